What follows belongs to an exercise in optimizing a design on an open flow for a short achievable clock period and few clock cycles; a production flow would make more cautious choices.
The RTL was checked by simulation tests, not by an equivalence proof against the original design.
The runs stand in the order in which they began. Some may have run side by side, so a run need not build on the results above it, and the first need not be the original design.
Some runs may be left out. An edit can pass the tests and still lose a function that they never use.
Power is estimated from default activity; no workload was simulated.

$ cat flow/design.v
`default_nettype none
package isa_pkg;
	typedef enum logic [5:0] {
		R_TYPE = 6'b000000,
		J      = 6'b000010,
		BEQ    = 6'b000100,
		BNE    = 6'b000101,
		ADDIU  = 6'b001001,
		ANDI   = 6'b001100,
		ORI    = 6'b001101,
		LUI    = 6'b001111,
		LW     = 6'b100011,
		SW     = 6'b101011,
		HALT   = 6'b111111
	} opcode_e;
	typedef enum logic [5:0] {
		SLL  = 6'b000000,
		ADDU = 6'b100001,
		SUBU = 6'b100011,
		AND  = 6'b100100,
		OR   = 6'b100101,
		XOR  = 6'b100110,
		SLT  = 6'b101010
	} funct_e;
	typedef enum logic [3:0] {
		ALU_ADD,
		ALU_SUB,
		ALU_AND,
		ALU_OR,
		ALU_XOR,
		ALU_SLT,
		ALU_SLL,
		ALU_LUI
	} alu_op_e;
	typedef struct packed {
		opcode_e                  opcode;
		logic [5-1:0]  rs;
		logic [5-1:0]  rt;
		logic [5-1:0]  rd;
		logic [5-1:0]  shamt;
		funct_e                   funct;
	} instr_t;
endpackage
`default_nettype wire
`default_nettype none
package pipe_pkg;
	typedef struct packed {
		logic [31:0]                 instruction;    
		logic [6-1:0]  pc_plus1;
	} if_id_t;
	typedef struct packed {
		logic                        valid;
		logic [3:0]                  alu_op;         
		logic                        alu_src_imm;    
		logic [5-1:0]     shamt;
		logic [5-1:0]     rs;
		logic [5-1:0]     rt;
		logic [5-1:0]     write_reg;
		logic [32-1:0]    data_ra;
		logic [32-1:0]    data_rb;
		logic [32-1:0]    imm_ext;
		logic                        mem_read;
		logic                        mem_write;
		logic                        reg_write;
		logic                        mem_to_reg;
		logic                        halt;
	} id_ex_t;
	typedef struct packed {
		logic                        valid;
		logic [32-1:0]    alu_result;     
		logic [32-1:0]    store_data;
		logic [5-1:0]     write_reg;
		logic                        mem_read;
		logic                        mem_write;
		logic                        reg_write;
		logic                        mem_to_reg;
		logic                        halt;
	} ex_mem_t;
	typedef struct packed {
		logic                        reg_write;
		logic [5-1:0]     write_reg;
		logic [32-1:0]    write_data;
	} wb_t;
	typedef struct packed {
		logic                        reg_write;      
		logic [5-1:0]     write_reg;
		logic [32-1:0]    data;
	} fwd_t;
endpackage
`default_nettype wire
`timescale 1ns/1ps
`default_nettype none
module run_ctrl (
	input  wire   clock,
	input  wire   i_arst_n,
	input  wire   i_start,
	input  wire   i_wb_halt,
	output logic  o_run_en,
	output logic  o_restart,
	output logic  o_halt
);
	typedef enum logic [1:0] {
		IDLE,
		RUN,
		HALTED
	} state_e;
	state_e state_q;
	always_ff @(posedge clock or negedge i_arst_n) begin
		if (!i_arst_n) begin
			state_q <= IDLE;
		end else begin
			case (state_q)
				IDLE, HALTED: begin
					if (i_start)
						state_q <= RUN;
				end
				RUN: begin
					if (i_wb_halt)
						state_q <= HALTED;    
				end
				default: state_q <= IDLE;
			endcase
		end
	end
	assign o_restart = i_start && (state_q != RUN);
	assign o_run_en  = (state_q == RUN);
	assign o_halt    = (state_q == HALTED);
endmodule
`default_nettype wire
`timescale 1ns/1ps
`default_nettype none
module fetch_stage (
	input  wire                         clock,
	input  wire                         i_arst_n,
	input  wire                         i_run_en,
	input  wire                         i_restart,
	input  wire                         i_stall,
	input  wire                         i_redirect,
	input  wire [6-1:0]   i_redirect_pc,
	input  wire                         i_im_we,
	input  wire [6-1:0]   i_im_addr,
	input  wire [32-1:0]     i_im_data,
	output pipe_pkg::if_id_t            o_if_id,
	output logic [6-1:0]  o_pc
);
	logic [32-1:0]   imem [64];
	logic [6-1:0] pc_q;
	logic [6-1:0] pc_plus1;
	pipe_pkg::if_id_t           if_id_q;
	always_ff @(posedge clock) begin
		if (i_im_we && !i_run_en)
			imem[i_im_addr] <= i_im_data;
	end
	assign pc_plus1 = pc_q + 1'b1;
	always_ff @(posedge clock or negedge i_arst_n) begin
		if (!i_arst_n) begin
			pc_q    <= '0;
			if_id_q <= '0;
		end else if (i_restart) begin
			pc_q    <= '0;
			if_id_q <= '0;                       
		end else if (i_run_en) begin
			if (i_redirect) begin
				pc_q    <= i_redirect_pc;
				if_id_q <= '0;                   
			end else if (!i_stall) begin
				pc_q                <= pc_plus1;
				if_id_q.instruction <= isa_pkg::instr_t'(imem[pc_q]);
				if_id_q.pc_plus1    <= pc_plus1;
			end
		end
	end
	assign o_if_id = if_id_q;
	assign o_pc    = pc_q;
endmodule
`default_nettype wire
`timescale 1ns/1ps
`default_nettype none
module decode_stage (
	input  wire                         clock,
	input  wire                         i_arst_n,
	input  wire                         i_run_en,
	input  wire                         i_restart,
	input  pipe_pkg::if_id_t            i_if_id,
	input  pipe_pkg::wb_t               i_wb,
	input  pipe_pkg::fwd_t              i_fwd,
	input  wire [5-1:0]      i_reg_dbg_addr,
	output pipe_pkg::id_ex_t            o_id_ex,
	output logic                        o_stall,
	output logic                        o_redirect,
	output logic [6-1:0]  o_redirect_pc,
	output logic [32-1:0]    o_reg_dbg_data
);
	logic [32-1:0] regs [32];
	isa_pkg::instr_t          ins;
	logic [15:0]              imm16;
	logic [32-1:0] rf_a, rf_b, br_a, br_b;
	pipe_pkg::id_ex_t         ctrl, id_ex_q;
	logic [5-1:0]  ld_dst_q;    
	logic uses_rs, uses_rt, is_beq, is_bne, is_jump, is_halt;
	logic load_use, branch_dep, branch_ld, hazard, taken;
	assign ins   = i_if_id.instruction;
	assign imm16 = ins[15:0];
	always_ff @(posedge clock or negedge i_arst_n) begin
		if (!i_arst_n) begin
			for (int i = 0; i < 32; i++)
				regs[i] <= '0;
		end else if (i_run_en && i_wb.reg_write && i_wb.write_reg != '0) begin
			regs[i_wb.write_reg] <= i_wb.write_data;
		end
	end
	always_ff @(posedge clock)
		o_reg_dbg_data <= regs[i_reg_dbg_addr];
	assign rf_a = (i_wb.reg_write && i_wb.write_reg != '0 && i_wb.write_reg == ins.rs) ?
		i_wb.write_data : regs[ins.rs];
	assign rf_b = (i_wb.reg_write && i_wb.write_reg != '0 && i_wb.write_reg == ins.rt) ?
		i_wb.write_data : regs[ins.rt];
	assign br_a = (i_fwd.reg_write && i_fwd.write_reg != '0 && i_fwd.write_reg == ins.rs) ?
		i_fwd.data : rf_a;
	assign br_b = (i_fwd.reg_write && i_fwd.write_reg != '0 && i_fwd.write_reg == ins.rt) ?
		i_fwd.data : rf_b;
	always_comb begin
		ctrl             = '0;
		ctrl.valid       = 1'b1;
		ctrl.alu_op      = isa_pkg::ALU_ADD;
		ctrl.shamt       = ins.shamt;
		ctrl.rs          = ins.rs;
		ctrl.rt          = ins.rt;
		ctrl.write_reg   = ins.rt;
		ctrl.data_ra     = rf_a;
		ctrl.data_rb     = rf_b;
		ctrl.imm_ext     = {{16{imm16[15]}}, imm16};
		uses_rs = 1'b1;
		uses_rt = 1'b0;
		is_beq  = 1'b0;
		is_bne  = 1'b0;
		is_jump = 1'b0;
		is_halt = 1'b0;
		case (ins.opcode)
			isa_pkg::R_TYPE: begin
				ctrl.write_reg = ins.rd;
				ctrl.reg_write = 1'b1;
				uses_rt        = 1'b1;
				case (ins.funct)
					isa_pkg::ADDU: ctrl.alu_op = isa_pkg::ALU_ADD;
					isa_pkg::SUBU: ctrl.alu_op = isa_pkg::ALU_SUB;
					isa_pkg::AND:  ctrl.alu_op = isa_pkg::ALU_AND;
					isa_pkg::OR:   ctrl.alu_op = isa_pkg::ALU_OR;
					isa_pkg::XOR:  ctrl.alu_op = isa_pkg::ALU_XOR;
					isa_pkg::SLT:  ctrl.alu_op = isa_pkg::ALU_SLT;
					isa_pkg::SLL: begin
						ctrl.alu_op = isa_pkg::ALU_SLL;
						uses_rs     = 1'b0;
					end
					default: ctrl.reg_write = 1'b0;   
				endcase
			end
			isa_pkg::ADDIU: begin
				ctrl.alu_src_imm = 1'b1;
				ctrl.reg_write   = 1'b1;
			end
			isa_pkg::ANDI, isa_pkg::ORI, isa_pkg::LUI: begin
				ctrl.alu_src_imm = 1'b1;
				ctrl.reg_write   = 1'b1;
				ctrl.imm_ext     = {16'b0, imm16};   
				if (ins.opcode == isa_pkg::ANDI)
					ctrl.alu_op = isa_pkg::ALU_AND;
				else if (ins.opcode == isa_pkg::ORI)
					ctrl.alu_op = isa_pkg::ALU_OR;
				else
					ctrl.alu_op = isa_pkg::ALU_LUI;
				uses_rs = (ins.opcode != isa_pkg::LUI);
			end
			isa_pkg::LW: begin
				ctrl.alu_src_imm = 1'b1;
				ctrl.mem_read    = 1'b1;
				ctrl.mem_to_reg  = 1'b1;
				ctrl.reg_write   = 1'b1;
			end
			isa_pkg::SW: begin
				ctrl.alu_src_imm = 1'b1;
				ctrl.mem_write   = 1'b1;
				uses_rt          = 1'b1;
			end
			isa_pkg::BEQ: begin
				is_beq  = 1'b1;
				uses_rt = 1'b1;
			end
			isa_pkg::BNE: begin
				is_bne  = 1'b1;
				uses_rt = 1'b1;
			end
			isa_pkg::J: begin
				is_jump = 1'b1;
				uses_rs = 1'b0;
			end
			isa_pkg::HALT: begin
				ctrl.halt = 1'b1;
				is_halt   = 1'b1;
				uses_rs   = 1'b0;
			end
			default: ctrl.valid = 1'b0;   
		endcase
	end
	assign load_use = id_ex_q.valid && id_ex_q.mem_read && id_ex_q.write_reg != '0 &&
		((uses_rs && id_ex_q.write_reg == ins.rs) || (uses_rt && id_ex_q.write_reg == ins.rt));
	assign branch_dep = (is_beq || is_bne) && id_ex_q.valid && id_ex_q.reg_write &&
		id_ex_q.write_reg != '0 && (id_ex_q.write_reg == ins.rs || id_ex_q.write_reg == ins.rt);
	assign branch_ld = (is_beq || is_bne) && ld_dst_q != '0 &&
		(ld_dst_q == ins.rs || ld_dst_q == ins.rt);
	assign hazard = load_use || branch_dep || branch_ld;
	assign taken = is_jump || (is_beq && br_a == br_b) || (is_bne && br_a != br_b);
	assign o_stall       = hazard || is_halt;   
	assign o_redirect    = taken && !hazard;
	assign o_redirect_pc = is_jump ? ins[6-1:0] :
		i_if_id.pc_plus1 + imm16[6-1:0];
	always_ff @(posedge clock or negedge i_arst_n) begin
		if (!i_arst_n) begin
			id_ex_q  <= '0;
			ld_dst_q <= '0;
		end else if (i_restart) begin
			id_ex_q  <= '0;
			ld_dst_q <= '0;
		end else if (i_run_en) begin
			id_ex_q  <= hazard ? '0 : ctrl;
			ld_dst_q <= (id_ex_q.valid && id_ex_q.mem_read) ? id_ex_q.write_reg : '0;
		end
	end
	assign o_id_ex = id_ex_q;
endmodule
`default_nettype wire
`timescale 1ns/1ps
`default_nettype none
module execute_stage (
	input  wire                 clock,
	input  wire                 i_arst_n,
	input  wire                 i_run_en,
	input  wire                 i_restart,
	input  pipe_pkg::id_ex_t    i_id_ex,
	input  pipe_pkg::wb_t       i_wb,
	output pipe_pkg::ex_mem_t   o_ex_mem,
	output pipe_pkg::fwd_t      o_fwd
);
	pipe_pkg::ex_mem_t        ex_mem_d, ex_mem_q;
	logic [32-1:0] src_a, src_b, op_b, result;
	always_comb begin
		if (o_fwd.reg_write && o_fwd.write_reg != '0 && o_fwd.write_reg == i_id_ex.rs)
			src_a = o_fwd.data;
		else if (i_wb.reg_write && i_wb.write_reg != '0 && i_wb.write_reg == i_id_ex.rs)
			src_a = i_wb.write_data;
		else
			src_a = i_id_ex.data_ra;
		if (o_fwd.reg_write && o_fwd.write_reg != '0 && o_fwd.write_reg == i_id_ex.rt)
			src_b = o_fwd.data;
		else if (i_wb.reg_write && i_wb.write_reg != '0 && i_wb.write_reg == i_id_ex.rt)
			src_b = i_wb.write_data;
		else
			src_b = i_id_ex.data_rb;
	end
	assign op_b = i_id_ex.alu_src_imm ? i_id_ex.imm_ext : src_b;
	always_comb begin
		case (i_id_ex.alu_op)
			isa_pkg::ALU_ADD: result = src_a + op_b;
			isa_pkg::ALU_SUB: result = src_a - op_b;
			isa_pkg::ALU_AND: result = src_a & op_b;
			isa_pkg::ALU_OR:  result = src_a | op_b;
			isa_pkg::ALU_XOR: result = src_a ^ op_b;
			isa_pkg::ALU_SLT: result = {{(32-1){1'b0}}, $signed(src_a) < $signed(op_b)};
			isa_pkg::ALU_SLL: result = src_b << i_id_ex.shamt;   
			isa_pkg::ALU_LUI: result = {op_b[15:0], 16'b0};
			default:          result = op_b;
		endcase
	end
	always_comb begin
		ex_mem_d.valid      = i_id_ex.valid;
		ex_mem_d.alu_result = result;
		ex_mem_d.store_data = src_b;
		ex_mem_d.write_reg  = i_id_ex.write_reg;
		ex_mem_d.mem_read   = i_id_ex.mem_read;
		ex_mem_d.mem_write  = i_id_ex.mem_write;
		ex_mem_d.reg_write  = i_id_ex.reg_write;
		ex_mem_d.mem_to_reg = i_id_ex.mem_to_reg;
		ex_mem_d.halt       = i_id_ex.halt;
	end
	always_ff @(posedge clock or negedge i_arst_n) begin
		if (!i_arst_n)
			ex_mem_q <= '0;
		else if (i_restart)
			ex_mem_q <= '0;
		else if (i_run_en)
			ex_mem_q <= ex_mem_d;
	end
	assign o_ex_mem = ex_mem_q;
	assign o_fwd.reg_write = ex_mem_q.valid && ex_mem_q.reg_write && !ex_mem_q.mem_read;
	assign o_fwd.write_reg = ex_mem_q.write_reg;
	assign o_fwd.data      = ex_mem_q.alu_result;
endmodule
`default_nettype wire
`timescale 1ns/1ps
`default_nettype none
module memory_stage (
	input  wire                         clock,
	input  wire                         i_arst_n,
	input  wire                         i_run_en,
	input  wire                         i_restart,
	input  pipe_pkg::ex_mem_t           i_ex_mem,
	input  wire [6-1:0]   i_dm_dbg_addr,
	output pipe_pkg::wb_t               o_wb,
	output logic                        o_wb_halt,
	output logic [32-1:0]    o_dm_dbg_data
);
	logic [32-1:0]   dmem [64];
	logic [6-1:0] addr;
	logic [32-1:0]   load_data;
	pipe_pkg::wb_t              wb_q;
	logic                       halt_q;
	assign addr      = i_ex_mem.alu_result[6-1:0];   
	assign load_data = dmem[addr];
	always_ff @(posedge clock) begin
		if (i_run_en && i_ex_mem.valid && i_ex_mem.mem_write)
			dmem[addr] <= i_ex_mem.store_data;
		o_dm_dbg_data <= dmem[i_dm_dbg_addr];   
	end
	always_ff @(posedge clock or negedge i_arst_n) begin
		if (!i_arst_n) begin
			wb_q   <= '0;
			halt_q <= 1'b0;
		end else if (i_restart) begin
			wb_q   <= '0;
			halt_q <= 1'b0;
		end else if (i_run_en) begin
			wb_q.reg_write  <= i_ex_mem.valid && i_ex_mem.reg_write;
			wb_q.write_reg  <= i_ex_mem.write_reg;
			wb_q.write_data <= i_ex_mem.mem_to_reg ? load_data : i_ex_mem.alu_result;
			halt_q          <= i_ex_mem.valid && i_ex_mem.halt;
		end
	end
	assign o_wb      = wb_q;
	assign o_wb_halt = halt_q;
endmodule
`default_nettype wire
`timescale 1ns/1ps
`default_nettype none
module pipeline (
	input  wire                         clock,
	input  wire                         i_arst_n,
	input  wire                         i_start,
	input  wire                         i_im_we,
	input  wire [6-1:0]   i_im_addr,
	input  wire [32-1:0]     i_im_data,
	input  wire [5-1:0]      i_reg_dbg_addr,
	input  wire [6-1:0]   i_dm_dbg_addr,
	output logic [32-1:0]    o_reg_dbg_data,
	output logic [32-1:0]    o_dm_dbg_data,
	output logic [6-1:0]  o_pc,
	output logic                        o_halt
);
	logic                       run_en;
	logic                       restart;
	logic                       wb_halt;
	logic                       stall;
	logic                       redirect;
	logic [6-1:0] redirect_pc;
	pipe_pkg::if_id_t           if_id;
	pipe_pkg::id_ex_t           id_ex;
	pipe_pkg::ex_mem_t          ex_mem;
	pipe_pkg::wb_t              wb;
	pipe_pkg::fwd_t             fwd;
	run_ctrl run_ctrl_i (
		.clock      (clock),
		.i_arst_n   (i_arst_n),
		.i_start    (i_start),
		.i_wb_halt  (wb_halt),
		.o_run_en   (run_en),
		.o_restart  (restart),
		.o_halt     (o_halt)
	);
	fetch_stage fetch_i (
		.clock          (clock),
		.i_arst_n       (i_arst_n),
		.i_run_en       (run_en),
		.i_restart      (restart),
		.i_stall        (stall),
		.i_redirect     (redirect),
		.i_redirect_pc  (redirect_pc),
		.i_im_we        (i_im_we),
		.i_im_addr      (i_im_addr),
		.i_im_data      (i_im_data),
		.o_if_id        (if_id),
		.o_pc           (o_pc)
	);
	decode_stage decode_i (
		.clock           (clock),
		.i_arst_n        (i_arst_n),
		.i_run_en        (run_en),
		.i_restart       (restart),
		.i_if_id         (if_id),
		.i_wb            (wb),
		.i_fwd           (fwd),
		.i_reg_dbg_addr  (i_reg_dbg_addr),
		.o_id_ex         (id_ex),
		.o_stall         (stall),
		.o_redirect      (redirect),
		.o_redirect_pc   (redirect_pc),
		.o_reg_dbg_data  (o_reg_dbg_data)
	);
	execute_stage execute_i (
		.clock      (clock),
		.i_arst_n   (i_arst_n),
		.i_run_en   (run_en),
		.i_restart  (restart),
		.i_id_ex    (id_ex),
		.i_wb       (wb),
		.o_ex_mem   (ex_mem),
		.o_fwd      (fwd)
	);
	memory_stage memory_i (
		.clock          (clock),
		.i_arst_n       (i_arst_n),
		.i_run_en       (run_en),
		.i_restart      (restart),
		.i_ex_mem       (ex_mem),
		.i_dm_dbg_addr  (i_dm_dbg_addr),
		.o_wb           (wb),
		.o_wb_halt      (wb_halt),
		.o_dm_dbg_data  (o_dm_dbg_data)
	);
endmodule
`default_nettype wire
$ cat flow/config.mk
export PLATFORM = sky130hd
export DESIGN_NAME = pipeline
export DESIGN_NICKNAME = pipeline
export VERILOG_FILES = /design/flow/design.v
export SDC_FILE = /design/flow/constraint.sdc
export NUM_CORES = 8
export LEC_CHECK = 0
export CAP_MARGIN = 20
export CORE_MARGIN = 2
export CORE_UTILIZATION = 30
export PLACE_DENSITY = 0.45
export SLEW_MARGIN = 20
$ cat flow/run.sh
#!/bin/bash
# synth_recipe.tcl (not shown) runs the flow's synth.tcl, then flattens the netlist and writes it again
# the make line also repeats each setting of config.mk as NAME=value (left out here)
make -C /OpenROAD-flow-scripts/flow DESIGN_CONFIG=/design/flow/config.mk WORK_HOME=/design/flow/orfs CLKGATE_MAP_FILE= SYNTH_SCRIPT=/design/flow/synth_recipe.tcl finish
$ cat flow/constraint.sdc
create_clock -name core_clock -period 8.0 [get_ports {clock}]
set_input_delay 1.6000 -clock core_clock [delete_from_list [all_inputs] [get_ports {clock}]]
set_output_delay 1.6000 -clock core_clock [all_outputs]
set_load 0.01 [all_outputs]
==> run summary, run 1 <==
maximum vdd drop approximately 0.00029 V; Setup WS post-layout 0.474 ns; Slew Limit Headroom 0.100; Leakage a little under 100 nW; post-DP HPWL approximately 750 mm; Primary FF master, synth edfxtp_1; CP endpoint fetch_i.pc_q[3]; Synth Warn # 6; GRT Total Usage 0.276; mux contribution to synthesized area 0.160; Hold/Removal Path Class primary input to asynchronous set/reset pin; CP delay by family, top compound AO/OA/AOI/OAI gates; Final nets around 17000; Placed Area 267000 sq um; number of buffers and inverters on the critical path 3; CTS tree done; status no timing/DRC/antenna violations; # setup viols final 0; total congestion overflow 0; post-place setup slack about 0.45 ns; share of synthesized registers carrying an async set or reset 0.237; sequential area share after synthesis 0.631; commonest non-fill, non-tap cell in the layout edfxtp_1; wire per inst about 42 um; Area contributors post-synth edfxtp_1, dfrtp_1, mux4_2, mux2_2, a22oi_1; Pint 56.7 mW; clock power share 0.316; CP Class flop to flop; r2r setup slk 0.47 ns; largest family of logic cells by synthesized area multiplexers; Worst path max stage delay ~1.1 ns; number of remaining DRC errors 0; Max Buffers Root-to-Sink 4; Slew Viols, Final 0; complex-gate fraction of the synthesized area 0.128; via/cell ratio about 6.4; fin crit share 0.941; Max Freq roughly 130 MHz; Port Buffers ~120; switching share of power 0.374; xor/xnor share of the synthesized area 0.00466; first-pass GRT wire length approximately 1600 mm; setup TNS 0 ns; Num CTS Buffers approximately 620; Initial DRC Count between 20000 and 30000; initial antenna violation count approximately 150; Flop pwr share 0.376; RSZ-0062 raised after global routing false; initial core utilization 0.301; Filler cells 78800; Syn Inst Count about 17000; clock sink count around 5500; critical path peak fanout 37; Crit. End Element flop; first-pass iteration count of the detailed router 12; CP Launch Point fetch_i.if_id_q[30]; routed length on met2 519 mm; antenna viol nets, final 0; Max Cap Viol 0; Slowest-stage cell, CP dfrtp_2; synthesized area between 200000 and 250000 sq um; Netlist cell types 96; adder-cell share of the synthesized area 0.00589; Cell Pwr Density between 300 and 400 nW/um^2; worst skew pair latency about 1.2 ns; synthesized area per cell approximately 15 sq um; FF-to-FF Start fetch_i.if_id_q[30]; largest area contributor in the netlist edfxtp_1; critical-path cell list nand3b_1 > nor2_4 > buf_4 > a22oi_1 > nand4_1 > nor4_1 > o21ai_1 > a22o_1 > mux2i_1 > a32o_1 > a211oi_1 > nand4_1 > o31ai_1 > buf_4 > a21boi_2 > o21ai_4 > buf_4 > and2_1 > o22ai_1; Psw ~34 mW; WP depth 19; synthesized flop and latch total approximately 5500; post-route cell area 287000 sq um; WP data required ~9.0 ns; largest net degree at the start of global routing ~160; Max Used Layer met5; synthesized net count 16800; vias in the first global route 172000; core box area between 800000 and 900000 sq um; gpl congestion approximately 1; Post-synth EDFFs between 4000 and 5000; root buffer cell clkbuf_16; clk slew on worst S/H paths roughly 0.060 ns; Worst Reg-to-Reg Cells 19; Layout area overhead 15.8%; clock skew 0.103 ns; Die Y 914 um; startpoint types flop; Hold Fails Final Rpt 0; r2r endpoint fetch_i.pc_q[3]; htree depth 6; Ports around 120; total number of vias roughly 180k; Worst Max-Slew Pin Slew ~1.3 ns; routed length on met3 about 120 mm; most frequent cells in the layout edfxtp_1, a22oi_1, dfrtp_1, mux2_2, mux4_2; share of cells above drive strength 1 0.248; CP arrival 8.53 ns; Final Util 0.348; Site Rows between 300 and 400; WL final 1200 mm; post-CTS setup buffer count 0; Comb pwr share 0.308; post-synth top area share 0.495; DIE AREA 835000 sq um; post-synthesis simple-gate area fraction 0.0454; most frequent CP cell buf_4; M1 wire length around 490 mm; Period minus WS final between 7 and 8 ns; die span in x just over 900 um
[layout make-up]
cell class | instances | area [sq um] | area share
Tap cell | 10900 | 13700 | 0.0475
Multi-Input combinational cell | 9537 | 87700 | 0.305
Clock buffer | 837 | 17000 | 0.0591
Sequential cell | 5453 | 157000 | 0.545
Inverter | 118 | 443 | 0.00154
Timing Repair Buffer | 960 | 8530 | 0.0297
Clock inverter | 282 | 3010 | 0.0105
Antenna cell | 153 | 383 | 0.00133
[worst min-delay path by stage]
| stage | slack (ns) | cells past startpoint | startpoint | end |
|---|---|---|---|---|
| after floorplan | 0.44 | 2 | decode_i.id_ex_q[0] | execute_i.ex_mem_q[0] |
| after global placement | 0.47 | 0 | decode_i.regs[0][9] | decode_i.regs[0][9] |
| after detailed placement | 0.46 | 0 | decode_i.regs[0][9] | decode_i.regs[0][9] |
| after CTS | 0.36 | 1 | i_arst_n | decode_i.regs[5][16] |
| after global routing | 0.39 | 1 | i_arst_n | decode_i.regs[5][16] |
| final | 0.32 | 1 | i_arst_n | decode_i.regs[5][16] |
[kinds of logic after synthesis]
logic type / Yosys count
compound gates: 4415
xor+xnor: 132
flops: 5453
simple gates: 2248
buf+inv: 1603
mux: 2627
fa+ha+maj: 115
[synthesized netlist by cell type, drive strengths merged, types with 59 or more instances]
cell,instances
a2111oi,85
a21oi,448
a221oi,493
a22o,412
a22oi,1679
a31oi,137
and3,250
buf,401
clkbuf,1084
dfrtp,1293
dfxtp,64
edfxtp,4096
ha,112
inv,116
mux2,1133
mux2i,535
mux4,959
nand2,528
nand3,226
nand4,357
nor2,529
nor3,79
o211ai,59
o21ai,686
o22ai,59
xnor2,74
[power by group through the flow]
stage / Combinational (mW) / Sequential (mW) / Clock [mW]
final: 27.9 / 34.0 / 28.6
after global routing: 28.8 / 34.1 / 30.1
after CTS: 27.3 / 34.0 / 29.0
after detailed placement: 27.2 / 34.6 / 0
after global placement: 27.2 / 34.6 / 0
after floorplan: 14.7 / 33.7 / 0
[worst register-to-register path, cell delays in order (launching register included)]
cell	delay, ns
dfrtp_2	1.06
nand3b_1	0.92
nor2_4	0.95
buf_4	0.59
a22oi_1	0.17
nand4_1	0.14
nor4_1	0.07
o21ai_1	1.00
a22o_1	0.27
mux2i_1	0.13
a32o_1	0.32
a211oi_1	0.23
nand4_1	0.26
o31ai_1	0.33
buf_4	0.18
a21boi_2	0.08
o21ai_4	0.24
buf_4	0.22
and2_1	0.17
o22ai_1	0.08
[what timing repair did]
item	in CTS	in global routing
gates resized for setup	0	2
endpoints found under the setup margin	0	3
hold buffers	0	0
[layer usage]
layer | track usage | up-vias
met1 | 0.377 | 95300
met3 | 0.0742 | 3323
met2 | 0.411 | 12500
met5 | 0.000565 | -
li1 | - | 68400
met4 | 0.126 | 36
[flip-flops by register name (all words and copies together), names as in the netlist]
register,count
execute_i.ex_mem_q,74
memory_i.wb_q,38
decode_i.id_ex_q,105
run_ctrl_i.state_q,2
memory_i.dmem,2048
fetch_i.if_id_q,38
memory_i.o_dm_dbg_data,32
decode_i.o_reg_dbg_data,32
fetch_i.imem,2048
decode_i.ld_dst_q,5
memory_i.halt_q,1
fetch_i.pc_q,6
decode_i.regs,1024
[metrics by stage]
stage                     power (mW)  hold WS, ns  cells
after global routing            93.0        0.385  28200
after global placement          61.8        0.469  27000
after CTS                       90.3        0.363  28100
after detailed placement        61.8        0.462  27000
after floorplan                 48.4        0.439  16600
final                           90.5        0.323  28300
Testbench counts, summed over its fixed seeds: cycles 55,314.
==> inputs of run 2 (changes only) <==
==> flow/design.v (replaced) <==
`default_nettype none
package isa_pkg;
	typedef enum logic [5:0] {
		R_TYPE = 6'b000000,
		J      = 6'b000010,
		BEQ    = 6'b000100,
		BNE    = 6'b000101,
		ADDIU  = 6'b001001,
		ANDI   = 6'b001100,
		ORI    = 6'b001101,
		LUI    = 6'b001111,
		LW     = 6'b100011,
		SW     = 6'b101011,
		HALT   = 6'b111111
	} opcode_e;
	typedef enum logic [5:0] {
		SLL  = 6'b000000,
		ADDU = 6'b100001,
		SUBU = 6'b100011,
		AND  = 6'b100100,
		OR   = 6'b100101,
		XOR  = 6'b100110,
		SLT  = 6'b101010
	} funct_e;
	typedef enum logic [3:0] {
		ALU_ADD,
		ALU_SUB,
		ALU_AND,
		ALU_OR,
		ALU_XOR,
		ALU_SLT,
		ALU_SLL,
		ALU_LUI
	} alu_op_e;
	typedef struct packed {
		opcode_e                  opcode;
		logic [5-1:0]  rs;
		logic [5-1:0]  rt;
		logic [5-1:0]  rd;
		logic [5-1:0]  shamt;
		funct_e                   funct;
	} instr_t;
endpackage
`default_nettype wire
`default_nettype none
package pipe_pkg;
	typedef struct packed {
		logic [31:0]                 instruction;    
		logic [6-1:0]  pc_plus1;
	} if_id_t;
	typedef struct packed {
		logic                        valid;
		logic [3:0]                  alu_op;         
		logic                        alu_src_imm;    
		logic [5-1:0]     shamt;
		logic [5-1:0]     rs;
		logic [5-1:0]     rt;
		logic [5-1:0]     write_reg;
		logic [32-1:0]    data_ra;
		logic [32-1:0]    data_rb;
		logic [32-1:0]    imm_ext;
		logic                        mem_read;
		logic                        mem_write;
		logic                        reg_write;
		logic                        mem_to_reg;
		logic                        halt;
	} id_ex_t;
	typedef struct packed {
		logic                        valid;
		logic [32-1:0]    alu_result;     
		logic [32-1:0]    store_data;
		logic [5-1:0]     write_reg;
		logic                        mem_read;
		logic                        mem_write;
		logic                        reg_write;
		logic                        mem_to_reg;
		logic                        halt;
	} ex_mem_t;
	typedef struct packed {
		logic                        reg_write;
		logic [5-1:0]     write_reg;
		logic [32-1:0]    write_data;
	} wb_t;
	typedef struct packed {
		logic                        reg_write;      
		logic [5-1:0]     write_reg;
		logic [32-1:0]    data;
	} fwd_t;
endpackage
`default_nettype wire
`timescale 1ns/1ps
`default_nettype none
module pipeline (
	input  wire                         clock,
	input  wire                         i_arst_n,
	input  wire                         i_start,
	input  wire                         i_im_we,
	input  wire [6-1:0]   i_im_addr,
	input  wire [32-1:0]     i_im_data,
	input  wire [5-1:0]      i_reg_dbg_addr,
	input  wire [6-1:0]   i_dm_dbg_addr,
	output logic [32-1:0]    o_reg_dbg_data,
	output logic [32-1:0]    o_dm_dbg_data,
	output logic [6-1:0]  o_pc,
	output logic                        o_halt
);
	localparam [5:0] OP_R = 6'h00, OP_J = 6'h02, OP_BEQ = 6'h04, OP_BNE = 6'h05,
		OP_ADDIU = 6'h09, OP_ANDI = 6'h0c, OP_ORI = 6'h0d, OP_LUI = 6'h0f,
		OP_LW = 6'h23, OP_SW = 6'h2b, OP_HALT = 6'h3f;
	localparam int R_ADD = 0, R_SUB = 1, R_AND = 2, R_OR = 3, R_XOR = 4, R_SLT = 5,
		R_SLL = 6, R_B = 7, NR = 8;
	function automatic logic w_rtype_ok(input logic [31:0] w);
		case (w[5:0])
			6'h21, 6'h23, 6'h24, 6'h25, 6'h26, 6'h2a, 6'h00: w_rtype_ok = 1'b1;
			default: w_rtype_ok = 1'b0;
		endcase
	endfunction
	function automatic logic [4:0] wd_dst(input logic [31:0] w);
		case (w[31:26])
			OP_R: wd_dst = w_rtype_ok(w) ? w[15:11] : 5'd0;
			OP_ADDIU, OP_ANDI, OP_ORI, OP_LUI, OP_LW: wd_dst = w[20:16];
			default: wd_dst = 5'd0;
		endcase
	endfunction
	function automatic logic w_uses_rs(input logic [31:0] w);
		case (w[31:26])
			OP_R: w_uses_rs = w_rtype_ok(w) && (w[5:0] != 6'h00);
			OP_ADDIU, OP_ANDI, OP_ORI, OP_LW, OP_SW, OP_BEQ, OP_BNE: w_uses_rs = 1'b1;
			default: w_uses_rs = 1'b0;
		endcase
	endfunction
	function automatic logic w_uses_rt(input logic [31:0] w);
		case (w[31:26])
			OP_R: w_uses_rt = w_rtype_ok(w);
			OP_SW, OP_BEQ, OP_BNE: w_uses_rt = 1'b1;
			default: w_uses_rt = 1'b0;
		endcase
	endfunction
	function automatic logic pair_ok(input logic [31:0] a, input logic [31:0] b);
		logic [4:0] d;
		logic       ctl, raw, fuse, memc;
		d    = wd_dst(a);
		ctl  = (a[31:26] == OP_J) || (a[31:26] == OP_BEQ) || (a[31:26] == OP_BNE) ||
			(a[31:26] == OP_HALT);
		raw  = (d != 5'd0) && ((w_uses_rs(b) && b[25:21] == d) || (w_uses_rt(b) && b[20:16] == d));
		fuse = (a[31:26] == OP_ADDIU) && (d != 5'd0) &&
			((b[31:26] == OP_BEQ) || (b[31:26] == OP_BNE)) &&
			((b[25:21] == d && b[20:16] == 5'd0) || (b[20:16] == d && b[25:21] == 5'd0));
		memc = (a[31:26] == OP_SW) && ((b[31:26] == OP_SW) || (b[31:26] == OP_LW));
		pair_ok = !ctl && (b[31:26] != OP_HALT) && (!raw || fuse) && !memc;
	endfunction
	function automatic logic [31:0] ks_add(input logic [31:0] a, input logic [31:0] b,
		input logic cin);
		logic [31:0] t, g, gg, pp, gn, pn, c;
		t     = a | b;
		g     = a & b;
		gg    = g;
		pp    = t;
		gg[0] = g[0] | (t[0] & cin);
		for (int d = 1; d < 32; d = d * 2) begin
			gn = gg;
			pn = pp;
			for (int i = d; i < 32; i++) begin
				gn[i] = gg[i] | (pp[i] & gg[i-d]);
				pn[i] = pp[i] & pp[i-d];
			end
			gg = gn;
			pp = pn;
		end
		c      = {gg[30:0], cin};
		ks_add = (a ^ c) ^ b;
	endfunction
	function automatic logic sum_is(input logic [5:0] a, input logic [5:0] b,
		input logic [5:0] k);
		logic [5:0] cr;
		logic       ok;
		cr[0] = 1'b0;
		for (int i = 1; i < 6; i++)
			cr[i] = k[i-1] ? (a[i-1] & b[i-1]) : (a[i-1] | b[i-1]);
		ok = 1'b1;
		for (int i = 0; i < 6; i++)
			ok = ok & ~(((a[i] ^ cr[i]) ^ b[i]) ^ k[i]);
		sum_is = ok;
	endfunction
	logic run_q;       
	logic halt_q;      
	logic ex_halt;     
	logic start;
	assign start = i_start && !run_q;
	always_ff @(posedge clock or negedge i_arst_n) begin
		if (!i_arst_n) begin
			run_q  <= 1'b0;
			halt_q <= 1'b0;
		end else if (start) begin
			run_q  <= 1'b1;
			halt_q <= 1'b0;
		end else if (ex_halt) begin
			run_q  <= 1'b0;
			halt_q <= 1'b1;
		end
	end
	assign o_halt = halt_q;
	logic [31:0] im_w    [64];
	logic [5:0]  im_tgt  [64];    
	logic        im_j    [64];    
	logic        im_br   [64];    
	logic        im_h    [64];    
	logic [1:0]  im_bp   [64];    
	logic        im_pair [64];    
	logic        lq_we;
	logic [5:0]  lq_a;
	logic [31:0] lq_d;
	logic [5:0]  lq_op;
	logic        bp_we_q;
	logic [5:0]  bp_wa_q;
	logic [1:0]  bp_wd_q;
	always_ff @(posedge clock or negedge i_arst_n) begin
		if (!i_arst_n)
			lq_we <= 1'b0;
		else
			lq_we <= i_im_we && !run_q;
	end
	always_ff @(posedge clock) begin
		lq_a <= i_im_addr;
		lq_d <= i_im_data;
	end
	assign lq_op = lq_d[31:26];
	always_ff @(posedge clock) begin
		if (lq_we) begin
			im_w[lq_a]   <= lq_d;
			im_tgt[lq_a] <= (lq_op == OP_J) ? lq_d[5:0] : lq_a + 6'd1 + lq_d[5:0];
			im_j[lq_a]   <= (lq_op == OP_J);
			im_br[lq_a]  <= (lq_op == OP_BEQ) || (lq_op == OP_BNE);
			im_h[lq_a]   <= (lq_op == OP_HALT);
		end
	end
	always_ff @(posedge clock) begin
		for (int k = 0; k < 64; k++) begin
			if (lq_we && lq_a == 6'(k))
				im_pair[k] <= pair_ok(lq_d, im_w[(k + 1) % 64]);
			else if (lq_we && lq_a == 6'((k + 1) % 64))
				im_pair[k] <= pair_ok(im_w[k], lq_d);
		end
	end
	always_ff @(posedge clock) begin
		if (lq_we)
			im_bp[lq_a] <= (lq_op == OP_BNE) ? 2'd2 : 2'd1;
		else if (bp_we_q)
			im_bp[bp_wa_q] <= bp_wd_q;
	end
	logic        g_n2  [64];
	logic        g_pt  [64];
	logic [5:0]  g_npc [64];
	logic [5:0]  g_alt [64];
	logic [1:0]  g_bp  [64];
	always_comb begin
		for (int k = 0; k < 64; k++) begin
			logic [5:0] k1, k2, ft2;
			logic       a_nt;
			k1  = 6'(k + 1);
			k2  = 6'(k + 2);
			ft2 = im_j[(k + 2) % 64] ? im_tgt[(k + 2) % 64] : k2;
			a_nt = im_br[k] && !im_bp[k][1] && !im_br[(k + 1) % 64] && !im_h[(k + 1) % 64];
			g_n2[k]  = im_pair[k] || a_nt;
			g_bp[k]  = im_bp[k];
			if (im_pair[k]) begin
				g_pt[k]  = im_j[(k + 1) % 64] || (im_br[(k + 1) % 64] && im_bp[(k + 1) % 64][1]);
				g_npc[k] = g_pt[k] ? im_tgt[(k + 1) % 64] : ft2;
				g_alt[k] = g_pt[k] ? ft2 : im_tgt[(k + 1) % 64];
				g_bp[k]  = im_bp[(k + 1) % 64];
			end else if (a_nt) begin
				g_pt[k]  = 1'b0;
				g_npc[k] = im_j[(k + 1) % 64] ? im_tgt[(k + 1) % 64] : ft2;
				g_alt[k] = im_tgt[k];
			end else begin
				g_pt[k]  = im_j[k] || (im_br[k] && im_bp[k][1]);
				g_npc[k] = g_pt[k] ? im_tgt[k] : k1;
				g_alt[k] = g_pt[k] ? k1 : im_tgt[k];
			end
		end
	end
	logic [5:0]  pc_q;           
	logic [63:0] pc_oh;          
	logic [31:0] fa_w, fb_w;
	logic        f_n2;           
	logic        f_pt;           
	logic [5:0]  f_npc, f_alt;
	logic [1:0]  f_bp;
	logic [5:0]  pc_d;
	logic        f_stale;        
	logic        redirect;       
	logic [5:0]  redirect_pc;
	always_comb begin
		fa_w  = '0;
		fb_w  = '0;
		f_n2  = 1'b0;
		f_pt  = 1'b0;
		f_npc = '0;
		f_alt = '0;
		f_bp  = '0;
		for (int k = 0; k < 64; k++) begin
			fa_w  = fa_w  | ({32{pc_oh[k]}} & im_w[k]);
			fb_w  = fb_w  | ({32{pc_oh[k]}} & im_w[(k + 1) % 64]);
			f_n2  = f_n2  | (pc_oh[k] & g_n2[k]);
			f_pt  = f_pt  | (pc_oh[k] & g_pt[k]);
			f_npc = f_npc | ({6{pc_oh[k]}} & g_npc[k]);
			f_alt = f_alt | ({6{pc_oh[k]}} & g_alt[k]);
			f_bp  = f_bp  | ({2{pc_oh[k]}} & g_bp[k]);
		end
	end
	logic        fd_v;
	logic        fd_n2;
	logic [31:0] fd_wa, fd_wb;
	logic [5:0]  fd_pc;
	logic [5:0]  fd_alt;
	logic [1:0]  fd_bp;
	logic        fd_pt;
	assign f_stale = lq_we && lq_a <= 6'd2;
	always_comb begin
		if (!run_q)
			pc_d = (start && !f_stale) ? f_npc : 6'd0;
		else if (ex_halt)
			pc_d = 6'd0;
		else if (redirect)
			pc_d = ea_npc;
		else
			pc_d = f_npc;
	end
	always_ff @(posedge clock or negedge i_arst_n) begin
		if (!i_arst_n) begin
			pc_q  <= '0;
			pc_oh <= 64'd1;
			fd_v  <= 1'b0;
		end else begin
			pc_q  <= pc_d;
			pc_oh <= 64'd1 << pc_d;
			if (!run_q)
				fd_v <= !f_stale;
			else
				fd_v <= !ex_halt;
		end
	end
	logic [63:0] fd_alt_oh;
	logic [31:0] ag_wa, ag_wb;
	logic        ag_n2, ag_pt;
	logic [5:0]  ag_npc, ag_alt;
	logic [1:0]  ag_bp;
	logic [31:0] ea_wa, ea_wb;
	logic        ea_n2, ea_pt;
	logic [5:0]  ea_npc, ea_alt, ea_pc;
	logic [1:0]  ea_bp;
	always_comb begin
		ag_wa  = '0;
		ag_wb  = '0;
		ag_n2  = 1'b0;
		ag_pt  = 1'b0;
		ag_npc = '0;
		ag_alt = '0;
		ag_bp  = '0;
		for (int k = 0; k < 64; k++) begin
			ag_wa  = ag_wa  | ({32{fd_alt_oh[k]}} & im_w[k]);
			ag_wb  = ag_wb  | ({32{fd_alt_oh[k]}} & im_w[(k + 1) % 64]);
			ag_n2  = ag_n2  | (fd_alt_oh[k] & g_n2[k]);
			ag_pt  = ag_pt  | (fd_alt_oh[k] & g_pt[k]);
			ag_npc = ag_npc | ({6{fd_alt_oh[k]}} & g_npc[k]);
			ag_alt = ag_alt | ({6{fd_alt_oh[k]}} & g_alt[k]);
			ag_bp  = ag_bp  | ({2{fd_alt_oh[k]}} & g_bp[k]);
		end
	end
	always_ff @(posedge clock) begin
		ea_wa  <= ag_wa;
		ea_wb  <= ag_wb;
		ea_n2  <= ag_n2;
		ea_pt  <= ag_pt;
		ea_npc <= ag_npc;
		ea_alt <= ag_alt;
		ea_bp  <= ag_bp;
		ea_pc  <= fd_alt;
	end
	always_ff @(posedge clock) begin
		if (redirect) begin
			fd_n2     <= ea_n2;
			fd_wa     <= ea_wa;
			fd_wb     <= ea_wb;
			fd_pc     <= ea_pc;
			fd_alt    <= ea_alt;
			fd_alt_oh <= 64'd1 << ea_alt;
			fd_bp     <= ea_bp;
			fd_pt     <= ea_pt;
		end else begin
			fd_n2     <= f_n2;
			fd_wa     <= fa_w;
			fd_wb     <= fb_w;
			fd_pc     <= pc_q;
			fd_alt    <= f_alt;
			fd_alt_oh <= 64'd1 << f_alt;
			fd_bp     <= f_bp;
			fd_pt     <= f_pt;
		end
	end
	logic [31:0] regs [32];
	logic [4:0]  w_dst [2];      
	logic [31:0] w_res [2];
	logic [4:0]  e_dst [2];
	logic [31:0] d_w    [2];
	logic        d_v    [2];
	logic [4:0]  d_rs   [2];
	logic [4:0]  d_rt   [2];
	logic [31:0] d_ra   [2];
	logic [31:0] d_rb   [2];
	logic [4:0]  d_dst  [2];
	logic [NR-1:0] d_sel [2];
	logic        d_ld   [2];
	logic        d_immb [2];     
	logic [31:0] d_bimm [2];
	logic        d_sw   [2];
	logic        d_br   [2];
	logic        d_bne  [2];
	logic        d_halt [2];
	logic        d_fuse;         
	logic        d_go;           
	assign d_w[0] = fd_wa;
	assign d_w[1] = fd_wb;
	assign d_v[0] = 1'b1;
	assign d_v[1] = fd_n2;
	function automatic logic [31:0] rf_read(input logic [4:0] r,
		input logic [4:0] wd0, input logic [31:0] wr0,
		input logic [4:0] wd1, input logic [31:0] wr1,
		input logic [31:0] rv);
		if (wd1 != 5'd0 && wd1 == r)
			rf_read = wr1;
		else if (wd0 != 5'd0 && wd0 == r)
			rf_read = wr0;
		else if (r == 5'd0)
			rf_read = 32'd0;
		else
			rf_read = rv;
	endfunction
	always_comb begin
		for (int s = 0; s < 2; s++) begin
			d_rs[s]   = d_w[s][25:21];
			d_rt[s]   = d_w[s][20:16];
			d_ra[s]   = rf_read(d_rs[s], w_dst[0], w_res[0], w_dst[1], w_res[1], regs[d_rs[s]]);
			d_rb[s]   = rf_read(d_rt[s], w_dst[0], w_res[0], w_dst[1], w_res[1], regs[d_rt[s]]);
			d_dst[s]  = 5'd0;
			d_sel[s]  = '0;
			d_ld[s]   = 1'b0;
			d_immb[s] = 1'b1;
			d_bimm[s] = {{16{d_w[s][15]}}, d_w[s][15:0]};
			d_sw[s]   = 1'b0;
			d_br[s]   = 1'b0;
			d_bne[s]  = 1'b0;
			d_halt[s] = 1'b0;
			case (d_w[s][31:26])
				OP_R: begin
					d_immb[s] = 1'b0;
					d_dst[s]  = d_w[s][15:11];
					case (d_w[s][5:0])
						6'h21: d_sel[s][R_ADD] = 1'b1;
						6'h23: d_sel[s][R_SUB] = 1'b1;
						6'h24: d_sel[s][R_AND] = 1'b1;
						6'h25: d_sel[s][R_OR]  = 1'b1;
						6'h26: d_sel[s][R_XOR] = 1'b1;
						6'h2a: d_sel[s][R_SLT] = 1'b1;
						6'h00: d_sel[s][R_SLL] = 1'b1;
						default: d_dst[s] = 5'd0;
					endcase
				end
				OP_ADDIU: begin
					d_dst[s] = d_rt[s];
					d_sel[s][R_ADD] = 1'b1;
				end
				OP_ANDI: begin
					d_dst[s]  = d_rt[s];
					d_bimm[s] = {16'd0, d_w[s][15:0]};
					d_sel[s][R_AND] = 1'b1;
				end
				OP_ORI: begin
					d_dst[s]  = d_rt[s];
					d_bimm[s] = {16'd0, d_w[s][15:0]};
					d_sel[s][R_OR] = 1'b1;
				end
				OP_LUI: begin
					d_dst[s]  = d_rt[s];
					d_bimm[s] = {d_w[s][15:0], 16'd0};
					d_sel[s][R_B] = 1'b1;
				end
				OP_LW: begin
					d_dst[s] = d_rt[s];
					d_ld[s]  = 1'b1;
				end
				OP_SW: d_sw[s] = 1'b1;
				OP_BEQ: begin
					d_immb[s] = 1'b0;
					d_br[s]   = 1'b1;
				end
				OP_BNE: begin
					d_immb[s] = 1'b0;
					d_br[s]   = 1'b1;
					d_bne[s]  = 1'b1;
				end
				OP_HALT: d_halt[s] = 1'b1;
				default: ;
			endcase
		end
	end
	assign d_fuse = d_br[1] && (d_w[0][31:26] == OP_ADDIU) && d_dst[0] != 5'd0 &&
		((d_rs[1] == d_dst[0] && d_rt[1] == 5'd0) || (d_rt[1] == d_dst[0] && d_rs[1] == 5'd0));
	logic [NR-1:0] e_sel [2];
	logic        e_ld   [2];
	logic [5:0]  e_imm6 [2];
	logic [31:0] e_a    [2];
	logic [31:0] e_b    [2];
	logic [31:0] e_sd   [2];
	logic [2:0]  e_fa   [2];     
	logic [2:0]  e_fb   [2];
	logic [2:0]  e_fsd  [2];
	logic [3:0]  e_tt   [2];     
	logic [4:0]  e_sh   [2];
	logic        e_sw   [2];
	logic        e_br   [2];
	logic        e_bne  [2];
	logic        e_halt [2];
	logic        e_pt;
	logic [1:0]  e_bp;
	logic [5:0]  e_pc, e_alt;
	assign d_go = run_q && fd_v && !redirect && !ex_halt;
	function automatic logic [2:0] fwd_sel(input logic [4:0] r,
		input logic [4:0] ed0, input logic [4:0] ed1);
		fwd_sel[1] = (ed1 != 5'd0) && (ed1 == r);
		fwd_sel[0] = !fwd_sel[1] && (ed0 != 5'd0) && (ed0 == r);
		fwd_sel[2] = !fwd_sel[1] && !fwd_sel[0];
	endfunction
	always_ff @(posedge clock or negedge i_arst_n) begin
		if (!i_arst_n) begin
			for (int s = 0; s < 2; s++) begin
				e_dst[s]  <= '0;
				e_sw[s]   <= 1'b0;
				e_br[s]   <= 1'b0;
				e_halt[s] <= 1'b0;
			end
		end else begin
			for (int s = 0; s < 2; s++) begin
				e_dst[s]  <= (d_go && d_v[s]) ? d_dst[s] : 5'd0;
				e_sw[s]   <= d_go && d_v[s] && d_sw[s];
				e_br[s]   <= d_go && d_v[s] && d_br[s];
				e_halt[s] <= d_go && d_v[s] && d_halt[s];
			end
		end
	end
	always_ff @(posedge clock) begin
		for (int s = 0; s < 2; s++) begin
			e_sel[s]  <= d_sel[s];
			e_ld[s]   <= d_ld[s];
			e_imm6[s] <= d_bimm[s][5:0];
			e_a[s]    <= d_ra[s];
			e_b[s]    <= d_immb[s] ? d_bimm[s] : d_rb[s];
			e_sd[s]   <= d_rb[s];
			e_fa[s]   <= fwd_sel(d_rs[s], e_dst[0], e_dst[1]);
			e_fb[s]   <= d_immb[s] ? 3'b100 : fwd_sel(d_rt[s], e_dst[0], e_dst[1]);
			e_tt[s]   <= d_sel[s][R_AND] ? 4'b1000 : d_sel[s][R_OR] ? 4'b1110 :
				d_sel[s][R_XOR] ? 4'b0110 : d_sel[s][R_B] ? 4'b1010 : 4'b0000;
			e_fsd[s]  <= fwd_sel(d_rt[s], e_dst[0], e_dst[1]);
			e_sh[s]   <= d_w[s][10:6];
			e_bne[s]  <= d_bne[s];
		end
		if (d_fuse) begin
			e_a[1]  <= d_ra[0];
			e_fa[1] <= fwd_sel(d_rs[0], e_dst[0], e_dst[1]);
			e_b[1]  <= 32'd0 - d_bimm[0];
			e_fb[1] <= 3'b100;
		end
		e_pt  <= fd_pt;
		e_bp  <= fd_bp;
		e_pc  <= fd_pc;
		e_alt <= fd_alt;
	end
	logic [31:0] dmem [64];
	logic [31:0] dmv  [64];      
	logic        st_v;           
	logic [5:0]  st_a;
	logic [31:0] st_d;
	logic [31:0] x_a    [2];
	logic [31:0] x_b    [2];
	logic [31:0] x_sd   [2];
	logic [31:0] x_add  [2];
	logic [31:0] x_sub  [2];
	logic [31:0] x_sll  [2];
	logic [31:0] x_ld   [2];
	logic [31:0] x_alu  [2];
	logic [31:0] x_res  [2];
	logic [63:0] x_row  [2];
	logic        x_slt  [2];
	logic        x_eq   [2];
	logic [5:0]  x_addr [2];
	logic        x_taken[2];
	logic        x_misp [2];
	function automatic logic [31:0] fwd(input logic [2:0] f, input logic [31:0] v,
		input logic [31:0] r0, input logic [31:0] r1);
		fwd = ({32{f[2]}} & v) | ({32{f[1]}} & r1) | ({32{f[0]}} & r0);
	endfunction
	always_comb begin
		for (int k = 0; k < 64; k++)
			dmv[k] = (st_v && st_a == 6'(k)) ? st_d : dmem[k];
	end
	always_comb begin
		for (int s = 0; s < 2; s++) begin
			x_a[s]    = fwd(e_fa[s],  e_a[s],  w_res[0], w_res[1]);
			x_b[s]    = fwd(e_fb[s],  e_b[s],  w_res[0], w_res[1]);
			x_sd[s]   = fwd(e_fsd[s], e_sd[s], w_res[0], w_res[1]);
			x_add[s]  = ks_add(x_a[s], x_b[s], 1'b0);
			x_sub[s]  = ks_add(x_a[s], ~x_b[s], 1'b1);
			x_slt[s]  = (x_a[s][31] != x_b[s][31]) ? x_a[s][31] : x_sub[s][31];
			x_sll[s]  = x_b[s] << e_sh[s];
			x_addr[s] = x_a[s][5:0] + e_imm6[s];
			for (int k = 0; k < 64; k++)
				x_row[s][k] = e_ld[s] && (
					(e_fa[s][2]       && sum_is(e_a[s][5:0],    e_imm6[s], 6'(k))) ||
					(e_fa[s][1]       && sum_is(w_res[1][5:0],  e_imm6[s], 6'(k))) ||
					(e_fa[s][0]       && sum_is(w_res[0][5:0],  e_imm6[s], 6'(k))));
			x_ld[s] = '0;
			for (int k = 0; k < 64; k++)
				x_ld[s] = x_ld[s] | ({32{x_row[s][k]}} & dmv[k]);
			for (int i = 0; i < 32; i++)
				x_alu[s][i] = x_b[s][i] ? (x_a[s][i] ? e_tt[s][3] : e_tt[s][1]) :
					(x_a[s][i] ? e_tt[s][2] : e_tt[s][0]);
			if (e_sel[s][R_ADD]) x_alu[s] = x_alu[s] | x_add[s];
			if (e_sel[s][R_SUB]) x_alu[s] = x_alu[s] | x_sub[s];
			if (e_sel[s][R_SLT]) x_alu[s] = x_alu[s] | {31'd0, x_slt[s]};
			if (e_sel[s][R_SLL]) x_alu[s] = x_alu[s] | x_sll[s];
			x_res[s] = x_alu[s] | x_ld[s];
			x_eq[s] = (e_fa[s][2] && e_fb[s][2] && e_a[s] == e_b[s]) ||
				(e_fa[s][2] && e_fb[s][0] && e_a[s] == w_res[0]) ||
				(e_fa[s][2] && e_fb[s][1] && e_a[s] == w_res[1]) ||
				(e_fa[s][0] && e_fb[s][2] && w_res[0] == e_b[s]) ||
				(e_fa[s][1] && e_fb[s][2] && w_res[1] == e_b[s]) ||
				(((e_fa[s][0] && e_fb[s][1]) || (e_fa[s][1] && e_fb[s][0])) &&
					w_res[0] == w_res[1]) ||
				(e_fa[s][0] && e_fb[s][0]) || (e_fa[s][1] && e_fb[s][1]);
			x_taken[s] = x_eq[s] ^ e_bne[s];
			x_misp[s]  = e_br[s] && (x_taken[s] != e_pt);
		end
	end
	assign redirect    = x_misp[0] || x_misp[1];
	assign redirect_pc = e_alt;
	assign ex_halt     = e_halt[0] || e_halt[1];
	logic x_bt;
	assign x_bt = e_br[1] ? x_taken[1] : x_taken[0];
	always_ff @(posedge clock or negedge i_arst_n) begin
		if (!i_arst_n)
			bp_we_q <= 1'b0;
		else
			bp_we_q <= e_br[0] || e_br[1];
	end
	always_ff @(posedge clock) begin
		bp_wa_q <= e_pc + {5'd0, e_br[1]};
		bp_wd_q <= x_bt ? ((e_bp == 2'd3) ? 2'd3 : e_bp + 2'd1) :
			((e_bp == 2'd0) ? 2'd0 : e_bp - 2'd1);
	end
	always_ff @(posedge clock or negedge i_arst_n) begin
		if (!i_arst_n)
			st_v <= 1'b0;
		else
			st_v <= e_sw[0] || (e_sw[1] && !x_misp[0]);
	end
	always_ff @(posedge clock) begin
		st_a <= e_sw[0] ? x_addr[0] : x_addr[1];
		st_d <= e_sw[0] ? x_sd[0] : x_sd[1];
		if (st_v)
			dmem[st_a] <= st_d;
		o_dm_dbg_data <= dmem[i_dm_dbg_addr];
	end
	always_ff @(posedge clock or negedge i_arst_n) begin
		if (!i_arst_n) begin
			w_dst[0] <= '0;
			w_dst[1] <= '0;
		end else begin
			w_dst[0] <= e_dst[0];
			w_dst[1] <= x_misp[0] ? 5'd0 : e_dst[1];
		end
	end
	always_ff @(posedge clock) begin
		w_res[0] <= x_res[0];
		w_res[1] <= x_res[1];
	end
	logic [5:0] opc_q;
	always_ff @(posedge clock or negedge i_arst_n) begin
		if (!i_arst_n)
			opc_q <= '0;
		else if (ex_halt)
			opc_q <= e_pc + (e_halt[1] ? 6'd2 : 6'd1);
	end
	assign o_pc = opc_q;
	always_ff @(posedge clock or negedge i_arst_n) begin
		if (!i_arst_n) begin
			for (int i = 0; i < 32; i++)
				regs[i] <= '0;
		end else begin
			for (int i = 1; i < 32; i++) begin
				if (w_dst[1] == 5'(i))
					regs[i] <= w_res[1];
				else if (w_dst[0] == 5'(i))
					regs[i] <= w_res[0];
			end
		end
	end
	always_ff @(posedge clock)
		o_reg_dbg_data <= (i_reg_dbg_addr == 5'd0) ? 32'd0 : regs[i_reg_dbg_addr];
endmodule
`default_nettype wire
--- a/flow/config.mk
+++ b/flow/config.mk
@@ -9,4 +9,7 @@
 export CORE_MARGIN = 2
-export CORE_UTILIZATION = 30
-export PLACE_DENSITY = 0.45
+export CORE_UTILIZATION = 60
+export CTS_CLUSTER_DIAMETER = 200
+export CTS_CLUSTER_SIZE = 50
+export PLACE_DENSITY = 0.7
+export SETUP_SLACK_MARGIN = 3.5
 export SLEW_MARGIN = 20
==> run summary, run 2 <==
vias in the first global route 580000; synthesized net count 46500 (was 16800); GRT Total Usage 1.05; Primary FF master, synth edfxtp_1 (unchanged); CTS hold repair buffers 0 (unchanged); Max Buffers Root-to-Sink 4 (unchanged); status aborted with a tool error (was no timing/DRC/antenna violations); Halt Stage global routing; Area contributors post-synth edfxtp_1, mux2i_1, dfrtp_1, a22oi_1, a22o_1 (was edfxtp_1, dfrtp_1, mux4_2, mux2_2, a22oi_1); share of synthesized registers carrying an async set or reset 0.165 (was 0.237); htree depth 4 (was 6); post-DP HPWL 2560 mm (was 753 mm); synthesized area per cell 9.71 sq um (was 15.0 sq um); Synth Warn # 57 (was 6); die span in x 870 um (was 914 um); synthesized area 450000 sq um (was 248000 sq um); synthesized flop and latch total 6665 (was 5453); count leader, synth edfxtp_1 (unchanged); total congestion overflow about 51000; Port Buffers 123 (unchanged); Err [ERROR GRT-0116] Global routing finished with congestion. Check the congestion regions in the DRC Viewer.; clock sink count 6665 (was 5453); top post-synthesis cells by count edfxtp_1, clkbuf_1, a22oi_1 (was edfxtp_1, a22oi_1, dfrtp_1); sequential area share after synthesis 0.417 (was 0.631); Syn Inst Count 46400 (was 16600); post-synth top area share 0.324 (was 0.495); Num CTS Buffers 160 (was 622); gpl congestion 1.61 (was 1.02); first-pass GRT wire length approximately 5600 mm; Netlist cell types 102 (was 96); initial core utilization 0.601 (was 0.301); Post-synth EDFFs 4864 (was 4096); Ports 124 (unchanged); largest net degree at the start of global routing 176; Die Y 870 um (was 914 um); root buffer cell clkbuf_16 (unchanged); largest area contributor in the netlist edfxtp_1 (unchanged); Site Rows 318 (was 334)
## run 2: cell count changes after synthesis, sizes merged, moves of 1499 or more
| cell | previous run | this run |
|---|---|---|
| nor2 | 529 | 3145 |
| o21ai | 686 | 2221 |
| o22ai | 59 | 2151 |
| nand2 | 528 | 2696 |
| a221oi | 493 | 2265 |
| mux2i | 535 | 3232 |
| a22oi | 1679 | 3294 |
| a22o | 412 | 2284 |
| a21oi | 448 | 1947 |
| clkbuf | 1084 | 4150 |
## run 2: repair_timing
action	CTS
pin swaps	238
setup buffers	634
setup endpoints to repair	583
cloned	18
resized for setup	752
## run 2: cell families after synthesis
logic type                 Yosys count  synth area share
AOI/OAI and AO/OA                16300             0.258
and+or+nand+nor                  11700             0.125
muxes                             4128             0.111
DFF                               6665             0.417
buffers and inverters             5519            0.0462
adders and majority gates          183           0.00447
xor gates and xnor gates          1956            0.0381
## run 2: per-stage QoR
step,worst slack [ns],hold slack (ns),std cells,cell area (sq um)
after floorplan,3.04,0.310,46400,451000
after global placement,0.151,0.312,53800,472000
after detailed placement,1.73,0.312,53800,473000
after CTS,3.25,0.345,54800,488000
## run 2: per-layer routing
layer / overflow / global-route usage
met2: 23600 / 1.13
met5: 977 / 0.935
met3: 7294 / 1.01
met4: 10400 / 1.07
met1: 8852 / 1.02
## run 2: worst max path at each step
stage / slack [ns] / cells after the start / start / endpoint
after floorplan: 3.04 / 22 / e_fb[0][2] / w_res[0][24]
after global placement: 0.15 / 9 / st_a[3] / w_res[0][4]
after detailed placement: 1.73 / 15 / w_res[1][3] / w_res[1][10]
after CTS: 3.25 / 13 / e_a[0][2] / w_res[0][29]
## run 2: power by group through the flow
stage / sequential [mW] / combinational [mW] / clock, mW
4_1_cts: 44.9 / 48.1 / 14.8
2_1_floorplan: 41.8 / 26.2 / 0
3_5_place_dp: 45.8 / 46.0 / 0
3_3_place_gp: 45.8 / 45.4 / 0
Testbench counts for the RTL of run 2, summed over its fixed seeds: cycles 28,808.
==> inputs of run 3 (changes only) <==
==> flow/design.v (replaced) <==
`default_nettype none
package isa_pkg;
	typedef enum logic [5:0] {
		R_TYPE = 6'b000000,
		J      = 6'b000010,
		BEQ    = 6'b000100,
		BNE    = 6'b000101,
		ADDIU  = 6'b001001,
		ANDI   = 6'b001100,
		ORI    = 6'b001101,
		LUI    = 6'b001111,
		LW     = 6'b100011,
		SW     = 6'b101011,
		HALT   = 6'b111111
	} opcode_e;
	typedef enum logic [5:0] {
		SLL  = 6'b000000,
		ADDU = 6'b100001,
		SUBU = 6'b100011,
		AND  = 6'b100100,
		OR   = 6'b100101,
		XOR  = 6'b100110,
		SLT  = 6'b101010
	} funct_e;
	typedef enum logic [3:0] {
		ALU_ADD,
		ALU_SUB,
		ALU_AND,
		ALU_OR,
		ALU_XOR,
		ALU_SLT,
		ALU_SLL,
		ALU_LUI
	} alu_op_e;
	typedef struct packed {
		opcode_e                  opcode;
		logic [5-1:0]  rs;
		logic [5-1:0]  rt;
		logic [5-1:0]  rd;
		logic [5-1:0]  shamt;
		funct_e                   funct;
	} instr_t;
endpackage
`default_nettype wire
`default_nettype none
package pipe_pkg;
	typedef struct packed {
		logic [31:0]                 instruction;    
		logic [6-1:0]  pc_plus1;
	} if_id_t;
	typedef struct packed {
		logic                        valid;
		logic [3:0]                  alu_op;         
		logic                        alu_src_imm;    
		logic [5-1:0]     shamt;
		logic [5-1:0]     rs;
		logic [5-1:0]     rt;
		logic [5-1:0]     write_reg;
		logic [32-1:0]    data_ra;
		logic [32-1:0]    data_rb;
		logic [32-1:0]    imm_ext;
		logic                        mem_read;
		logic                        mem_write;
		logic                        reg_write;
		logic                        mem_to_reg;
		logic                        halt;
	} id_ex_t;
	typedef struct packed {
		logic                        valid;
		logic [32-1:0]    alu_result;     
		logic [32-1:0]    store_data;
		logic [5-1:0]     write_reg;
		logic                        mem_read;
		logic                        mem_write;
		logic                        reg_write;
		logic                        mem_to_reg;
		logic                        halt;
	} ex_mem_t;
	typedef struct packed {
		logic                        reg_write;
		logic [5-1:0]     write_reg;
		logic [32-1:0]    write_data;
	} wb_t;
	typedef struct packed {
		logic                        reg_write;      
		logic [5-1:0]     write_reg;
		logic [32-1:0]    data;
	} fwd_t;
endpackage
`default_nettype wire
`timescale 1ns/1ps
`default_nettype none
module pipeline (
	input  wire                         clock,
	input  wire                         i_arst_n,
	input  wire                         i_start,
	input  wire                         i_im_we,
	input  wire [6-1:0]   i_im_addr,
	input  wire [32-1:0]     i_im_data,
	input  wire [5-1:0]      i_reg_dbg_addr,
	input  wire [6-1:0]   i_dm_dbg_addr,
	output logic [32-1:0]    o_reg_dbg_data,
	output logic [32-1:0]    o_dm_dbg_data,
	output logic [6-1:0]  o_pc,
	output logic                        o_halt
);
	localparam int NS = 3;    
	localparam [5:0] OP_R = 6'h00, OP_J = 6'h02, OP_BEQ = 6'h04, OP_BNE = 6'h05,
		OP_ADDIU = 6'h09, OP_ANDI = 6'h0c, OP_ORI = 6'h0d, OP_LUI = 6'h0f,
		OP_LW = 6'h23, OP_SW = 6'h2b, OP_HALT = 6'h3f;
	localparam int R_ADD = 0, R_SUB = 1, R_AND = 2, R_OR = 3, R_XOR = 4, R_SLT = 5,
		R_SLL = 6, R_B = 7, NR = 8;
	function automatic logic w_rtype_ok(input logic [31:0] w);
		case (w[5:0])
			6'h21, 6'h23, 6'h24, 6'h25, 6'h26, 6'h2a, 6'h00: w_rtype_ok = 1'b1;
			default: w_rtype_ok = 1'b0;
		endcase
	endfunction
	function automatic logic [4:0] wd_dst(input logic [31:0] w);
		case (w[31:26])
			OP_R: wd_dst = w_rtype_ok(w) ? w[15:11] : 5'd0;
			OP_ADDIU, OP_ANDI, OP_ORI, OP_LUI, OP_LW: wd_dst = w[20:16];
			default: wd_dst = 5'd0;
		endcase
	endfunction
	function automatic logic w_uses_rs(input logic [31:0] w);
		case (w[31:26])
			OP_R: w_uses_rs = w_rtype_ok(w) && (w[5:0] != 6'h00);
			OP_ADDIU, OP_ANDI, OP_ORI, OP_LW, OP_SW, OP_BEQ, OP_BNE: w_uses_rs = 1'b1;
			default: w_uses_rs = 1'b0;
		endcase
	endfunction
	function automatic logic w_uses_rt(input logic [31:0] w);
		case (w[31:26])
			OP_R: w_uses_rt = w_rtype_ok(w);
			OP_SW, OP_BEQ, OP_BNE: w_uses_rt = 1'b1;
			default: w_uses_rt = 1'b0;
		endcase
	endfunction
	function automatic logic pair_ok(input logic [31:0] a, input logic [31:0] b);
		logic [4:0] d;
		logic       ctl, raw, fuse, memc;
		d    = wd_dst(a);
		ctl  = (a[31:26] == OP_J) || (a[31:26] == OP_BEQ) || (a[31:26] == OP_BNE) ||
			(a[31:26] == OP_HALT);
		raw  = (d != 5'd0) && ((w_uses_rs(b) && b[25:21] == d) || (w_uses_rt(b) && b[20:16] == d));
		fuse = (a[31:26] == OP_ADDIU) && (d != 5'd0) &&
			((b[31:26] == OP_BEQ) || (b[31:26] == OP_BNE)) &&
			((b[25:21] == d && b[20:16] == 5'd0) || (b[20:16] == d && b[25:21] == 5'd0));
		memc = (a[31:26] == OP_SW) && ((b[31:26] == OP_SW) || (b[31:26] == OP_LW));
		pair_ok = !ctl && (b[31:26] != OP_HALT) && (!raw || fuse) && !memc;
	endfunction
	function automatic logic skip_ok(input logic [31:0] a, input logic [31:0] c);
		logic [4:0] d;
		logic       raw, memc;
		d    = wd_dst(a);
		raw  = (d != 5'd0) && ((w_uses_rs(c) && c[25:21] == d) || (w_uses_rt(c) && c[20:16] == d));
		memc = (a[31:26] == OP_SW) && ((c[31:26] == OP_SW) || (c[31:26] == OP_LW));
		skip_ok = !raw && !memc;
	endfunction
	function automatic logic fuse_ok(input logic [31:0] a, input logic [31:0] b);
		logic [4:0] d;
		d = wd_dst(a);
		fuse_ok = (a[31:26] == OP_ADDIU) && (d != 5'd0) &&
			((b[31:26] == OP_BEQ) || (b[31:26] == OP_BNE)) &&
			((b[25:21] == d && b[20:16] == 5'd0) || (b[20:16] == d && b[25:21] == 5'd0));
	endfunction
	logic run_q;       
	logic halt_q;      
	logic ex_halt;     
	logic start;
	assign start = i_start && !run_q;
	always_ff @(posedge clock or negedge i_arst_n) begin
		if (!i_arst_n) begin
			run_q  <= 1'b0;
			halt_q <= 1'b0;
		end else if (start) begin
			run_q  <= 1'b1;
			halt_q <= 1'b0;
		end else if (ex_halt) begin
			run_q  <= 1'b0;
			halt_q <= 1'b1;
		end
	end
	assign o_halt = halt_q;
	logic [31:0] im_w    [64];
	logic [5:0]  im_tgt  [64];    
	logic        im_j    [64];    
	logic        im_br   [64];    
	logic        im_h    [64];    
	logic [1:0]  im_bp   [64];    
	logic        im_p01  [64];    
	logic        im_r02  [64];    
	logic        im_f01  [64];    
	logic [5:0]  nx_tgt  [64];
	logic        nx_j    [64];
	logic        nx_br   [64];
	logic        nx_h    [64];
	logic [1:0]  nx_bp   [64];
	logic        nx_p01  [64];
	logic        nx_r02  [64];
	logic        lq_we;
	logic [5:0]  lq_a;
	logic [31:0] lq_d;
	logic [5:0]  lq_op;
	logic [5:0]  lq_tgt;
	logic        bp_we_q;
	logic [5:0]  bp_wa_q;
	logic [1:0]  bp_wd_q;
	always_ff @(posedge clock or negedge i_arst_n) begin
		if (!i_arst_n)
			lq_we <= 1'b0;
		else
			lq_we <= i_im_we && !run_q;
	end
	always_ff @(posedge clock) begin
		lq_a <= i_im_addr;
		lq_d <= i_im_data;
	end
	assign lq_op  = lq_d[31:26];
	assign lq_tgt = (lq_op == OP_J) ? lq_d[5:0] : lq_a + 6'd1 + lq_d[5:0];
	always_comb begin
		for (int k = 0; k < 64; k++) begin
			nx_tgt[k] = im_tgt[k];
			nx_j[k]   = im_j[k];
			nx_br[k]  = im_br[k];
			nx_h[k]   = im_h[k];
			nx_bp[k]  = im_bp[k];
			nx_p01[k] = im_p01[k];
			nx_r02[k] = im_r02[k];
			if (lq_we && lq_a == 6'(k)) begin
				nx_tgt[k] = lq_tgt;
				nx_j[k]   = (lq_op == OP_J);
				nx_br[k]  = (lq_op == OP_BEQ) || (lq_op == OP_BNE);
				nx_h[k]   = (lq_op == OP_HALT);
				nx_bp[k]  = (lq_op == OP_BNE) ? 2'd2 : 2'd1;
			end else if (bp_we_q && bp_wa_q == 6'(k)) begin
				nx_bp[k]  = bp_wd_q;
			end
			if (lq_we && lq_a == 6'(k))
				nx_p01[k] = pair_ok(lq_d, im_w[(k + 1) % 64]);
			else if (lq_we && lq_a == 6'((k + 1) % 64))
				nx_p01[k] = pair_ok(im_w[k], lq_d);
			if (lq_we && lq_a == 6'(k))
				nx_r02[k] = skip_ok(lq_d, im_w[(k + 2) % 64]);
			else if (lq_we && lq_a == 6'((k + 2) % 64))
				nx_r02[k] = skip_ok(im_w[k], lq_d);
		end
	end
	always_ff @(posedge clock) begin
		for (int k = 0; k < 64; k++) begin
			im_tgt[k] <= nx_tgt[k];
			im_j[k]   <= nx_j[k];
			im_br[k]  <= nx_br[k];
			im_h[k]   <= nx_h[k];
			im_bp[k]  <= nx_bp[k];
			im_p01[k] <= nx_p01[k];
			im_r02[k] <= nx_r02[k];
			if (lq_we && lq_a == 6'(k)) begin
				im_w[k]   <= lq_d;
				im_f01[k] <= fuse_ok(lq_d, im_w[(k + 1) % 64]);
			end else if (lq_we && lq_a == 6'((k + 1) % 64)) begin
				im_f01[k] <= fuse_ok(im_w[k], lq_d);
			end
		end
	end
	logic [1:0]  g_n   [64];     
	logic        g_pt  [64];
	logic [5:0]  g_npc [64];
	logic [5:0]  g_alt [64];
	logic [1:0]  g_bp  [64];
	always_ff @(posedge clock) begin
		for (int k = 0; k < 64; k++) begin
			int          b, c, d;
			logic [5:0]  k1, k2, k3, ft2, ft3;
			logic        pta, ptb, ptc;
			b   = (k + 1) % 64;
			c   = (k + 2) % 64;
			d   = (k + 3) % 64;
			k1  = 6'(k + 1);
			k2  = 6'(k + 2);
			k3  = 6'(k + 3);
			ft2 = nx_j[c] ? nx_tgt[c] : k2;
			ft3 = nx_j[d] ? nx_tgt[d] : k3;
			pta = nx_j[k] || (nx_br[k] && nx_bp[k][1]);
			ptb = nx_j[b] || (nx_br[b] && nx_bp[b][1]);
			ptc = nx_j[c] || (nx_br[c] && nx_bp[c][1]);
			g_bp[k] <= nx_bp[k];
			if (pta || nx_h[k]) begin
				g_n[k]   <= 2'd0;
				g_pt[k]  <= pta;
				g_npc[k] <= pta ? nx_tgt[k] : k1;
				g_alt[k] <= k1;
			end else if (nx_br[k]) begin
				g_pt[k]  <= 1'b0;
				g_alt[k] <= nx_tgt[k];
				if (nx_br[b] || nx_h[b]) begin
					g_n[k]   <= 2'd0;
					g_npc[k] <= k1;
				end else if (nx_j[b]) begin
					g_n[k]   <= 2'd1;
					g_npc[k] <= nx_tgt[b];
				end else if (nx_p01[b] && !nx_br[c]) begin
					g_n[k]   <= 2'd2;
					g_npc[k] <= nx_j[c] ? nx_tgt[c] : ft3;
				end else begin
					g_n[k]   <= 2'd1;
					g_npc[k] <= ft2;
				end
			end else if (!nx_p01[k]) begin
				g_n[k]   <= 2'd0;
				g_pt[k]  <= 1'b0;
				g_npc[k] <= k1;
				g_alt[k] <= k1;
			end else if (ptb) begin
				g_n[k]   <= 2'd1;
				g_pt[k]  <= 1'b1;
				g_npc[k] <= nx_tgt[b];
				g_alt[k] <= k2;
				g_bp[k]  <= nx_bp[b];
			end else if (nx_br[b]) begin
				g_pt[k]  <= 1'b0;
				g_alt[k] <= nx_tgt[b];
				g_bp[k]  <= nx_bp[b];
				if (!nx_br[c] && !nx_h[c] && nx_r02[k]) begin
					g_n[k]   <= 2'd2;
					g_npc[k] <= nx_j[c] ? nx_tgt[c] : ft3;
				end else begin
					g_n[k]   <= 2'd1;
					g_npc[k] <= k2;
				end
			end else if (nx_p01[b] && nx_r02[k]) begin
				g_n[k]   <= 2'd2;
				g_pt[k]  <= ptc;
				g_npc[k] <= ptc ? nx_tgt[c] : ft3;
				g_alt[k] <= ptc ? k3 : nx_tgt[c];
				g_bp[k]  <= nx_bp[c];
			end else begin
				g_n[k]   <= 2'd1;
				g_pt[k]  <= 1'b0;
				g_npc[k] <= ft2;
				g_alt[k] <= k2;
			end
		end
	end
	logic [5:0]  pc_q;           
	logic [63:0] pc_oh;          
	logic [31:0] f_w [NS];
	logic [1:0]  f_n;
	logic        f_pt;           
	logic [5:0]  f_npc, f_alt;
	logic [1:0]  f_bp;
	logic [1:0]  f_fuse;         
	logic [5:0]  pc_d;
	logic        f_stale;        
	logic        redirect;       
	always_comb begin
		for (int s = 0; s < NS; s++)
			f_w[s] = '0;
		f_n    = '0;
		f_pt   = 1'b0;
		f_npc  = '0;
		f_alt  = '0;
		f_bp   = '0;
		f_fuse = '0;
		for (int k = 0; k < 64; k++) begin
			for (int s = 0; s < NS; s++)
				f_w[s] = f_w[s] | ({32{pc_oh[k]}} & im_w[(k + s) % 64]);
			f_n       = f_n    | ({2{pc_oh[k]}} & g_n[k]);
			f_pt      = f_pt   | (pc_oh[k] & g_pt[k]);
			f_npc     = f_npc  | ({6{pc_oh[k]}} & g_npc[k]);
			f_alt     = f_alt  | ({6{pc_oh[k]}} & g_alt[k]);
			f_bp      = f_bp   | ({2{pc_oh[k]}} & g_bp[k]);
			f_fuse[0] = f_fuse[0] | (pc_oh[k] & im_f01[k]);
			f_fuse[1] = f_fuse[1] | (pc_oh[k] & im_f01[(k + 1) % 64]);
		end
	end
	logic        fd_v;
	logic [1:0]  fd_n;
	logic [31:0] fd_w [NS];
	logic [5:0]  fd_pc;
	logic [5:0]  fd_alt;
	logic [63:0] fd_alt_oh;
	logic [1:0]  fd_bp;
	logic        fd_pt;
	logic [1:0]  fd_fuse;
	logic [31:0] ag_w [NS];
	logic [1:0]  ag_n;
	logic        ag_pt;
	logic [5:0]  ag_npc, ag_alt;
	logic [1:0]  ag_bp;
	logic [1:0]  ag_fuse;
	logic [31:0] ea_w [NS];
	logic [1:0]  ea_n;
	logic        ea_pt;
	logic [5:0]  ea_npc, ea_alt, ea_pc;
	logic [63:0] ea_npc_oh;
	logic [1:0]  ea_bp;
	logic [1:0]  ea_fuse;
	assign f_stale = lq_we && lq_a <= 6'd3;
	always_comb begin
		if (!run_q)
			pc_d = (start && !f_stale) ? f_npc : 6'd0;
		else if (ex_halt)
			pc_d = 6'd0;
		else
			pc_d = f_npc;
	end
	always_ff @(posedge clock or negedge i_arst_n) begin
		if (!i_arst_n) begin
			pc_q  <= '0;
			pc_oh <= 64'd1;
			fd_v  <= 1'b0;
		end else begin
			if (run_q && !ex_halt && redirect) begin
				pc_q  <= ea_npc;
				pc_oh <= ea_npc_oh;
			end else if (id_redirect) begin
				pc_q  <= ag_npc;
				pc_oh <= 64'd1 << ag_npc;
			end else begin
				pc_q  <= pc_d;
				pc_oh <= 64'd1 << pc_d;
			end
			if (!run_q)
				fd_v <= !f_stale;
			else
				fd_v <= !ex_halt;
		end
	end
	always_comb begin
		for (int s = 0; s < NS; s++)
			ag_w[s] = '0;
		ag_n    = '0;
		ag_pt   = 1'b0;
		ag_npc  = '0;
		ag_alt  = '0;
		ag_bp   = '0;
		ag_fuse = '0;
		for (int k = 0; k < 64; k++) begin
			for (int s = 0; s < NS; s++)
				ag_w[s] = ag_w[s] | ({32{fd_alt_oh[k]}} & im_w[(k + s) % 64]);
			ag_n       = ag_n   | ({2{fd_alt_oh[k]}} & g_n[k]);
			ag_pt      = ag_pt  | (fd_alt_oh[k] & g_pt[k]);
			ag_npc     = ag_npc | ({6{fd_alt_oh[k]}} & g_npc[k]);
			ag_alt     = ag_alt | ({6{fd_alt_oh[k]}} & g_alt[k]);
			ag_bp      = ag_bp  | ({2{fd_alt_oh[k]}} & g_bp[k]);
			ag_fuse[0] = ag_fuse[0] | (fd_alt_oh[k] & im_f01[k]);
			ag_fuse[1] = ag_fuse[1] | (fd_alt_oh[k] & im_f01[(k + 1) % 64]);
		end
	end
	always_ff @(posedge clock) begin
		for (int s = 0; s < NS; s++)
			ea_w[s] <= ag_w[s];
		ea_n      <= ag_n;
		ea_pt     <= ag_pt;
		ea_npc    <= ag_npc;
		ea_npc_oh <= 64'd1 << ag_npc;
		ea_alt    <= ag_alt;
		ea_bp     <= ag_bp;
		ea_fuse   <= ag_fuse;
		ea_pc     <= fd_alt;
	end
	always_ff @(posedge clock) begin
		if (redirect) begin
			for (int s = 0; s < NS; s++)
				fd_w[s] <= ea_w[s];
			fd_n      <= ea_n;
			fd_pc     <= ea_pc;
			fd_alt    <= ea_alt;
			fd_alt_oh <= 64'd1 << ea_alt;
			fd_bp     <= ea_bp;
			fd_pt     <= ea_pt;
			fd_fuse   <= ea_fuse;
		end else if (id_redirect) begin
			for (int s = 0; s < NS; s++)
				fd_w[s] <= ag_w[s];
			fd_n      <= ag_n;
			fd_pc     <= fd_alt;
			fd_alt    <= ag_alt;
			fd_alt_oh <= 64'd1 << ag_alt;
			fd_bp     <= ag_bp;
			fd_pt     <= ag_pt;
			fd_fuse   <= ag_fuse;
		end else begin
			for (int s = 0; s < NS; s++)
				fd_w[s] <= f_w[s];
			fd_n      <= f_n;
			fd_pc     <= pc_q;
			fd_alt    <= f_alt;
			fd_alt_oh <= 64'd1 << f_alt;
			fd_bp     <= f_bp;
			fd_pt     <= f_pt;
			fd_fuse   <= f_fuse;
		end
	end
	logic [31:0] regs [32];
	logic [4:0]  w_dst [NS];     
	logic [31:0] w_res [NS];
	logic [4:0]  e_dst [NS];
	logic [31:0] d_w    [NS];
	logic        d_v    [NS];
	logic [4:0]  d_rs   [NS];
	logic [4:0]  d_rt   [NS];
	logic [31:0] d_ra   [NS];
	logic [31:0] d_rb   [NS];
	logic [4:0]  d_dst  [NS];
	logic [NR-1:0] d_sel [NS];
	logic        d_ld   [NS];
	logic        d_immb [NS];    
	logic [31:0] d_bimm [NS];
	logic        d_sw   [NS];
	logic        d_br   [NS];
	logic        d_bne  [NS];
	logic        d_halt [NS];
	logic        d_go;           
	always_comb
		for (int s = 0; s < NS; s++)
			d_w[s] = fd_w[s];
	assign d_v[0] = 1'b1;
	assign d_v[1] = fd_n != 2'd0;
	assign d_v[2] = fd_n == 2'd2;
	function automatic logic [31:0] rf_read(input logic [4:0] r,
		input logic [4:0] wd0, input logic [31:0] wr0,
		input logic [4:0] wd1, input logic [31:0] wr1,
		input logic [4:0] wd2, input logic [31:0] wr2,
		input logic [31:0] rv);
		if (wd2 != 5'd0 && wd2 == r)
			rf_read = wr2;
		else if (wd1 != 5'd0 && wd1 == r)
			rf_read = wr1;
		else if (wd0 != 5'd0 && wd0 == r)
			rf_read = wr0;
		else if (r == 5'd0)
			rf_read = 32'd0;
		else
			rf_read = rv;
	endfunction
	always_comb begin
		for (int s = 0; s < NS; s++) begin
			d_rs[s]   = d_w[s][25:21];
			d_rt[s]   = d_w[s][20:16];
			d_ra[s]   = rf_read(d_rs[s], w_dst[0], w_res[0], w_dst[1], w_res[1],
				w_dst[2], w_res[2], regs[d_rs[s]]);
			d_rb[s]   = rf_read(d_rt[s], w_dst[0], w_res[0], w_dst[1], w_res[1],
				w_dst[2], w_res[2], regs[d_rt[s]]);
			d_dst[s]  = 5'd0;
			d_sel[s]  = '0;
			d_ld[s]   = 1'b0;
			d_immb[s] = 1'b1;
			d_bimm[s] = {{16{d_w[s][15]}}, d_w[s][15:0]};
			d_sw[s]   = 1'b0;
			d_br[s]   = 1'b0;
			d_bne[s]  = 1'b0;
			d_halt[s] = 1'b0;
			case (d_w[s][31:26])
				OP_R: begin
					d_immb[s] = 1'b0;
					d_dst[s]  = d_w[s][15:11];
					case (d_w[s][5:0])
						6'h21: d_sel[s][R_ADD] = 1'b1;
						6'h23: d_sel[s][R_SUB] = 1'b1;
						6'h24: d_sel[s][R_AND] = 1'b1;
						6'h25: d_sel[s][R_OR]  = 1'b1;
						6'h26: d_sel[s][R_XOR] = 1'b1;
						6'h2a: d_sel[s][R_SLT] = 1'b1;
						6'h00: d_sel[s][R_SLL] = 1'b1;
						default: d_dst[s] = 5'd0;
					endcase
				end
				OP_ADDIU: begin
					d_dst[s] = d_rt[s];
					d_sel[s][R_ADD] = 1'b1;
				end
				OP_ANDI: begin
					d_dst[s]  = d_rt[s];
					d_bimm[s] = {16'd0, d_w[s][15:0]};
					d_sel[s][R_AND] = 1'b1;
				end
				OP_ORI: begin
					d_dst[s]  = d_rt[s];
					d_bimm[s] = {16'd0, d_w[s][15:0]};
					d_sel[s][R_OR] = 1'b1;
				end
				OP_LUI: begin
					d_dst[s]  = d_rt[s];
					d_bimm[s] = {d_w[s][15:0], 16'd0};
					d_sel[s][R_B] = 1'b1;
				end
				OP_LW: begin
					d_dst[s] = d_rt[s];
					d_ld[s]  = 1'b1;
				end
				OP_SW: d_sw[s] = 1'b1;
				OP_BEQ: begin
					d_immb[s] = 1'b0;
					d_br[s]   = 1'b1;
				end
				OP_BNE: begin
					d_immb[s] = 1'b0;
					d_br[s]   = 1'b1;
					d_bne[s]  = 1'b1;
				end
				OP_HALT: d_halt[s] = 1'b1;
				default: ;
			endcase
		end
	end
	logic [NR-1:0] e_sel [NS];
	logic        e_ld   [NS];
	logic        e_sw   [NS];
	logic [5:0]  e_imm6 [NS];
	logic [31:0] e_a    [NS];
	logic [31:0] e_b    [NS];
	logic [31:0] e_sd   [NS];
	logic [3:0]  e_fa   [NS];    
	logic [3:0]  e_fb   [NS];
	logic [3:0]  e_fsd  [NS];
	logic [3:0]  e_tt   [NS];    
	logic [4:0]  e_sh   [NS];
	logic        e_br   [NS];
	logic        e_bne  [NS];
	logic        e_halt [NS];
	logic        e_pt;
	logic [1:0]  e_bp;
	logic [5:0]  e_pc;
	assign d_go = run_q && fd_v && !redirect && !ex_halt;
	logic [31:0] d_ca   [NS];    
	logic [31:0] d_cb   [NS];
	logic        d_crdy [NS];    
	logic        d_ctk  [NS];    
	logic        d_cmis [NS];    
	logic        d_kill [NS];    
	logic        id_redirect;
	always_comb begin
		for (int s = 0; s < NS; s++) begin
			logic [3:0] fa, fb;
			d_ca[s] = d_ra[s];
			d_cb[s] = d_rb[s];
			fa = fwd_sel(d_rs[s], e_dst[0], e_dst[1], e_dst[2]);
			fb = fwd_sel(d_rt[s], e_dst[0], e_dst[1], e_dst[2]);
			if (s > 0 && fd_fuse[s-1]) begin
				d_ca[s] = d_ra[s-1];
				d_cb[s] = 32'd0 - d_bimm[s-1];
				fa = fwd_sel(d_rs[s-1], e_dst[0], e_dst[1], e_dst[2]);
				fb = 4'b1000;
			end
			d_crdy[s] = fa[3] && fb[3];
			d_ctk[s]  = (d_ca[s] == d_cb[s]) ^ d_bne[s];
			d_cmis[s] = d_v[s] && d_br[s] && d_crdy[s] && (d_ctk[s] != fd_pt);
		end
		d_kill[0] = 1'b0;
		for (int s = 1; s < NS; s++)
			d_kill[s] = d_kill[s-1] || d_cmis[s-1];
	end
	assign id_redirect = d_go && (d_cmis[0] || d_cmis[1] || d_cmis[2]);
	function automatic logic [3:0] fwd_sel(input logic [4:0] r,
		input logic [4:0] ed0, input logic [4:0] ed1, input logic [4:0] ed2);
		fwd_sel[2] = (ed2 != 5'd0) && (ed2 == r);
		fwd_sel[1] = !fwd_sel[2] && (ed1 != 5'd0) && (ed1 == r);
		fwd_sel[0] = !fwd_sel[2] && !fwd_sel[1] && (ed0 != 5'd0) && (ed0 == r);
		fwd_sel[3] = !fwd_sel[2] && !fwd_sel[1] && !fwd_sel[0];
	endfunction
	always_ff @(posedge clock or negedge i_arst_n) begin
		if (!i_arst_n) begin
			for (int s = 0; s < NS; s++) begin
				e_dst[s]  <= '0;
				e_br[s]   <= 1'b0;
				e_halt[s] <= 1'b0;
				e_sw[s]   <= 1'b0;
			end
		end else begin
			for (int s = 0; s < NS; s++) begin
				e_dst[s]  <= (d_go && d_v[s] && !d_kill[s]) ? d_dst[s] : 5'd0;
				e_br[s]   <= d_go && d_v[s] && !d_kill[s] && d_br[s];
				e_halt[s] <= d_go && d_v[s] && !d_kill[s] && d_halt[s];
				e_sw[s]   <= d_go && d_v[s] && !d_kill[s] && d_sw[s];
			end
		end
	end
	always_ff @(posedge clock) begin
		for (int s = 0; s < NS; s++) begin
			e_sel[s]  <= d_sel[s];
			e_ld[s]   <= d_ld[s];
			e_imm6[s] <= d_bimm[s][5:0];
			e_a[s]    <= d_ra[s];
			e_b[s]    <= d_immb[s] ? d_bimm[s] : d_rb[s];
			e_sd[s]   <= d_rb[s];
			e_fa[s]   <= fwd_sel(d_rs[s], e_dst[0], e_dst[1], e_dst[2]);
			e_fb[s]   <= d_immb[s] ? 4'b1000 : fwd_sel(d_rt[s], e_dst[0], e_dst[1], e_dst[2]);
			e_tt[s]   <= d_sel[s][R_AND] ? 4'b1000 : d_sel[s][R_OR] ? 4'b1110 :
				d_sel[s][R_XOR] ? 4'b0110 : d_sel[s][R_B] ? 4'b1010 : 4'b0000;
			e_fsd[s]  <= fwd_sel(d_rt[s], e_dst[0], e_dst[1], e_dst[2]);
			e_sh[s]   <= d_w[s][10:6];
			e_bne[s]  <= d_bne[s];
		end
		for (int s = 1; s < NS; s++) begin
			if (fd_fuse[s-1]) begin
				e_a[s]  <= d_ra[s-1];
				e_fa[s] <= fwd_sel(d_rs[s-1], e_dst[0], e_dst[1], e_dst[2]);
				e_b[s]  <= 32'd0 - d_bimm[s-1];
				e_fb[s] <= 4'b1000;
			end
		end
		e_pt <= fd_pt ^ (d_cmis[0] || d_cmis[1] || d_cmis[2]);
		e_bp <= fd_bp;
		e_pc <= fd_pc;
	end
	logic [31:0] dmem [64];
	logic [31:0] x_a    [NS];
	logic [31:0] x_b    [NS];
	logic [31:0] x_sd   [NS];
	logic [31:0] x_add  [NS];
	logic [31:0] x_sub  [NS];
	logic [31:0] x_sll  [NS];
	logic [31:0] x_ld   [NS];
	logic [31:0] x_alu  [NS];
	logic [31:0] x_res  [NS];
	logic [5:0]  x_addr [NS];      
	logic        x_slt  [NS];
	logic        x_eq   [NS];
	logic        x_taken[NS];
	logic        x_misp [NS];
	logic        x_sq   [NS];      
	logic        wq     [NS][NS];  
	function automatic logic [31:0] fwd(input logic [3:0] f, input logic [31:0] v,
		input logic [31:0] r0, input logic [31:0] r1, input logic [31:0] r2);
		fwd = ({32{f[3]}} & v) | ({32{f[0]}} & r0) | ({32{f[1]}} & r1) | ({32{f[2]}} & r2);
	endfunction
	always_comb begin
		for (int i = 0; i < NS; i++)
			for (int j = 0; j < NS; j++)
				wq[i][j] = (i == j) || (w_res[i] == w_res[j]);
	end
	always_comb begin
		for (int s = 0; s < NS; s++) begin
			x_a[s]    = fwd(e_fa[s],  e_a[s],  w_res[0], w_res[1], w_res[2]);
			x_b[s]    = fwd(e_fb[s],  e_b[s],  w_res[0], w_res[1], w_res[2]);
			x_sd[s]   = fwd(e_fsd[s], e_sd[s], w_res[0], w_res[1], w_res[2]);
			x_add[s]  = x_a[s] + x_b[s];
			x_sub[s]  = x_a[s] - x_b[s];
			x_slt[s]  = (x_a[s][31] != x_b[s][31]) ? x_a[s][31] : x_sub[s][31];
			x_sll[s]  = x_b[s] << e_sh[s];
			x_addr[s] = x_a[s][5:0] + e_imm6[s];
			x_ld[s]   = e_ld[s] ? dmem[x_addr[s]] : 32'd0;
			for (int i = 0; i < 32; i++)
				x_alu[s][i] = x_b[s][i] ? (x_a[s][i] ? e_tt[s][3] : e_tt[s][1]) :
					(x_a[s][i] ? e_tt[s][2] : e_tt[s][0]);
			if (e_sel[s][R_ADD]) x_alu[s] = x_alu[s] | x_add[s];
			if (e_sel[s][R_SUB]) x_alu[s] = x_alu[s] | x_sub[s];
			if (e_sel[s][R_SLT]) x_alu[s] = x_alu[s] | {31'd0, x_slt[s]};
			if (e_sel[s][R_SLL]) x_alu[s] = x_alu[s] | x_sll[s];
			x_res[s] = x_alu[s] | x_ld[s];
			x_eq[s] = e_fa[s][3] && e_fb[s][3] && (e_a[s] == e_b[s]);
			for (int j = 0; j < NS; j++) begin
				x_eq[s] = x_eq[s] | (e_fa[s][3] && e_fb[s][j] && (e_a[s] == w_res[j]));
				x_eq[s] = x_eq[s] | (e_fa[s][j] && e_fb[s][3] && (w_res[j] == e_b[s]));
				for (int i = 0; i < NS; i++)
					x_eq[s] = x_eq[s] | (e_fa[s][i] && e_fb[s][j] && wq[i][j]);
			end
			x_taken[s] = x_eq[s] ^ e_bne[s];
			x_misp[s]  = e_br[s] && (x_taken[s] != e_pt);
		end
		x_sq[0] = 1'b0;
		for (int s = 1; s < NS; s++)
			x_sq[s] = x_sq[s-1] || x_misp[s-1];
	end
	assign redirect = x_misp[0] || x_misp[1] || x_misp[2];
	assign ex_halt  = e_halt[0];
	logic       x_bt;
	logic [5:0] x_bpc;
	always_comb begin
		if (e_br[0]) begin
			x_bt  = x_taken[0];
			x_bpc = e_pc;
		end else if (e_br[1]) begin
			x_bt  = x_taken[1];
			x_bpc = e_pc + 6'd1;
		end else begin
			x_bt  = x_taken[2];
			x_bpc = e_pc + 6'd2;
		end
	end
	always_ff @(posedge clock or negedge i_arst_n) begin
		if (!i_arst_n)
			bp_we_q <= 1'b0;
		else
			bp_we_q <= e_br[0] || e_br[1] || e_br[2];
	end
	always_ff @(posedge clock) begin
		bp_wa_q <= x_bpc;
		bp_wd_q <= x_bt ? ((e_bp == 2'd3) ? 2'd3 : e_bp + 2'd1) :
			((e_bp == 2'd0) ? 2'd0 : e_bp - 2'd1);
	end
	always_ff @(posedge clock) begin
		for (int k = 0; k < 64; k++) begin
			if (e_sw[0] && x_addr[0] == 6'(k))
				dmem[k] <= x_sd[0];
			else if (e_sw[1] && !x_sq[1] && x_addr[1] == 6'(k))
				dmem[k] <= x_sd[1];
			else if (e_sw[2] && !x_sq[2] && x_addr[2] == 6'(k))
				dmem[k] <= x_sd[2];
		end
		o_dm_dbg_data <= dmem[i_dm_dbg_addr];
	end
	always_ff @(posedge clock or negedge i_arst_n) begin
		if (!i_arst_n) begin
			for (int s = 0; s < NS; s++)
				w_dst[s] <= '0;
		end else begin
			for (int s = 0; s < NS; s++)
				w_dst[s] <= x_sq[s] ? 5'd0 : e_dst[s];
		end
	end
	always_ff @(posedge clock) begin
		for (int s = 0; s < NS; s++)
			w_res[s] <= x_res[s];
	end
	logic [5:0] opc_q;
	always_ff @(posedge clock or negedge i_arst_n) begin
		if (!i_arst_n)
			opc_q <= '0;
		else if (ex_halt)
			opc_q <= e_pc + 6'd1;
	end
	assign o_pc = opc_q;
	always_ff @(posedge clock or negedge i_arst_n) begin
		if (!i_arst_n) begin
			for (int i = 0; i < 32; i++)
				regs[i] <= '0;
		end else begin
			for (int i = 1; i < 32; i++) begin
				if (w_dst[2] == 5'(i))
					regs[i] <= w_res[2];
				else if (w_dst[1] == 5'(i))
					regs[i] <= w_res[1];
				else if (w_dst[0] == 5'(i))
					regs[i] <= w_res[0];
			end
		end
	end
	always_ff @(posedge clock)
		o_reg_dbg_data <= (i_reg_dbg_addr == 5'd0) ? 32'd0 : regs[i_reg_dbg_addr];
endmodule
`default_nettype wire
--- a/flow/config.mk
+++ b/flow/config.mk
@@ -9,6 +9,6 @@
 export CORE_MARGIN = 2
-export CORE_UTILIZATION = 60
+export CORE_UTILIZATION = 35
 export CTS_CLUSTER_DIAMETER = 200
 export CTS_CLUSTER_SIZE = 50
-export PLACE_DENSITY = 0.7
+export PLACE_DENSITY = 0.5
 export SETUP_SLACK_MARGIN = 3.5
==> run summary, run 3 <==
post-DP HPWL 5920 mm (was 2560 mm); gpl congestion 1.42 (was 1.61); Post-synth EDFFs 4160 (was 4864); Cells after DPL 100000 (was 53800); total congestion overflow 73100; Max Buffers Root-to-Sink 5 (was 4); share of synthesized registers carrying an async set or reset 0.136 (was 0.165); die span in x 1.33 mm (was 870 um); status aborted with a tool error (unchanged); initial core utilization 0.350 (was 0.601); htree depth 4 (unchanged); Port Buffers 123 (unchanged); Area contributors post-synth edfxtp_1, dfxtp_1, a22oi_1, a221oi_1, a22o_1 (was edfxtp_1, mux2i_1, dfrtp_1, a22oi_1, a22o_1); Halt Stage global routing (unchanged); post-synth top area share 0.202 (was 0.324); count leader, synth clkbuf_1 (was edfxtp_1); synthesized net count 78600 (was 46500); top post-synthesis cells by count clkbuf_1, nand2_1, nor2_1 (was edfxtp_1, clkbuf_1, a22oi_1); root buffer cell clkbuf_16 (unchanged); Placed Area 699000 sq um (was 473000 sq um); Die Y 1.33 mm (was 870 um); synthesized area per cell 7.89 sq um (was 9.71 sq um); sequential area share after synthesis 0.341 (was 0.417); synthesized area 618000 sq um (was 450000 sq um); largest net degree at the start of global routing approximately 150; first-pass GRT wire length approximately 12000 mm; synthesized flop and latch total 8153 (was 6665); Netlist cell types 117 (was 102); Synth Warn # 84 (was 57); vias in the first global route 1020000; Ports 124 (unchanged); Err [ERROR GRT-0116] Global routing finished with congestion. Check the congestion regions in the DRC Viewer. (unchanged); clock sink count 8153 (was 6665); GRT Total Usage 1.00; Num CTS Buffers 221 (was 160); Primary FF master, synth edfxtp_1 (unchanged); Syn Inst Count 78300 (was 46400); largest area contributor in the netlist edfxtp_1 (unchanged); Site Rows 488 (was 318)
run 3: how the worst max path moves through the flow:
stage / depth (start not counted) / slack [ns] / end / startpoint
2_1_floorplan: 26 / 2.73 / fd_alt_oh[12] / fd_w[0][30]
3_3_place_gp: 22 / -2.23 / fd_w[1][20] / fd_w[1][23]
3_5_place_dp: 23 / -0.91 / fd_w[1][20] / fd_w[1][23]
4_1_cts: 19 / 0.74 / w_res[0][20] / w_res[0][1]
run 3: power groups by stage:
stage | Sequential [mW] | Clock (mW) | Combinational [mW]
4_1_cts | 60.7 | 21.5 | 163
3_3_place_gp | 62.2 | 0 | 156
3_5_place_dp | 62.1 | 0 | 156
2_1_floorplan | 50.1 | 0 | 67.5
run 3: kinds of logic after synthesis:
family / after synthesis / share of synthesized area
compound gates: 31000 / 0.355
simple gates: 24400 / 0.187
buf+inv: 11800 / 0.0726
flops: 8153 / 0.341
xor+xnor: 1963 / 0.0279
mux: 709 / 0.0117
fa+ha+maj: 287 / 0.00571
run 3: what timing repair did:
item	CTS
hold buffers	0
pin swaps	121
setup buffers	247
resized for setup	543
cloned	26
endpoints found under the setup margin	6396
run 3: metal layers:
layer  GRT overflow  global-route usage
met5           1339               0.869
met4          16500                1.02
met3           9711               0.957
met2          35700                1.07
met1           9806               0.976
run 3: stage by stage:
stage / setup TNS (ns) / setup WS [ns]
after CTS: 0 / 0.737
after detailed placement: -152.99 / -0.914
after global placement: -483.94 / -2.23
after floorplan: 0 / 2.73
Testbench counts for the RTL of run 3, summed over its fixed seeds: cycles 23,630.
==> inputs of run 4 (changes only) <==
--- a/flow/design.v
+++ b/flow/design.v
@@ -149,3 +149,4 @@
 			((b[25:21] == d && b[20:16] == 5'd0) || (b[20:16] == d && b[25:21] == 5'd0));
-		memc = (a[31:26] == OP_SW) && ((b[31:26] == OP_SW) || (b[31:26] == OP_LW));
+		memc = ((a[31:26] == OP_SW) || (a[31:26] == OP_LW)) &&
+			((b[31:26] == OP_SW) || (b[31:26] == OP_LW));
 		pair_ok = !ctl && (b[31:26] != OP_HALT) && (!raw || fuse) && !memc;
@@ -157,5 +158,29 @@
 		raw  = (d != 5'd0) && ((w_uses_rs(c) && c[25:21] == d) || (w_uses_rt(c) && c[20:16] == d));
-		memc = (a[31:26] == OP_SW) && ((c[31:26] == OP_SW) || (c[31:26] == OP_LW));
+		memc = ((a[31:26] == OP_SW) || (a[31:26] == OP_LW)) &&
+			((c[31:26] == OP_SW) || (c[31:26] == OP_LW));
 		skip_ok = !raw && !memc;
 	endfunction
+	localparam int NI = 23;
+	function automatic logic [NI-1:0] winfo(input logic [31:0] w);
+		logic [5:0] op;
+		op = w[31:26];
+		winfo = {wd_dst(w), w[25:21], w[20:16], w_uses_rs(w), w_uses_rt(w),
+			op == OP_ADDIU, (op == OP_BEQ) || (op == OP_BNE),
+			(op == OP_LW) || (op == OP_SW), op == OP_SW,
+			(op == OP_J) || (op == OP_BEQ) || (op == OP_BNE) || (op == OP_HALT),
+			op == OP_HALT};
+	endfunction
+	function automatic logic i_raw(input logic [NI-1:0] a, input logic [NI-1:0] b);
+		i_raw = (a[22:18] != 5'd0) && ((b[7] && b[17:13] == a[22:18]) || (b[6] && b[12:8] == a[22:18]));
+	endfunction
+	function automatic logic i_fuse(input logic [NI-1:0] a, input logic [NI-1:0] b);
+		i_fuse = a[5] && (a[22:18] != 5'd0) && b[4] &&
+			((b[17:13] == a[22:18] && b[12:8] == 5'd0) || (b[12:8] == a[22:18] && b[17:13] == 5'd0));
+	endfunction
+	function automatic logic i_pair(input logic [NI-1:0] a, input logic [NI-1:0] b);
+		i_pair = !a[1] && !b[0] && (!i_raw(a, b) || i_fuse(a, b)) && !(a[3] && b[3]);
+	endfunction
+	function automatic logic i_skip(input logic [NI-1:0] a, input logic [NI-1:0] c);
+		i_skip = !i_raw(a, c) && !(a[3] && c[3]);
+	endfunction
 	function automatic logic fuse_ok(input logic [31:0] a, input logic [31:0] b);
@@ -206,2 +231,4 @@
 	logic [5:0]  lq_tgt;
+	logic [NI-1:0] lq_inf;
+	logic [NI-1:0] im_inf [64];
 	logic        bp_we_q;
@@ -218,2 +245,3 @@
 		lq_d <= i_im_data;
+		lq_inf <= winfo(i_im_data);
 	end
@@ -240,9 +268,9 @@
 			if (lq_we && lq_a == 6'(k))
-				nx_p01[k] = pair_ok(lq_d, im_w[(k + 1) % 64]);
+				nx_p01[k] = i_pair(lq_inf, im_inf[(k + 1) % 64]);
 			else if (lq_we && lq_a == 6'((k + 1) % 64))
-				nx_p01[k] = pair_ok(im_w[k], lq_d);
+				nx_p01[k] = i_pair(im_inf[k], lq_inf);
 			if (lq_we && lq_a == 6'(k))
-				nx_r02[k] = skip_ok(lq_d, im_w[(k + 2) % 64]);
+				nx_r02[k] = i_skip(lq_inf, im_inf[(k + 2) % 64]);
 			else if (lq_we && lq_a == 6'((k + 2) % 64))
-				nx_r02[k] = skip_ok(im_w[k], lq_d);
+				nx_r02[k] = i_skip(im_inf[k], lq_inf);
 		end
@@ -260,5 +288,6 @@
 				im_w[k]   <= lq_d;
-				im_f01[k] <= fuse_ok(lq_d, im_w[(k + 1) % 64]);
+				im_inf[k] <= lq_inf;
+				im_f01[k] <= i_fuse(lq_inf, im_inf[(k + 1) % 64]);
 			end else if (lq_we && lq_a == 6'((k + 1) % 64)) begin
-				im_f01[k] <= fuse_ok(im_w[k], lq_d);
+				im_f01[k] <= i_fuse(im_inf[k], lq_inf);
 			end
@@ -417,5 +446,2 @@
 				pc_oh <= ea_npc_oh;
-			end else if (id_redirect) begin
-				pc_q  <= ag_npc;
-				pc_oh <= 64'd1 << ag_npc;
 			end else begin
@@ -474,12 +500,2 @@
 			fd_fuse   <= ea_fuse;
-		end else if (id_redirect) begin
-			for (int s = 0; s < NS; s++)
-				fd_w[s] <= ag_w[s];
-			fd_n      <= ag_n;
-			fd_pc     <= fd_alt;
-			fd_alt    <= ag_alt;
-			fd_alt_oh <= 64'd1 << ag_alt;
-			fd_bp     <= ag_bp;
-			fd_pt     <= ag_pt;
-			fd_fuse   <= ag_fuse;
 		end else begin
@@ -609,16 +625,9 @@
 	logic [NR-1:0] e_sel [NS];
-	logic        e_ld   [NS];
-	logic        e_sw   [NS];
-	logic [5:0]  e_imm6 [NS];
 	logic [31:0] e_a    [NS];
 	logic [31:0] e_b    [NS];
-	logic [31:0] e_sd   [NS];
 	logic [3:0]  e_fa   [NS];    
 	logic [3:0]  e_fb   [NS];
-	logic [3:0]  e_fsd  [NS];
 	logic [3:0]  e_tt   [NS];    
 	logic [4:0]  e_sh   [NS];
-	logic        e_br   [NS];
-	logic        e_bne  [NS];
-	logic        e_halt [NS];
+	logic        e_halt;
 	logic        e_pt;
@@ -626,32 +635,16 @@
 	logic [5:0]  e_pc;
+	logic        e_mld;
+	logic        e_msw;
+	logic [NS-1:0] e_mslot;
+	logic [5:0]  e_mbase;
+	logic [3:0]  e_mfa;
+	logic [5:0]  e_mimm;
+	logic [31:0] e_msd;
+	logic [3:0]  e_mfsd;
+	logic        e_bv;
+	logic [NS-1:0] e_bslot;
+	logic [31:0] e_ba, e_bb;
+	logic [3:0]  e_bfa, e_bfb;
+	logic        e_bne;
 	assign d_go = run_q && fd_v && !redirect && !ex_halt;
-	logic [31:0] d_ca   [NS];    
-	logic [31:0] d_cb   [NS];
-	logic        d_crdy [NS];    
-	logic        d_ctk  [NS];    
-	logic        d_cmis [NS];    
-	logic        d_kill [NS];    
-	logic        id_redirect;
-	always_comb begin
-		for (int s = 0; s < NS; s++) begin
-			logic [3:0] fa, fb;
-			d_ca[s] = d_ra[s];
-			d_cb[s] = d_rb[s];
-			fa = fwd_sel(d_rs[s], e_dst[0], e_dst[1], e_dst[2]);
-			fb = fwd_sel(d_rt[s], e_dst[0], e_dst[1], e_dst[2]);
-			if (s > 0 && fd_fuse[s-1]) begin
-				d_ca[s] = d_ra[s-1];
-				d_cb[s] = 32'd0 - d_bimm[s-1];
-				fa = fwd_sel(d_rs[s-1], e_dst[0], e_dst[1], e_dst[2]);
-				fb = 4'b1000;
-			end
-			d_crdy[s] = fa[3] && fb[3];
-			d_ctk[s]  = (d_ca[s] == d_cb[s]) ^ d_bne[s];
-			d_cmis[s] = d_v[s] && d_br[s] && d_crdy[s] && (d_ctk[s] != fd_pt);
-		end
-		d_kill[0] = 1'b0;
-		for (int s = 1; s < NS; s++)
-			d_kill[s] = d_kill[s-1] || d_cmis[s-1];
-	end
-	assign id_redirect = d_go && (d_cmis[0] || d_cmis[1] || d_cmis[2]);
 	function automatic logic [3:0] fwd_sel(input logic [4:0] r,
@@ -663,17 +656,40 @@
 	endfunction
+	logic [NS-1:0] d_ms, d_bs;   
+	logic [3:0]  d_fa [NS];
+	logic [3:0]  d_fb [NS];
+	logic [31:0] d_ca [NS];      
+	logic [31:0] d_cb [NS];
+	logic [3:0]  d_cfa [NS];
+	logic [3:0]  d_cfb [NS];
+	always_comb begin
+		for (int s = 0; s < NS; s++) begin
+			d_ms[s] = d_v[s] && (d_ld[s] || d_sw[s]);
+			d_bs[s] = d_v[s] && d_br[s];
+			d_fa[s] = fwd_sel(d_rs[s], e_dst[0], e_dst[1], e_dst[2]);
+			d_fb[s] = fwd_sel(d_rt[s], e_dst[0], e_dst[1], e_dst[2]);
+			d_ca[s]  = d_ra[s];
+			d_cb[s]  = d_rb[s];
+			d_cfa[s] = d_fa[s];
+			d_cfb[s] = d_fb[s];
+			if (s > 0 && fd_fuse[s-1]) begin
+				d_ca[s]  = d_ra[s-1];
+				d_cb[s]  = 32'd0 - d_bimm[s-1];
+				d_cfa[s] = fwd_sel(d_rs[s-1], e_dst[0], e_dst[1], e_dst[2]);
+				d_cfb[s] = 4'b1000;
+			end
+		end
+	end
 	always_ff @(posedge clock or negedge i_arst_n) begin
 		if (!i_arst_n) begin
-			for (int s = 0; s < NS; s++) begin
-				e_dst[s]  <= '0;
-				e_br[s]   <= 1'b0;
-				e_halt[s] <= 1'b0;
-				e_sw[s]   <= 1'b0;
-			end
+			for (int s = 0; s < NS; s++)
+				e_dst[s] <= '0;
+			e_halt <= 1'b0;
+			e_msw  <= 1'b0;
+			e_bv   <= 1'b0;
 		end else begin
-			for (int s = 0; s < NS; s++) begin
-				e_dst[s]  <= (d_go && d_v[s] && !d_kill[s]) ? d_dst[s] : 5'd0;
-				e_br[s]   <= d_go && d_v[s] && !d_kill[s] && d_br[s];
-				e_halt[s] <= d_go && d_v[s] && !d_kill[s] && d_halt[s];
-				e_sw[s]   <= d_go && d_v[s] && !d_kill[s] && d_sw[s];
-			end
+			for (int s = 0; s < NS; s++)
+				e_dst[s] <= (d_go && d_v[s]) ? d_dst[s] : 5'd0;
+			e_halt <= d_go && d_halt[0];
+			e_msw  <= d_go && ((d_ms & {d_sw[2], d_sw[1], d_sw[0]}) != '0);
+			e_bv   <= d_go && (d_bs != '0);
 		end
@@ -683,24 +699,40 @@
 			e_sel[s]  <= d_sel[s];
-			e_ld[s]   <= d_ld[s];
-			e_imm6[s] <= d_bimm[s][5:0];
 			e_a[s]    <= d_ra[s];
 			e_b[s]    <= d_immb[s] ? d_bimm[s] : d_rb[s];
-			e_sd[s]   <= d_rb[s];
-			e_fa[s]   <= fwd_sel(d_rs[s], e_dst[0], e_dst[1], e_dst[2]);
-			e_fb[s]   <= d_immb[s] ? 4'b1000 : fwd_sel(d_rt[s], e_dst[0], e_dst[1], e_dst[2]);
+			e_fa[s]   <= d_fa[s];
+			e_fb[s]   <= d_immb[s] ? 4'b1000 : d_fb[s];
 			e_tt[s]   <= d_sel[s][R_AND] ? 4'b1000 : d_sel[s][R_OR] ? 4'b1110 :
 				d_sel[s][R_XOR] ? 4'b0110 : d_sel[s][R_B] ? 4'b1010 : 4'b0000;
-			e_fsd[s]  <= fwd_sel(d_rt[s], e_dst[0], e_dst[1], e_dst[2]);
 			e_sh[s]   <= d_w[s][10:6];
-			e_bne[s]  <= d_bne[s];
 		end
-		for (int s = 1; s < NS; s++) begin
-			if (fd_fuse[s-1]) begin
-				e_a[s]  <= d_ra[s-1];
-				e_fa[s] <= fwd_sel(d_rs[s-1], e_dst[0], e_dst[1], e_dst[2]);
-				e_b[s]  <= 32'd0 - d_bimm[s-1];
-				e_fb[s] <= 4'b1000;
+		e_mld   <= (d_ms & {d_ld[2], d_ld[1], d_ld[0]}) != '0;
+		e_mslot <= d_ms;
+		e_mbase <= '0;
+		e_mfa   <= '0;
+		e_mimm  <= '0;
+		e_msd   <= '0;
+		e_mfsd  <= '0;
+		e_bslot <= d_bs;
+		e_ba    <= '0;
+		e_bb    <= '0;
+		e_bfa   <= '0;
+		e_bfb   <= '0;
+		e_bne   <= 1'b0;
+		for (int s = 0; s < NS; s++) begin
+			if (d_ms[s]) begin
+				e_mbase <= d_ra[s][5:0];
+				e_mfa   <= d_fa[s];
+				e_mimm  <= d_bimm[s][5:0];
+				e_msd   <= d_rb[s];
+				e_mfsd  <= d_fb[s];
+			end
+			if (d_bs[s]) begin
+				e_ba  <= d_ca[s];
+				e_bb  <= d_cb[s];
+				e_bfa <= d_cfa[s];
+				e_bfb <= d_cfb[s];
+				e_bne <= d_bne[s];
 			end
 		end
-		e_pt <= fd_pt ^ (d_cmis[0] || d_cmis[1] || d_cmis[2]);
+		e_pt <= fd_pt;
 		e_bp <= fd_bp;
@@ -709,5 +741,9 @@
 	logic [31:0] dmem [64];
+	logic [31:0] dmv  [64];      
+	logic        x_st;
+	logic        st_v;
+	logic [63:0] st_oh;
+	logic [31:0] st_d;
 	logic [31:0] x_a    [NS];
 	logic [31:0] x_b    [NS];
-	logic [31:0] x_sd   [NS];
 	logic [31:0] x_add  [NS];
@@ -715,11 +751,9 @@
 	logic [31:0] x_sll  [NS];
-	logic [31:0] x_ld   [NS];
 	logic [31:0] x_alu  [NS];
 	logic [31:0] x_res  [NS];
-	logic [5:0]  x_addr [NS];      
 	logic        x_slt  [NS];
-	logic        x_eq   [NS];
-	logic        x_taken[NS];
-	logic        x_misp [NS];
 	logic        x_sq   [NS];      
+	logic [5:0]  x_mbase, x_maddr;
+	logic [31:0] x_ld, x_msd;
+	logic        x_eq, x_taken, x_misp;
 	logic        wq     [NS][NS];  
@@ -735,2 +769,21 @@
 	always_comb begin
+		x_mbase = ({6{e_mfa[3]}} & e_mbase) | ({6{e_mfa[0]}} & w_res[0][5:0]) |
+			({6{e_mfa[1]}} & w_res[1][5:0]) | ({6{e_mfa[2]}} & w_res[2][5:0]);
+		x_maddr = x_mbase + e_mimm;
+		for (int k = 0; k < 64; k++)
+			dmv[k] = (st_v && st_oh[k]) ? st_d : dmem[k];
+		x_ld    = dmv[x_maddr];
+		x_msd   = fwd(e_mfsd, e_msd, w_res[0], w_res[1], w_res[2]);
+		x_eq = e_bfa[3] && e_bfb[3] && (e_ba == e_bb);
+		for (int j = 0; j < NS; j++) begin
+			x_eq = x_eq | (e_bfa[3] && e_bfb[j] && (e_ba == w_res[j]));
+			x_eq = x_eq | (e_bfa[j] && e_bfb[3] && (w_res[j] == e_bb));
+			for (int i = 0; i < NS; i++)
+				x_eq = x_eq | (e_bfa[i] && e_bfb[j] && wq[i][j]);
+		end
+		x_taken = x_eq ^ e_bne;
+		x_misp  = e_bv && (x_taken != e_pt);
+		x_sq[0] = 1'b0;
+		for (int s = 1; s < NS; s++)
+			x_sq[s] = x_sq[s-1] || (x_misp && e_bslot[s-1]);
 		for (int s = 0; s < NS; s++) begin
@@ -738,3 +791,2 @@
 			x_b[s]    = fwd(e_fb[s],  e_b[s],  w_res[0], w_res[1], w_res[2]);
-			x_sd[s]   = fwd(e_fsd[s], e_sd[s], w_res[0], w_res[1], w_res[2]);
 			x_add[s]  = x_a[s] + x_b[s];
@@ -743,4 +795,2 @@
 			x_sll[s]  = x_b[s] << e_sh[s];
-			x_addr[s] = x_a[s][5:0] + e_imm6[s];
-			x_ld[s]   = e_ld[s] ? dmem[x_addr[s]] : 32'd0;
 			for (int i = 0; i < 32; i++)
@@ -752,33 +802,7 @@
 			if (e_sel[s][R_SLL]) x_alu[s] = x_alu[s] | x_sll[s];
-			x_res[s] = x_alu[s] | x_ld[s];
-			x_eq[s] = e_fa[s][3] && e_fb[s][3] && (e_a[s] == e_b[s]);
-			for (int j = 0; j < NS; j++) begin
-				x_eq[s] = x_eq[s] | (e_fa[s][3] && e_fb[s][j] && (e_a[s] == w_res[j]));
-				x_eq[s] = x_eq[s] | (e_fa[s][j] && e_fb[s][3] && (w_res[j] == e_b[s]));
-				for (int i = 0; i < NS; i++)
-					x_eq[s] = x_eq[s] | (e_fa[s][i] && e_fb[s][j] && wq[i][j]);
-			end
-			x_taken[s] = x_eq[s] ^ e_bne[s];
-			x_misp[s]  = e_br[s] && (x_taken[s] != e_pt);
-		end
-		x_sq[0] = 1'b0;
-		for (int s = 1; s < NS; s++)
-			x_sq[s] = x_sq[s-1] || x_misp[s-1];
-	end
-	assign redirect = x_misp[0] || x_misp[1] || x_misp[2];
-	assign ex_halt  = e_halt[0];
-	logic       x_bt;
-	logic [5:0] x_bpc;
-	always_comb begin
-		if (e_br[0]) begin
-			x_bt  = x_taken[0];
-			x_bpc = e_pc;
-		end else if (e_br[1]) begin
-			x_bt  = x_taken[1];
-			x_bpc = e_pc + 6'd1;
-		end else begin
-			x_bt  = x_taken[2];
-			x_bpc = e_pc + 6'd2;
+			x_res[s] = x_alu[s] | ((e_mld && e_mslot[s]) ? x_ld : 32'd0);
 		end
 	end
+	assign redirect = x_misp;
+	assign ex_halt  = e_halt;
 	always_ff @(posedge clock or negedge i_arst_n) begin
@@ -787,18 +811,22 @@
 		else
-			bp_we_q <= e_br[0] || e_br[1] || e_br[2];
+			bp_we_q <= e_bv;
 	end
 	always_ff @(posedge clock) begin
-		bp_wa_q <= x_bpc;
-		bp_wd_q <= x_bt ? ((e_bp == 2'd3) ? 2'd3 : e_bp + 2'd1) :
+		bp_wa_q <= e_pc + (e_bslot[1] ? 6'd1 : e_bslot[2] ? 6'd2 : 6'd0);
+		bp_wd_q <= x_taken ? ((e_bp == 2'd3) ? 2'd3 : e_bp + 2'd1) :
 			((e_bp == 2'd0) ? 2'd0 : e_bp - 2'd1);
 	end
+	assign x_st = e_msw && !(e_mslot[1] && x_sq[1]) && !(e_mslot[2] && x_sq[2]);
+	always_ff @(posedge clock or negedge i_arst_n) begin
+		if (!i_arst_n)
+			st_v <= 1'b0;
+		else
+			st_v <= x_st;
+	end
 	always_ff @(posedge clock) begin
-		for (int k = 0; k < 64; k++) begin
-			if (e_sw[0] && x_addr[0] == 6'(k))
-				dmem[k] <= x_sd[0];
-			else if (e_sw[1] && !x_sq[1] && x_addr[1] == 6'(k))
-				dmem[k] <= x_sd[1];
-			else if (e_sw[2] && !x_sq[2] && x_addr[2] == 6'(k))
-				dmem[k] <= x_sd[2];
-		end
+		st_oh <= 64'd1 << x_maddr;
+		st_d  <= x_msd;
+		for (int k = 0; k < 64; k++)
+			if (st_v && st_oh[k])
+				dmem[k] <= st_d;
 		o_dm_dbg_data <= dmem[i_dm_dbg_addr];
==> run summary, run 4 <==
Area contributors post-synth dfxtp_1, edfxtp_1, a22oi_1, a221oi_1, a22o_1 (was edfxtp_1, dfxtp_1, a22oi_1, a221oi_1, a22o_1); post-synth top area share 0.183 (was 0.202); synthesized area per cell 8.80 sq um (was 7.89 sq um); Err [ERROR GRT-0116] Global routing finished with congestion. Check the congestion regions in the DRC Viewer. (unchanged); Placed Area 593000 sq um (was 699000 sq um); initial core utilization 0.351 (was 0.350); mux contribution to synthesized area 0.0650 (was 0.0117); clock sink count 9026 (was 8153); post-synthesis simple-gate area fraction 0.142 (was 0.187); count leader, synth a22oi_1 (was clkbuf_1); post-DP HPWL 4210 mm (was 5920 mm); first-pass GRT wire length about 8100 mm; Synth Warn # 72 (was 84); Halt Stage global routing (unchanged); die span in x 1.26 mm (was 1.33 mm); htree depth 4 (unchanged); largest area contributor in the netlist dfxtp_1 (was edfxtp_1); Post-synth EDFFs 2880 (was 4160); largest net degree at the start of global routing 124; vias in the first global route around 700k; synthesized flop and latch total 9026 (was 8153); GRT Total Usage 0.772; Primary FF master, synth dfxtp_1 (was edfxtp_1); Die Y 1.26 mm (was 1.33 mm); Syn Inst Count 62500 (was 78300); Ports 124 (unchanged); sequential area share after synthesis 0.391 (was 0.341); share of synthesized registers carrying an async set or reset 0.123 (was 0.136); total congestion overflow 1090; Max Buffers Root-to-Sink 5 (unchanged); gpl congestion 1.26 (was 1.42); xor/xnor share of the synthesized area 0.0308 (was 0.0279); adder-cell share of the synthesized area 0.00508 (was 0.00571); complex-gate fraction of the synthesized area 0.307 (was 0.355); Port Buffers 123 (unchanged); Site Rows 460 (was 488); synthesized net count 62700 (was 78600); synthesized area 550000 sq um (was 618000 sq um); largest family of logic cells by synthesized area compound AO/OA/AOI/OAI gates (unchanged); top post-synthesis cells by count a22oi_1, nand2_1, clkbuf_1 (was clkbuf_1, nand2_1, nor2_1); Netlist cell types 115 (was 117); CTS hold repair buffers 0 (unchanged); root buffer cell clkbuf_16 (unchanged); Num CTS Buffers 232 (was 221); status aborted with a tool error (unchanged)
run 4: cell types whose count changed after synthesis, moves of 861 or more:
cell	previous run	this run
a221oi_1	4572	3240
o21ai_0	4730	2583
nor2_1	6031	3258
clkbuf_1	8283	5260
nand2_1	7811	5775
inv_1	1756	895
dfxtp_1	2883	5039
a22o_1	4346	3188
edfxtp_1	4160	2880
a21oi_1	5576	2949
and3_1	1597	342
mux2_2	52	2236
run 4: kinds of logic after synthesis:
| family | count (synthesis) |
|---|---|
| AO/OA/AOI/OAI | 23100 |
| XOR/XNOR | 1929 |
| adder cells (fa/ha/maj) | 217 |
| buffers and inverters | 8485 |
| flip-flops | 9026 |
| multiplexers | 3285 |
| AND/OR/NAND/NOR | 16400 |
run 4: power by group through the flow:
| stage | Clock [mW] | Combinational [mW] | Sequential, mW |
|---|---|---|---|
| 4_1_cts | 22.6 | 83.0 | 57.1 |
| 2_1_floorplan | 0 | 35.2 | 51.6 |
| 3_3_place_gp | 0 | 78.9 | 58.5 |
| 3_5_place_dp | 0 | 78.7 | 58.4 |
run 4: how the worst max path moves through the flow:
stage / to / cells past startpoint
3_3_place_gp: g_alt[0][0] / 11
4_1_cts: w_res[1][12] / 10
3_5_place_dp: w_res[0][0] / 19
2_1_floorplan: w_res[1][31] / 20
run 4: stage by stage:
| step | total power, mW | std cells | utilization | setup WS [ns] |
|---|---|---|---|---|
| 4_1_cts | 163 | 81500 | 0.396 | 2.83 |
| 3_5_place_dp | 137 | 80100 | 0.378 | 1.32 |
| 3_3_place_gp | 137 | 80100 | 0.377 | 0.652 |
| 2_1_floorplan | 86.9 | 62500 | - | 3.44 |
run 4: layer usage:
| layer | track usage | GRT overflow |
|---|---|---|
| met3 | 0.655 | 178 |
| met5 | 0.375 | 14 |
| met4 | 0.728 | 407 |
| met2 | 0.880 | 386 |
| met1 | 0.806 | 105 |
run 4: timing repair:
action,4_1_cts
endpoints found under the hold margin,0
setup endpoints to repair,2037
gates resized for setup,2424
cloned,48
pin swaps,398
setup buffers,977
Testbench counts for the RTL of run 4, summed over its fixed seeds: cycles 24,496.
==> inputs of run 5 (changes only) <==
==> flow/design.v (replaced) <==
`default_nettype none
package isa_pkg;
	typedef enum logic [5:0] {
		R_TYPE = 6'b000000,
		J      = 6'b000010,
		BEQ    = 6'b000100,
		BNE    = 6'b000101,
		ADDIU  = 6'b001001,
		ANDI   = 6'b001100,
		ORI    = 6'b001101,
		LUI    = 6'b001111,
		LW     = 6'b100011,
		SW     = 6'b101011,
		HALT   = 6'b111111
	} opcode_e;
	typedef enum logic [5:0] {
		SLL  = 6'b000000,
		ADDU = 6'b100001,
		SUBU = 6'b100011,
		AND  = 6'b100100,
		OR   = 6'b100101,
		XOR  = 6'b100110,
		SLT  = 6'b101010
	} funct_e;
	typedef enum logic [3:0] {
		ALU_ADD,
		ALU_SUB,
		ALU_AND,
		ALU_OR,
		ALU_XOR,
		ALU_SLT,
		ALU_SLL,
		ALU_LUI
	} alu_op_e;
	typedef struct packed {
		opcode_e                  opcode;
		logic [5-1:0]  rs;
		logic [5-1:0]  rt;
		logic [5-1:0]  rd;
		logic [5-1:0]  shamt;
		funct_e                   funct;
	} instr_t;
endpackage
`default_nettype wire
`default_nettype none
package pipe_pkg;
	typedef struct packed {
		logic [31:0]                 instruction;    
		logic [6-1:0]  pc_plus1;
	} if_id_t;
	typedef struct packed {
		logic                        valid;
		logic [3:0]                  alu_op;         
		logic                        alu_src_imm;    
		logic [5-1:0]     shamt;
		logic [5-1:0]     rs;
		logic [5-1:0]     rt;
		logic [5-1:0]     write_reg;
		logic [32-1:0]    data_ra;
		logic [32-1:0]    data_rb;
		logic [32-1:0]    imm_ext;
		logic                        mem_read;
		logic                        mem_write;
		logic                        reg_write;
		logic                        mem_to_reg;
		logic                        halt;
	} id_ex_t;
	typedef struct packed {
		logic                        valid;
		logic [32-1:0]    alu_result;     
		logic [32-1:0]    store_data;
		logic [5-1:0]     write_reg;
		logic                        mem_read;
		logic                        mem_write;
		logic                        reg_write;
		logic                        mem_to_reg;
		logic                        halt;
	} ex_mem_t;
	typedef struct packed {
		logic                        reg_write;
		logic [5-1:0]     write_reg;
		logic [32-1:0]    write_data;
	} wb_t;
	typedef struct packed {
		logic                        reg_write;      
		logic [5-1:0]     write_reg;
		logic [32-1:0]    data;
	} fwd_t;
endpackage
`default_nettype wire
`timescale 1ns/1ps
`default_nettype none
module pipeline (
	input  wire                         clock,
	input  wire                         i_arst_n,
	input  wire                         i_start,
	input  wire                         i_im_we,
	input  wire [6-1:0]   i_im_addr,
	input  wire [32-1:0]     i_im_data,
	input  wire [5-1:0]      i_reg_dbg_addr,
	input  wire [6-1:0]   i_dm_dbg_addr,
	output logic [32-1:0]    o_reg_dbg_data,
	output logic [32-1:0]    o_dm_dbg_data,
	output logic [6-1:0]  o_pc,
	output logic                        o_halt
);
	localparam [5:0] OP_R = 6'h00, OP_J = 6'h02, OP_BEQ = 6'h04, OP_BNE = 6'h05,
		OP_ADDIU = 6'h09, OP_ANDI = 6'h0c, OP_ORI = 6'h0d, OP_LUI = 6'h0f,
		OP_LW = 6'h23, OP_SW = 6'h2b, OP_HALT = 6'h3f;
	localparam int R_ADD = 0, R_SUB = 1, R_AND = 2, R_OR = 3, R_XOR = 4, R_SLT = 5,
		R_SLL = 6, R_B = 7, R_LD = 8, NR = 9;
	logic run_q;       
	logic halt_q;      
	logic ex_halt;     
	logic start;
	assign start = i_start && !run_q;
	always_ff @(posedge clock or negedge i_arst_n) begin
		if (!i_arst_n) begin
			run_q  <= 1'b0;
			halt_q <= 1'b0;
		end else if (start) begin
			run_q  <= 1'b1;
			halt_q <= 1'b0;
		end else if (ex_halt) begin
			run_q  <= 1'b0;
			halt_q <= 1'b1;
		end
	end
	assign o_halt = halt_q;
	logic [31:0] im_w   [64];
	logic [5:0]  im_tgt [64];    
	logic        im_j   [64];    
	logic        im_br  [64];    
	logic [1:0]  im_bp  [64];    
	logic [5:0]  ld_op;
	logic [5:0]  ld_tgt;
	logic        bp_we;
	logic [5:0]  bp_wa;
	logic [1:0]  bp_wd;
	assign ld_op  = i_im_data[31:26];
	assign ld_tgt = (ld_op == OP_J) ? i_im_data[5:0] : i_im_addr + 6'd1 + i_im_data[5:0];
	always_ff @(posedge clock) begin
		if (i_im_we && !run_q) begin
			im_w[i_im_addr]   <= i_im_data;
			im_tgt[i_im_addr] <= ld_tgt;
			im_j[i_im_addr]   <= (ld_op == OP_J);
			im_br[i_im_addr]  <= (ld_op == OP_BEQ) || (ld_op == OP_BNE);
		end
	end
	always_ff @(posedge clock) begin
		if (i_im_we && !run_q)
			im_bp[i_im_addr] <= (ld_op == OP_BNE) ? 2'd2 : 2'd1;
		else if (bp_we)
			im_bp[bp_wa] <= bp_wd;
	end
	logic [5:0]  pc_q;           
	logic [5:0]  pc_inc;
	logic [31:0] f_w;
	logic [5:0]  f_tgt;
	logic        f_j, f_br;
	logic [1:0]  f_bp;
	logic        f_pt;           
	logic [5:0]  f_npc, f_alt;
	logic        redirect;       
	logic [5:0]  redirect_pc;
	assign pc_inc = pc_q + 6'd1;
	assign f_w    = im_w[pc_q];
	assign f_tgt  = im_tgt[pc_q];
	assign f_j    = im_j[pc_q];
	assign f_br   = im_br[pc_q];
	assign f_bp   = im_bp[pc_q];
	assign f_pt   = f_j || (f_br && f_bp[1]);
	assign f_npc  = f_pt ? f_tgt : pc_inc;
	assign f_alt  = f_pt ? pc_inc : f_tgt;
	logic        fd_v;
	logic [31:0] fd_w;
	logic [5:0]  fd_pc;
	logic [5:0]  fd_alt;
	logic [1:0]  fd_bp;
	logic        fd_pt;
	always_ff @(posedge clock or negedge i_arst_n) begin
		if (!i_arst_n) begin
			pc_q <= '0;
			fd_v <= 1'b0;
		end else if (!run_q) begin
			pc_q <= start ? f_npc : 6'd0;
			fd_v <= 1'b1;
		end else if (ex_halt) begin
			pc_q <= 6'd0;
			fd_v <= 1'b0;
		end else if (redirect) begin
			pc_q <= redirect_pc;
			fd_v <= 1'b0;
		end else begin
			pc_q <= f_npc;
			fd_v <= 1'b1;
		end
	end
	always_ff @(posedge clock) begin
		fd_w   <= f_w;
		fd_pc  <= pc_q;
		fd_alt <= f_alt;
		fd_bp  <= f_bp;
		fd_pt  <= f_pt;
	end
	logic [31:0] regs [32];
	logic [4:0]  d_rs, d_rt, d_rd;
	logic [5:0]  d_op, d_fn;
	logic [15:0] d_imm;
	logic [31:0] d_ra, d_rb;
	logic [4:0]  d_dst;
	logic [NR-1:0] d_sel;
	logic        d_imm_b;        
	logic [31:0] d_bimm;
	logic        d_sw, d_br, d_bne, d_halt;
	logic [4:0]  w_dst;          
	logic [31:0] w_res;
	assign d_op  = fd_w[31:26];
	assign d_rs  = fd_w[25:21];
	assign d_rt  = fd_w[20:16];
	assign d_rd  = fd_w[15:11];
	assign d_fn  = fd_w[5:0];
	assign d_imm = fd_w[15:0];
	assign d_ra = (w_dst != 5'd0 && w_dst == d_rs) ? w_res :
		(d_rs == 5'd0) ? 32'd0 : regs[d_rs];
	assign d_rb = (w_dst != 5'd0 && w_dst == d_rt) ? w_res :
		(d_rt == 5'd0) ? 32'd0 : regs[d_rt];
	always_comb begin
		d_dst   = 5'd0;
		d_sel   = '0;
		d_imm_b = 1'b1;
		d_bimm  = {{16{d_imm[15]}}, d_imm};
		d_sw    = 1'b0;
		d_br    = 1'b0;
		d_bne   = 1'b0;
		d_halt  = 1'b0;
		case (d_op)
			OP_R: begin
				d_imm_b = 1'b0;
				d_dst   = d_rd;
				case (d_fn)
					6'h21: d_sel[R_ADD] = 1'b1;
					6'h23: d_sel[R_SUB] = 1'b1;
					6'h24: d_sel[R_AND] = 1'b1;
					6'h25: d_sel[R_OR]  = 1'b1;
					6'h26: d_sel[R_XOR] = 1'b1;
					6'h2a: d_sel[R_SLT] = 1'b1;
					6'h00: d_sel[R_SLL] = 1'b1;
					default: d_dst = 5'd0;
				endcase
			end
			OP_ADDIU: begin
				d_dst = d_rt;
				d_sel[R_ADD] = 1'b1;
			end
			OP_ANDI: begin
				d_dst  = d_rt;
				d_bimm = {16'd0, d_imm};
				d_sel[R_AND] = 1'b1;
			end
			OP_ORI: begin
				d_dst  = d_rt;
				d_bimm = {16'd0, d_imm};
				d_sel[R_OR] = 1'b1;
			end
			OP_LUI: begin
				d_dst  = d_rt;
				d_bimm = {d_imm, 16'd0};
				d_sel[R_B] = 1'b1;
			end
			OP_LW: begin
				d_dst = d_rt;
				d_sel[R_LD] = 1'b1;
			end
			OP_SW: d_sw = 1'b1;
			OP_BEQ: begin
				d_imm_b = 1'b0;
				d_br    = 1'b1;
			end
			OP_BNE: begin
				d_imm_b = 1'b0;
				d_br    = 1'b1;
				d_bne   = 1'b1;
			end
			OP_HALT: d_halt = 1'b1;
			default: ;
		endcase
	end
	logic [4:0]  e_dst;
	logic [NR-1:0] e_sel;
	logic [31:0] e_a, e_b, e_sd;
	logic        e_fa, e_fb, e_fsd;    
	logic [4:0]  e_sh;
	logic        e_sw, e_br, e_bne, e_halt, e_pt;
	logic [1:0]  e_bp;
	logic [5:0]  e_pc, e_alt;
	logic        d_go;                 
	assign d_go = run_q && fd_v && !redirect && !ex_halt;
	always_ff @(posedge clock or negedge i_arst_n) begin
		if (!i_arst_n) begin
			e_dst  <= '0;
			e_sw   <= 1'b0;
			e_br   <= 1'b0;
			e_halt <= 1'b0;
		end else begin
			e_dst  <= d_go ? d_dst : 5'd0;
			e_sw   <= d_go && d_sw;
			e_br   <= d_go && d_br;
			e_halt <= d_go && d_halt;
		end
	end
	always_ff @(posedge clock) begin
		e_sel <= d_sel;
		e_a   <= d_ra;
		e_b   <= d_imm_b ? d_bimm : d_rb;
		e_sd  <= d_rb;
		e_fa  <= (e_dst != 5'd0) && (e_dst == d_rs);
		e_fb  <= !d_imm_b && (e_dst != 5'd0) && (e_dst == d_rt);
		e_fsd <= (e_dst != 5'd0) && (e_dst == d_rt);
		e_sh  <= fd_w[10:6];
		e_bne <= d_bne;
		e_pt  <= fd_pt;
		e_bp  <= fd_bp;
		e_pc  <= fd_pc;
		e_alt <= fd_alt;
	end
	logic [31:0] dmem [64];
	logic [31:0] x_a, x_b, x_sd;
	logic [31:0] x_add, x_sub, x_sll, x_ld, x_res;
	logic        x_slt;
	logic [5:0]  x_addr;
	logic        x_taken;
	assign x_a  = e_fa  ? w_res : e_a;
	assign x_b  = e_fb  ? w_res : e_b;
	assign x_sd = e_fsd ? w_res : e_sd;
	assign x_add  = x_a + x_b;
	assign x_sub  = x_a - x_b;
	assign x_slt  = (x_a[31] != x_b[31]) ? x_a[31] : x_sub[31];
	assign x_sll  = x_b << e_sh;
	assign x_addr = x_a[5:0] + x_b[5:0];
	assign x_ld   = dmem[x_addr];
	always_comb begin
		x_res = '0;
		if (e_sel[R_ADD]) x_res = x_res | x_add;
		if (e_sel[R_SUB]) x_res = x_res | x_sub;
		if (e_sel[R_AND]) x_res = x_res | (x_a & x_b);
		if (e_sel[R_OR])  x_res = x_res | (x_a | x_b);
		if (e_sel[R_XOR]) x_res = x_res | (x_a ^ x_b);
		if (e_sel[R_SLT]) x_res = x_res | {31'd0, x_slt};
		if (e_sel[R_SLL]) x_res = x_res | x_sll;
		if (e_sel[R_B])   x_res = x_res | x_b;
		if (e_sel[R_LD])  x_res = x_res | x_ld;
	end
	assign x_taken     = (x_a == x_b) ^ e_bne;
	assign redirect    = e_br && (x_taken != e_pt);
	assign redirect_pc = e_alt;
	assign ex_halt     = e_halt;
	assign bp_we = e_br;
	assign bp_wa = e_pc;
	assign bp_wd = x_taken ? ((e_bp == 2'd3) ? 2'd3 : e_bp + 2'd1) :
		((e_bp == 2'd0) ? 2'd0 : e_bp - 2'd1);
	always_ff @(posedge clock) begin
		if (e_sw)
			dmem[x_addr] <= x_sd;
		o_dm_dbg_data <= dmem[i_dm_dbg_addr];
	end
	always_ff @(posedge clock or negedge i_arst_n) begin
		if (!i_arst_n)
			w_dst <= '0;
		else
			w_dst <= e_dst;
	end
	always_ff @(posedge clock)
		w_res <= x_res;
	logic [5:0] opc_q;
	always_ff @(posedge clock or negedge i_arst_n) begin
		if (!i_arst_n)
			opc_q <= '0;
		else if (ex_halt)
			opc_q <= e_pc + 6'd1;
	end
	assign o_pc = opc_q;
	always_ff @(posedge clock or negedge i_arst_n) begin
		if (!i_arst_n) begin
			for (int i = 0; i < 32; i++)
				regs[i] <= '0;
		end else if (w_dst != 5'd0) begin
			regs[w_dst] <= w_res;
		end
	end
	always_ff @(posedge clock)
		o_reg_dbg_data <= (i_reg_dbg_addr == 5'd0) ? 32'd0 : regs[i_reg_dbg_addr];
endmodule
`default_nettype wire
--- a/flow/config.mk
+++ b/flow/config.mk
@@ -9,6 +9,4 @@
 export CORE_MARGIN = 2
-export CORE_UTILIZATION = 35
-export CTS_CLUSTER_DIAMETER = 200
-export CTS_CLUSTER_SIZE = 50
-export PLACE_DENSITY = 0.5
+export CORE_UTILIZATION = 30
+export PLACE_DENSITY = 0.45
 export SETUP_SLACK_MARGIN = 3.5
==> run summary, run 5 <==
startpoint types flop; most frequent CP cell buf_12; synthesized net count 16700 (was 62700); WL final around 1300 mm; via/cell ratio between 6 and 7; sequential area share after synthesis 0.649 (was 0.391); Cell Pwr Density 375 nW/um^2; post-synth top area share 0.533 (was 0.183); share of synthesized registers carrying an async set or reset 0.169 (was 0.123); top post-synthesis cells by count edfxtp_1, mux4_2, mux2_2 (was a22oi_1, nand2_1, clkbuf_1); Site Rows 346 (was 460); RSZ-0062 raised after global routing true; post-place setup slack 1.40 ns (was 1.32 ns); CTS tree done; Max Cap Viol 0; vias in the first global route approximately 180k; htree depth 6 (was 4); post-DP HPWL 724 mm (was 4210 mm); critical path peak fanout 11; Worst Max-Slew Pin Slew ~1.4 ns; largest net degree at the start of global routing 150; Initial DRC Count between 30000 and 40000; share of cells above drive strength 1 0.309; clock sink count 6028 (was 9026); status no timing/DRC/antenna violations (was aborted with a tool error); CP arrival between 5 and 6 ns; post-route cell area ~320000 sq um; initial core utilization 0.301 (was 0.351); Num CTS Buffers 685 (was 232); initial antenna violation count 110; root buffer cell clkbuf_16 (unchanged); Max Buffers Root-to-Sink 4 (was 5); Area contributors post-synth edfxtp_1, mux4_2, dfrtp_1, mux2_2, a22oi_1 (was dfxtp_1, edfxtp_1, a22oi_1, a221oi_1, a22o_1); synthesized area 267000 sq um (was 550000 sq um); largest area contributor in the netlist edfxtp_1 (was dfxtp_1); Layout area overhead 19.1%; Die Y 947 um (was 1.26 mm); Ports 124 (unchanged); Max Freq just over 200 MHz; critical-path cell list buf_12 > mux2i_4 > inv_2 > ha_4 > fa_4 > xnor2_4 > buf_6 > buf_12 > buf_16 > nor2_1 > a211oi_2 > o22ai_2 > o41ai_4 > o2111ai_1 > a221o_1; Hold Fails Final Rpt 0; Primary FF master, synth edfxtp_1 (was dfxtp_1); clk slew on worst S/H paths approximately 0.060 ns; first-pass GRT wire length between 1500 and 2000 mm; synthesized flop and latch total 6028 (was 9026); worst skew pair latency about 1.2 ns; Port Buffers 123 (unchanged); total number of vias between 150k and 200k; clock skew around 0.13 ns; most frequent cells in the layout edfxtp_1, mux4_2, mux2_2, dfrtp_1, nand2_1; Slowest-stage cell, CP o41ai_4; DIE AREA about 900000 sq um; Syn Inst Count 16600 (was 62500); Period minus WS final roughly 4.8 ns; GRT Total Usage 0.267; commonest non-fill, non-tap cell in the layout edfxtp_1; number of remaining DRC errors 0; die span in x 947 um (was 1.26 mm); CP Class flop to flop; # setup viols final 0; Filler cells roughly 83000; core box area approximately 890000 sq um; first-pass iteration count of the detailed router 14; Setup WS post-layout roughly 3.2 ns; wire per inst 42.2 um; Netlist cell types 90 (was 115); Slew Limit Headroom 0.0962; Synth Warn # 2 (was 72); Final nets ~17000; total congestion overflow 0; Crit. End Element flop; Hold/Removal Path Class flop to flop; synthesized area per cell 16.1 sq um (was 8.80 sq um); Post-synth EDFFs 4736 (was 2880); Slew Viols, Final 0; Top Registers dmem (2048), im_w (2048), regs (992); Leakage 109 nW; maximum vdd drop between 0.0003 and 0.0004 V; count leader, synth edfxtp_1 (was a22oi_1); WP data required about 9.0 ns; Worst path max stage delay between 0.9 and 1 ns; gpl congestion 0.951 (was 1.26); fin crit share 0.606; Placed Area 288000 sq um (was 593000 sq um); antenna viol nets, final 0; setup TNS 0 ns
-- run 5: report_power, final --
part	switching [mW]	leakage (nW)	internal [mW]
sequential	1.62	59.5	36.3
clock	13.7	10.8	17.9
combinational	32.6	39.2	17.0
-- run 5: worst max-delay path, delay by kind of cell, from the launching register on --
family	cells	cell delay (ns)
mux	1	0.22
simple gates	1	0.08
xor+xnor	1	0.49
buf+inv	5	0.71
fa+ha+maj	2	0.73
flops	1	0.40
compound gates	5	2.03
-- run 5: path summary, 6_finish.rpt --
check / startpoint / endpoint / slack, ns / depth (start not counted)
setup / recovery: e_fb / w_res[30] / 3.15 / 15
hold / removal: fd_pt / e_pt / 0.32 / 0
setup reg to reg: e_fb / w_res[30] / 3.15 / 15
hold reg to reg: fd_pt / e_pt / 0.32 / 0
max in group asynchronous: i_arst_n / regs[19][30] / 5.49 / 3
min in group asynchronous: i_arst_n / regs[16][15] / 0.39 / 1
-- run 5: stage by stage --
stage / power [mW] / util / std cells / hold WS (ns)
CTS: 116 / 0.355 / 29400 / 0.324
floorplan: 60.0 / - / 16600 / 0.310
global route: 122 / 0.358 / 29600 / 0.330
finish: 119 / 0.358 / 29700 / 0.317
detailed placement: 79.5 / 0.324 / 28000 / 0.312
global placement: 79.5 / 0.324 / 28000 / 0.310
-- run 5: area by class of cell --
class	count	area, sq um	area share
flip-flops and latches	6028	173000	0.545
multi-input cells	9037	92600	0.291
clock buffers	907	18700	0.0588
well taps	11800	14800	0.0466
repair buffers	1314	14200	0.0448
clock inverters	344	3450	0.0108
inverters	135	541	0.00170
diodes	99	248	0.000780
-- run 5: logic make-up (layout without fill, tap and decap cells) --
kind of cell / after synthesis / after routing / synth area share
AO/OA/AOI/OAI: 3373 / 3376 / 0.0909
multiplexers: 3060 / 3060 / 0.188
XOR/XNOR: 53 / 53 / 0.00180
buffers and inverters: 1499 / 2700 / 0.0228
AND/OR/NAND/NOR: 2428 / 2429 / 0.0414
adder cells (fa/ha/maj): 119 / 119 / 0.00570
other: 0 / 99 / 0
flip-flops: 6028 / 6028 / 0.649
-- run 5: what timing repair did --
| action | CTS | global route |
|---|---|---|
| pin swaps | 114 | 137 |
| hold buffers | 0 | 0 |
| gates cloned | 29 | 23 |
| gates resized for setup | 432 | 303 |
| setup endpoints to repair | 2229 | 297 |
| setup buffers | 188 | 129 |
-- run 5: layer usage --
metal  up-vias  part of all wire  global-route usage
li1      69400                 -                   -
met1     99200              0.40               0.358
met2     14500              0.43               0.396
met3      4116              0.11              0.0806
met4        74             0.062               0.128
met5         -           0.00063             0.00259
Testbench counts for the RTL of run 5, summed over its fixed seeds: cycles 43,838.
==> inputs of run 6 (changes only) <==
==> flow/design.v (replaced) <==
`default_nettype none
package isa_pkg;
	typedef enum logic [5:0] {
		R_TYPE = 6'b000000,
		J      = 6'b000010,
		BEQ    = 6'b000100,
		BNE    = 6'b000101,
		ADDIU  = 6'b001001,
		ANDI   = 6'b001100,
		ORI    = 6'b001101,
		LUI    = 6'b001111,
		LW     = 6'b100011,
		SW     = 6'b101011,
		HALT   = 6'b111111
	} opcode_e;
	typedef enum logic [5:0] {
		SLL  = 6'b000000,
		ADDU = 6'b100001,
		SUBU = 6'b100011,
		AND  = 6'b100100,
		OR   = 6'b100101,
		XOR  = 6'b100110,
		SLT  = 6'b101010
	} funct_e;
	typedef enum logic [3:0] {
		ALU_ADD,
		ALU_SUB,
		ALU_AND,
		ALU_OR,
		ALU_XOR,
		ALU_SLT,
		ALU_SLL,
		ALU_LUI
	} alu_op_e;
	typedef struct packed {
		opcode_e                  opcode;
		logic [5-1:0]  rs;
		logic [5-1:0]  rt;
		logic [5-1:0]  rd;
		logic [5-1:0]  shamt;
		funct_e                   funct;
	} instr_t;
endpackage
`default_nettype wire
`default_nettype none
package pipe_pkg;
	typedef struct packed {
		logic [31:0]                 instruction;    
		logic [6-1:0]  pc_plus1;
	} if_id_t;
	typedef struct packed {
		logic                        valid;
		logic [3:0]                  alu_op;         
		logic                        alu_src_imm;    
		logic [5-1:0]     shamt;
		logic [5-1:0]     rs;
		logic [5-1:0]     rt;
		logic [5-1:0]     write_reg;
		logic [32-1:0]    data_ra;
		logic [32-1:0]    data_rb;
		logic [32-1:0]    imm_ext;
		logic                        mem_read;
		logic                        mem_write;
		logic                        reg_write;
		logic                        mem_to_reg;
		logic                        halt;
	} id_ex_t;
	typedef struct packed {
		logic                        valid;
		logic [32-1:0]    alu_result;     
		logic [32-1:0]    store_data;
		logic [5-1:0]     write_reg;
		logic                        mem_read;
		logic                        mem_write;
		logic                        reg_write;
		logic                        mem_to_reg;
		logic                        halt;
	} ex_mem_t;
	typedef struct packed {
		logic                        reg_write;
		logic [5-1:0]     write_reg;
		logic [32-1:0]    write_data;
	} wb_t;
	typedef struct packed {
		logic                        reg_write;      
		logic [5-1:0]     write_reg;
		logic [32-1:0]    data;
	} fwd_t;
endpackage
`default_nettype wire
`timescale 1ns/1ps
`default_nettype none
module pipeline (
	input  wire                         clock,
	input  wire                         i_arst_n,
	input  wire                         i_start,
	input  wire                         i_im_we,
	input  wire [6-1:0]   i_im_addr,
	input  wire [32-1:0]     i_im_data,
	input  wire [5-1:0]      i_reg_dbg_addr,
	input  wire [6-1:0]   i_dm_dbg_addr,
	output logic [32-1:0]    o_reg_dbg_data,
	output logic [32-1:0]    o_dm_dbg_data,
	output logic [6-1:0]  o_pc,
	output logic                        o_halt
);
	localparam int NS = 3;    
	localparam [5:0] OP_R = 6'h00, OP_J = 6'h02, OP_BEQ = 6'h04, OP_BNE = 6'h05,
		OP_ADDIU = 6'h09, OP_ANDI = 6'h0c, OP_ORI = 6'h0d, OP_LUI = 6'h0f,
		OP_LW = 6'h23, OP_SW = 6'h2b, OP_HALT = 6'h3f;
	localparam int R_ADD = 0, R_SUB = 1, R_AND = 2, R_OR = 3, R_XOR = 4, R_SLT = 5,
		R_SLL = 6, R_B = 7, NR = 8;
	function automatic logic w_rtype_ok(input logic [31:0] w);
		case (w[5:0])
			6'h21, 6'h23, 6'h24, 6'h25, 6'h26, 6'h2a, 6'h00: w_rtype_ok = 1'b1;
			default: w_rtype_ok = 1'b0;
		endcase
	endfunction
	function automatic logic [4:0] wd_dst(input logic [31:0] w);
		case (w[31:26])
			OP_R: wd_dst = w_rtype_ok(w) ? w[15:11] : 5'd0;
			OP_ADDIU, OP_ANDI, OP_ORI, OP_LUI, OP_LW: wd_dst = w[20:16];
			default: wd_dst = 5'd0;
		endcase
	endfunction
	function automatic logic w_uses_rs(input logic [31:0] w);
		case (w[31:26])
			OP_R: w_uses_rs = w_rtype_ok(w) && (w[5:0] != 6'h00);
			OP_ADDIU, OP_ANDI, OP_ORI, OP_LW, OP_SW, OP_BEQ, OP_BNE: w_uses_rs = 1'b1;
			default: w_uses_rs = 1'b0;
		endcase
	endfunction
	function automatic logic w_uses_rt(input logic [31:0] w);
		case (w[31:26])
			OP_R: w_uses_rt = w_rtype_ok(w);
			OP_SW, OP_BEQ, OP_BNE: w_uses_rt = 1'b1;
			default: w_uses_rt = 1'b0;
		endcase
	endfunction
	function automatic logic pair_ok(input logic [31:0] a, input logic [31:0] b);
		logic [4:0] d;
		logic       ctl, raw, fuse, memc;
		d    = wd_dst(a);
		ctl  = (a[31:26] == OP_J) || (a[31:26] == OP_BEQ) || (a[31:26] == OP_BNE) ||
			(a[31:26] == OP_HALT);
		raw  = (d != 5'd0) && ((w_uses_rs(b) && b[25:21] == d) || (w_uses_rt(b) && b[20:16] == d));
		fuse = (a[31:26] == OP_ADDIU) && (d != 5'd0) &&
			((b[31:26] == OP_BEQ) || (b[31:26] == OP_BNE)) &&
			((b[25:21] == d && b[20:16] == 5'd0) || (b[20:16] == d && b[25:21] == 5'd0));
		memc = ((a[31:26] == OP_SW) || (a[31:26] == OP_LW)) &&
			((b[31:26] == OP_SW) || (b[31:26] == OP_LW));
		pair_ok = !ctl && (b[31:26] != OP_HALT) && (!raw || fuse) && !memc;
	endfunction
	function automatic logic skip_ok(input logic [31:0] a, input logic [31:0] c);
		logic [4:0] d;
		logic       raw, memc;
		d    = wd_dst(a);
		raw  = (d != 5'd0) && ((w_uses_rs(c) && c[25:21] == d) || (w_uses_rt(c) && c[20:16] == d));
		memc = ((a[31:26] == OP_SW) || (a[31:26] == OP_LW)) &&
			((c[31:26] == OP_SW) || (c[31:26] == OP_LW));
		skip_ok = !raw && !memc;
	endfunction
	localparam int NI = 23;
	function automatic logic [NI-1:0] winfo(input logic [31:0] w);
		logic [5:0] op;
		op = w[31:26];
		winfo = {wd_dst(w), w[25:21], w[20:16], w_uses_rs(w), w_uses_rt(w),
			op == OP_ADDIU, (op == OP_BEQ) || (op == OP_BNE),
			(op == OP_LW) || (op == OP_SW), op == OP_SW,
			(op == OP_J) || (op == OP_BEQ) || (op == OP_BNE) || (op == OP_HALT),
			op == OP_HALT};
	endfunction
	function automatic logic i_raw(input logic [NI-1:0] a, input logic [NI-1:0] b);
		i_raw = (a[22:18] != 5'd0) && ((b[7] && b[17:13] == a[22:18]) || (b[6] && b[12:8] == a[22:18]));
	endfunction
	function automatic logic i_fuse(input logic [NI-1:0] a, input logic [NI-1:0] b);
		i_fuse = a[5] && (a[22:18] != 5'd0) && b[4] &&
			((b[17:13] == a[22:18] && b[12:8] == 5'd0) || (b[12:8] == a[22:18] && b[17:13] == 5'd0));
	endfunction
	function automatic logic i_pair(input logic [NI-1:0] a, input logic [NI-1:0] b);
		i_pair = !a[1] && !b[0] && (!i_raw(a, b) || i_fuse(a, b)) && !(a[3] && b[3]);
	endfunction
	function automatic logic i_skip(input logic [NI-1:0] a, input logic [NI-1:0] c);
		i_skip = !i_raw(a, c) && !(a[3] && c[3]);
	endfunction
	function automatic logic fuse_ok(input logic [31:0] a, input logic [31:0] b);
		logic [4:0] d;
		d = wd_dst(a);
		fuse_ok = (a[31:26] == OP_ADDIU) && (d != 5'd0) &&
			((b[31:26] == OP_BEQ) || (b[31:26] == OP_BNE)) &&
			((b[25:21] == d && b[20:16] == 5'd0) || (b[20:16] == d && b[25:21] == 5'd0));
	endfunction
	logic run_q;       
	logic halt_q;      
	logic ex_halt;     
	logic start;
	assign start = i_start && !run_q;
	always_ff @(posedge clock or negedge i_arst_n) begin
		if (!i_arst_n) begin
			run_q  <= 1'b0;
			halt_q <= 1'b0;
		end else if (start) begin
			run_q  <= 1'b1;
			halt_q <= 1'b0;
		end else if (ex_halt) begin
			run_q  <= 1'b0;
			halt_q <= 1'b1;
		end
	end
	assign o_halt = halt_q;
	logic [31:0] im_w    [64];
	logic [5:0]  im_tgt  [64];    
	logic        im_j    [64];    
	logic        im_br   [64];    
	logic        im_h    [64];    
	logic [1:0]  im_bp   [64];    
	logic        im_p01  [64];    
	logic        im_r02  [64];    
	logic        im_f01  [64];    
	logic        im_back [64];
	logic [3:0]  lc_cur  [64];
	logic [3:0]  lc_trip [64];
	logic        lc_v    [64];
	logic [3:0]  nx_lcur [64];
	logic [3:0]  nx_ltrip[64];
	logic        nx_lv   [64];
	logic        lx_dir  [64];    
	logic [5:0]  nx_tgt  [64];
	logic        nx_j    [64];
	logic        nx_br   [64];
	logic        nx_h    [64];
	logic [1:0]  nx_bp   [64];
	logic        nx_p01  [64];
	logic        nx_r02  [64];
	logic        lq_we;
	logic [5:0]  lq_a;
	logic [31:0] lq_d;
	logic [5:0]  lq_op;
	logic [5:0]  lq_tgt;
	logic [NI-1:0] lq_inf;
	logic [NI-1:0] im_inf [64];
	logic        bp_we_q;
	logic [5:0]  bp_wa_q;
	logic [1:0]  bp_wd_q;
	logic        bp_bt_q;         
	always_ff @(posedge clock or negedge i_arst_n) begin
		if (!i_arst_n)
			lq_we <= 1'b0;
		else
			lq_we <= i_im_we && !run_q;
	end
	always_ff @(posedge clock) begin
		lq_a <= i_im_addr;
		lq_d <= i_im_data;
		lq_inf <= winfo(i_im_data);
	end
	assign lq_op  = lq_d[31:26];
	assign lq_tgt = (lq_op == OP_J) ? lq_d[5:0] : lq_a + 6'd1 + lq_d[5:0];
	always_comb begin
		for (int k = 0; k < 64; k++) begin
			nx_tgt[k] = im_tgt[k];
			nx_j[k]   = im_j[k];
			nx_br[k]  = im_br[k];
			nx_h[k]   = im_h[k];
			nx_bp[k]  = im_bp[k];
			nx_p01[k] = im_p01[k];
			nx_r02[k] = im_r02[k];
			if (lq_we && lq_a == 6'(k)) begin
				nx_tgt[k] = lq_tgt;
				nx_j[k]   = (lq_op == OP_J);
				nx_br[k]  = (lq_op == OP_BEQ) || (lq_op == OP_BNE);
				nx_h[k]   = (lq_op == OP_HALT);
				nx_bp[k]  = (lq_op == OP_BNE) ? 2'd2 : 2'd1;
			end else if (bp_we_q && bp_wa_q == 6'(k)) begin
				nx_bp[k]  = bp_wd_q;
			end
			nx_lcur[k]  = lc_cur[k];
			nx_ltrip[k] = lc_trip[k];
			nx_lv[k]    = lc_v[k];
			if (lq_we && lq_a == 6'(k)) begin
				nx_lcur[k] = 4'd0;
				nx_lv[k]   = 1'b0;
			end else if (bp_we_q && bp_wa_q == 6'(k)) begin
				if (bp_bt_q) begin
					nx_lcur[k] = (lc_cur[k] == 4'd15) ? 4'd15 : lc_cur[k] + 4'd1;
				end else begin
					nx_lcur[k]  = 4'd0;
					nx_ltrip[k] = lc_cur[k];
					nx_lv[k]    = (lc_cur[k] != 4'd15);
				end
			end
			if (lq_we && lq_a == 6'(k))
				nx_p01[k] = i_pair(lq_inf, im_inf[(k + 1) % 64]);
			else if (lq_we && lq_a == 6'((k + 1) % 64))
				nx_p01[k] = i_pair(im_inf[k], lq_inf);
			if (lq_we && lq_a == 6'(k))
				nx_r02[k] = i_skip(lq_inf, im_inf[(k + 2) % 64]);
			else if (lq_we && lq_a == 6'((k + 2) % 64))
				nx_r02[k] = i_skip(im_inf[k], lq_inf);
		end
	end
	always_ff @(posedge clock) begin
		for (int k = 0; k < 64; k++) begin
			im_tgt[k] <= nx_tgt[k];
			im_j[k]   <= nx_j[k];
			im_br[k]  <= nx_br[k];
			im_h[k]   <= nx_h[k];
			im_bp[k]  <= nx_bp[k];
			im_p01[k] <= nx_p01[k];
			im_r02[k] <= nx_r02[k];
			lc_cur[k]  <= nx_lcur[k];
			lc_trip[k] <= nx_ltrip[k];
			lc_v[k]    <= nx_lv[k];
			if (lq_we && lq_a == 6'(k)) begin
				im_w[k]   <= lq_d;
				im_inf[k] <= lq_inf;
				im_back[k] <= lq_d[5];
				im_f01[k] <= i_fuse(lq_inf, im_inf[(k + 1) % 64]);
			end else if (lq_we && lq_a == 6'((k + 1) % 64)) begin
				im_f01[k] <= i_fuse(im_inf[k], lq_inf);
			end
		end
	end
	logic [1:0]  g_n   [64];     
	logic        g_pt  [64];
	logic [5:0]  g_npc [64];
	logic [5:0]  g_alt [64];
	logic [1:0]  g_bp  [64];
	logic        g_hb  [64];     
	logic [5:0]  g_bpc [64];     
	logic [1:0]  lx_infl [64];
	always_comb begin
		for (int j = 0; j < 64; j++) begin
			lx_infl[j] = 2'(fd_hb && fd_pt && fd_bpc == 6'(j)) +
				2'(e_bv && e_pt && e_bpc == 6'(j));
			lx_dir[j] = nx_bp[j][1] && !(im_back[j] && nx_lv[j] &&
				(5'(nx_lcur[j]) + 5'(lx_infl[j]) == 5'(nx_ltrip[j])));
		end
	end
	always_ff @(posedge clock) begin
		for (int k = 0; k < 64; k++) begin
			int          b, c, d;
			logic [5:0]  k1, k2, k3, ft2, ft3;
			logic        pta, ptb, ptc;
			b   = (k + 1) % 64;
			c   = (k + 2) % 64;
			d   = (k + 3) % 64;
			k1  = 6'(k + 1);
			k2  = 6'(k + 2);
			k3  = 6'(k + 3);
			ft2 = nx_j[c] ? nx_tgt[c] : k2;
			ft3 = nx_j[d] ? nx_tgt[d] : k3;
			pta = nx_j[k] || (nx_br[k] && lx_dir[k]);
			ptb = nx_j[b] || (nx_br[b] && lx_dir[b]);
			ptc = nx_j[c] || (nx_br[c] && lx_dir[c]);
			g_bp[k]  <= nx_bp[k];
			g_hb[k]  <= 1'b0;
			g_bpc[k] <= 6'(k);
			if (pta || nx_h[k]) begin
				g_n[k]   <= 2'd0;
				g_pt[k]  <= pta;
				g_npc[k] <= pta ? nx_tgt[k] : k1;
				g_alt[k] <= k1;
				g_hb[k]  <= nx_br[k];
			end else if (nx_br[k]) begin
				g_pt[k]  <= 1'b0;
				g_alt[k] <= nx_tgt[k];
				g_hb[k]  <= 1'b1;
				if (nx_br[b] || nx_h[b]) begin
					g_n[k]   <= 2'd0;
					g_npc[k] <= k1;
				end else if (nx_j[b]) begin
					g_n[k]   <= 2'd1;
					g_npc[k] <= nx_tgt[b];
				end else if (nx_p01[b] && !nx_br[c]) begin
					g_n[k]   <= 2'd2;
					g_npc[k] <= nx_j[c] ? nx_tgt[c] : ft3;
				end else begin
					g_n[k]   <= 2'd1;
					g_npc[k] <= ft2;
				end
			end else if (!nx_p01[k]) begin
				g_n[k]   <= 2'd0;
				g_pt[k]  <= 1'b0;
				g_npc[k] <= k1;
				g_alt[k] <= k1;
			end else if (ptb) begin
				g_n[k]   <= 2'd1;
				g_pt[k]  <= 1'b1;
				g_npc[k] <= nx_tgt[b];
				g_alt[k] <= k2;
				g_bp[k]  <= nx_bp[b];
				g_hb[k]  <= nx_br[b];
				g_bpc[k] <= 6'(b);
			end else if (nx_br[b]) begin
				g_pt[k]  <= 1'b0;
				g_alt[k] <= nx_tgt[b];
				g_bp[k]  <= nx_bp[b];
				g_hb[k]  <= 1'b1;
				g_bpc[k] <= 6'(b);
				if (!nx_br[c] && !nx_h[c] && nx_r02[k]) begin
					g_n[k]   <= 2'd2;
					g_npc[k] <= nx_j[c] ? nx_tgt[c] : ft3;
				end else begin
					g_n[k]   <= 2'd1;
					g_npc[k] <= k2;
				end
			end else if (nx_p01[b] && nx_r02[k]) begin
				g_n[k]   <= 2'd2;
				g_pt[k]  <= ptc;
				g_npc[k] <= ptc ? nx_tgt[c] : ft3;
				g_alt[k] <= ptc ? k3 : nx_tgt[c];
				g_bp[k]  <= nx_bp[c];
				g_hb[k]  <= nx_br[c];
				g_bpc[k] <= 6'(c);
			end else begin
				g_n[k]   <= 2'd1;
				g_pt[k]  <= 1'b0;
				g_npc[k] <= ft2;
				g_alt[k] <= k2;
			end
		end
	end
	logic [5:0]  pc_q;           
	logic [63:0] pc_oh;          
	logic [31:0] f_w [NS];
	logic [31:0] fb_w [4];       
	logic [31:0] ab_w [4];       
	logic [1:0]  f_n;
	logic        f_pt;           
	logic        f_hb;
	logic [5:0]  f_bpc;
	logic [5:0]  f_npc, f_alt;
	logic [1:0]  f_bp;
	logic [1:0]  f_fuse;         
	logic [5:0]  pc_d;
	logic        f_stale;        
	logic        redirect;       
	always_comb begin
		for (int s = 0; s < NS; s++)
			f_w[s] = fb_w[(pc_q[1:0] + 2'(s)) % 4];
		f_n    = '0;
		f_pt   = 1'b0;
		f_hb   = 1'b0;
		f_bpc  = '0;
		f_npc  = '0;
		f_alt  = '0;
		f_bp   = '0;
		f_fuse = '0;
		for (int k = 0; k < 64; k++) begin
			f_n       = f_n    | ({2{pc_oh[k]}} & g_n[k]);
			f_pt      = f_pt   | (pc_oh[k] & g_pt[k]);
			f_hb      = f_hb   | (pc_oh[k] & g_hb[k]);
			f_bpc     = f_bpc  | ({6{pc_oh[k]}} & g_bpc[k]);
			f_npc     = f_npc  | ({6{pc_oh[k]}} & g_npc[k]);
			f_alt     = f_alt  | ({6{pc_oh[k]}} & g_alt[k]);
			f_bp      = f_bp   | ({2{pc_oh[k]}} & g_bp[k]);
			f_fuse[0] = f_fuse[0] | (pc_oh[k] & im_f01[k]);
			f_fuse[1] = f_fuse[1] | (pc_oh[k] & im_f01[(k + 1) % 64]);
		end
	end
	logic        fd_v;
	logic [1:0]  fd_n;
	logic [31:0] fd_w [NS];
	logic [5:0]  fd_pc;
	logic [5:0]  fd_alt;
	logic [63:0] fd_alt_oh;
	logic [1:0]  fd_bp;
	logic        fd_pt;
	logic        fd_hb;
	logic [5:0]  fd_bpc;
	logic [1:0]  fd_fuse;
	logic [31:0] ag_w [NS];
	logic [1:0]  ag_n;
	logic        ag_pt;
	logic        ag_hb;
	logic [5:0]  ag_bpc;
	logic [5:0]  ag_npc, ag_alt;
	logic [1:0]  ag_bp;
	logic [1:0]  ag_fuse;
	logic [31:0] ea_w [NS];
	logic [1:0]  ea_n;
	logic        ea_pt;
	logic        ea_hb;
	logic [5:0]  ea_bpc;
	logic [5:0]  ea_npc, ea_alt, ea_pc;
	logic [63:0] ea_npc_oh;
	logic [1:0]  ea_bp;
	logic [1:0]  ea_fuse;
	assign f_stale = lq_we && lq_a <= 6'd3;
	always_comb begin
		for (int b = 0; b < 4; b++) begin
			fb_w[b] = '0;
			ab_w[b] = '0;
			for (int j = 0; j < 16; j++) begin
				fb_w[b] = fb_w[b] | ({32{pc_oh[4*j+b] | pc_oh[(4*j+b+63) % 64] |
					pc_oh[(4*j+b+62) % 64]}} & im_w[4*j+b]);
				ab_w[b] = ab_w[b] | ({32{fd_alt_oh[4*j+b] | fd_alt_oh[(4*j+b+63) % 64] |
					fd_alt_oh[(4*j+b+62) % 64]}} & im_w[4*j+b]);
			end
		end
	end
	always_comb begin
		if (!run_q)
			pc_d = (start && !f_stale) ? f_npc : 6'd0;
		else if (ex_halt)
			pc_d = 6'd0;
		else
			pc_d = f_npc;
	end
	always_ff @(posedge clock or negedge i_arst_n) begin
		if (!i_arst_n) begin
			pc_q  <= '0;
			pc_oh <= 64'd1;
			fd_v  <= 1'b0;
		end else begin
			if (run_q && !ex_halt && redirect) begin
				pc_q  <= ea_npc;
				pc_oh <= ea_npc_oh;
			end else begin
				pc_q  <= pc_d;
				pc_oh <= 64'd1 << pc_d;
			end
			if (!run_q)
				fd_v <= !f_stale;
			else
				fd_v <= !ex_halt;
		end
	end
	always_comb begin
		for (int s = 0; s < NS; s++)
			ag_w[s] = ab_w[(fd_alt[1:0] + 2'(s)) % 4];
		ag_n    = '0;
		ag_pt   = 1'b0;
		ag_hb   = 1'b0;
		ag_bpc  = '0;
		ag_npc  = '0;
		ag_alt  = '0;
		ag_bp   = '0;
		ag_fuse = '0;
		for (int k = 0; k < 64; k++) begin
			ag_n       = ag_n   | ({2{fd_alt_oh[k]}} & g_n[k]);
			ag_pt      = ag_pt  | (fd_alt_oh[k] & g_pt[k]);
			ag_hb      = ag_hb  | (fd_alt_oh[k] & g_hb[k]);
			ag_bpc     = ag_bpc | ({6{fd_alt_oh[k]}} & g_bpc[k]);
			ag_npc     = ag_npc | ({6{fd_alt_oh[k]}} & g_npc[k]);
			ag_alt     = ag_alt | ({6{fd_alt_oh[k]}} & g_alt[k]);
			ag_bp      = ag_bp  | ({2{fd_alt_oh[k]}} & g_bp[k]);
			ag_fuse[0] = ag_fuse[0] | (fd_alt_oh[k] & im_f01[k]);
			ag_fuse[1] = ag_fuse[1] | (fd_alt_oh[k] & im_f01[(k + 1) % 64]);
		end
	end
	always_ff @(posedge clock) begin
		for (int s = 0; s < NS; s++)
			ea_w[s] <= ag_w[s];
		ea_n      <= ag_n;
		ea_pt     <= ag_pt;
		ea_hb     <= ag_hb;
		ea_bpc    <= ag_bpc;
		ea_npc    <= ag_npc;
		ea_npc_oh <= 64'd1 << ag_npc;
		ea_alt    <= ag_alt;
		ea_bp     <= ag_bp;
		ea_fuse   <= ag_fuse;
		ea_pc     <= fd_alt;
	end
	always_ff @(posedge clock) begin
		if (redirect) begin
			for (int s = 0; s < NS; s++)
				fd_w[s] <= ea_w[s];
			fd_n      <= ea_n;
			fd_pc     <= ea_pc;
			fd_alt    <= ea_alt;
			fd_alt_oh <= 64'd1 << ea_alt;
			fd_bp     <= ea_bp;
			fd_pt     <= ea_pt;
			fd_hb     <= ea_hb;
			fd_bpc    <= ea_bpc;
			fd_fuse   <= ea_fuse;
		end else begin
			for (int s = 0; s < NS; s++)
				fd_w[s] <= f_w[s];
			fd_n      <= f_n;
			fd_pc     <= pc_q;
			fd_alt    <= f_alt;
			fd_alt_oh <= 64'd1 << f_alt;
			fd_bp     <= f_bp;
			fd_pt     <= f_pt;
			fd_hb     <= f_hb;
			fd_bpc    <= f_bpc;
			fd_fuse   <= f_fuse;
		end
	end
	logic [31:0] regs [32];
	logic [4:0]  w_dst [NS];     
	logic [31:0] w_res [NS];
	logic [4:0]  e_dst [NS];
	logic [31:0] d_w    [NS];
	logic        d_v    [NS];
	logic [4:0]  d_rs   [NS];
	logic [4:0]  d_rt   [NS];
	logic [31:0] d_ra   [NS];
	logic [31:0] d_rb   [NS];
	logic [4:0]  d_dst  [NS];
	logic [NR-1:0] d_sel [NS];
	logic        d_ld   [NS];
	logic        d_immb [NS];    
	logic [31:0] d_bimm [NS];
	logic        d_sw   [NS];
	logic        d_br   [NS];
	logic        d_bne  [NS];
	logic        d_halt [NS];
	logic        d_go;           
	always_comb
		for (int s = 0; s < NS; s++)
			d_w[s] = fd_w[s];
	assign d_v[0] = 1'b1;
	assign d_v[1] = fd_n != 2'd0;
	assign d_v[2] = fd_n == 2'd2;
	function automatic logic [31:0] rf_read(input logic [4:0] r,
		input logic [4:0] wd0, input logic [31:0] wr0,
		input logic [4:0] wd1, input logic [31:0] wr1,
		input logic [4:0] wd2, input logic [31:0] wr2,
		input logic [31:0] rv);
		if (wd2 != 5'd0 && wd2 == r)
			rf_read = wr2;
		else if (wd1 != 5'd0 && wd1 == r)
			rf_read = wr1;
		else if (wd0 != 5'd0 && wd0 == r)
			rf_read = wr0;
		else if (r == 5'd0)
			rf_read = 32'd0;
		else
			rf_read = rv;
	endfunction
	always_comb begin
		for (int s = 0; s < NS; s++) begin
			d_rs[s]   = d_w[s][25:21];
			d_rt[s]   = d_w[s][20:16];
			d_ra[s]   = rf_read(d_rs[s], w_dst[0], w_res[0], w_dst[1], w_res[1],
				w_dst[2], w_res[2], regs[d_rs[s]]);
			d_rb[s]   = rf_read(d_rt[s], w_dst[0], w_res[0], w_dst[1], w_res[1],
				w_dst[2], w_res[2], regs[d_rt[s]]);
			d_dst[s]  = 5'd0;
			d_sel[s]  = '0;
			d_ld[s]   = 1'b0;
			d_immb[s] = 1'b1;
			d_bimm[s] = {{16{d_w[s][15]}}, d_w[s][15:0]};
			d_sw[s]   = 1'b0;
			d_br[s]   = 1'b0;
			d_bne[s]  = 1'b0;
			d_halt[s] = 1'b0;
			case (d_w[s][31:26])
				OP_R: begin
					d_immb[s] = 1'b0;
					d_dst[s]  = d_w[s][15:11];
					case (d_w[s][5:0])
						6'h21: d_sel[s][R_ADD] = 1'b1;
						6'h23: d_sel[s][R_SUB] = 1'b1;
						6'h24: d_sel[s][R_AND] = 1'b1;
						6'h25: d_sel[s][R_OR]  = 1'b1;
						6'h26: d_sel[s][R_XOR] = 1'b1;
						6'h2a: d_sel[s][R_SLT] = 1'b1;
						6'h00: d_sel[s][R_SLL] = 1'b1;
						default: d_dst[s] = 5'd0;
					endcase
				end
				OP_ADDIU: begin
					d_dst[s] = d_rt[s];
					d_sel[s][R_ADD] = 1'b1;
				end
				OP_ANDI: begin
					d_dst[s]  = d_rt[s];
					d_bimm[s] = {16'd0, d_w[s][15:0]};
					d_sel[s][R_AND] = 1'b1;
				end
				OP_ORI: begin
					d_dst[s]  = d_rt[s];
					d_bimm[s] = {16'd0, d_w[s][15:0]};
					d_sel[s][R_OR] = 1'b1;
				end
				OP_LUI: begin
					d_dst[s]  = d_rt[s];
					d_bimm[s] = {d_w[s][15:0], 16'd0};
					d_sel[s][R_B] = 1'b1;
				end
				OP_LW: begin
					d_dst[s] = d_rt[s];
					d_ld[s]  = 1'b1;
				end
				OP_SW: d_sw[s] = 1'b1;
				OP_BEQ: begin
					d_immb[s] = 1'b0;
					d_br[s]   = 1'b1;
				end
				OP_BNE: begin
					d_immb[s] = 1'b0;
					d_br[s]   = 1'b1;
					d_bne[s]  = 1'b1;
				end
				OP_HALT: d_halt[s] = 1'b1;
				default: ;
			endcase
		end
	end
	logic [NR-1:0] e_sel [NS];
	logic [31:0] e_a    [NS];
	logic [31:0] e_b    [NS];
	logic [3:0]  e_fa   [NS];    
	logic [3:0]  e_fb   [NS];
	logic [3:0]  e_tt   [NS];    
	logic [4:0]  e_sh   [NS];
	logic        e_halt;
	logic        e_pt;
	logic [5:0]  e_bpc;
	logic [1:0]  e_bp;
	logic [5:0]  e_pc;
	logic        e_mld;
	logic        e_msw;
	logic [NS-1:0] e_mslot;
	logic [5:0]  e_mbase;
	logic [3:0]  e_mfa;
	logic [5:0]  e_mimm;
	logic [31:0] e_msd;
	logic [3:0]  e_mfsd;
	logic        e_bv;
	logic [NS-1:0] e_bslot;
	logic [31:0] e_ba, e_bb;
	logic [3:0]  e_bfa, e_bfb;
	logic        e_bne;
	assign d_go = run_q && fd_v && !redirect && !ex_halt;
	function automatic logic [3:0] fwd_sel(input logic [4:0] r,
		input logic [4:0] ed0, input logic [4:0] ed1, input logic [4:0] ed2);
		fwd_sel[2] = (ed2 != 5'd0) && (ed2 == r);
		fwd_sel[1] = !fwd_sel[2] && (ed1 != 5'd0) && (ed1 == r);
		fwd_sel[0] = !fwd_sel[2] && !fwd_sel[1] && (ed0 != 5'd0) && (ed0 == r);
		fwd_sel[3] = !fwd_sel[2] && !fwd_sel[1] && !fwd_sel[0];
	endfunction
	logic [NS-1:0] d_ms, d_bs;   
	logic [3:0]  d_fa [NS];
	logic [3:0]  d_fb [NS];
	logic [31:0] d_ca [NS];      
	logic [31:0] d_cb [NS];
	logic [3:0]  d_cfa [NS];
	logic [3:0]  d_cfb [NS];
	always_comb begin
		for (int s = 0; s < NS; s++) begin
			d_ms[s] = d_v[s] && (d_ld[s] || d_sw[s]);
			d_bs[s] = d_v[s] && d_br[s];
			d_fa[s] = fwd_sel(d_rs[s], e_dst[0], e_dst[1], e_dst[2]);
			d_fb[s] = fwd_sel(d_rt[s], e_dst[0], e_dst[1], e_dst[2]);
			d_ca[s]  = d_ra[s];
			d_cb[s]  = d_rb[s];
			d_cfa[s] = d_fa[s];
			d_cfb[s] = d_fb[s];
			if (s > 0 && fd_fuse[s-1]) begin
				d_ca[s]  = d_ra[s-1];
				d_cb[s]  = 32'd0 - d_bimm[s-1];
				d_cfa[s] = fwd_sel(d_rs[s-1], e_dst[0], e_dst[1], e_dst[2]);
				d_cfb[s] = 4'b1000;
			end
		end
	end
	always_ff @(posedge clock or negedge i_arst_n) begin
		if (!i_arst_n) begin
			for (int s = 0; s < NS; s++)
				e_dst[s] <= '0;
			e_halt <= 1'b0;
			e_msw  <= 1'b0;
			e_bv   <= 1'b0;
		end else begin
			for (int s = 0; s < NS; s++)
				e_dst[s] <= (d_go && d_v[s]) ? d_dst[s] : 5'd0;
			e_halt <= d_go && d_halt[0];
			e_msw  <= d_go && ((d_ms & {d_sw[2], d_sw[1], d_sw[0]}) != '0);
			e_bv   <= d_go && (d_bs != '0);
		end
	end
	always_ff @(posedge clock) begin
		for (int s = 0; s < NS; s++) begin
			e_sel[s]  <= d_sel[s];
			e_a[s]    <= d_ra[s];
			e_b[s]    <= d_immb[s] ? d_bimm[s] : d_rb[s];
			e_fa[s]   <= d_fa[s];
			e_fb[s]   <= d_immb[s] ? 4'b1000 : d_fb[s];
			e_tt[s]   <= d_sel[s][R_AND] ? 4'b1000 : d_sel[s][R_OR] ? 4'b1110 :
				d_sel[s][R_XOR] ? 4'b0110 : d_sel[s][R_B] ? 4'b1010 : 4'b0000;
			e_sh[s]   <= d_w[s][10:6];
		end
		e_mld   <= (d_ms & {d_ld[2], d_ld[1], d_ld[0]}) != '0;
		e_mslot <= d_ms;
		e_mbase <= '0;
		e_mfa   <= '0;
		e_mimm  <= '0;
		e_msd   <= '0;
		e_mfsd  <= '0;
		e_bslot <= d_bs;
		e_ba    <= '0;
		e_bb    <= '0;
		e_bfa   <= '0;
		e_bfb   <= '0;
		e_bne   <= 1'b0;
		for (int s = 0; s < NS; s++) begin
			if (d_ms[s]) begin
				e_mbase <= d_ra[s][5:0];
				e_mfa   <= d_fa[s];
				e_mimm  <= d_bimm[s][5:0];
				e_msd   <= d_rb[s];
				e_mfsd  <= d_fb[s];
			end
			if (d_bs[s]) begin
				e_ba  <= d_ca[s];
				e_bb  <= d_cb[s];
				e_bfa <= d_cfa[s];
				e_bfb <= d_cfb[s];
				e_bne <= d_bne[s];
			end
		end
		e_pt <= fd_pt;
		e_bpc <= fd_bpc;
		e_bp <= fd_bp;
		e_pc <= fd_pc;
	end
	logic [31:0] dmem [64];
	logic [31:0] dmv  [64];      
	logic        x_st;
	logic        st_v;
	logic [63:0] st_oh;
	logic [31:0] st_d;
	logic [31:0] x_a    [NS];
	logic [31:0] x_b    [NS];
	logic [31:0] x_add  [NS];
	logic [31:0] x_sub  [NS];
	logic [31:0] x_sll  [NS];
	logic [31:0] x_alu  [NS];
	logic [31:0] x_res  [NS];
	logic        x_slt  [NS];
	logic        x_sq   [NS];      
	logic [5:0]  x_mbase, x_maddr;
	logic [31:0] x_ld, x_msd;
	logic        x_eq, x_taken, x_misp;
	logic        wq     [NS][NS];  
	function automatic logic [31:0] fwd(input logic [3:0] f, input logic [31:0] v,
		input logic [31:0] r0, input logic [31:0] r1, input logic [31:0] r2);
		fwd = ({32{f[3]}} & v) | ({32{f[0]}} & r0) | ({32{f[1]}} & r1) | ({32{f[2]}} & r2);
	endfunction
	always_comb begin
		for (int i = 0; i < NS; i++)
			for (int j = 0; j < NS; j++)
				wq[i][j] = (i == j) || (w_res[i] == w_res[j]);
	end
	always_comb begin
		x_mbase = ({6{e_mfa[3]}} & e_mbase) | ({6{e_mfa[0]}} & w_res[0][5:0]) |
			({6{e_mfa[1]}} & w_res[1][5:0]) | ({6{e_mfa[2]}} & w_res[2][5:0]);
		x_maddr = x_mbase + e_mimm;
		for (int k = 0; k < 64; k++)
			dmv[k] = (st_v && st_oh[k]) ? st_d : dmem[k];
		x_ld    = dmv[x_maddr];
		x_msd   = fwd(e_mfsd, e_msd, w_res[0], w_res[1], w_res[2]);
		x_eq = e_bfa[3] && e_bfb[3] && (e_ba == e_bb);
		for (int j = 0; j < NS; j++) begin
			x_eq = x_eq | (e_bfa[3] && e_bfb[j] && (e_ba == w_res[j]));
			x_eq = x_eq | (e_bfa[j] && e_bfb[3] && (w_res[j] == e_bb));
			for (int i = 0; i < NS; i++)
				x_eq = x_eq | (e_bfa[i] && e_bfb[j] && wq[i][j]);
		end
		x_taken = x_eq ^ e_bne;
		x_misp  = e_bv && (x_taken != e_pt);
		x_sq[0] = 1'b0;
		for (int s = 1; s < NS; s++)
			x_sq[s] = x_sq[s-1] || (x_misp && e_bslot[s-1]);
		for (int s = 0; s < NS; s++) begin
			x_a[s]    = fwd(e_fa[s],  e_a[s],  w_res[0], w_res[1], w_res[2]);
			x_b[s]    = fwd(e_fb[s],  e_b[s],  w_res[0], w_res[1], w_res[2]);
			x_add[s]  = x_a[s] + x_b[s];
			x_sub[s]  = x_a[s] - x_b[s];
			x_slt[s]  = (x_a[s][31] != x_b[s][31]) ? x_a[s][31] : x_sub[s][31];
			x_sll[s]  = x_b[s] << e_sh[s];
			for (int i = 0; i < 32; i++)
				x_alu[s][i] = x_b[s][i] ? (x_a[s][i] ? e_tt[s][3] : e_tt[s][1]) :
					(x_a[s][i] ? e_tt[s][2] : e_tt[s][0]);
			if (e_sel[s][R_ADD]) x_alu[s] = x_alu[s] | x_add[s];
			if (e_sel[s][R_SUB]) x_alu[s] = x_alu[s] | x_sub[s];
			if (e_sel[s][R_SLT]) x_alu[s] = x_alu[s] | {31'd0, x_slt[s]};
			if (e_sel[s][R_SLL]) x_alu[s] = x_alu[s] | x_sll[s];
			x_res[s] = x_alu[s] | ((e_mld && e_mslot[s]) ? x_ld : 32'd0);
		end
	end
	assign redirect = x_misp;
	assign ex_halt  = e_halt;
	always_ff @(posedge clock or negedge i_arst_n) begin
		if (!i_arst_n)
			bp_we_q <= 1'b0;
		else
			bp_we_q <= e_bv;
	end
	always_ff @(posedge clock) begin
		bp_wa_q <= e_pc + (e_bslot[1] ? 6'd1 : e_bslot[2] ? 6'd2 : 6'd0);
		bp_bt_q <= x_taken;
		bp_wd_q <= x_taken ? ((e_bp == 2'd3) ? 2'd3 : e_bp + 2'd1) :
			((e_bp == 2'd0) ? 2'd0 : e_bp - 2'd1);
	end
	assign x_st = e_msw && !(e_mslot[1] && x_sq[1]) && !(e_mslot[2] && x_sq[2]);
	always_ff @(posedge clock or negedge i_arst_n) begin
		if (!i_arst_n)
			st_v <= 1'b0;
		else
			st_v <= x_st;
	end
	always_ff @(posedge clock) begin
		st_oh <= 64'd1 << x_maddr;
		st_d  <= x_msd;
		for (int k = 0; k < 64; k++)
			if (st_v && st_oh[k])
				dmem[k] <= st_d;
		o_dm_dbg_data <= dmem[i_dm_dbg_addr];
	end
	always_ff @(posedge clock or negedge i_arst_n) begin
		if (!i_arst_n) begin
			for (int s = 0; s < NS; s++)
				w_dst[s] <= '0;
		end else begin
			for (int s = 0; s < NS; s++)
				w_dst[s] <= x_sq[s] ? 5'd0 : e_dst[s];
		end
	end
	always_ff @(posedge clock) begin
		for (int s = 0; s < NS; s++)
			w_res[s] <= x_res[s];
	end
	logic [5:0] opc_q;
	always_ff @(posedge clock or negedge i_arst_n) begin
		if (!i_arst_n)
			opc_q <= '0;
		else if (ex_halt)
			opc_q <= e_pc + 6'd1;
	end
	assign o_pc = opc_q;
	always_ff @(posedge clock or negedge i_arst_n) begin
		if (!i_arst_n) begin
			for (int i = 0; i < 32; i++)
				regs[i] <= '0;
		end else begin
			for (int i = 1; i < 32; i++) begin
				if (w_dst[2] == 5'(i))
					regs[i] <= w_res[2];
				else if (w_dst[1] == 5'(i))
					regs[i] <= w_res[1];
				else if (w_dst[0] == 5'(i))
					regs[i] <= w_res[0];
			end
		end
	end
	always_ff @(posedge clock)
		o_reg_dbg_data <= (i_reg_dbg_addr == 5'd0) ? 32'd0 : regs[i_reg_dbg_addr];
endmodule
`default_nettype wire
--- a/flow/config.mk
+++ b/flow/config.mk
@@ -10,3 +10,6 @@
 export CORE_UTILIZATION = 30
-export PLACE_DENSITY = 0.45
+export CTS_CLUSTER_DIAMETER = 200
+export CTS_CLUSTER_SIZE = 50
+export GPL_ROUTABILITY_DRIVEN = 1
+export PLACE_DENSITY = 0.36
 export SETUP_SLACK_MARGIN = 3.5
==> run summary, run 6 <==
share of synthesized registers carrying an async set or reset 0.112 (was 0.169); Halt Stage global routing; CTS hold repair buffers 0 (unchanged); GRT Total Usage 0.691; Max Buffers Root-to-Sink 5 (was 4); synthesized area 558000 sq um (was 267000 sq um); clock sink count 9845 (was 6028); Ports 124 (unchanged); post-synth top area share 0.210 (was 0.533); largest net degree at the start of global routing about 160; Die Y 1.37 mm (was 947 um); gpl congestion 1.25 (was 0.951); Synth Warn # 85 (was 2); synthesized flop and latch total 9845 (was 6028); count leader, synth nand2_1 (was edfxtp_1); top post-synthesis cells by count nand2_1, dfxtp_1, a22oi_1 (was edfxtp_1, mux4_2, mux2_2); htree depth 5 (was 6); post-DP HPWL 4700 mm (was 724 mm); Placed Area 615000 sq um (was 288000 sq um); status aborted with a tool error (was no timing/DRC/antenna violations); sequential area share after synthesis 0.415 (was 0.649); Site Rows 500 (was 346); Primary FF master, synth dfxtp_1 (was edfxtp_1); Err [ERROR GRT-0232] Routing congestion too high. Check the congestion heatmap in the GUI.; Port Buffers 123 (unchanged); Syn Inst Count 61900 (was 16600); root buffer cell clkbuf_16 (unchanged); initial core utilization 0.301 (about the same); Netlist cell types 128 (was 90); die span in x 1.37 mm (was 947 um); Post-synth EDFFs 2880 (was 4736); largest area contributor in the netlist dfxtp_1 (was edfxtp_1); total congestion overflow 10; synthesized area per cell 9.00 sq um (was 16.1 sq um); synthesized net count 62400 (was 16700); Area contributors post-synth dfxtp_1, edfxtp_1, a22oi_1, dfrtp_1, mux2_2 (was edfxtp_1, mux4_2, dfrtp_1, mux2_2, a22oi_1); Cells after DPL 85100 (was 28000); Num CTS Buffers 270 (was 685)
==> run 6: cell types whose count changed after synthesis, moves of 1064 or more <==
cell and change:
nand2_1 +5035, clkbuf_1 +4090, xor2_1 +1594, edfxtp_1 -1856
a21oi_1 +2260, a22oi_1 +4624, nand3_1 +2245, o21ai_0 +2084
nor2_1 +3010, a221oi_1 +1064, dfxtp_1 +5586, a22o_1 +1137
mux4_2 -1407, mux2_2 +1320
==> run 6: how the worst max path moves through the flow <==
stage / end / cells after the start
after floorplan: g_npc[6][3] / 20
after global placement: g_npc[58][1] / 16
after detailed placement: g_npc[34][1] / 16
after CTS: w_res[0][11] / 21
==> run 6: timing repair <==
action	CTS
setup endpoints to repair	2776
setup buffers	2440
pin swaps	1194
resized for setup	5788
gates cloned	110
==> run 6: power groups by stage <==
stage,Clock [mW],Combinational [mW],Sequential (mW)
4_1_cts,25.7,105,63.0
3_5_place_dp,0,96.4,64.8
3_3_place_gp,0,95.9,64.9
2_1_floorplan,0,41.1,56.4
==> run 6: cells by family after synthesis <==
family	share of synthesized area
flops	0.415
mux	0.0707
simple gates	0.153
compound gates	0.263
fa+ha+maj	0.0102
buf+inv	0.0527
xor+xnor	0.0356
==> run 6: stage by stage <==
stage	power (mW)	setup slack, ns
after floorplan	97.5	3.31
after global placement	161	-0.0677
after detailed placement	161	0.778
after CTS	193	2.96
==> run 6: per-layer routing <==
metal,GRT overflow,global-route usage
met1,0,0.710
met2,0,0.819
met3,6,0.550
met4,0,0.684
met5,4,0.290
Testbench counts for the RTL of run 6, summed over its fixed seeds: cycles 24,089.

## static timing again, ports no longer ideal
No port has a modelled driver above. Below, the same layouts with a new extraction and two added sets of constraints. Step 1, drivers: a clkbuf_16 drives clock and a buf_2 each remaining input, both assumed. Step 2 adds t to the input delays and takes it off the output delays; t is the mean of the earliest and latest rising clock arrival at the registers after step 1. Input paths then give back, and output paths get back, about the clock's delay inside the block. a / b / c = ideal / step 1 / step 2; a / b = the first two.
run	t, ns	slack for setup (ns)	latest minus earliest clock arrival (ns)	worst register clock-pin slew, ns
run 1	1.272	0.474 / 0.474 / 0.474	0.120 / 0.119	0.08 / 0.08
run 5	1.325	3.152 / 3.152 / 2.138	0.152 / 0.152	0.07 / 0.07
After both steps setup and hold are still met in every run listed. The setup slack of run 5, which loses most, moves by 0.000 ns with the drivers and by -1.014 ns with both steps.
